From an optimization exercise on the open Yosys and OpenROAD flow, aimed at small area and few clock cycles; shortcuts taken in it are not production practice.
In this exercise RTL edits were held to simulation tests only and were not proved equivalent to the original.
Order is by start time. A run may have started before the one above it ended, and the first run may already hold edits.
Not every run is shown, and edits may drop behaviour that the tests do not exercise.

$ cat flow/config.mk
export PLATFORM = sky130hd
export DESIGN_NAME = pot_oversample_ema_hysteresis_top
export DESIGN_NICKNAME = pot_oversample_ema_hysteresis_top
export VERILOG_FILES = /design/flow/design.v
export SDC_FILE = /design/flow/constraint.sdc
export NUM_CORES = 4
export LEC_CHECK = 0
export CAP_MARGIN = 20
export CORE_MARGIN = 2
export CORE_UTILIZATION = 40
export SLEW_MARGIN = 20
$ cat flow/constraint.sdc
create_clock -name core_clock -period 20.0 [get_ports {clk}]
set_input_delay 4.0000 -clock core_clock [delete_from_list [all_inputs] [get_ports {clk}]]
set_output_delay 4.0000 -clock core_clock [all_outputs]
set_load 0.01 [all_outputs]
$ cat flow/design.v
`timescale 1ns / 1ps
package pot_ema_pkg;
    localparam int CHANNELS            = 8;
    localparam int SAMPLES_PER_AVERAGE = 16;
    localparam int CH_W     = 3;
    localparam int SAMPLE_W = 12;
    localparam int SUM_W    = 16;
    localparam int CNT_W    = 4;
    localparam int AVG_W    = 24;
    localparam int FRAC_W   = 8;
    localparam int LEVEL_W  = 16;
    localparam int WEIGHT_W = 8;
    localparam int THRESH_W = 16;
    localparam int CFG_W    = 16;
    localparam int CFG_IDX_W = 1;
    localparam logic [CNT_W-1:0] BLOCK_END = CNT_W'(SAMPLES_PER_AVERAGE % 16);
    localparam logic [WEIGHT_W-1:0] WEIGHT_RESET = 8'd26;
    localparam logic [THRESH_W-1:0] THRESH_RESET = 16'd328;
    localparam logic [CFG_IDX_W-1:0] REG_WEIGHT    = 1'b0;
    localparam logic [CFG_IDX_W-1:0] REG_THRESHOLD = 1'b1;
    typedef struct packed {
        logic [CH_W-1:0]     channel;
        logic [SAMPLE_W-1:0] sample;
    } in_t;
    typedef struct packed {
        logic [CH_W-1:0]    report_channel;
        logic [LEVEL_W-1:0] smoothed_level;
    } out_t;
    typedef struct packed {
        logic [WEIGHT_W-1:0] smoothing_weight;
        logic [THRESH_W-1:0] report_threshold;
    } cfg_t;
endpackage
`timescale 1ns / 1ps
module pot_ema_cfg (
    input  logic                            clk,
    input  logic                            rst_n,
    input  logic                            cfg_write,
    input  logic [pot_ema_pkg::CFG_IDX_W-1:0] cfg_index,
    input  logic [pot_ema_pkg::CFG_W-1:0]   cfg_data,
    output pot_ema_pkg::cfg_t               cfg
);
    pot_ema_pkg::cfg_t cfg_reg;
    always_ff @(posedge clk or negedge rst_n)
    begin
        if (!rst_n)
        begin
            cfg_reg.smoothing_weight <= pot_ema_pkg::WEIGHT_RESET;
            cfg_reg.report_threshold <= pot_ema_pkg::THRESH_RESET;
        end
        else if (cfg_write)
        begin
            unique case (cfg_index)
                pot_ema_pkg::REG_WEIGHT:
                    cfg_reg.smoothing_weight <= cfg_data[pot_ema_pkg::WEIGHT_W-1:0];
                pot_ema_pkg::REG_THRESHOLD:
                    cfg_reg.report_threshold <= cfg_data[pot_ema_pkg::THRESH_W-1:0];
                default:
                begin
                end
            endcase
        end
    end
    assign cfg = cfg_reg;
endmodule
`timescale 1ns / 1ps
module pot_ema_core (
    input  logic               clk,
    input  logic               rst_n,
    input  logic               in_valid,
    output logic               in_ready,
    input  pot_ema_pkg::in_t   in_req,
    input  pot_ema_pkg::cfg_t  cfg,
    output logic               res_valid,
    input  logic               res_ready,
    output pot_ema_pkg::out_t  res
);
    logic                                s1_valid_reg;
    pot_ema_pkg::in_t                    s1_req_reg;
    logic [pot_ema_pkg::SUM_W-1:0]       sum_reg   [pot_ema_pkg::CHANNELS];
    logic [pot_ema_pkg::CNT_W-1:0]       cnt_reg   [pot_ema_pkg::CHANNELS];
    logic [pot_ema_pkg::AVG_W-1:0]       avg_reg   [pot_ema_pkg::CHANNELS];
    logic [pot_ema_pkg::LEVEL_W-1:0]     last_reg  [pot_ema_pkg::CHANNELS];
    logic [pot_ema_pkg::CHANNELS-1:0]    never_reg;
    logic [pot_ema_pkg::CH_W-1:0]        ch;
    logic                                in_range;
    logic [pot_ema_pkg::SUM_W-1:0]       sum_add;
    logic [pot_ema_pkg::CNT_W-1:0]       cnt_inc;
    logic                                done;
    logic signed [24:0]                  diff;
    logic signed [8:0]                   weight_s;
    logic signed [33:0]                  prod;
    logic signed [33:0]                  rounded;
    logic signed [25:0]                  step;
    logic signed [26:0]                  avg_sum;
    logic [pot_ema_pkg::AVG_W-1:0]       avg_new;
    logic [pot_ema_pkg::LEVEL_W-1:0]     level;
    logic [pot_ema_pkg::LEVEL_W-1:0]     last;
    logic [pot_ema_pkg::LEVEL_W-1:0]     delta;
    logic                                report;
    logic                                advance;
    logic                                fire;
    assign ch       = s1_req_reg.channel;
    assign in_range = (32'(ch) < pot_ema_pkg::CHANNELS);
    always_comb
    begin
        sum_add  = sum_reg[ch] + pot_ema_pkg::SUM_W'(s1_req_reg.sample);
        cnt_inc  = cnt_reg[ch] + 4'd1;
        done     = (cnt_inc == pot_ema_pkg::BLOCK_END);
        diff     = $signed({1'b0, sum_add, 8'h00}) - $signed({1'b0, avg_reg[ch]});
        weight_s = $signed({1'b0, cfg.smoothing_weight});
        prod     = diff * weight_s;
        rounded  = prod + 34'sd128;
        step     = rounded[33:8];
        avg_sum  = $signed({3'b000, avg_reg[ch]}) + $signed({step[25], step});
        if (avg_sum < 27'sd0)
            avg_new = '0;
        else if (avg_sum > $signed({3'b000, {pot_ema_pkg::AVG_W{1'b1}}}))
            avg_new = {pot_ema_pkg::AVG_W{1'b1}};
        else
            avg_new = avg_sum[pot_ema_pkg::AVG_W-1:0];
        level = avg_new[pot_ema_pkg::AVG_W-1:pot_ema_pkg::FRAC_W];
        last  = last_reg[ch];
        delta = (level > last) ? (level - last) : (last - level);
        report = in_range && done && (never_reg[ch] || (delta > cfg.report_threshold));
    end
    assign advance  = !report || res_ready;
    assign fire     = s1_valid_reg && advance;
    assign in_ready = !s1_valid_reg || advance;
    always_ff @(posedge clk or negedge rst_n)
    begin
        if (!rst_n)
        begin
            s1_valid_reg <= 1'b0;
        end
        else if (in_ready)
        begin
            s1_valid_reg <= in_valid;
        end
    end
    always_ff @(posedge clk)
    begin
        if (in_ready && in_valid)
        begin
            s1_req_reg <= in_req;
        end
    end
    always_ff @(posedge clk or negedge rst_n)
    begin
        if (!rst_n)
        begin
            for (int i = 0; i < pot_ema_pkg::CHANNELS; i++)
            begin
                sum_reg[i]  <= '0;
                cnt_reg[i]  <= '0;
                avg_reg[i]  <= '0;
                last_reg[i] <= '0;
            end
            never_reg <= '1;
        end
        else if (fire && in_range)
        begin
            if (done)
            begin
                sum_reg[ch] <= '0;
                cnt_reg[ch] <= '0;
                avg_reg[ch] <= avg_new;
            end
            else
            begin
                sum_reg[ch] <= sum_add;
                cnt_reg[ch] <= cnt_inc;
            end
            if (report)
            begin
                last_reg[ch]  <= level;
                never_reg[ch] <= 1'b0;
            end
        end
    end
    assign res_valid          = s1_valid_reg && report;
    assign res.report_channel = ch;
    assign res.smoothed_level = level;
endmodule
`timescale 1ns / 1ps
module pot_ema_out (
    input  logic               clk,
    input  logic               rst_n,
    input  logic               res_valid,
    output logic               res_ready,
    input  pot_ema_pkg::out_t  res,
    output logic               out_valid,
    input  logic               out_ready,
    output pot_ema_pkg::out_t  out_req
);
    logic              valid_reg;
    pot_ema_pkg::out_t data_reg;
    assign res_ready = !valid_reg || out_ready;
    always_ff @(posedge clk or negedge rst_n)
    begin
        if (!rst_n)
        begin
            valid_reg <= 1'b0;
        end
        else if (res_ready)
        begin
            valid_reg <= res_valid;
        end
    end
    always_ff @(posedge clk)
    begin
        if (res_ready && res_valid)
        begin
            data_reg <= res;
        end
    end
    assign out_valid = valid_reg;
    assign out_req   = data_reg;
endmodule
`timescale 1ns / 1ps
module pot_oversample_ema_hysteresis_top (
    input  logic                              clk,
    input  logic                              rst_n,
    input  logic                              in_valid,
    output logic                              in_ready,
    input  logic [14:0]                       in_req,
    output logic                              out_valid,
    input  logic                              out_ready,
    output logic [18:0]                       out_req,
    input  logic                              cfg_write,
    input  logic [pot_ema_pkg::CFG_IDX_W-1:0] cfg_index,
    input  logic [pot_ema_pkg::CFG_W-1:0]     cfg_data
);
    pot_ema_pkg::cfg_t cfg;
    pot_ema_pkg::out_t res;
    pot_ema_pkg::in_t  in_req_s;
    pot_ema_pkg::out_t out_req_s;
    assign in_req_s = in_req;
    assign out_req  = out_req_s;
    logic              res_valid;
    logic              res_ready;
    pot_ema_cfg u_cfg (
        .clk       (clk),
        .rst_n     (rst_n),
        .cfg_write (cfg_write),
        .cfg_index (cfg_index),
        .cfg_data  (cfg_data),
        .cfg       (cfg)
    );
    pot_ema_core u_core (
        .clk       (clk),
        .rst_n     (rst_n),
        .in_valid  (in_valid),
        .in_ready  (in_ready),
        .in_req    (in_req_s),
        .cfg       (cfg),
        .res_valid (res_valid),
        .res_ready (res_ready),
        .res       (res)
    );
    pot_ema_out u_out (
        .clk       (clk),
        .rst_n     (rst_n),
        .res_valid (res_valid),
        .res_ready (res_ready),
        .res       (res),
        .out_valid (out_valid),
        .out_ready (out_ready),
        .out_req   (out_req_s)
    );
endmodule
$ cat flow/run.sh
#!/bin/bash
# synth_recipe.tcl (not shown) runs the flow's synth.tcl, then flattens the netlist and writes it again
# the make line also repeats each setting of config.mk as NAME=value (left out here)
make -C /OpenROAD-flow-scripts/flow DESIGN_CONFIG=/design/flow/config.mk WORK_HOME=/design/flow/orfs CLKGATE_MAP_FILE= SYNTH_SCRIPT=/design/flow/synth_recipe.tcl finish
==> results.py, run 1 <==
metrics = {
    "drt": {
        "wl_mm": 101,
        "via_per_inst": 5.62,
        "drt_iter0_markers": 1997,
        "via_count": 26700,
        "antenna_left": 0,
        "drcViolationCount": 0,
        "drt_first_pass_iters": 6,
        "wl_per_cell_microns": 21.3,
    },
    "setup_path": {
        "cp_slowest_cell": "fa_1",
        "criticalPathCategory": "flip-flop to output pin",
        "crit_path_end_kind": "output pin",
        "reg2reg_slack_ns": 3.42,
        "cp-start-kind": "flip-flop",
        "crit_family": "compound AO/OA/AOI/OAI gates",
        "worstReg2RegEnd": "u_core.last_reg[1][8]",
        "cp_max_fo": 8,
        "r2r_start": "u_core.s1_req_reg[13]",
        "critPathRequiredTime_ns": 16.00,
        "arrival_ns": 15.47,
        "cpMostUsedCell": "o21a_1",
        "cp_slowest_stage_delay_ns": 0.57,
        "rr_worst_depth": 69,
        "cp_num_buf_inv": 7,
    },
    "timing": {
        "fmax_mhz": 51.4,
        "fin_skew_ns": 0.0277,
        "setup_viol": 0,
        "report.final.slew_viol_count": 0,
        "layout_setup_ws_ns": 0.530,
        "tightestPinTransition_ns": 0.982,
        "period_needed_ns": 19.47,
        "period_share": 0.973,
        "hold_violations": 0,
        "slew_headroom": 0.345,
    },
    "yosys": {
        "synth_cells": 3329,
        "syn_area_per_cell_sq_um": 11.1,
        "yosys_warnings": 7,
        "ys_seq_elements": 548,
        "ys_seq_area_frac": 0.377,
        "synth_top_area_share": 0.340,
        "synthFlopType": "dfrtp_1",
        "syn-cell-area_sq_mm": 0.0368,
        "yosys.area.top_type": "dfrtp_1",
        "syn_nets": 3723,
        "synth_area_leaders": "dfrtp_1 34%, mux2_2 12%, fa_1 8.7%",
        "synth-edff-count": 34,
        "async_flop_share": 0.938,
        "yosysUniqueCellTypes": 102,
    },
    "min_path": {
        "whs_path_depth": 1,
        "min-delay-start": "u_core.never_reg[1]",
        "worstHoldPathType": "flip-flop to flip-flop",
        "min_to": "u_core.never_reg[1]",
    },
    "layout": {
        "area_growth_pct": 16.2,
        "largest_reg_flops": 192,
        "post_layout_nonfiller_instances": 4750,
        "postLayoutCoreUtil": 0.468,
        "fill_cells": 8405,
        "layout.nets": 3909,
        "drive_gt1_frac": 0.275,
    },
    "global_routing": {
        "grt_max_degree": 98,
        "grt_pass1_wl_mm": 160,
        "grt_pass1_vias": 27200,
        "grt_util_all_layers": 0.214,
        "grt_antenna_before_repair": 2,
        "grt_overflow": 0,
    },
    "cts": {
        "cts_buffer_depth": 3,
        "cts_hold_buf": 0,
        "cts.sinks": 548,
        "numCtsBuffers": 58,
        "root_buffer": "clkbuf_16",
        "clk_pin_slew_ns": 0.06,
        "cts_max_level": 2,
        "insertion_delay_ns": 0.62,
        "cts_tree": "done",
    },
    "placement": {
        "dp_hpwl_mm": 72.4,
        "portBuffers": 57,
        "place_ws_ns": -0.119,
        "placed_cells": 4624,
        "gp_congestion": 0.948,
    },
    "die": {
        "row_count": 111,
        "die_w_microns": 308,
        "initial_core_util": 0.403,
        "die-area_sq_mm": 0.0946,
        "fp.coreArea_sq_mm": 0.0915,
        "fp.dieH_microns": 308,
        "pin_count": 58,
    },
    "flow_run": {
        "drv_cap": 0,
    },
    "run_status": {
        "outcome": "finished clean",
    },
}
## layout by cell type (no fill, tap or decap), types with 25 or more instances in the layout
cell type | synthesis | final
nor2b_1 | 38 | 35
mux2_1 | 70 | 70
buf_4 | 8 | 266
clkdlybuf4s50_1 | 0 | 55
xnor2_1 | 61 | 50
a21oi_1 | 104 | 82
a222oi_1 | 62 | 62
nor3_1 | 28 | 26
mux2_2 | 404 | 404
a22oi_1 | 64 | 63
dfrtp_1 | 500 | 500
clkbuf_16 | 0 | 62
fa_1 | 160 | 157
o21ai_0 | 75 | 63
nand2b_1 | 30 | 28
nand3_1 | 47 | 47
a22o_1 | 32 | 32
nand2_1 | 202 | 201
a21oi_2 | 7 | 26
ha_1 | 197 | 177
edfxtp_1 | 34 | 34
nor2_1 | 114 | 111
and2_1 | 111 | 110
a21o_1 | 38 | 38
inv_1 | 254 | 252
o21a_1 | 56 | 55
xor2_1 | 29 | 25
## layout make-up
| cell class | count | area [sq um] | area share |
|---|---|---|---|
| timing repair buffer | 338 | 2810 | 0.0656 |
| sequential | 548 | 13900 | 0.325 |
| multi-input combinational | 2313 | 21700 | 0.506 |
| tap | 1186 | 1480 | 0.0347 |
| inverter | 256 | 961 | 0.0224 |
| clock inverter | 21 | 213 | 0.00497 |
| antenna | 1 | 2.50 | 0.0000585 |
| clock buffer | 87 | 1760 | 0.0412 |
## layer usage
layer / vias up / track usage / wire length (microns)
li1: 12300 / - / -
met1: 13700 / 0.306 / 47400
met2: 613 / 0.350 / 47200
met3: 126 / 0.0224 / 4470
met4: 0 / 0.0521 / 2270
met5: - / 0 / 0
## worst max path at each step
stage,startpoint,slack (ns),cells after the start,to
5_1_grt,u_core.s1_req_reg[13],-0.11,69,in_ready
6_report,u_core.s1_req_reg[13],0.53,65,in_ready
3_5_place_dp,u_core.s1_req_reg[13],-0.12,67,in_ready
3_3_place_gp,u_core.s1_req_reg[13],0.23,68,in_ready
4_1_cts,u_core.s1_req_reg[13],0.003,66,in_ready
2_1_floorplan,u_core.s1_req_reg[13],0.06,75,in_ready
## Yosys cell counts, types with 19 or more instances
master and n:
nand2_1 202, a21oi_1 104, a221oi_1 22, nand3_1 47
and2_1 111, mux2_1 70, mux2i_1 19, nor2_1 114
nor3_1 28, and3_1 24, dfrtp_1 500, nand2b_1 30
inv_1 254, a31oi_1 19, xnor2_1 61, nor2b_1 38
fa_1 160, buf_1 20, mux2_2 404, buf_2 66
o21a_1 56, a222oi_1 62, a22oi_1 64, ha_1 197
xor2_1 29, a21o_1 38, clkbuf_1 103, a22o_1 32
o21ai_0 75, edfxtp_1 34
## worst reg2reg max path: cells and delay by family, from the launching register on
kind | cells | cell delay (ns)
buffers and inverters | 7 | 1.22
muxes | 2 | 0.84
DFF | 1 | 0.45
and+or+nand+nor | 20 | 4.04
adders and majority gates | 13 | 4.41
xor gates and xnor gates | 3 | 0.45
AOI/OAI and AO/OA | 24 | 5.10
## per-stage QoR
step / instance area (sq um) / hold WS [ns] / setup TNS (ns)
floorplan: 36900 / 0.439 / 0
global placement: 40000 / 0.449 / 0
detailed placement: 40000 / 0.453 / -0.119
CTS: 42100 / 0.461 / 0
global route: 42800 / 0.469 / -0.110
finish: 42800 / 0.460 / 0
## what timing repair did
action	4_1_cts	5_1_grt
endpoints found under the setup margin	1	1
cloned	0	1
setup buffers	1	15
pin swaps	4	53
resized for setup	25	116
## kinds of logic (layout without fill, tap and decap cells)
family          count (synthesis)  in the layout  share of synthesized area
other cells                     0              1                          0
flops                         548            548                      0.377
compound gates                668            668                      0.138
mux                           513            513                      0.159
fa+ha+maj                     357            357                      0.154
simple gates                  684            684                     0.0971
buf+inv                       468            702                     0.0538
xor+xnor                       91             91                     0.0218
Testbench counts, summed over its fixed seeds: cycles 32,953.
Power of run 1 is not shown: default switching activity piles up to over one toggle a cycle in this logic, so the estimate is an artifact.
==> run 2: changes to the inputs <==
==> flow/design.v (replaced) <==
`timescale 1ns / 1ps
package pot_ema_pkg;
    localparam int CHANNELS            = 8;
    localparam int SAMPLES_PER_AVERAGE = 16;
    localparam int CH_W     = 3;
    localparam int SAMPLE_W = 12;
    localparam int SUM_W    = 16;
    localparam int CNT_W    = 4;
    localparam int AVG_W    = 24;
    localparam int FRAC_W   = 8;
    localparam int LEVEL_W  = 16;
    localparam int WEIGHT_W = 8;
    localparam int THRESH_W = 16;
    localparam int CFG_W    = 16;
    localparam int CFG_IDX_W = 1;
    localparam logic [CNT_W-1:0] BLOCK_END = CNT_W'(SAMPLES_PER_AVERAGE % 16);
    localparam logic [WEIGHT_W-1:0] WEIGHT_RESET = 8'd26;
    localparam logic [THRESH_W-1:0] THRESH_RESET = 16'd328;
    localparam logic [CFG_IDX_W-1:0] REG_WEIGHT    = 1'b0;
    localparam logic [CFG_IDX_W-1:0] REG_THRESHOLD = 1'b1;
    typedef struct packed {
        logic [CH_W-1:0]     channel;
        logic [SAMPLE_W-1:0] sample;
    } in_t;
    typedef struct packed {
        logic [CH_W-1:0]    report_channel;
        logic [LEVEL_W-1:0] smoothed_level;
    } out_t;
    typedef struct packed {
        logic [WEIGHT_W-1:0] smoothing_weight;
        logic [THRESH_W-1:0] report_threshold;
    } cfg_t;
endpackage
`timescale 1ns / 1ps
module pot_ema_cfg (
    input  logic                            clk,
    input  logic                            rst_n,
    input  logic                            cfg_write,
    input  logic [pot_ema_pkg::CFG_IDX_W-1:0] cfg_index,
    input  logic [pot_ema_pkg::CFG_W-1:0]   cfg_data,
    output pot_ema_pkg::cfg_t               cfg
);
    pot_ema_pkg::cfg_t cfg_reg;
    always_ff @(posedge clk or negedge rst_n)
    begin
        if (!rst_n)
        begin
            cfg_reg.smoothing_weight <= pot_ema_pkg::WEIGHT_RESET;
            cfg_reg.report_threshold <= pot_ema_pkg::THRESH_RESET;
        end
        else if (cfg_write)
        begin
            unique case (cfg_index)
                pot_ema_pkg::REG_WEIGHT:
                    cfg_reg.smoothing_weight <= cfg_data[pot_ema_pkg::WEIGHT_W-1:0];
                pot_ema_pkg::REG_THRESHOLD:
                    cfg_reg.report_threshold <= cfg_data[pot_ema_pkg::THRESH_W-1:0];
                default:
                begin
                end
            endcase
        end
    end
    assign cfg = cfg_reg;
endmodule
`timescale 1ns / 1ps
module pot_ema_core (
    input  logic               clk,
    input  logic               rst_n,
    input  logic               in_valid,
    output logic               in_ready,
    input  pot_ema_pkg::in_t   in_req,
    input  pot_ema_pkg::cfg_t  cfg,
    input  logic               res_full,
    output logic               res_valid,
    output pot_ema_pkg::out_t  res
);
    localparam int NC = pot_ema_pkg::CHANNELS;
    logic [15:0] sum_q  [NC];
    logic [3:0]  cnt_q  [NC];
    logic [23:0] avg_q  [NC];
    logic [15:0] last_q [NC];
    logic [NC-1:0] vld_q;
    logic [NC-1:0] never_q;
    logic [2:0]  phase;
    logic [15:0] sum0;
    logic [3:0]  cnt0;
    logic [23:0] avg0;
    logic        fire;
    logic [11:0] x;
    logic [15:0] s;
    logic [3:0]  n;
    logic        done;
    logic signed [24:0] diff;
    logic signed [33:0] prod;
    logic signed [25:0] step;
    logic [23:0] a;
    logic [15:0] level;
    logic [16:0] dl;
    logic [15:0] delta;
    logic        report;
    logic [15:0] sum_n;
    logic [3:0]  cnt_n;
    logic [23:0] avg_n;
    logic [15:0] last_n;
    assign sum0 = vld_q[0] ? sum_q[0] : 16'd0;
    assign cnt0 = vld_q[0] ? cnt_q[0] : 4'd0;
    assign avg0 = never_q[0] ? 24'd0 : avg_q[0];
    assign in_ready = (in_req.channel == phase) && !((cnt0 == 4'd15) && res_full);
    assign fire     = in_valid && in_ready;
    always_comb
    begin
        x      = fire ? in_req.sample : 12'd0;
        s      = sum0 + 16'(x);
        n      = cnt0 + 4'(fire);
        done   = fire && (cnt0 == 4'd15);
        diff   = $signed({1'b0, s, 8'h00}) - $signed({1'b0, avg0});
        prod   = diff * $signed({1'b0, cfg.smoothing_weight});
        step   = 26'((prod + 34'sd128) >>> 8);
        a      = 24'($signed({2'b00, avg0}) + step);
        level  = a[23:8];
        dl     = {1'b0, level} - {1'b0, last_q[0]};
        delta  = dl[16] ? -dl[15:0] : dl[15:0];
        report = done && (never_q[0] || (delta > cfg.report_threshold));
        sum_n  = done ? 16'd0 : s;
        cnt_n  = n;
        avg_n  = done ? a : avg0;
        last_n = report ? level : last_q[0];
    end
    always_ff @(posedge clk)
    begin
        for (int i = 0; i < NC-1; i++)
        begin
            sum_q[i]  <= sum_q[i+1];
            cnt_q[i]  <= cnt_q[i+1];
            avg_q[i]  <= avg_q[i+1];
            last_q[i] <= last_q[i+1];
        end
        sum_q[NC-1]  <= sum_n;
        cnt_q[NC-1]  <= cnt_n;
        avg_q[NC-1]  <= avg_n;
        last_q[NC-1] <= last_n;
    end
    always_ff @(posedge clk or negedge rst_n)
    begin
        if (!rst_n)
        begin
            vld_q   <= '0;
            never_q <= '1;
            phase   <= '0;
        end
        else
        begin
            vld_q   <= {vld_q[0] | fire, vld_q[NC-1:1]};
            never_q <= {never_q[0] & !report, never_q[NC-1:1]};
            phase   <= phase + 3'd1;
        end
    end
    assign res_valid          = report;
    assign res.report_channel = phase;
    assign res.smoothed_level = level;
endmodule
`timescale 1ns / 1ps
module pot_ema_out (
    input  logic               clk,
    input  logic               rst_n,
    input  logic               res_valid,
    output logic               res_full,
    input  pot_ema_pkg::out_t  res,
    output logic               out_valid,
    input  logic               out_ready,
    output pot_ema_pkg::out_t  out_req
);
    logic              hv_q, bv_q;
    pot_ema_pkg::out_t hd_q, bd_q;
    logic              pop;
    assign pop      = hv_q && out_ready;
    assign res_full = bv_q && !out_ready;
    always_ff @(posedge clk or negedge rst_n)
    begin
        if (!rst_n)
        begin
            hv_q <= 1'b0;
            bv_q <= 1'b0;
        end
        else
        begin
            hv_q <= (hv_q && !pop) || bv_q || res_valid;
            bv_q <= (bv_q && !pop) || (res_valid && hv_q && !(pop && !bv_q));
        end
    end
    always_ff @(posedge clk)
    begin
        if (!hv_q || pop)
            hd_q <= bv_q ? bd_q : res;
        if (!bv_q || pop)
            bd_q <= res;
    end
    assign out_valid = hv_q;
    assign out_req   = hd_q;
endmodule
`timescale 1ns / 1ps
module pot_oversample_ema_hysteresis_top (
    input  logic                              clk,
    input  logic                              rst_n,
    input  logic                              in_valid,
    output logic                              in_ready,
    input  logic [14:0]                       in_req,
    output logic                              out_valid,
    input  logic                              out_ready,
    output logic [18:0]                       out_req,
    input  logic                              cfg_write,
    input  logic [pot_ema_pkg::CFG_IDX_W-1:0] cfg_index,
    input  logic [pot_ema_pkg::CFG_W-1:0]     cfg_data
);
    pot_ema_pkg::cfg_t cfg;
    pot_ema_pkg::out_t res;
    pot_ema_pkg::in_t  in_req_s;
    pot_ema_pkg::out_t out_req_s;
    assign in_req_s = in_req;
    assign out_req  = out_req_s;
    logic              res_valid;
    logic              res_full;
    pot_ema_cfg u_cfg (
        .clk       (clk),
        .rst_n     (rst_n),
        .cfg_write (cfg_write),
        .cfg_index (cfg_index),
        .cfg_data  (cfg_data),
        .cfg       (cfg)
    );
    pot_ema_core u_core (
        .clk       (clk),
        .rst_n     (rst_n),
        .in_valid  (in_valid),
        .in_ready  (in_ready),
        .in_req    (in_req_s),
        .cfg       (cfg),
        .res_full  (res_full),
        .res_valid (res_valid),
        .res       (res)
    );
    pot_ema_out u_out (
        .clk       (clk),
        .rst_n     (rst_n),
        .res_valid (res_valid),
        .res_full  (res_full),
        .res       (res),
        .out_valid (out_valid),
        .out_ready (out_ready),
        .out_req   (out_req_s)
    );
endmodule
==> results.py, run 2 <==
metrics = {
    "run_status": {
        "outcome": "finished clean",
    },
    "cts": {
        "cts_hold_buf": 0,
        "cts_max_level": 2,
        "cts_buffer_depth": 3,
        "post_cts_buffers": 0,
        "clk_pin_slew_ns": 0.06,
        "insertion_delay_ns": 0.63,
        "cts_tree": "done",
        "root_buffer": "clkbuf_16",
        "cts.sinks": 563,
        "numCtsBuffers": 54,
    },
    "timing": {
        "fin_tns_setup_ns": 0,
        "fmax_mhz": 54.0,
        "slew_headroom": 0.346,
        "hold_violations": 0,
        "fin_skew_ns": 0.0504,
        "tightestPinTransition_ns": 0.969,
        "setup_viol": 0,
        "period_needed_ns": 18.52,
        "whs_ns": 0.296,
        "report.final.slew_viol_count": 0,
        "period_share": 0.926,
        "rsz0062_at_grt": "no",
    },
    "setup_path": {
        "cp_max_fo": 16,
        "arrival_ns": 19.02,
        "rr_worst_depth": 62,
        "cpMostUsedCell": "ha_1",
        "reg2reg_slack_ns": 4.10,
        "cp-start-kind": "primary input",
        "crit_family": "compound AO/OA/AOI/OAI gates",
        "cp_num_buf_inv": 4,
        "crit_path_end_kind": "flip-flop",
        "criticalPathCategory": "primary input to flip-flop",
        "r2r_start": "u_core.vld_q[0]",
        "critPathRequiredTime_ns": 20.50,
        "cp_slowest_stage_delay_ns": 0.52,
        "worstReg2RegEnd": "u_core.last_q[7][14]",
        "cp_slowest_cell": "fa_1",
    },
    "yosys": {
        "yosys_warnings": 7,
        "synth_top_cells_by_count": "480 x dfxtp_1, 251 x inv_1, 192 x nand2_1, 174 x ha_1, 154 x fa_1",
        "synth_comb_area_leader": "adder cells",
        "synthAdderAreaFrac": 0.218,
        "syn_area_per_cell_sq_um": 11.3,
        "yosys.area.top_type": "dfxtp_1",
        "ys_seq_elements": 563,
        "synth_compound_gate_area_share": 0.0735,
        "post-synth-top-count-cell": "dfxtp_1",
        "synth-edff-count": 38,
        "ys_seq_area_frac": 0.493,
        "synthSimpleGateAreaFrac": 0.109,
        "synth_area_leaders": "dfxtp_1 40%, fa_1 13%, ha_1 9.0%",
        "synth_mux_area_frac": 0.0207,
        "async_flop_share": 0.0799,
        "synth_cells": 2144,
        "synthFlopType": "dfxtp_1",
        "syn_nets": 2509,
        "synth-xor-area-share": 0.0404,
        "synth_top_area_share": 0.398,
        "syn-cell-area_sq_mm": 0.0241,
        "yosysUniqueCellTypes": 69,
    },
    "layout": {
        "fill_cells": 5474,
        "area_growth_pct": 14.7,
        "mostFrequentLayoutCell": "dfxtp_1",
        "drive_gt1_frac": 0.0876,
        "layout.nets": 2602,
        "largest_reg_flops": 192,
        "diodes": 0,
        "most-common-layout-cells": "480 x dfxtp_1, 251 x inv_1, 192 x nand2_1, 174 x ha_1, 154 x fa_1",
    },
    "min_path": {
        "whs_path_depth": 0,
        "min_to": "u_core.avg_q[1][8]",
        "worstHoldPathType": "flip-flop to flip-flop",
        "min-delay-start": "u_core.avg_q[2][8]",
    },
    "placement": {
        "dp_hpwl_mm": 38.3,
        "portBuffers": 57,
        "gp_congestion": 0.856,
    },
    "drt": {
        "via_count": 14600,
        "drt_iter0_markers": 694,
        "wl_mm": 51.0,
        "drcViolationCount": 0,
        "wl_per_cell_microns": 16.6,
        "drt_first_pass_iters": 5,
        "antenna_left": 0,
        "via_per_inst": 4.75,
    },
    "global_routing": {
        "grt_max_degree": 46,
        "grt_pass1_vias": 15200,
        "grt_pass1_wl_mm": 82.1,
        "grt_antenna_before_repair": 1,
        "grt_overflow": 0,
        "grt_util_all_layers": 0.167,
    },
    "die": {
        "die_w_microns": 250,
        "pin_count": 58,
        "die-area_sq_mm": 0.0624,
        "row_count": 90,
        "fp.dieH_microns": 250,
        "initial_core_util": 0.402,
        "fp.coreArea_sq_mm": 0.0600,
    },
    "flow_run": {
        "drv_cap": 0,
    },
}
[run 2: worst max path at each step]
stage,from,end,slack (ns),depth (start not counted)
6_report,in_req[13],u_core.last_q[7][14],1.48,64
3_3_place_gp,in_req[13],u_core.last_q[7][14],0.27,63
3_5_place_dp,in_req[13],u_core.last_q[7][14],0.23,63
2_1_floorplan,in_req[14],u_core.last_q[7][14],3.30,62
4_1_cts,in_req[13],u_core.last_q[7][14],0.79,63
5_1_grt,in_req[13],u_core.last_q[7][14],0.12,64
[run 2: stage by stage]
stage | instances | util | setup WS [ns] | instance area [sq um]
after floorplan | 2144 | - | 3.30 | 24100
after detailed placement | 2963 | 0.429 | 0.231 | 25700
final | 3064 | 0.462 | 1.48 | 27700
after global routing | 3064 | 0.462 | 0.122 | 27700
after CTS | 3064 | 0.461 | 0.793 | 27700
after global placement | 2963 | 0.429 | 0.269 | 25700
[run 2: final cells by class]
class | instances | area, sq um | share of cell area
clock inverter | 28 | 342 | 0.0123
timing repair buffer | 81 | 746 | 0.0269
sequential | 563 | 11900 | 0.429
tap | 782 | 978 | 0.0353
multi-input combinational | 1286 | 11200 | 0.405
inverter | 251 | 942 | 0.0340
clock buffer | 73 | 1600 | 0.0576
[run 2: what timing repair did]
item | 4_1_cts | 5_1_grt
resized for setup | 0 | 6
hold endpoints to repair | 0 | 0
endpoints found under the setup margin | 0 | 18
[run 2: per-layer routing]
metal,track usage,up-vias,share of wire
met2,0.288,210,0.49
met5,0,-,0
met4,0.0534,0,0.028
met1,0.218,7106,0.45
li1,-,7166,-
met3,0.0213,84,0.031
[run 2: worst register-to-register path, delay by kind of cell, from the launching register on]
kind / cells / cell delay, ns
xor+xnor: 4 / 1.13
compound gates: 26 / 5.69
buf+inv: 4 / 0.38
fa+ha+maj: 11 / 4.20
flops: 1 / 0.89
mux: 1 / 0.36
simple gates: 16 / 3.15
[run 2: logic make-up after synthesis]
kind of cell,Yosys count
flops,563
simple gates,527
fa+ha+maj,328
buf+inv,295
compound gates,277
xor+xnor,109
mux,45
Testbench counts for the RTL of run 2, summed over its fixed seeds: cycles 33,140.
Power of run 2 is left out for the same reason.
==> run 3: changes to the inputs <==
--- a/flow/design.v
+++ b/flow/design.v
@@ -92,11 +92,5 @@
     logic [3:0]  n;
     logic        done;
-    logic signed [24:0] diff;
-    logic signed [33:0] prod;
-    logic signed [25:0] step;
-    logic [23:0] a;
     logic [15:0] level;
-    logic [16:0] dl;
-    logic [15:0] delta;
     logic        report;
     logic [15:0] sum_n;
@@ -109,23 +103,26 @@
     assign in_ready = (in_req.channel == phase) && !((cnt0 == 4'd15) && res_full);
     assign fire     = in_valid && in_ready;
-    always_comb
-    begin
-        x      = fire ? in_req.sample : 12'd0;
-        s      = sum0 + 16'(x);
-        n      = cnt0 + 4'(fire);
-        done   = fire && (cnt0 == 4'd15);
-        diff   = $signed({1'b0, s, 8'h00}) - $signed({1'b0, avg0});
-        prod   = diff * $signed({1'b0, cfg.smoothing_weight});
-        step   = 26'((prod + 34'sd128) >>> 8);
-        a      = 24'($signed({2'b00, avg0}) + step);
-        level  = a[23:8];
-        dl     = {1'b0, level} - {1'b0, last_q[0]};
-        delta  = dl[16] ? -dl[15:0] : dl[15:0];
-        report = done && (never_q[0] || (delta > cfg.report_threshold));
-        sum_n  = done ? 16'd0 : s;
-        cnt_n  = n;
-        avg_n  = done ? a : avg0;
-        last_n = report ? level : last_q[0];
-    end
+    logic [23:0] a;
+    logic        thr;
+    assign x    = fire ? in_req.sample : 12'd0;
+    assign n    = cnt0 + 4'(fire);
+    assign done = fire && (cnt0 == 4'd15);
+    pot_ema_dp u_dp (
+        .S0  (sum0),
+        .x   (x),
+        .A0  (avg0),
+        .w   (cfg.smoothing_weight),
+        .L   (last_q[0]),
+        .T   (cfg.report_threshold),
+        .s   (s),
+        .a   (a),
+        .thr (thr)
+    );
+    assign level  = a[23:8];
+    assign report = done && (never_q[0] || thr);
+    assign sum_n  = done ? 16'd0 : s;
+    assign cnt_n  = n;
+    assign avg_n  = done ? a : avg0;
+    assign last_n = report ? level : last_q[0];
     always_ff @(posedge clk)
     begin
@@ -161,4 +158,141 @@
     assign res.smoothed_level = level;
 endmodule
+module pot_ema_dp (
+    input  logic [15:0] S0,
+    input  logic [11:0] x,
+    input  logic [23:0] A0,
+    input  logic [7:0]  w,
+    input  logic [15:0] L,
+    input  logic [15:0] T,
+    output logic [15:0] s,
+    output logic [23:0] a,
+    output logic        thr
+);
+    logic [24:0] d;
+    logic [31:0] pp [8];
+    logic [31:0] r0, r1, r2, r3, r4, r5, r6, r7, r8, r9, r10, r11, r12, r13, r14, r15;
+    logic [16:0] e;
+    logic [15:0] sa_a, sa_b;
+    logic [16:0] sa;
+    logic [4:0] sa_k0;
+    logic [4:0] sa_k1;
+    logic [4:0] sa_k2;
+    logic [4:0] sa_k3;
+    logic [24:0] da_a, da_b;
+    logic [25:0] da;
+    logic [4:0] da_k0;
+    logic [4:0] da_k1;
+    logic [4:0] da_k2;
+    logic [4:0] da_k3;
+    logic [4:0] da_k4;
+    logic [4:0] da_k5;
+    logic [1:0] da_k6;
+    logic [31:0] ta_a, ta_b;
+    logic [32:0] ta;
+    logic [4:0] ta_k0;
+    logic [4:0] ta_k1;
+    logic [4:0] ta_k2;
+    logic [4:0] ta_k3;
+    logic [4:0] ta_k4;
+    logic [4:0] ta_k5;
+    logic [4:0] ta_k6;
+    logic [4:0] ta_k7;
+    logic [15:0] ea_a, ea_b;
+    logic [16:0] ea;
+    logic [4:0] ea_k0;
+    logic [4:0] ea_k1;
+    logic [4:0] ea_k2;
+    logic [4:0] ea_k3;
+    logic [15:0] c1_a, c1_b;
+    logic [16:0] c1;
+    logic [4:0] c1_k0;
+    logic [4:0] c1_k1;
+    logic [4:0] c1_k2;
+    logic [4:0] c1_k3;
+    logic [15:0] c2_a, c2_b;
+    logic [16:0] c2;
+    logic [4:0] c2_k0;
+    logic [4:0] c2_k1;
+    logic [4:0] c2_k2;
+    logic [4:0] c2_k3;
+    assign sa_a = S0;
+    assign sa_b = {4'd0, x};
+    assign sa_k0 = {1'b0, sa_a[3:0]} + {1'b0, sa_b[3:0]} + 5'(1'b0);
+    assign sa_k1 = {1'b0, sa_a[7:4]} + {1'b0, sa_b[7:4]} + 5'(sa_k0[4]);
+    assign sa_k2 = {1'b0, sa_a[11:8]} + {1'b0, sa_b[11:8]} + 5'(sa_k1[4]);
+    assign sa_k3 = {1'b0, sa_a[15:12]} + {1'b0, sa_b[15:12]} + 5'(sa_k2[4]);
+    assign sa = {sa_k3[4], sa_k3[3:0], sa_k2[3:0], sa_k1[3:0], sa_k0[3:0]};
+    assign s = sa[15:0];
+    assign da_a = {1'b0, s, 8'd0};
+    assign da_b = {1'b1, ~A0};
+    assign da_k0 = {1'b0, da_a[3:0]} + {1'b0, da_b[3:0]} + 5'(1'b1);
+    assign da_k1 = {1'b0, da_a[7:4]} + {1'b0, da_b[7:4]} + 5'(da_k0[4]);
+    assign da_k2 = {1'b0, da_a[11:8]} + {1'b0, da_b[11:8]} + 5'(da_k1[4]);
+    assign da_k3 = {1'b0, da_a[15:12]} + {1'b0, da_b[15:12]} + 5'(da_k2[4]);
+    assign da_k4 = {1'b0, da_a[19:16]} + {1'b0, da_b[19:16]} + 5'(da_k3[4]);
+    assign da_k5 = {1'b0, da_a[23:20]} + {1'b0, da_b[23:20]} + 5'(da_k4[4]);
+    assign da_k6 = {1'b0, da_a[24:24]} + {1'b0, da_b[24:24]} + 2'(da_k5[4]);
+    assign da = {da_k6[1], da_k6[0:0], da_k5[3:0], da_k4[3:0], da_k3[3:0], da_k2[3:0], da_k1[3:0], da_k0[3:0]};
+    assign d = da[24:0];
+    assign pp[0] = ({8'd0, {24{w[0]}} & d[23:0]} << 0) | ({31'd0, ~(w[0] & d[24])} << 24);
+    assign pp[1] = ({8'd0, {24{w[1]}} & d[23:0]} << 1) | ({31'd0, ~(w[1] & d[24])} << 25);
+    assign pp[2] = ({8'd0, {24{w[2]}} & d[23:0]} << 2) | ({31'd0, ~(w[2] & d[24])} << 26);
+    assign pp[3] = ({8'd0, {24{w[3]}} & d[23:0]} << 3) | ({31'd0, ~(w[3] & d[24])} << 27);
+    assign pp[4] = ({8'd0, {24{w[4]}} & d[23:0]} << 4) | ({31'd0, ~(w[4] & d[24])} << 28);
+    assign pp[5] = ({8'd0, {24{w[5]}} & d[23:0]} << 5) | ({31'd0, ~(w[5] & d[24])} << 29);
+    assign pp[6] = ({8'd0, {24{w[6]}} & d[23:0]} << 6) | ({31'd0, ~(w[6] & d[24])} << 30);
+    assign pp[7] = ({8'd0, {24{w[7]}} & d[23:0]} << 7) | ({31'd0, ~(w[7] & d[24])} << 31);
+    assign r0  = pp[0] ^ pp[1] ^ pp[2];
+    assign r1  = ((pp[0] & pp[1]) | (pp[2] & (pp[0] | pp[1]))) << 1;
+    assign r2  = pp[3] ^ pp[4] ^ pp[5];
+    assign r3  = ((pp[3] & pp[4]) | (pp[5] & (pp[3] | pp[4]))) << 1;
+    assign r4  = pp[6] ^ pp[7] ^ {A0, 8'd0};
+    assign r5  = ((pp[6] & pp[7]) | ({A0, 8'd0} & (pp[6] | pp[7]))) << 1;
+    assign r6  = r0 ^ r1 ^ r2;
+    assign r7  = ((r0 & r1) | (r2 & (r0 | r1))) << 1;
+    assign r8  = r3 ^ r4 ^ r5;
+    assign r9  = ((r3 & r4) | (r5 & (r3 | r4))) << 1;
+    assign r10 = r6 ^ r7 ^ 32'h0100_0080;
+    assign r11 = ((r6 & r7) | (32'h0100_0080 & (r6 | r7))) << 1;
+    assign r12 = r8 ^ r9 ^ r10;
+    assign r13 = ((r8 & r9) | (r10 & (r8 | r9))) << 1;
+    assign r14 = r11 ^ r12 ^ r13;
+    assign r15 = ((r11 & r12) | (r13 & (r11 | r12))) << 1;
+    assign ta_a = r14;
+    assign ta_b = r15;
+    assign ta_k0 = {1'b0, ta_a[3:0]} + {1'b0, ta_b[3:0]} + 5'(1'b0);
+    assign ta_k1 = {1'b0, ta_a[7:4]} + {1'b0, ta_b[7:4]} + 5'(ta_k0[4]);
+    assign ta_k2 = {1'b0, ta_a[11:8]} + {1'b0, ta_b[11:8]} + 5'(ta_k1[4]);
+    assign ta_k3 = {1'b0, ta_a[15:12]} + {1'b0, ta_b[15:12]} + 5'(ta_k2[4]);
+    assign ta_k4 = {1'b0, ta_a[19:16]} + {1'b0, ta_b[19:16]} + 5'(ta_k3[4]);
+    assign ta_k5 = {1'b0, ta_a[23:20]} + {1'b0, ta_b[23:20]} + 5'(ta_k4[4]);
+    assign ta_k6 = {1'b0, ta_a[27:24]} + {1'b0, ta_b[27:24]} + 5'(ta_k5[4]);
+    assign ta_k7 = {1'b0, ta_a[31:28]} + {1'b0, ta_b[31:28]} + 5'(ta_k6[4]);
+    assign ta = {ta_k7[4], ta_k7[3:0], ta_k6[3:0], ta_k5[3:0], ta_k4[3:0], ta_k3[3:0], ta_k2[3:0], ta_k1[3:0], ta_k0[3:0]};
+    assign a = ta[31:8];
+    assign ea_a = a[23:8];
+    assign ea_b = ~L;
+    assign ea_k0 = {1'b0, ea_a[3:0]} + {1'b0, ea_b[3:0]} + 5'(1'b1);
+    assign ea_k1 = {1'b0, ea_a[7:4]} + {1'b0, ea_b[7:4]} + 5'(ea_k0[4]);
+    assign ea_k2 = {1'b0, ea_a[11:8]} + {1'b0, ea_b[11:8]} + 5'(ea_k1[4]);
+    assign ea_k3 = {1'b0, ea_a[15:12]} + {1'b0, ea_b[15:12]} + 5'(ea_k2[4]);
+    assign ea = {ea_k3[4], ea_k3[3:0], ea_k2[3:0], ea_k1[3:0], ea_k0[3:0]};
+    assign e = {~ea[16], ea[15:0]};
+    assign c1_a = e[15:0];
+    assign c1_b = ~T;
+    assign c1_k0 = {1'b0, c1_a[3:0]} + {1'b0, c1_b[3:0]} + 5'(1'b0);
+    assign c1_k1 = {1'b0, c1_a[7:4]} + {1'b0, c1_b[7:4]} + 5'(c1_k0[4]);
+    assign c1_k2 = {1'b0, c1_a[11:8]} + {1'b0, c1_b[11:8]} + 5'(c1_k1[4]);
+    assign c1_k3 = {1'b0, c1_a[15:12]} + {1'b0, c1_b[15:12]} + 5'(c1_k2[4]);
+    assign c1 = {c1_k3[4], c1_k3[3:0], c1_k2[3:0], c1_k1[3:0], c1_k0[3:0]};
+    assign c2_a = e[15:0];
+    assign c2_b = T;
+    assign c2_k0 = {1'b0, c2_a[3:0]} + {1'b0, c2_b[3:0]} + 5'(1'b0);
+    assign c2_k1 = {1'b0, c2_a[7:4]} + {1'b0, c2_b[7:4]} + 5'(c2_k0[4]);
+    assign c2_k2 = {1'b0, c2_a[11:8]} + {1'b0, c2_b[11:8]} + 5'(c2_k1[4]);
+    assign c2_k3 = {1'b0, c2_a[15:12]} + {1'b0, c2_b[15:12]} + 5'(c2_k2[4]);
+    assign c2 = {c2_k3[4], c2_k3[3:0], c2_k2[3:0], c2_k1[3:0], c2_k0[3:0]};
+    assign thr = e[16] ? !c2[16] : c1[16];
+endmodule
 `timescale 1ns / 1ps
 module pot_ema_out (
==> results.py, run 3 <==
metrics = {
    "run_status": {
        "outcome": "finished clean",
    },
    "setup_path": {
        "crit_cells": 52,
        "criticalPathCategory": "primary input to flip-flop",
        "crit_path_end_kind": "flip-flop",
        "rr_worst_depth": 53,
        "cp_slowest_stage_delay_ns": 0.51,
        "cp_num_buf_inv": 9,
        "arrival_ns": 18.97,
        "cp_max_fo": 11,
        "crit_family": "adder cells",
        "cp_slowest_cell": "fa_1",
        "critPathRequiredTime_ns": 20.48,
        "cpMostUsedCell": "fa_1",
        "cp-start-kind": "primary input",
    },
    "die": {
        "die_w_microns": 241,
        "fp.dieH_microns": 241,
        "pin_count": 58,
        "row_count": 86,
        "die-area_sq_mm": 0.0579,
        "fp.coreArea_sq_mm": 0.0552,
        "initial_core_util": 0.406,
    },
    "cts": {
        "cts.sinks": 563,
        "cts_hold_buf": 0,
        "cts_max_level": 2,
        "numCtsBuffers": 52,
        "cts_tree": "done",
        "cts_buffer_depth": 3,
        "insertion_delay_ns": 0.61,
        "clk_pin_slew_ns": 0.07,
        "root_buffer": "clkbuf_16",
        "post_cts_buffers": 0,
        "cts-resized-gates": 0,
    },
    "global_routing": {
        "grt_util_met1": 0.208,
        "grt_max_degree": 46,
        "grt_pass1_vias": 12600,
        "grt_antenna_before_repair": 0,
        "grt_overflow": 0,
        "grt-busiest-layer": "met2",
        "grt_pass1_wl_mm": 66.7,
        "grtUsageMet3": 0.0288,
        "grt_util_all_layers": 0.148,
        "use_met2": 0.231,
    },
    "layout": {
        "area_growth_pct": 14.7,
        "drive_gt1_frac": 0.0820,
        "diodes": 0,
        "largest_reg_flops": 192,
        "mostFrequentLayoutCell": "dfxtp_1",
        "most-common-layout-cells": "480 x dfxtp_1, 302 x inv_1, 193 x fa_1, 130 x ha_1, 109 x nand2_1",
        "layout.nets": 2267,
        "fill_cells": 4984,
    },
    "min_path": {
        "worstHoldPathType": "flip-flop to flip-flop",
        "whs_path_depth": 0,
    },
    "flow_run": {
        "drv_cap": 0,
    },
    "placement": {
        "gp_congestion": 0.800,
        "dp_hpwl_mm": 29.8,
        "portBuffers": 57,
    },
    "yosys": {
        "syn_area_per_cell_sq_um": 12.3,
        "ys_seq_elements": 563,
        "post-synth-top-count-cell": "dfxtp_1",
        "synth-edff-count": 38,
        "synth_cells": 1816,
        "yosys.area.top_type": "dfxtp_1",
        "syn-cell-area_sq_mm": 0.0224,
        "synth_top_cells_by_count": "480 x dfxtp_1, 302 x inv_1, 193 x fa_1, 130 x ha_1, 109 x nand2_1",
        "synth_area_leaders": "dfxtp_1 43%, fa_1 17%, ha_1 7.3%",
        "synthFlopType": "dfxtp_1",
        "yosys_warnings": 13,
        "async_flop_share": 0.0799,
        "syn_nets": 2176,
        "synth_top_area_share": 0.429,
        "yosysUniqueCellTypes": 48,
        "ys_seq_area_frac": 0.531,
    },
    "timing": {
        "report.final.slew_viol_count": 0,
        "rsz0062_at_grt": "no",
        "slew_headroom": 0.310,
        "fmax_mhz": 54.1,
        "period_share": 0.925,
        "fin_skew_ns": 0.0267,
        "period_needed_ns": 18.49,
        "hold_violations": 0,
        "setup_viol": 0,
        "tightestPinTransition_ns": 1.03,
        "fin_tns_setup_ns": 0,
    },
    "drt": {
        "antenna_left": 0,
        "drcViolationCount": 0,
        "via_count": 11800,
        "drt_first_pass_iters": 4,
        "wl_mm": 40.5,
        "wl_per_cell_microns": 15.0,
        "via_per_inst": 4.38,
        "drt_iter0_markers": 542,
    },
}
## run 3: changes by cell type in the layout (fill, tap and decap cells not counted), sizes merged, moves of 18 or more
cell	before	now
fa	154	193
xor2	32	14
nor2b	27	54
ha	174	130
and2	124	101
nand2b	15	47
o21ai	80	44
nor3	21	3
nand2	192	109
nor2	66	14
xnor2	76	39
inv	256	306
a21oi	70	30
## run 3: cells by family after synthesis
family | count (synthesis) | share of synthesized area
flip-flops | 563 | 0.531
AND/OR/NAND/NOR | 366 | 0.0886
buffers and inverters | 340 | 0.0581
adder cells (fa/ha/maj) | 323 | 0.245
AO/OA/AOI/OAI | 127 | 0.0351
XOR/XNOR | 53 | 0.0207
multiplexers | 44 | 0.0216
## run 3: path summary, 6_finish.rpt
path | startpoint | end | slack, ns
worst max-delay path | in_req[13] | u_core.last_q[7][2] | 1.51
worst min-delay path | u_core.last_q[1][8] | u_core.last_q[0][8] | 0.30
worst max register to register | u_core.never_q[0] | u_core.last_q[7][2] | 4.20
worst min register to register | u_core.last_q[1][8] | u_core.last_q[0][8] | 0.30
max in group asynchronous | rst_n | u_cfg.cfg_reg[1] | 16.00
min in group asynchronous | rst_n | u_core.vld_q[6] | 3.49
## run 3: through the flow
stage | cells | cell area [sq um] | hold slack (ns) | setup WS, ns | utilization
2_1_floorplan | 1816 | 22400 | 0.310 | 2.81 | -
3_3_place_gp | 2601 | 23900 | 0.310 | 0.947 | 0.433
3_5_place_dp | 2601 | 23900 | 0.312 | 0.784 | 0.433
4_1_cts | 2699 | 25700 | 0.302 | 1.40 | 0.465
5_1_grt | 2699 | 25700 | 0.316 | 0.489 | 0.465
6_report | 2699 | 25700 | 0.305 | 1.51 | 0.465
## run 3: cell type report
| type | instances | area [sq um] | share of cell area |
|---|---|---|---|
| Sequential cell | 563 | 11900 | 0.463 |
| Tap cell | 748 | 936 | 0.0364 |
| Clock buffer | 76 | 1530 | 0.0597 |
| Timing Repair Buffer | 75 | 701 | 0.0273 |
| Multi-Input combinational cell | 913 | 9220 | 0.359 |
| Clock inverter | 22 | 282 | 0.0110 |
| Inverter | 302 | 1130 | 0.0441 |
## run 3: worst register-to-register path, delay by kind of cell, from the launching register on
family	cells	cell delay, ns
buf+inv	8	1.29
compound gates	12	1.96
mux	1	0.37
xor+xnor	3	0.99
fa+ha+maj	23	9.24
flops	1	0.52
simple gates	6	1.28
## run 3: metal layers
| layer | share of wire | up-vias |
|---|---|---|
| met5 | 0 | - |
| met3 | 0.037 | 66 |
| li1 | - | 5768 |
| met4 | 0.025 | 0 |
| met1 | 0.49 | 5825 |
| met2 | 0.45 | 161 |
Testbench counts for the RTL of run 3, summed over its fixed seeds: cycles 33,140.
Power of run 3 is not shown: the default activity estimate is doubtful for this run.
==> run 4: changes to the inputs <==
==> flow/design.v: back to that of run 2 <==
--- a/flow/config.mk
+++ b/flow/config.mk
@@ -9,3 +9,4 @@
 export CORE_MARGIN = 2
 export CORE_UTILIZATION = 40
+export CTS_BUF_LIST = sky130_fd_sc_hd__clkbuf_4
 export SLEW_MARGIN = 20
==> results.py, run 4 <==
metrics = {
    "yosys": {
        "synth_top_cells_by_count": "480 x dfxtp_1, 251 x inv_1, 192 x nand2_1, 174 x ha_1, 154 x fa_1",
        "yosys.area.top_type": "dfxtp_1",
        "synth-edff-count": 38,
        "ys_seq_elements": 563,
        "ys_seq_area_frac": 0.493,
        "syn_nets": 2509,
        "syn_area_per_cell_sq_um": 11.3,
        "synth_top_area_share": 0.398,
        "post-synth-top-count-cell": "dfxtp_1",
        "synth_area_leaders": "dfxtp_1 40%, fa_1 13%, ha_1 9.0%",
        "yosysUniqueCellTypes": 69,
        "async_flop_share": 0.0799,
        "synthFlopType": "dfxtp_1",
        "synth_cells": 2144,
        "syn-cell-area_sq_mm": 0.0241,
        "yosys_warnings": 7,
    },
    "drt": {
        "drcViolationCount": 0,
        "drt_first_pass_iters": 5,
        "wl_met2_mm": 25.0,
        "route.met3.wl_mm": 2.01,
        "via_per_inst": 4.72,
        "drt_iter0_markers": 547,
        "top_layer": "met4",
        "wl_met1_mm": 23.1,
        "antenna_left": 0,
        "wl_mm": 52.0,
        "wl_per_cell_microns": 16.2,
        "via_count": 15200,
    },
    "placement": {
        "portBuffers": 57,
        "dp_hpwl_mm": 38.3,
        "placed_cell_area_sq_mm": 0.0257,
        "gp_congestion": 0.856,
        "place_ws_ns": 0.231,
    },
    "setup_path": {
        "criticalPathCategory": "primary input to flip-flop",
        "cp-start-kind": "primary input",
        "crit_path_end_kind": "flip-flop",
        "critPathRequiredTime_ns": 20.80,
        "rr_worst_depth": 62,
        "cp_max_fo": 16,
        "arrival_ns": 19.57,
        "cp_slowest_cell": "a31oi_1",
        "crit_start": "in_req[14]",
        "cp_slowest_stage_delay_ns": 0.64,
        "reg2reg_slack_ns": 3.57,
        "cpMostUsedCell": "ha_1",
        "r2r_start": "u_core.vld_q[0]",
    },
    "cts": {
        "insertion_delay_ns": 0.96,
        "cts.sinks": 563,
        "root_buffer": "clkbuf_4",
        "cts_buffer_depth": 3,
        "clk_pin_slew_ns": 0.06,
        "cts_max_level": 4,
        "cts_tree": "done",
        "cts-resized-gates": 0,
        "cts_hold_buf": 0,
        "numCtsBuffers": 141,
        "post_cts_buffers": 0,
    },
    "min_path": {
        "whs_path_depth": 0,
        "min-delay-start": "u_core.avg_q[1][18]",
        "worstHoldPathType": "flip-flop to flip-flop",
    },
    "timing": {
        "setup_viol": 0,
        "fin_skew_ns": 0.0850,
        "hold_violations": 0,
        "rsz0062_at_grt": "no",
        "slew_headroom": 0.311,
        "fin_tns_setup_ns": 0,
        "layout_setup_ws_ns": 1.23,
        "period_needed_ns": 18.77,
        "period_share": 0.939,
        "fmax_mhz": 53.3,
        "tightestPinTransition_ns": 1.02,
        "report.final.slew_viol_count": 0,
    },
    "layout": {
        "postLayoutCoreUtil": 0.459,
        "most-common-layout-cells": "480 x dfxtp_1, 251 x inv_1, 197 x clkbuf_4, 192 x nand2_1, 174 x ha_1",
        "mostFrequentLayoutCell": "dfxtp_1",
        "largest_reg_flops": 192,
        "drive_gt1_frac": 0.130,
        "layout.nets": 2689,
        "area_growth_pct": 14.2,
        "fin_area_sq_mm": 0.0276,
    },
    "global_routing": {
        "grt_pass1_vias": 16100,
        "grt_antenna_before_repair": 2,
        "grt_max_degree": 46,
        "grt_pass1_wl_mm": 84.0,
        "grt_util_all_layers": 0.174,
        "grt_overflow": 0,
    },
    "die": {
        "row_count": 90,
        "fp.dieH_microns": 250,
        "initial_core_util": 0.402,
        "pin_count": 58,
        "die-area_sq_mm": 0.0624,
        "die_w_microns": 250,
        "fp.coreArea_sq_mm": 0.0600,
    },
    "flow_run": {
        "drv_cap": 0,
    },
    "run_status": {
        "outcome": "finished clean",
    },
}
[run 4: cell families (layout without fill, tap and decap cells)]
group | count (synthesis) | in the layout | synth area share
buffers and inverters | 295 | 574 | 0.0459
other | 0 | 5 | 0
and+or+nand+nor | 527 | 527 | 0.109
xor gates and xnor gates | 109 | 109 | 0.0404
DFF | 563 | 563 | 0.493
adders and majority gates | 328 | 328 | 0.218
muxes | 45 | 45 | 0.0207
AOI/OAI and AO/OA | 277 | 277 | 0.0735
[run 4: area by class of cell]
type / count / area (sq um)
clock inverter: 45 / 333
multi-input combinational: 1286 / 11200
antenna: 5 / 12.5
tap: 782 / 978
sequential: 563 / 11900
clock buffer: 197 / 1480
inverter: 251 / 942
fill: 5537 / 32500
timing repair buffer: 81 / 746
[run 4: final timing paths]
path                                              to
worst max-delay path            u_core.last_q[7][15]
worst min-delay path             u_core.avg_q[0][18]
worst max register to register  u_core.last_q[7][15]
worst min register to register   u_core.avg_q[0][18]
max in group asynchronous            u_core.vld_q[1]
min in group asynchronous          u_cfg.cfg_reg[16]
[run 4: layer usage]
| metal | vias to the layer above | GRT usage |
|---|---|---|
| li1 | 7436 | - |
| met1 | 7343 | 0.215 |
| met2 | 280 | 0.286 |
| met3 | 106 | 0.0373 |
| met4 | 0 | 0.0866 |
| met5 | - | 0 |
[run 4: through the flow]
| step | std cells | hold WS, ns |
|---|---|---|
| detailed placement | 2963 | 0.312 |
| global route | 3210 | 0.281 |
| global placement | 2963 | 0.310 |
| CTS | 3205 | 0.252 |
| finish | 3210 | 0.270 |
| floorplan | 2144 | 0.310 |
[run 4: worst max-delay path: cells and delay by family]
kind | cells | cell delay [ns]
AOI/OAI and AO/OA | 26 | 6.36
adders and majority gates | 11 | 4.09
and+or+nand+nor | 15 | 2.61
xor gates and xnor gates | 5 | 1.26
buffers and inverters | 5 | 0.85
muxes | 1 | 0.37
Testbench counts for the RTL of run 4, summed over its fixed seeds: cycles 33,140.
Power of run 4 is left out: the tool's default activity adds up to more than one toggle a clock period on the data nets, which glitch-free logic cannot reach.
==> run 5: changes to the inputs <==
--- a/flow/design.v
+++ b/flow/design.v
@@ -92,11 +92,5 @@
     logic [3:0]  n;
     logic        done;
-    logic signed [24:0] diff;
-    logic signed [33:0] prod;
-    logic signed [25:0] step;
-    logic [23:0] a;
     logic [15:0] level;
-    logic [16:0] dl;
-    logic [15:0] delta;
     logic        report;
     logic [15:0] sum_n;
@@ -104,28 +98,31 @@
     logic [23:0] avg_n;
     logic [15:0] last_n;
-    assign sum0 = vld_q[0] ? sum_q[0] : 16'd0;
-    assign cnt0 = vld_q[0] ? cnt_q[0] : 4'd0;
-    assign avg0 = never_q[0] ? 24'd0 : avg_q[0];
-    assign in_ready = (in_req.channel == phase) && !((cnt0 == 4'd15) && res_full);
+    assign sum0 = sum_q[0];
+    assign cnt0 = cnt_q[0];
+    assign avg0 = avg_q[0];
+    assign in_ready = (in_req.channel == phase) && vld_q[0] && !((cnt0 == 4'd15) && res_full);
     assign fire     = in_valid && in_ready;
-    always_comb
-    begin
-        x      = fire ? in_req.sample : 12'd0;
-        s      = sum0 + 16'(x);
-        n      = cnt0 + 4'(fire);
-        done   = fire && (cnt0 == 4'd15);
-        diff   = $signed({1'b0, s, 8'h00}) - $signed({1'b0, avg0});
-        prod   = diff * $signed({1'b0, cfg.smoothing_weight});
-        step   = 26'((prod + 34'sd128) >>> 8);
-        a      = 24'($signed({2'b00, avg0}) + step);
-        level  = a[23:8];
-        dl     = {1'b0, level} - {1'b0, last_q[0]};
-        delta  = dl[16] ? -dl[15:0] : dl[15:0];
-        report = done && (never_q[0] || (delta > cfg.report_threshold));
-        sum_n  = done ? 16'd0 : s;
-        cnt_n  = n;
-        avg_n  = done ? a : avg0;
-        last_n = report ? level : last_q[0];
-    end
+    logic [23:0] a;
+    logic        thr;
+    assign x    = fire ? in_req.sample : 12'd0;
+    assign n    = cnt0 + 4'(fire);
+    assign done = fire && (cnt0 == 4'd15);
+    pot_ema_dp u_dp (
+        .S0  (sum0),
+        .x   (x),
+        .A0  (avg0),
+        .w   (cfg.smoothing_weight),
+        .L   (last_q[0]),
+        .T   (cfg.report_threshold),
+        .s   (s),
+        .a   (a),
+        .thr (thr)
+    );
+    assign level  = a[23:8];
+    assign report = done && (never_q[0] || thr);
+    assign sum_n  = (done || !vld_q[0]) ? 16'd0 : s;
+    assign cnt_n  = vld_q[0] ? n : 4'd0;
+    assign avg_n  = !vld_q[0] ? 24'd0 : done ? a : avg0;
+    assign last_n = report ? level : last_q[0];
     always_ff @(posedge clk)
     begin
@@ -152,5 +149,5 @@
         else
         begin
-            vld_q   <= {vld_q[0] | fire, vld_q[NC-1:1]};
+            vld_q   <= {1'b1, vld_q[NC-1:1]};
             never_q <= {never_q[0] & !report, never_q[NC-1:1]};
             phase   <= phase + 3'd1;
@@ -161,4 +158,199 @@
     assign res.smoothed_level = level;
 endmodule
+module pot_ema_dp (
+    input  logic [15:0] S0,
+    input  logic [11:0] x,
+    input  logic [23:0] A0,
+    input  logic [7:0]  w,
+    input  logic [15:0] L,
+    input  logic [15:0] T,
+    output logic [15:0] s,
+    output logic [23:0] a,
+    output logic        thr
+);
+    logic [24:0] d;
+    logic [31:0] pp [8];
+    logic [31:0] r0, r1, r2, r3, r4, r5, r6, r7, r8, r9, r10, r11, r12, r13;
+    logic [16:0] e;
+    logic [15:0] sa_a, sa_b;
+    logic [16:0] sa;
+    logic [2:0] sa_k0;
+    logic [2:0] sa_k1;
+    logic [2:0] sa_k2;
+    logic [2:0] sa_k3;
+    logic [2:0] sa_k4;
+    logic [2:0] sa_k5;
+    logic [2:0] sa_k6;
+    logic [2:0] sa_k7;
+    logic [24:0] da_a, da_b;
+    logic [25:0] da;
+    logic [2:0] da_k0;
+    logic [2:0] da_k1;
+    logic [2:0] da_k2;
+    logic [2:0] da_k3;
+    logic [2:0] da_k4;
+    logic [2:0] da_k5;
+    logic [2:0] da_k6;
+    logic [2:0] da_k7;
+    logic [2:0] da_k8;
+    logic [2:0] da_k9;
+    logic [2:0] da_k10;
+    logic [2:0] da_k11;
+    logic [1:0] da_k12;
+    logic [31:0] ta_a, ta_b;
+    logic [32:0] ta;
+    logic [2:0] ta_k0;
+    logic [2:0] ta_k1;
+    logic [2:0] ta_k2;
+    logic [2:0] ta_k3;
+    logic [2:0] ta_k4;
+    logic [2:0] ta_k5;
+    logic [2:0] ta_k6;
+    logic [2:0] ta_k7;
+    logic [2:0] ta_k8;
+    logic [2:0] ta_k9;
+    logic [2:0] ta_k10;
+    logic [2:0] ta_k11;
+    logic [2:0] ta_k12;
+    logic [2:0] ta_k13;
+    logic [2:0] ta_k14;
+    logic [2:0] ta_k15;
+    logic [15:0] ea_a, ea_b;
+    logic [16:0] ea;
+    logic [2:0] ea_k0;
+    logic [2:0] ea_k1;
+    logic [2:0] ea_k2;
+    logic [2:0] ea_k3;
+    logic [2:0] ea_k4;
+    logic [2:0] ea_k5;
+    logic [2:0] ea_k6;
+    logic [2:0] ea_k7;
+    logic [15:0] c1_a, c1_b;
+    logic [16:0] c1;
+    logic [2:0] c1_k0;
+    logic [2:0] c1_k1;
+    logic [2:0] c1_k2;
+    logic [2:0] c1_k3;
+    logic [2:0] c1_k4;
+    logic [2:0] c1_k5;
+    logic [2:0] c1_k6;
+    logic [2:0] c1_k7;
+    logic [15:0] c2_a, c2_b;
+    logic [16:0] c2;
+    logic [2:0] c2_k0;
+    logic [2:0] c2_k1;
+    logic [2:0] c2_k2;
+    logic [2:0] c2_k3;
+    logic [2:0] c2_k4;
+    logic [2:0] c2_k5;
+    logic [2:0] c2_k6;
+    logic [2:0] c2_k7;
+    assign sa_a = S0;
+    assign sa_b = {4'd0, x};
+    assign sa_k0 = {1'b0, sa_a[1:0]} + {1'b0, sa_b[1:0]} + 3'(1'b0);
+    assign sa_k1 = {1'b0, sa_a[3:2]} + {1'b0, sa_b[3:2]} + 3'(sa_k0[2]);
+    assign sa_k2 = {1'b0, sa_a[5:4]} + {1'b0, sa_b[5:4]} + 3'(sa_k1[2]);
+    assign sa_k3 = {1'b0, sa_a[7:6]} + {1'b0, sa_b[7:6]} + 3'(sa_k2[2]);
+    assign sa_k4 = {1'b0, sa_a[9:8]} + {1'b0, sa_b[9:8]} + 3'(sa_k3[2]);
+    assign sa_k5 = {1'b0, sa_a[11:10]} + {1'b0, sa_b[11:10]} + 3'(sa_k4[2]);
+    assign sa_k6 = {1'b0, sa_a[13:12]} + {1'b0, sa_b[13:12]} + 3'(sa_k5[2]);
+    assign sa_k7 = {1'b0, sa_a[15:14]} + {1'b0, sa_b[15:14]} + 3'(sa_k6[2]);
+    assign sa = {sa_k7[2], sa_k7[1:0], sa_k6[1:0], sa_k5[1:0], sa_k4[1:0], sa_k3[1:0], sa_k2[1:0], sa_k1[1:0], sa_k0[1:0]};
+    assign s = sa[15:0];
+    assign da_a = {1'b0, s, 8'd0};
+    assign da_b = {1'b1, ~A0};
+    assign da_k0 = {1'b0, da_a[1:0]} + {1'b0, da_b[1:0]} + 3'(1'b1);
+    assign da_k1 = {1'b0, da_a[3:2]} + {1'b0, da_b[3:2]} + 3'(da_k0[2]);
+    assign da_k2 = {1'b0, da_a[5:4]} + {1'b0, da_b[5:4]} + 3'(da_k1[2]);
+    assign da_k3 = {1'b0, da_a[7:6]} + {1'b0, da_b[7:6]} + 3'(da_k2[2]);
+    assign da_k4 = {1'b0, da_a[9:8]} + {1'b0, da_b[9:8]} + 3'(da_k3[2]);
+    assign da_k5 = {1'b0, da_a[11:10]} + {1'b0, da_b[11:10]} + 3'(da_k4[2]);
+    assign da_k6 = {1'b0, da_a[13:12]} + {1'b0, da_b[13:12]} + 3'(da_k5[2]);
+    assign da_k7 = {1'b0, da_a[15:14]} + {1'b0, da_b[15:14]} + 3'(da_k6[2]);
+    assign da_k8 = {1'b0, da_a[17:16]} + {1'b0, da_b[17:16]} + 3'(da_k7[2]);
+    assign da_k9 = {1'b0, da_a[19:18]} + {1'b0, da_b[19:18]} + 3'(da_k8[2]);
+    assign da_k10 = {1'b0, da_a[21:20]} + {1'b0, da_b[21:20]} + 3'(da_k9[2]);
+    assign da_k11 = {1'b0, da_a[23:22]} + {1'b0, da_b[23:22]} + 3'(da_k10[2]);
+    assign da_k12 = {1'b0, da_a[24:24]} + {1'b0, da_b[24:24]} + 2'(da_k11[2]);
+    assign da = {da_k12[1], da_k12[0:0], da_k11[1:0], da_k10[1:0], da_k9[1:0], da_k8[1:0], da_k7[1:0], da_k6[1:0], da_k5[1:0], da_k4[1:0], da_k3[1:0], da_k2[1:0], da_k1[1:0], da_k0[1:0]};
+    assign d = da[24:0];
+    assign pp[0] = {6'd0, ~(w[0] & d[24]), w[0] & d[24], {24{w[0]}} & d[23:0]};
+    assign pp[1] = ({8'd0, {24{w[1]}} & d[23:0]} << 1) | ({31'd0, ~(w[1] & d[24])} << 25);
+    assign pp[2] = ({8'd0, {24{w[2]}} & d[23:0]} << 2) | ({31'd0, ~(w[2] & d[24])} << 26);
+    assign pp[3] = ({8'd0, {24{w[3]}} & d[23:0]} << 3) | ({31'd0, ~(w[3] & d[24])} << 27);
+    assign pp[4] = ({8'd0, {24{w[4]}} & d[23:0]} << 4) | ({31'd0, ~(w[4] & d[24])} << 28);
+    assign pp[5] = ({8'd0, {24{w[5]}} & d[23:0]} << 5) | ({31'd0, ~(w[5] & d[24])} << 29);
+    assign pp[6] = ({8'd0, {24{w[6]}} & d[23:0]} << 6) | ({31'd0, ~(w[6] & d[24])} << 30);
+    assign pp[7] = ({8'd0, {24{w[7]}} & d[23:0]} << 7) | ({31'd0, ~(w[7] & d[24])} << 31);
+    assign r0  = pp[0] ^ pp[1] ^ pp[2];
+    assign r1  = ((pp[0] & pp[1]) | (pp[2] & (pp[0] | pp[1]))) << 1;
+    assign r2  = pp[3] ^ pp[4] ^ pp[5];
+    assign r3  = ((pp[3] & pp[4]) | (pp[5] & (pp[3] | pp[4]))) << 1;
+    assign r4  = pp[6] ^ pp[7] ^ {A0, 8'h80};
+    assign r5  = ((pp[6] & pp[7]) | ({A0, 8'h80} & (pp[6] | pp[7]))) << 1;
+    assign r6  = r0 ^ r1 ^ r2;
+    assign r7  = ((r0 & r1) | (r2 & (r0 | r1))) << 1;
+    assign r8  = r3 ^ r4 ^ r5;
+    assign r9  = ((r3 & r4) | (r5 & (r3 | r4))) << 1;
+    assign r10 = r6 ^ r7 ^ r8;
+    assign r11 = ((r6 & r7) | (r8 & (r6 | r7))) << 1;
+    assign r12 = r9 ^ r10 ^ r11;
+    assign r13 = ((r9 & r10) | (r11 & (r9 | r10))) << 1;
+    assign ta_a = r12;
+    assign ta_b = r13;
+    assign ta_k0 = {1'b0, ta_a[1:0]} + {1'b0, ta_b[1:0]} + 3'(1'b0);
+    assign ta_k1 = {1'b0, ta_a[3:2]} + {1'b0, ta_b[3:2]} + 3'(ta_k0[2]);
+    assign ta_k2 = {1'b0, ta_a[5:4]} + {1'b0, ta_b[5:4]} + 3'(ta_k1[2]);
+    assign ta_k3 = {1'b0, ta_a[7:6]} + {1'b0, ta_b[7:6]} + 3'(ta_k2[2]);
+    assign ta_k4 = {1'b0, ta_a[9:8]} + {1'b0, ta_b[9:8]} + 3'(ta_k3[2]);
+    assign ta_k5 = {1'b0, ta_a[11:10]} + {1'b0, ta_b[11:10]} + 3'(ta_k4[2]);
+    assign ta_k6 = {1'b0, ta_a[13:12]} + {1'b0, ta_b[13:12]} + 3'(ta_k5[2]);
+    assign ta_k7 = {1'b0, ta_a[15:14]} + {1'b0, ta_b[15:14]} + 3'(ta_k6[2]);
+    assign ta_k8 = {1'b0, ta_a[17:16]} + {1'b0, ta_b[17:16]} + 3'(ta_k7[2]);
+    assign ta_k9 = {1'b0, ta_a[19:18]} + {1'b0, ta_b[19:18]} + 3'(ta_k8[2]);
+    assign ta_k10 = {1'b0, ta_a[21:20]} + {1'b0, ta_b[21:20]} + 3'(ta_k9[2]);
+    assign ta_k11 = {1'b0, ta_a[23:22]} + {1'b0, ta_b[23:22]} + 3'(ta_k10[2]);
+    assign ta_k12 = {1'b0, ta_a[25:24]} + {1'b0, ta_b[25:24]} + 3'(ta_k11[2]);
+    assign ta_k13 = {1'b0, ta_a[27:26]} + {1'b0, ta_b[27:26]} + 3'(ta_k12[2]);
+    assign ta_k14 = {1'b0, ta_a[29:28]} + {1'b0, ta_b[29:28]} + 3'(ta_k13[2]);
+    assign ta_k15 = {1'b0, ta_a[31:30]} + {1'b0, ta_b[31:30]} + 3'(ta_k14[2]);
+    assign ta = {ta_k15[2], ta_k15[1:0], ta_k14[1:0], ta_k13[1:0], ta_k12[1:0], ta_k11[1:0], ta_k10[1:0], ta_k9[1:0], ta_k8[1:0], ta_k7[1:0], ta_k6[1:0], ta_k5[1:0], ta_k4[1:0], ta_k3[1:0], ta_k2[1:0], ta_k1[1:0], ta_k0[1:0]};
+    assign a = ta[31:8];
+    assign ea_a = a[23:8];
+    assign ea_b = ~L;
+    assign ea_k0 = {1'b0, ea_a[1:0]} + {1'b0, ea_b[1:0]} + 3'(1'b1);
+    assign ea_k1 = {1'b0, ea_a[3:2]} + {1'b0, ea_b[3:2]} + 3'(ea_k0[2]);
+    assign ea_k2 = {1'b0, ea_a[5:4]} + {1'b0, ea_b[5:4]} + 3'(ea_k1[2]);
+    assign ea_k3 = {1'b0, ea_a[7:6]} + {1'b0, ea_b[7:6]} + 3'(ea_k2[2]);
+    assign ea_k4 = {1'b0, ea_a[9:8]} + {1'b0, ea_b[9:8]} + 3'(ea_k3[2]);
+    assign ea_k5 = {1'b0, ea_a[11:10]} + {1'b0, ea_b[11:10]} + 3'(ea_k4[2]);
+    assign ea_k6 = {1'b0, ea_a[13:12]} + {1'b0, ea_b[13:12]} + 3'(ea_k5[2]);
+    assign ea_k7 = {1'b0, ea_a[15:14]} + {1'b0, ea_b[15:14]} + 3'(ea_k6[2]);
+    assign ea = {ea_k7[2], ea_k7[1:0], ea_k6[1:0], ea_k5[1:0], ea_k4[1:0], ea_k3[1:0], ea_k2[1:0], ea_k1[1:0], ea_k0[1:0]};
+    assign e = {~ea[16], ea[15:0]};
+    assign c1_a = e[15:0];
+    assign c1_b = ~T;
+    assign c1_k0 = {1'b0, c1_a[1:0]} + {1'b0, c1_b[1:0]} + 3'(1'b0);
+    assign c1_k1 = {1'b0, c1_a[3:2]} + {1'b0, c1_b[3:2]} + 3'(c1_k0[2]);
+    assign c1_k2 = {1'b0, c1_a[5:4]} + {1'b0, c1_b[5:4]} + 3'(c1_k1[2]);
+    assign c1_k3 = {1'b0, c1_a[7:6]} + {1'b0, c1_b[7:6]} + 3'(c1_k2[2]);
+    assign c1_k4 = {1'b0, c1_a[9:8]} + {1'b0, c1_b[9:8]} + 3'(c1_k3[2]);
+    assign c1_k5 = {1'b0, c1_a[11:10]} + {1'b0, c1_b[11:10]} + 3'(c1_k4[2]);
+    assign c1_k6 = {1'b0, c1_a[13:12]} + {1'b0, c1_b[13:12]} + 3'(c1_k5[2]);
+    assign c1_k7 = {1'b0, c1_a[15:14]} + {1'b0, c1_b[15:14]} + 3'(c1_k6[2]);
+    assign c1 = {c1_k7[2], c1_k7[1:0], c1_k6[1:0], c1_k5[1:0], c1_k4[1:0], c1_k3[1:0], c1_k2[1:0], c1_k1[1:0], c1_k0[1:0]};
+    assign c2_a = e[15:0];
+    assign c2_b = T;
+    assign c2_k0 = {1'b0, c2_a[1:0]} + {1'b0, c2_b[1:0]} + 3'(1'b0);
+    assign c2_k1 = {1'b0, c2_a[3:2]} + {1'b0, c2_b[3:2]} + 3'(c2_k0[2]);
+    assign c2_k2 = {1'b0, c2_a[5:4]} + {1'b0, c2_b[5:4]} + 3'(c2_k1[2]);
+    assign c2_k3 = {1'b0, c2_a[7:6]} + {1'b0, c2_b[7:6]} + 3'(c2_k2[2]);
+    assign c2_k4 = {1'b0, c2_a[9:8]} + {1'b0, c2_b[9:8]} + 3'(c2_k3[2]);
+    assign c2_k5 = {1'b0, c2_a[11:10]} + {1'b0, c2_b[11:10]} + 3'(c2_k4[2]);
+    assign c2_k6 = {1'b0, c2_a[13:12]} + {1'b0, c2_b[13:12]} + 3'(c2_k5[2]);
+    assign c2_k7 = {1'b0, c2_a[15:14]} + {1'b0, c2_b[15:14]} + 3'(c2_k6[2]);
+    assign c2 = {c2_k7[2], c2_k7[1:0], c2_k6[1:0], c2_k5[1:0], c2_k4[1:0], c2_k3[1:0], c2_k2[1:0], c2_k1[1:0], c2_k0[1:0]};
+    assign thr = e[16] ? !c2[16] : c1[16];
+endmodule
 `timescale 1ns / 1ps
 module pot_ema_out (
--- a/flow/config.mk
+++ b/flow/config.mk
@@ -9,4 +9,3 @@
 export CORE_MARGIN = 2
 export CORE_UTILIZATION = 40
-export CTS_BUF_LIST = sky130_fd_sc_hd__clkbuf_4
 export SLEW_MARGIN = 20
==> results.py, run 5 <==
metrics = {
    "die": {
        "initial_core_util": 0.404,
        "fp.coreArea_sq_mm": 0.0526,
        "fp.dieH_microns": 234,
        "die_w_microns": 234,
        "die-area_sq_mm": 0.0550,
        "row_count": 84,
        "pin_count": 58,
    },
    "placement": {
        "gp_congestion": 0.796,
        "dp_hpwl_mm": 28.9,
        "portBuffers": 57,
    },
    "yosys": {
        "syn-cell-area_sq_mm": 0.0212,
        "synth_top_area_share": 0.452,
        "ys_seq_area_frac": 0.560,
        "synthFlopType": "dfxtp_1",
        "yosys.area.top_type": "dfxtp_1",
        "synth_area_leaders": "dfxtp_1 45%, fa_1 21%, edfxtp_1 5.4%",
        "syn_area_per_cell_sq_um": 13.3,
        "yosysUniqueCellTypes": 47,
        "post-synth-top-count-cell": "dfxtp_1",
        "synth_cells": 1593,
        "yosys_warnings": 13,
        "async_flop_share": 0.0799,
        "synth-edff-count": 38,
        "syn_nets": 1917,
        "ys_seq_elements": 563,
        "synth_top_cells_by_count": "480 x dfxtp_1, 269 x inv_1, 228 x fa_1, 87 x nand2_1, 76 x nor2b_1",
    },
    "setup_path": {
        "crit_path_end_kind": "flip-flop",
        "arrival_ns": 19.95,
        "r2r_start": "u_core.avg_q[0][0]",
        "worstReg2RegEnd": "u_core.last_q[7][11]",
        "critPathRequiredTime_ns": 20.49,
        "cp_slowest_stage_delay_ns": 0.54,
        "reg2reg_slack_ns": 3.45,
        "cp_max_fo": 7,
        "cp_slowest_cell": "fa_1",
        "cpMostUsedCell": "fa_2",
        "cp-start-kind": "primary input",
        "rr_worst_depth": 56,
        "criticalPathCategory": "primary input to flip-flop",
    },
    "drt": {
        "wl_per_cell_microns": 15.9,
        "drt_first_pass_iters": 4,
        "wl_mm": 39.1,
        "antenna_left": 0,
        "drt_iter0_markers": 419,
        "drcViolationCount": 0,
        "via_per_inst": 4.39,
        "via_count": 10800,
    },
    "timing": {
        "fmax_mhz": 51.4,
        "fin_skew_ns": 0.0160,
        "rsz0062_at_grt": "no",
        "setup_viol": 0,
        "fin_tns_setup_ns": 0,
        "period_needed_ns": 19.46,
        "slew_headroom": 0.335,
        "period_share": 0.973,
        "hold_violations": 0,
        "report.final.slew_viol_count": 0,
        "tightestPinTransition_ns": 0.997,
    },
    "min_path": {
        "min_to": "u_core.sum_q[1][15]",
        "whs_path_depth": 0,
        "worstHoldPathType": "flip-flop to flip-flop",
        "min-delay-start": "u_core.sum_q[2][15]",
    },
    "global_routing": {
        "grt_pass1_wl_mm": 62.8,
        "grt_pass1_vias": 11900,
        "grt_antenna_before_repair": 1,
        "grt_util_all_layers": 0.149,
        "grt_overflow": 0,
        "grt_max_degree": 46,
    },
    "cts": {
        "cts_buffer_depth": 3,
        "numCtsBuffers": 53,
        "cts_tree": "done",
        "cts.sinks": 563,
        "insertion_delay_ns": 0.61,
        "root_buffer": "clkbuf_16",
        "clk_pin_slew_ns": 0.06,
        "cts_max_level": 2,
    },
    "layout": {
        "area_growth_pct": 18.4,
        "diodes": 0,
        "largest_reg_flops": 192,
        "multiInputGateArea_sq_mm": 0.00840,
        "fill_cells": 4632,
        "most-common-layout-cells": "480 x dfxtp_1, 268 x inv_1, 174 x fa_1, 86 x nand2_1, 76 x nor2b_1",
        "regArea_sq_mm": 0.0119,
        "mostFrequentLayoutCell": "dfxtp_1",
        "layout.nets": 2057,
        "drive_gt1_frac": 0.160,
    },
    "run_status": {
        "outcome": "finished clean",
    },
    "flow_run": {
        "drv_cap": 0,
    },
}
[run 5: routing by layer]
| layer | wire (microns) | global-route usage | vias to the layer above |
|---|---|---|---|
| met5 | 0 | 0 | - |
| met4 | 1340 | 0.0629 | 0 |
| met3 | 1240 | 0.0234 | 85 |
| met2 | 19500 | 0.256 | 156 |
| met1 | 17000 | 0.187 | 5481 |
| li1 | - | - | 5111 |
[run 5: cell families (layout without fill, tap and decap cells)]
kind of cell,after synthesis,in the layout,share of synthesized area
buffers and inverters,303,487,0.0543
flip-flops,563,563,0.560
other,1,1,0.000177
adder cells (fa/ha/maj),287,287,0.250
AND/OR/NAND/NOR,306,306,0.0775
AO/OA/AOI/OAI,71,71,0.0255
XOR/XNOR,12,12,0.00495
multiplexers,50,50,0.0281
[run 5: through the flow]
stage               utilization  hold slack (ns)  worst slack [ns]  instance area, sq um  instances
CTS                       0.477            0.314            0.0217                 25000       2463
detailed placement        0.438            0.312             -1.26                 23000       2361
global placement          0.438            0.310             -1.05                 23000       2361
floorplan                     -            0.310            0.0208                 21300       1593
global route              0.479            0.316           0.00285                 25200       2465
finish                    0.479            0.315             0.541                 25200       2465
[run 5: area by class of cell]
type / count / share of cell area
sequential: 563 / 0.473
multi-input combinational: 727 / 0.334
clock buffer: 67 / 0.0580
timing repair buffer: 119 / 0.0434
inverter: 269 / 0.0401
tap: 688 / 0.0342
clock inverter: 32 / 0.0173
[run 5: worst max-delay path by stage]
stage | start | to | slack, ns | depth (start not counted)
final | in_req[12] | u_core.last_q[7][11] | 0.54 | 55
after global routing | in_req[13] | u_core.last_q[7][12] | 0.003 | 55
after CTS | in_req[12] | u_core.last_q[7][2] | 0.02 | 50
after detailed placement | in_req[13] | u_core.last_q[7][2] | -1.26 | 49
after global placement | in_req[13] | u_core.last_q[7][4] | -1.05 | 49
after floorplan | in_req[13] | u_core.last_q[7][10] | 0.02 | 48
[run 5: repair_timing]
action	4_1_cts	5_1_grt
cloned	1	0
pin swaps	12	23
endpoints found under the setup margin	18	17
hold buffers	0	0
setup buffers	2	2
resized for setup	27	28
[run 5: worst max-delay path, delay by kind of cell]
family / cells / cell delay (ns)
AO/OA/AOI/OAI: 5 / 0.72
adder cells (fa/ha/maj): 32 / 12.61
AND/OR/NAND/NOR: 4 / 0.59
multiplexers: 1 / 0.29
XOR/XNOR: 1 / 0.12
buffers and inverters: 12 / 1.62
Testbench counts for the RTL of run 5, summed over its fixed seeds: cycles 33,140.
Power of run 5 is not shown: the default activity estimate is doubtful for this run.
==> run 6: changes to the inputs <==
--- a/flow/config.mk
+++ b/flow/config.mk
@@ -9,3 +9,6 @@
 export CORE_MARGIN = 2
 export CORE_UTILIZATION = 40
+export CTS_BUF_LIST = sky130_fd_sc_hd__clkbuf_8
+export CTS_CLUSTER_DIAMETER = 60
+export CTS_CLUSTER_SIZE = 20
 export SLEW_MARGIN = 20
==> results.py, run 6 <==
metrics = {
    "yosys": {
        "synth-edff-count": 38,
        "synth_top_area_share": 0.452,
        "synthFlopType": "dfxtp_1",
        "synth_top_cells_by_count": "480 x dfxtp_1, 269 x inv_1, 228 x fa_1, 87 x nand2_1, 76 x nor2b_1",
        "syn-cell-area_sq_mm": 0.0212,
        "ys_seq_elements": 563,
        "synth_cells": 1593,
        "async_flop_share": 0.0799,
        "syn_nets": 1917,
        "syn_area_per_cell_sq_um": 13.3,
        "yosys.area.top_type": "dfxtp_1",
        "post-synth-top-count-cell": "dfxtp_1",
        "yosys_warnings": 13,
        "yosysUniqueCellTypes": 47,
        "ys_seq_area_frac": 0.560,
        "synth_area_leaders": "dfxtp_1 45%, fa_1 21%, edfxtp_1 5.4%",
    },
    "timing": {
        "setup_viol": 0,
        "period_share": 0.974,
        "fmax_mhz": 51.3,
        "report.final.slew_viol_count": 0,
        "period_needed_ns": 19.47,
        "fin_skew_ns": 0.0396,
        "tightestPinTransition_ns": 1.04,
        "slew_headroom": 0.308,
        "hold_violations": 0,
    },
    "drt": {
        "via_count": 10700,
        "drt_iter0_markers": 395,
        "drcViolationCount": 0,
        "wl_mm": 38.5,
        "via_per_inst": 4.39,
        "antenna_left": 0,
        "wl_per_cell_microns": 15.8,
        "drt_first_pass_iters": 4,
    },
    "layout": {
        "largest_reg_flops": 192,
        "drive_gt1_frac": 0.147,
        "area_growth_pct": 13.3,
        "layout.nets": 2043,
        "postLayoutCoreUtil": 0.458,
        "mostFrequentLayoutCell": "dfxtp_1",
        "most-common-layout-cells": "480 x dfxtp_1, 272 x inv_1, 174 x fa_1, 86 x nand2_1, 76 x nor2b_1",
    },
    "setup_path": {
        "cpMostUsedCell": "fa_2",
        "worstReg2RegEnd": "u_core.last_q[7][12]",
        "rr_worst_depth": 56,
        "critPathRequiredTime_ns": 20.52,
        "crit_path_end_kind": "flip-flop",
        "arrival_ns": 20.00,
        "r2r_start": "u_core.avg_q[0][0]",
        "criticalPathCategory": "primary input to flip-flop",
        "cp_slowest_cell": "fa_2",
        "cp_slowest_stage_delay_ns": 0.59,
        "worstSetupEndpoint": "u_core.last_q[7][12]",
        "cp_max_fo": 7,
        "cp-start-kind": "primary input",
        "crit_start": "in_req[12]",
        "reg2reg_slack_ns": 3.44,
    },
    "run_status": {
        "outcome": "finished clean",
    },
    "cts": {
        "clk_pin_slew_ns": 0.11,
        "cts_buffer_depth": 3,
        "root_buffer": "clkbuf_8",
        "cts_max_level": 2,
        "numCtsBuffers": 40,
        "cts_hold_buf": 0,
        "cts_tree": "done",
        "cts.sinks": 563,
        "insertion_delay_ns": 0.63,
    },
    "die": {
        "row_count": 84,
        "fp.coreArea_sq_mm": 0.0526,
        "initial_core_util": 0.404,
        "fp.dieH_microns": 234,
        "die-area_sq_mm": 0.0550,
        "die_w_microns": 234,
        "pin_count": 58,
    },
    "flow_run": {
        "drv_cap": 0,
    },
    "global_routing": {
        "grt_pass1_wl_mm": 61.9,
        "grt_pass1_vias": 11600,
        "grt_util_all_layers": 0.147,
        "grt_antenna_before_repair": 1,
        "grt_max_degree": 46,
        "grt_overflow": 0,
    },
    "min_path": {
        "whs_path_depth": 0,
        "worstHoldPathType": "flip-flop to flip-flop",
    },
    "placement": {
        "dp_hpwl_mm": 28.9,
        "gp_congestion": 0.796,
        "portBuffers": 57,
    },
}
[run 6: cell counts after synthesis]
No cell type changed its count.
[run 6: worst min path at each step]
| stage | from | end | slack [ns] |
|---|---|---|---|
| 6_report | u_core.avg_q[6][7] | u_core.avg_q[5][7] | 0.31 |
| 5_1_grt | u_core.avg_q[6][7] | u_core.avg_q[5][7] | 0.30 |
| 4_1_cts | u_core.avg_q[6][7] | u_core.avg_q[5][7] | 0.31 |
| 3_5_place_dp | u_core.sum_q[6][6] | u_core.sum_q[5][6] | 0.31 |
| 3_3_place_gp | u_core.avg_q[1][21] | u_core.avg_q[0][21] | 0.31 |
| 2_1_floorplan | u_core.avg_q[1][0] | u_core.avg_q[0][0] | 0.31 |
[run 6: repair_timing]
| item | in CTS | in global routing |
|---|---|---|
| setup buffers | 3 | 0 |
| gates resized for setup | 25 | 31 |
| setup endpoints to repair | 17 | 17 |
| hold endpoints to repair | 0 | 0 |
| cloned | 1 | 0 |
| pin swaps | 12 | 35 |
[run 6: layout make-up]
cell class	count	area [sq um]
Antenna cell	1	2.50
Fill cell	4739	28500
Tap cell	688	861
Timing Repair Buffer	118	1090
Multi-Input combinational cell	727	8400
Clock buffer	43	592
Clock inverter	21	218
Inverter	269	1010
Sequential cell	563	11900
[run 6: cell families after synthesis]
kind of cell	after synthesis	synth area share
fa+ha+maj	287	0.250
buf+inv	303	0.0543
mux	50	0.0281
xor+xnor	12	0.00495
other cells	1	0.000177
simple gates	306	0.0775
compound gates	71	0.0255
flops	563	0.560
[run 6: metrics by stage]
step | std cells | hold WS (ns) | TNS [ns] | worst slack, ns | area [sq um]
6_report | 2430 | 0.309 | 0 | 0.526 | 24100
5_1_grt | 2429 | 0.303 | -0.0590 | -0.0158 | 24100
4_1_cts | 2429 | 0.309 | 0 | 0.0251 | 24000
3_5_place_dp | 2361 | 0.312 | -21.25 | -1.26 | 23000
3_3_place_gp | 2361 | 0.310 | -17.80 | -1.05 | 23000
2_1_floorplan | 1593 | 0.310 | 0 | 0.0208 | 21300
[run 6: per-layer routing]
metal	track usage	share of wire
met4	0.0570	0.032
met2	0.254	0.50
met3	0.0200	0.028
met1	0.187	0.44
met5	0	0
[run 6: worst max-delay path: cells and delay by family]
kind	cells	cell delay, ns
XOR/XNOR	1	0.12
multiplexers	1	0.29
AO/OA/AOI/OAI	5	0.74
buffers and inverters	11	1.51
AND/OR/NAND/NOR	4	0.52
adder cells (fa/ha/maj)	32	12.78
Power of run 6 is not shown: the default activity estimate is doubtful for this run.
==> run 7: changes to the inputs <==
--- a/flow/config.mk
+++ b/flow/config.mk
@@ -12,3 +12,4 @@
 export CTS_CLUSTER_DIAMETER = 60
 export CTS_CLUSTER_SIZE = 20
+export GPL_TIMING_DRIVEN = 0
 export SLEW_MARGIN = 20
==> results.py, run 7 <==
metrics = {
    "yosys": {
        "synthFlopType": "dfxtp_1",
        "yosys_warnings": 13,
        "synth_cells": 1593,
        "synth-edff-count": 38,
        "ys_seq_elements": 563,
        "syn-cell-area_sq_mm": 0.0212,
        "synth_top_cells_by_count": "480 x dfxtp_1, 269 x inv_1, 228 x fa_1, 87 x nand2_1, 76 x nor2b_1",
        "syn_nets": 1917,
        "ys_seq_area_frac": 0.560,
        "yosysUniqueCellTypes": 47,
        "synth_area_leaders": "dfxtp_1 45%, fa_1 21%, edfxtp_1 5.4%",
        "yosys.area.top_type": "dfxtp_1",
        "syn_area_per_cell_sq_um": 13.3,
        "async_flop_share": 0.0799,
        "post-synth-top-count-cell": "dfxtp_1",
        "synth_top_area_share": 0.452,
    },
    "layout": {
        "fin_area_sq_mm": 0.0240,
        "multiInputGateArea_sq_mm": 0.00841,
        "layout.nets": 2049,
        "post_layout_nonfiller_instances": 2435,
        "fill_cells": 4744,
        "drive_gt1_frac": 0.134,
        "most-common-layout-cells": "480 x dfxtp_1, 273 x inv_1, 168 x fa_1, 87 x nand2_1, 75 x nor2b_1",
        "regArea_sq_mm": 0.0119,
        "mostFrequentLayoutCell": "dfxtp_1",
        "largest_reg_flops": 192,
        "area_growth_pct": 12.9,
        "diodes": 0,
    },
    "global_routing": {
        "grt_antenna_before_repair": 0,
        "grt_max_degree": 25,
        "grt_pass1_wl_mm": 63.3,
        "grt_util_all_layers": 0.152,
        "grt_overflow": 0,
        "grt_pass1_vias": 11500,
    },
    "cts": {
        "cts_hold_buf": 0,
        "root_buffer": "clkbuf_8",
        "cts_buffer_depth": 3,
        "cts_max_level": 2,
        "insertion_delay_ns": 0.64,
        "cts_tree": "done",
        "numCtsBuffers": 39,
        "clk_pin_slew_ns": 0.11,
        "cts.sinks": 563,
    },
    "die": {
        "initial_core_util": 0.404,
        "row_count": 84,
        "die-area_sq_mm": 0.0550,
        "fp.coreArea_sq_mm": 0.0526,
        "die_w_microns": 234,
        "pin_count": 58,
        "fp.dieH_microns": 234,
    },
    "placement": {
        "portBuffers": 57,
        "placed_cells": 2340,
        "gp_congestion": 0.841,
        "dp_hpwl_mm": 29.1,
        "placed_cell_area_sq_mm": 0.0228,
    },
    "drt": {
        "drt_first_pass_iters": 4,
        "wl_per_cell_microns": 16.3,
        "antenna_left": 0,
        "drcViolationCount": 0,
        "via_count": 10700,
        "drt_iter0_markers": 455,
        "via_per_inst": 4.37,
        "wl_mm": 39.6,
    },
    "setup_path": {
        "r2r_start": "u_core.avg_q[0][0]",
        "criticalPathCategory": "primary input to flip-flop",
        "crit_family": "adder cells",
        "arrival_ns": 20.07,
        "reg2reg_slack_ns": 3.13,
        "cp_num_buf_inv": 10,
        "cp-start-kind": "primary input",
        "cp_max_fo": 5,
        "rr_worst_depth": 54,
        "cp_slowest_stage_delay_ns": 0.56,
        "worstReg2RegEnd": "u_core.last_q[7][13]",
        "cp_slowest_cell": "fa_1",
        "crit_path_end_kind": "flip-flop",
        "critPathRequiredTime_ns": 20.52,
        "cpMostUsedCell": "fa_2",
    },
    "min_path": {
        "whs_path_depth": 0,
        "min-delay-start": "u_core.avg_q[1][9]",
        "min_to": "u_core.avg_q[0][9]",
        "worstHoldPathType": "flip-flop to flip-flop",
    },
    "timing": {
        "period_needed_ns": 19.55,
        "fin_tns_setup_ns": 0,
        "slew_headroom": 0.383,
        "setup_viol": 0,
        "fin_skew_ns": 0.0397,
        "period_share": 0.977,
        "tightestPinTransition_ns": 0.923,
        "report.final.slew_viol_count": 0,
        "fmax_mhz": 51.2,
        "hold_violations": 0,
    },
    "run_status": {
        "outcome": "finished clean",
    },
    "flow_run": {
        "drv_cap": 0,
    },
}
## run 7: cell counts after synthesis
Identical to the previous run, type by type.
## run 7: what timing repair did
| item | in CTS | in global routing |
|---|---|---|
| setup endpoints to repair | 18 | 17 |
| gates cloned | 1 | 0 |
| gates resized for setup | 59 | 9 |
| pin swaps | 17 | 37 |
| setup buffers | 17 | 14 |
## run 7: final cells by class
cell class,instances,area share
Tap cell,688,0.0359
Timing Repair Buffer,91,0.0371
Clock buffer,43,0.0247
Clock inverter,20,0.00736
Multi-Input combinational cell,727,0.351
Sequential cell,563,0.496
Buffer,34,0.00616
Inverter,269,0.0421
## run 7: layer usage
layer	track usage	share of wire
met3	0.0304	0.041
met2	0.243	0.46
met4	0.0656	0.042
met1	0.201	0.46
met5	0	0
## run 7: how the worst max path moves through the flow
stage,end,cells after the start,start
after global placement,u_core.last_q[7][13],50,in_req[13]
after detailed placement,u_core.last_q[7][13],50,in_req[12]
final,u_core.last_q[7][13],50,out_ready
after global routing,u_core.last_q[7][13],53,in_req[13]
after CTS,u_core.last_q[7][13],52,in_req[12]
after floorplan,u_core.last_q[7][10],48,in_req[13]
## run 7: cells by family (layout without fill, tap and decap cells)
group	Yosys count	in the layout	share of synthesized area
AO/OA/AOI/OAI	71	71	0.0255
XOR/XNOR	12	12	0.00495
adder cells (fa/ha/maj)	287	287	0.250
buffers and inverters	303	457	0.0543
flip-flops	563	563	0.560
multiplexers	50	50	0.0281
other	1	1	0.000177
AND/OR/NAND/NOR	306	306	0.0775
## run 7: per-stage QoR
stage | hold slack [ns] | setup slack (ns) | utilization
after floorplan | 0.310 | 0.0208 | -
after global placement | 0.310 | -1.93 | 0.432
after detailed placement | 0.312 | -1.98 | 0.433
after CTS | 0.318 | 0.0329 | 0.454
after global routing | 0.320 | -0.0206 | 0.456
final | 0.315 | 0.454 | 0.456
## run 7: worst reg2reg max path, delay by kind of cell, from the launching register on
family                     cells  cell delay, ns
adders and majority gates     38           13.90
buffers and inverters         10            1.16
AOI/OAI and AO/OA              3            0.81
DFF                            1            0.32
muxes                          1            0.32
and+or+nand+nor                2            0.27
Power of run 7 is not shown: the default activity estimate is doubtful for this run.
==> run 8: changes to the inputs <==
--- a/flow/config.mk
+++ b/flow/config.mk
@@ -6,5 +6,5 @@
 export NUM_CORES = 4
 export LEC_CHECK = 0
-export CAP_MARGIN = 20
+export CAP_MARGIN = 5
 export CORE_MARGIN = 2
 export CORE_UTILIZATION = 40
@@ -13,3 +13,3 @@
 export CTS_CLUSTER_SIZE = 20
 export GPL_TIMING_DRIVEN = 0
-export SLEW_MARGIN = 20
+export SLEW_MARGIN = 5
==> results.py, run 8 <==
metrics = {
    "drt": {
        "drcViolationCount": 0,
        "wl_per_cell_microns": 16.2,
        "drt_first_pass_iters": 5,
        "wl_mm": 39.4,
        "antenna_left": 0,
        "drt_iter0_markers": 427,
        "via_per_inst": 4.41,
        "via_count": 10700,
    },
    "yosys": {
        "ys_seq_elements": 563,
        "yosys_warnings": 13,
        "synth-xor-area-share": 0.00495,
        "synth-edff-count": 38,
        "synth_top_area_share": 0.452,
        "synth_top_cells_by_count": "480 x dfxtp_1, 269 x inv_1, 228 x fa_1, 87 x nand2_1, 76 x nor2b_1",
        "synth_compound_gate_area_share": 0.0255,
        "synth_cells": 1593,
        "yosys.area.top_type": "dfxtp_1",
        "synthSimpleGateAreaFrac": 0.0775,
        "yosysUniqueCellTypes": 47,
        "syn-cell-area_sq_mm": 0.0212,
        "async_flop_share": 0.0799,
        "ys_seq_area_frac": 0.560,
        "post-synth-top-count-cell": "dfxtp_1",
        "synthFlopType": "dfxtp_1",
        "syn_nets": 1917,
        "syn_area_per_cell_sq_um": 13.3,
        "synthAdderAreaFrac": 0.250,
        "synth_area_leaders": "dfxtp_1 45%, fa_1 21%, edfxtp_1 5.4%",
        "synth_mux_area_frac": 0.0281,
        "synth_comb_area_leader": "adder cells",
    },
    "die": {
        "fp.dieH_microns": 234,
        "initial_core_util": 0.404,
        "row_count": 84,
        "die_w_microns": 234,
        "die-area_sq_mm": 0.0550,
        "fp.coreArea_sq_mm": 0.0526,
        "pin_count": 58,
    },
    "layout": {
        "largest_reg_flops": 192,
        "area_growth_pct": 12.5,
        "layout.nets": 2044,
        "drive_gt1_frac": 0.132,
        "fill_cells": 4742,
        "mostFrequentLayoutCell": "dfxtp_1",
        "most-common-layout-cells": "480 x dfxtp_1, 273 x inv_1, 167 x fa_1, 87 x nand2_1, 73 x nor2b_1",
        "diodes": 0,
    },
    "cts": {
        "root_buffer": "clkbuf_8",
        "insertion_delay_ns": 0.62,
        "cts_tree": "done",
        "cts_max_level": 2,
        "cts.sinks": 563,
        "numCtsBuffers": 38,
        "clk_pin_slew_ns": 0.11,
        "cts_buffer_depth": 3,
        "cts_hold_buf": 0,
    },
    "global_routing": {
        "grt_pass1_wl_mm": 62.9,
        "grt_util_all_layers": 0.151,
        "grt_antenna_before_repair": 0,
        "grt_overflow": 0,
        "grt_max_degree": 38,
        "grt_pass1_vias": 11600,
    },
    "setup_path": {
        "criticalPathCategory": "primary input to flip-flop",
        "cp_num_buf_inv": 10,
        "crit_family": "adder cells",
        "cp_slowest_cell": "fa_1",
        "crit_path_end_kind": "flip-flop",
        "cp-start-kind": "primary input",
        "cp_max_fo": 5,
        "arrival_ns": 20.09,
        "critPathRequiredTime_ns": 20.50,
        "cpMostUsedCell": "fa_2",
        "cp_slowest_stage_delay_ns": 0.54,
    },
    "placement": {
        "place_ws_ns": -1.98,
        "portBuffers": 57,
        "dp_hpwl_mm": 29.1,
        "gp_congestion": 0.841,
    },
    "timing": {
        "fmax_mhz": 51.0,
        "fin_skew_ns": 0.0359,
        "report.final.slew_viol_count": 0,
        "period_share": 0.979,
        "rsz0062_at_grt": "no",
        "period_needed_ns": 19.59,
        "slew_headroom": 0.374,
        "setup_viol": 0,
        "tightestPinTransition_ns": 0.936,
        "layout_setup_ws_ns": 0.411,
        "hold_violations": 0,
    },
    "min_path": {
        "worstHoldPathType": "flip-flop to flip-flop",
    },
    "run_status": {
        "outcome": "finished clean",
    },
    "flow_run": {
        "drv_cap": 0,
    },
}
-- run 8: changes by cell type in the layout (fill, tap and decap cells not counted), moves of 2 or more --
cell	change
inv_6	-2
nor2b_2	+2
and2_1	-2
and2_4	+2
buf_4	-3
nor2b_1	-2
clkbuf_8	-4
-- run 8: final timing paths --
kind | cells past startpoint | end | from | slack [ns]
max in group asynchronous | 2 | u_cfg.cfg_reg[8] | rst_n | 16.23
worst max register to register | 53 | u_core.last_q[7][13] | u_core.avg_q[0][0] | 3.06
min in group asynchronous | 1 | u_core.never_q[6] | rst_n | 3.46
worst min register to register | 0 | u_core.avg_q[0][13] | u_core.avg_q[1][13] | 0.31
worst min-delay path | 0 | u_core.avg_q[0][13] | u_core.avg_q[1][13] | 0.31
worst max-delay path | 52 | u_core.last_q[7][13] | in_req[14] | 0.41
-- run 8: layout make-up --
type,count,area (sq um),area share
Tap cell,688,861,0.0360
Multi-Input combinational cell,727,8440,0.353
Inverter,269,1010,0.0423
Buffer,34,148,0.00618
Sequential cell,563,11900,0.498
Clock buffer,39,537,0.0225
Timing Repair Buffer,87,851,0.0356
Clock inverter,18,153,0.00639
-- run 8: kinds of logic after synthesis --
family                     Yosys count
AOI/OAI and AO/OA                   71
muxes                               50
adders and majority gates          287
xor gates and xnor gates            12
buffers and inverters              303
and+or+nand+nor                    306
DFF                                563
other                                1
-- run 8: layer usage --
metal | share of wire | track usage
met1 | 0.46 | 0.201
met2 | 0.47 | 0.247
met3 | 0.038 | 0.0277
met4 | 0.032 | 0.0550
met5 | 0 | 0
-- run 8: what timing repair did --
item | 4_1_cts | 5_1_grt
gates cloned | 1 | 0
endpoints found under the hold margin | 0 | 0
pin swaps | 19 | 55
endpoints found under the setup margin | 18 | 17
setup buffers | 15 | 12
resized for setup | 55 | 20
-- run 8: worst reg2reg max path: cells and delay by family (launching register included) --
family | cells | cell delay [ns]
AOI/OAI and AO/OA | 4 | 0.89
adders and majority gates | 38 | 14.00
buffers and inverters | 7 | 0.99
DFF | 1 | 0.32
muxes | 1 | 0.32
and+or+nand+nor | 3 | 0.31
-- run 8: through the flow --
stage | TNS (ns) | cells | hold slack [ns] | cell area, sq um | utilization
after floorplan | 0 | 1593 | 0.310 | 21300 | -
after global placement | -32.44 | 2338 | 0.310 | 22700 | 0.432
after detailed placement | -33.43 | 2340 | 0.312 | 22800 | 0.433
after CTS | 0 | 2413 | 0.302 | 23700 | 0.452
after global routing | 0 | 2425 | 0.302 | 23900 | 0.455
final | 0 | 2425 | 0.305 | 23900 | 0.455
Power of run 8 is not shown: the default activity estimate is doubtful for this run.
==> run 9: changes to the inputs <==
--- a/flow/design.v
+++ b/flow/design.v
@@ -74,5 +74,6 @@
     input  logic               res_full,
     output logic               res_valid,
-    output pot_ema_pkg::out_t  res
+    output pot_ema_pkg::out_t  res,
+    output pot_ema_pkg::out_t  tap
 );
     localparam int NC = pot_ema_pkg::CHANNELS;
@@ -105,5 +106,5 @@
     logic [23:0] a;
     logic        thr;
-    assign x    = fire ? in_req.sample : 12'd0;
+    assign x    = in_req.sample & {12{fire}};
     assign n    = cnt0 + 4'(fire);
     assign done = fire && (cnt0 == 4'd15);
@@ -121,8 +122,8 @@
     assign level  = a[23:8];
     assign report = done && (never_q[0] || thr);
-    assign sum_n  = (done || !vld_q[0]) ? 16'd0 : s;
-    assign cnt_n  = vld_q[0] ? n : 4'd0;
-    assign avg_n  = !vld_q[0] ? 24'd0 : done ? a : avg0;
-    assign last_n = report ? level : last_q[0];
+    assign sum_n  = s & {16{vld_q[0] & !done}};
+    assign cnt_n  = n & {4{vld_q[0]}};
+    assign avg_n  = (a & {24{vld_q[0] & done}}) | (avg0 & {24{vld_q[0] & !done}});
+    assign last_n = (level & {16{report}}) | (last_q[0] & {16{!report}});
     always_ff @(posedge clk)
     begin
@@ -157,4 +158,6 @@
     assign res.report_channel = phase;
     assign res.smoothed_level = level;
+    assign tap.report_channel = phase - 3'd1;
+    assign tap.smoothed_level = last_q[NC-1];
 endmodule
 module pot_ema_dp (
@@ -351,5 +354,5 @@
     assign c2_k7 = {1'b0, c2_a[15:14]} + {1'b0, c2_b[15:14]} + 3'(c2_k6[2]);
     assign c2 = {c2_k7[2], c2_k7[1:0], c2_k6[1:0], c2_k5[1:0], c2_k4[1:0], c2_k3[1:0], c2_k2[1:0], c2_k1[1:0], c2_k0[1:0]};
-    assign thr = e[16] ? !c2[16] : c1[16];
+    assign thr = (e[16] & !c2[16]) | (!e[16] & c1[16]);
 endmodule
 `timescale 1ns / 1ps
@@ -360,13 +363,19 @@
     output logic               res_full,
     input  pot_ema_pkg::out_t  res,
+    input  pot_ema_pkg::out_t  tap,
     output logic               out_valid,
     input  logic               out_ready,
     output pot_ema_pkg::out_t  out_req
 );
-    logic              hv_q, bv_q;
-    pot_ema_pkg::out_t hd_q, bd_q;
-    logic              pop;
-    assign pop      = hv_q && out_ready;
-    assign res_full = bv_q && !out_ready;
+    logic                                hv_q, pv_q;
+    pot_ema_pkg::out_t                   hd_q;
+    logic [pot_ema_pkg::CH_W-1:0]        pch_q;
+    logic                                free;
+    logic                                tap_hit;
+    logic                                direct;
+    assign free     = !hv_q || out_ready;
+    assign tap_hit  = pv_q && (tap.report_channel == pch_q) && free;
+    assign direct   = res_valid && free && !pv_q;
+    assign res_full = pv_q && !tap_hit;
     always_ff @(posedge clk or negedge rst_n)
     begin
@@ -374,18 +383,18 @@
         begin
             hv_q <= 1'b0;
-            bv_q <= 1'b0;
+            pv_q <= 1'b0;
         end
         else
         begin
-            hv_q <= (hv_q && !pop) || bv_q || res_valid;
-            bv_q <= (bv_q && !pop) || (res_valid && hv_q && !(pop && !bv_q));
+            hv_q <= tap_hit || direct || !free;
+            pv_q <= (res_valid && !direct) || (pv_q && !tap_hit);
         end
     end
     always_ff @(posedge clk)
     begin
-        if (!hv_q || pop)
-            hd_q <= bv_q ? bd_q : res;
-        if (!bv_q || pop)
-            bd_q <= res;
+        if (free)
+            hd_q <= (tap & {19{tap_hit}}) | (res & {19{!tap_hit}});
+        if (res_valid)
+            pch_q <= res.report_channel;
     end
     assign out_valid = hv_q;
@@ -408,4 +417,5 @@
     pot_ema_pkg::cfg_t cfg;
     pot_ema_pkg::out_t res;
+    pot_ema_pkg::out_t tap;
     pot_ema_pkg::in_t  in_req_s;
     pot_ema_pkg::out_t out_req_s;
@@ -431,5 +441,6 @@
         .res_full  (res_full),
         .res_valid (res_valid),
-        .res       (res)
+        .res       (res),
+        .tap       (tap)
     );
     pot_ema_out u_out (
@@ -439,4 +450,5 @@
         .res_full  (res_full),
         .res       (res),
+        .tap       (tap),
         .out_valid (out_valid),
         .out_ready (out_ready),
==> results.py, run 9 <==
metrics = {
    "run_status": {
        "outcome": "finished clean",
    },
    "yosys": {
        "synthFlopType": "dfxtp_1",
        "synth_comb_area_leader": "adder cells",
        "post-synth-top-count-cell": "dfxtp_1",
        "syn-cell-area_sq_mm": 0.0206,
        "synth_cells": 1574,
        "ys_seq_elements": 547,
        "synth_compound_gate_area_share": 0.0213,
        "synth-xor-area-share": 0.00722,
        "synth_top_area_share": 0.466,
        "yosys.area.top_type": "dfxtp_1",
        "syn_area_per_cell_sq_um": 13.1,
        "synthAdderAreaFrac": 0.258,
        "synth_top_cells_by_count": "480 x dfxtp_1, 285 x inv_1, 228 x fa_1, 92 x nor2b_1, 63 x and2_1",
        "synth_mux_area_frac": 0.0215,
        "synth-edff-count": 22,
        "async_flop_share": 0.0823,
        "synthSimpleGateAreaFrac": 0.0795,
        "ys_seq_area_frac": 0.553,
        "yosys_warnings": 13,
        "yosysUniqueCellTypes": 48,
        "synth_area_leaders": "dfxtp_1 47%, fa_1 22%, inv_1 5.2%",
        "syn_nets": 1899,
    },
    "flow_run": {
        "drv_cap": 0,
    },
    "timing": {
        "fin_skew_ns": 0.0522,
        "setup_viol": 0,
        "report.final.slew_viol_count": 0,
        "hold_violations": 0,
        "whs_ns": 0.306,
        "period_share": 0.977,
        "rsz0062_at_grt": "no",
        "slew_headroom": 0.370,
        "period_needed_ns": 19.55,
        "fmax_mhz": 51.2,
        "tightestPinTransition_ns": 0.944,
    },
    "cts": {
        "cts_max_level": 2,
        "cts.sinks": 547,
        "cts_hold_buf": 0,
        "cts_buffer_depth": 3,
        "insertion_delay_ns": 0.65,
        "numCtsBuffers": 39,
        "cts_tree": "done",
        "root_buffer": "clkbuf_8",
        "clk_pin_slew_ns": 0.12,
    },
    "setup_path": {
        "cp_max_fo": 6,
        "critPathRequiredTime_ns": 20.53,
        "criticalPathCategory": "primary input to flip-flop",
        "cp-start-kind": "primary input",
        "arrival_ns": 20.08,
        "crit_path_end_kind": "flip-flop",
        "cpMostUsedCell": "fa_2",
        "cp_slowest_cell": "fa_2",
        "cp_slowest_stage_delay_ns": 0.59,
        "rr_worst_depth": 56,
    },
    "global_routing": {
        "grt_overflow": 0,
        "grt_antenna_before_repair": 0,
        "grt_max_degree": 26,
        "grt_pass1_wl_mm": 62.2,
        "grt_util_all_layers": 0.152,
        "grt_pass1_vias": 11500,
    },
    "layout": {
        "fill_cells": 4658,
        "regArea_sq_mm": 0.0114,
        "multiInputGateArea_sq_mm": 0.00827,
        "diodes": 0,
        "most-common-layout-cells": "480 x dfxtp_1, 280 x inv_1, 166 x fa_1, 87 x nor2b_1, 62 x fa_2",
        "largest_reg_flops": 192,
        "area_growth_pct": 13.4,
        "postLayoutCoreUtil": 0.458,
        "mostFrequentLayoutCell": "dfxtp_1",
        "drive_gt1_frac": 0.130,
        "post_layout_nonfiller_instances": 2401,
        "layout.nets": 2028,
    },
    "min_path": {
        "worstHoldPathType": "flip-flop to flip-flop",
        "whs_path_depth": 0,
    },
    "drt": {
        "wl_per_cell_microns": 15.8,
        "antenna_left": 0,
        "drt_iter0_markers": 434,
        "drcViolationCount": 0,
        "wl_mm": 37.9,
        "via_per_inst": 4.35,
        "drt_first_pass_iters": 4,
        "via_count": 10400,
    },
    "die": {
        "die_w_microns": 231,
        "fp.coreArea_sq_mm": 0.0511,
        "fp.dieH_microns": 231,
        "initial_core_util": 0.404,
        "die-area_sq_mm": 0.0534,
        "row_count": 83,
        "pin_count": 58,
    },
    "placement": {
        "dp_hpwl_mm": 28.2,
        "gp_congestion": 0.842,
        "portBuffers": 57,
        "placed_cells": 2312,
    },
}
[run 9: changes by cell type after synthesis, sizes merged, moves of 8 or more]
cell / delta
edfxtp: -16
o211a: -12
and2: +8
nand2b: -17
a21boi: -9
mux2: -24
nor2: +10
o22ai: +14
a21oi: +14
inv: +16
nand2: -44
mux2i: +15
nor2b: +16
[run 9: path summary, 6_finish.rpt]
path | to | slack, ns | from
min | u_core.last_q[5][2] | 0.31 | u_core.last_q[6][2]
min in group asynchronous | u_cfg.cfg_reg[10] | 3.32 | rst_n
max reg2reg | u_core.last_q[7][0] | 2.95 | u_core.avg_q[0][0]
max in group asynchronous | u_core.never_q[0] | 16.06 | rst_n
min reg2reg | u_core.last_q[5][2] | 0.31 | u_core.last_q[6][2]
max | u_core.last_q[7][0] | 0.45 | in_req[14]
[run 9: kinds of logic (layout without fill, tap and decap cells)]
logic type / Yosys count / count (layout)
simple gates: 290 / 290
other cells: 1 / 1
flops: 547 / 547
xor+xnor: 17 / 17
buf+inv: 319 / 466
mux: 41 / 41
compound gates: 71 / 71
fa+ha+maj: 288 / 288
[run 9: metal layers]
layer,vias to the layer above,GRT usage,wire length (microns)
li1,4968,-,-
met1,5254,0.201,17100
met2,148,0.249,17800
met3,69,0.0219,1320
met4,0,0.0688,1610
met5,-,0,0
[run 9: area by class of cell]
type	count	share of cell area
well taps	680	0.0364
repair buffers	88	0.0363
clock buffers	41	0.0241
clock inverters	18	0.00963
multi-input cells	708	0.353
plain buffers	34	0.00658
inverters	285	0.0457
flip-flops and latches	547	0.488
[run 9: timing repair]
action / CTS / global route
setup buffers: 16 / 13
gates cloned: 1 / 0
pin swaps: 35 / 66
setup endpoints to repair: 21 / 21
resized for setup: 33 / 30
[run 9: worst max-delay path: cells and delay by family]
family | cells | cell delay, ns
mux | 1 | 0.34
fa+ha+maj | 31 | 12.23
buf+inv | 7 | 0.89
compound gates | 1 | 0.33
xor+xnor | 4 | 0.67
simple gates | 9 | 1.58
[run 9: metrics by stage]
step | worst slack (ns) | area (sq um) | setup TNS (ns)
after floorplan | 0.000625 | 20700 | 0
after global placement | -1.87 | 22100 | -36.80
after detailed placement | -2.02 | 22200 | -39.97
after CTS | 0.00158 | 23200 | 0
after global routing | 0.00369 | 23400 | 0
final | 0.454 | 23400 | 0
Testbench counts for the RTL of run 9, summed over its fixed seeds: cycles 33,204.
Power of run 9 is not shown: the default activity estimate is doubtful for this run.
==> run 10: changes to the inputs <==
--- a/flow/design.v
+++ b/flow/design.v
@@ -173,6 +173,4 @@
 );
     logic [24:0] d;
-    logic [31:0] pp [8];
-    logic [31:0] r0, r1, r2, r3, r4, r5, r6, r7, r8, r9, r10, r11, r12, r13;
     logic [16:0] e;
     logic [15:0] sa_a, sa_b;
@@ -201,4 +199,20 @@
     logic [2:0] da_k11;
     logic [1:0] da_k12;
+    logic [26:0] pp0;
+    logic [25:0] pp1;
+    logic [25:0] pp2;
+    logic [25:0] pp3;
+    logic [25:0] pp4;
+    logic [25:0] pp5;
+    logic [25:0] pp6;
+    logic [25:0] pp7;
+    logic [57:0] f0a, f0b, f0c, f0s, f0y;
+    logic [1:0] h0a, h0b, h0s, h0y;
+    logic [47:0] f1a, f1b, f1c, f1s, f1y;
+    logic [1:0] h1a, h1b, h1s, h1y;
+    logic [26:0] f2a, f2b, f2c, f2s, f2y;
+    logic [0:0] h2a, h2b, h2s, h2y;
+    logic [28:0] f3a, f3b, f3c, f3s, f3y;
+    logic [0:0] h3a, h3b, h3s, h3y;
     logic [31:0] ta_a, ta_b;
     logic [32:0] ta;
@@ -278,28 +292,50 @@
     assign da = {da_k12[1], da_k12[0:0], da_k11[1:0], da_k10[1:0], da_k9[1:0], da_k8[1:0], da_k7[1:0], da_k6[1:0], da_k5[1:0], da_k4[1:0], da_k3[1:0], da_k2[1:0], da_k1[1:0], da_k0[1:0]};
     assign d = da[24:0];
-    assign pp[0] = {6'd0, ~(w[0] & d[24]), w[0] & d[24], {24{w[0]}} & d[23:0]};
-    assign pp[1] = ({8'd0, {24{w[1]}} & d[23:0]} << 1) | ({31'd0, ~(w[1] & d[24])} << 25);
-    assign pp[2] = ({8'd0, {24{w[2]}} & d[23:0]} << 2) | ({31'd0, ~(w[2] & d[24])} << 26);
-    assign pp[3] = ({8'd0, {24{w[3]}} & d[23:0]} << 3) | ({31'd0, ~(w[3] & d[24])} << 27);
-    assign pp[4] = ({8'd0, {24{w[4]}} & d[23:0]} << 4) | ({31'd0, ~(w[4] & d[24])} << 28);
-    assign pp[5] = ({8'd0, {24{w[5]}} & d[23:0]} << 5) | ({31'd0, ~(w[5] & d[24])} << 29);
-    assign pp[6] = ({8'd0, {24{w[6]}} & d[23:0]} << 6) | ({31'd0, ~(w[6] & d[24])} << 30);
-    assign pp[7] = ({8'd0, {24{w[7]}} & d[23:0]} << 7) | ({31'd0, ~(w[7] & d[24])} << 31);
-    assign r0  = pp[0] ^ pp[1] ^ pp[2];
-    assign r1  = ((pp[0] & pp[1]) | (pp[2] & (pp[0] | pp[1]))) << 1;
-    assign r2  = pp[3] ^ pp[4] ^ pp[5];
-    assign r3  = ((pp[3] & pp[4]) | (pp[5] & (pp[3] | pp[4]))) << 1;
-    assign r4  = pp[6] ^ pp[7] ^ {A0, 8'h80};
-    assign r5  = ((pp[6] & pp[7]) | ({A0, 8'h80} & (pp[6] | pp[7]))) << 1;
-    assign r6  = r0 ^ r1 ^ r2;
-    assign r7  = ((r0 & r1) | (r2 & (r0 | r1))) << 1;
-    assign r8  = r3 ^ r4 ^ r5;
-    assign r9  = ((r3 & r4) | (r5 & (r3 | r4))) << 1;
-    assign r10 = r6 ^ r7 ^ r8;
-    assign r11 = ((r6 & r7) | (r8 & (r6 | r7))) << 1;
-    assign r12 = r9 ^ r10 ^ r11;
-    assign r13 = ((r9 & r10) | (r11 & (r9 | r10))) << 1;
-    assign ta_a = r12;
-    assign ta_b = r13;
+    assign pp0 = {~(w[0] & d[24]), w[0] & d[24], {24{w[0]}} & d[23:0]};
+    assign pp1 = {~(w[1] & d[24]), {24{w[1]}} & d[23:0]};
+    assign pp2 = {~(w[2] & d[24]), {24{w[2]}} & d[23:0]};
+    assign pp3 = {~(w[3] & d[24]), {24{w[3]}} & d[23:0]};
+    assign pp4 = {~(w[4] & d[24]), {24{w[4]}} & d[23:0]};
+    assign pp5 = {~(w[5] & d[24]), {24{w[5]}} & d[23:0]};
+    assign pp6 = {~(w[6] & d[24]), {24{w[6]}} & d[23:0]};
+    assign pp7 = {~(w[7] & d[24]), {24{w[7]}} & d[23:0]};
+    assign f0a = {pp3[24], pp5[21], pp2[24], pp6[19], pp3[22], pp0[25], pp6[18], pp3[21], pp0[24], pp6[17], pp3[20], pp0[23], pp6[16], pp3[19], pp0[22], pp6[15], pp3[18], pp0[21], pp6[14], pp3[17], pp0[20], pp6[13], pp3[16], pp0[19], pp6[12], pp3[15], pp0[18], pp6[11], pp3[14], pp0[17], pp6[10], pp3[13], pp0[16], pp6[9], pp3[12], pp0[15], pp6[8], pp3[11], pp0[14], pp6[7], pp3[10], pp0[13], pp6[6], pp3[9], pp0[12], pp6[5], pp3[8], pp0[11], pp6[4], pp3[7], pp0[10], pp6[3], pp3[6], pp0[9], pp3[5], pp0[8], pp3[4], pp0[7]};
+    assign f0b = {pp4[23], pp6[20], pp3[23], pp7[18], pp4[21], pp1[24], pp7[17], pp4[20], pp1[23], pp7[16], pp4[19], pp1[22], pp7[15], pp4[18], pp1[21], pp7[14], pp4[17], pp1[20], pp7[13], pp4[16], pp1[19], pp7[12], pp4[15], pp1[18], pp7[11], pp4[14], pp1[17], pp7[10], pp4[13], pp1[16], pp7[9], pp4[12], pp1[15], pp7[8], pp4[11], pp1[14], pp7[7], pp4[10], pp1[13], pp7[6], pp4[9], pp1[12], pp7[5], pp4[8], pp1[11], pp7[4], pp4[7], pp1[10], pp7[3], pp4[6], pp1[9], pp7[2], pp4[5], pp1[8], pp4[4], pp1[7], pp4[3], pp1[6]};
+    assign f0c = {pp5[22], pp7[19], pp4[22], A0[17], pp5[20], pp2[23], A0[16], pp5[19], pp2[22], A0[15], pp5[18], pp2[21], A0[14], pp5[17], pp2[20], A0[13], pp5[16], pp2[19], A0[12], pp5[15], pp2[18], A0[11], pp5[14], pp2[17], A0[10], pp5[13], pp2[16], A0[9], pp5[12], pp2[15], A0[8], pp5[11], pp2[14], A0[7], pp5[10], pp2[13], A0[6], pp5[9], pp2[12], A0[5], pp5[8], pp2[11], A0[4], pp5[7], pp2[10], A0[3], pp5[6], pp2[9], A0[2], pp5[5], pp2[8], A0[1], pp5[4], pp2[7], pp5[3], pp2[6], pp5[2], pp2[5]};
+    assign f0s = f0a ^ f0b ^ f0c;
+    assign f0y = (f0a & f0b) | (f0c & (f0a | f0b));
+    assign h0a = {pp6[2], pp0[6]};
+    assign h0b = {pp7[1], pp1[5]};
+    assign h0s = h0a ^ h0b;
+    assign h0y = h0a & h0b;
+    assign f1a = {pp5[24], pp7[21], pp4[24], f0y[55], pp6[21], f0y[54], A0[18], f0s[52], f0y[49], f0s[49], f0y[46], f0s[46], f0y[43], f0s[43], f0y[40], f0s[40], f0y[37], f0s[37], f0y[34], f0s[34], f0y[31], f0s[31], f0y[28], f0s[28], f0y[25], f0s[25], f0y[22], f0s[22], f0y[19], f0s[19], f0y[16], f0s[16], f0y[13], f0s[13], f0y[10], f0s[10], f0y[7], f0s[7], f0y[4], f0s[5], f0y[2], f0s[2], A0[0], f0s[0], pp6[1], pp5[1], pp2[4], pp0[5]};
+    assign f1b = {pp6[23], A0[20], pp5[23], f0y[56], pp7[20], f0s[55], f0y[52], f0s[53], f0y[50], f0s[50], f0y[47], f0s[47], f0y[44], f0s[44], f0y[41], f0s[41], f0y[38], f0s[38], f0y[35], f0s[35], f0y[32], f0s[32], f0y[29], f0s[29], f0y[26], f0s[26], f0y[23], f0s[23], f0y[20], f0s[20], f0y[17], f0s[17], f0y[14], f0s[14], f0y[11], f0s[11], f0y[8], f0s[8], f0y[5], f0s[6], f0y[3], f0s[3], f0y[0], f0s[1], pp7[0], pp6[0], pp3[3], pp1[4]};
+    assign f1c = {pp7[22], f0y[57], pp6[22], f0s[57], A0[19], f0s[56], f0y[53], f0s[54], f0y[51], f0s[51], f0y[48], f0s[48], f0y[45], f0s[45], f0y[42], f0s[42], f0y[39], f0s[39], f0y[36], f0s[36], f0y[33], f0s[33], f0y[30], f0s[30], f0y[27], f0s[27], f0y[24], f0s[24], f0y[21], f0s[21], f0y[18], f0s[18], f0y[15], f0s[15], f0y[12], f0s[12], f0y[9], f0s[9], f0y[6], h0y[1], f0s[4], h0s[1], f0y[1], h0y[0], 1'b1, h0s[0], pp4[2], pp2[3]};
+    assign f1s = f1a ^ f1b ^ f1c;
+    assign f1y = (f1a & f1b) | (f1c & (f1a | f1b));
+    assign h1a = {pp3[2], pp0[4]};
+    assign h1b = {pp4[1], pp1[3]};
+    assign h1s = h1a ^ h1b;
+    assign h1y = h1a & h1b;
+    assign f2a = {pp6[24], A0[21], f1y[43], f1y[41], f1y[39], f1y[37], f1y[35], f1y[33], f1y[31], f1y[29], f1y[27], f1y[25], f1y[23], f1y[21], f1y[19], f1y[17], f1y[15], f1y[13], f1y[11], f1y[9], f1y[7], f1y[5], f1y[3], f1y[1], f1y[0], pp5[0], pp2[2]};
+    assign f2b = {pp7[23], f1y[45], f1y[44], f1y[42], f1y[40], f1y[38], f1y[36], f1y[34], f1y[32], f1y[30], f1y[28], f1y[26], f1y[24], f1y[22], f1y[20], f1y[18], f1y[16], f1y[14], f1y[12], f1y[10], f1y[8], f1y[6], f1y[4], f1y[2], f1s[1], f1s[0], pp3[1]};
+    assign f2c = {A0[22], f1y[46], f1s[45], f1s[43], f1s[41], f1s[39], f1s[37], f1s[35], f1s[33], f1s[31], f1s[29], f1s[27], f1s[25], f1s[23], f1s[21], f1s[19], f1s[17], f1s[15], f1s[13], f1s[11], f1s[9], f1s[7], f1s[5], f1s[3], f1s[2], h1y[0], pp4[0]};
+    assign f2s = f2a ^ f2b ^ f2c;
+    assign f2y = (f2a & f2b) | (f2c & (f2a | f2b));
+    assign h2a = {pp0[3]};
+    assign h2b = {pp1[2]};
+    assign h2s = h2a ^ h2b;
+    assign h2y = h2a & h2b;
+    assign f3a = {pp7[24], f1y[47], f1s[47], f1s[46], f1s[44], f1s[42], f1s[40], f1s[38], f1s[36], f1s[34], f1s[32], f1s[30], f1s[28], f1s[26], f1s[24], f1s[22], f1s[20], f1s[18], f1s[16], f1s[14], f1s[12], f1s[10], f1s[8], f1s[6], f1s[4], h1y[1], h1s[1], h1s[0], pp2[1]};
+    assign f3b = {A0[23], f2y[25], f2y[24], f2y[23], f2y[22], f2y[21], f2y[20], f2y[19], f2y[18], f2y[17], f2y[16], f2y[15], f2y[14], f2y[13], f2y[12], f2y[11], f2y[10], f2y[9], f2y[8], f2y[7], f2y[6], f2y[5], f2y[4], f2y[3], f2y[2], f2y[1], f2y[0], f2s[0], pp3[0]};
+    assign f3c = {f2y[26], f2s[26], f2s[25], f2s[24], f2s[23], f2s[22], f2s[21], f2s[20], f2s[19], f2s[18], f2s[17], f2s[16], f2s[15], f2s[14], f2s[13], f2s[12], f2s[11], f2s[10], f2s[9], f2s[8], f2s[7], f2s[6], f2s[5], f2s[4], f2s[3], f2s[2], f2s[1], h2y[0], h2s[0]};
+    assign f3s = f3a ^ f3b ^ f3c;
+    assign f3y = (f3a & f3b) | (f3c & (f3a | f3b));
+    assign h3a = {pp0[2]};
+    assign h3b = {pp1[1]};
+    assign h3s = h3a ^ h3b;
+    assign h3y = h3a & h3b;
+    assign ta_a = {f3y[27], f3y[26], f3y[25], f3y[24], f3y[23], f3y[22], f3y[21], f3y[20], f3y[19], f3y[18], f3y[17], f3y[16], f3y[15], f3y[14], f3y[13], f3y[12], f3y[11], f3y[10], f3y[9], f3y[8], f3y[7], f3y[6], f3y[5], f3y[4], f3y[3], f3y[2], f3y[1], f3y[0], f3s[0], pp2[0], pp0[1], pp0[0]};
+    assign ta_b = {f3s[28], f3s[27], f3s[26], f3s[25], f3s[24], f3s[23], f3s[22], f3s[21], f3s[20], f3s[19], f3s[18], f3s[17], f3s[16], f3s[15], f3s[14], f3s[13], f3s[12], f3s[11], f3s[10], f3s[9], f3s[8], f3s[7], f3s[6], f3s[5], f3s[4], f3s[3], f3s[2], f3s[1], h3y[0], h3s[0], pp1[0], 1'b0};
     assign ta_k0 = {1'b0, ta_a[1:0]} + {1'b0, ta_b[1:0]} + 3'(1'b0);
     assign ta_k1 = {1'b0, ta_a[3:2]} + {1'b0, ta_b[3:2]} + 3'(ta_k0[2]);
==> results.py, run 10 <==
metrics = {
    "cts": {
        "cts_max_level": 2,
        "insertion_delay_ns": 0.67,
        "cts_buffer_depth": 3,
        "root_buffer": "clkbuf_8",
        "numCtsBuffers": 38,
        "cts_hold_buf": 0,
        "cts.sinks": 547,
        "clk_pin_slew_ns": 0.11,
        "cts_tree": "done",
    },
    "global_routing": {
        "grtUsageMet3": 0.0244,
        "grt_util_all_layers": 0.152,
        "grt_max_degree": 26,
        "grt-busiest-layer": "met2",
        "use_met2": 0.241,
        "grt_antenna_before_repair": 0,
        "grt_util_met1": 0.204,
        "grt_pass1_vias": 11100,
        "grt_pass1_wl_mm": 61.6,
        "grt_overflow": 0,
    },
    "placement": {
        "gp_congestion": 0.830,
        "place_ws_ns": -2.08,
        "dp_hpwl_mm": 28.2,
        "portBuffers": 57,
        "placed_cell_area_sq_mm": 0.0219,
    },
    "timing": {
        "layout_setup_ws_ns": 0.520,
        "fmax_mhz": 51.3,
        "slew_headroom": 0.346,
        "period_needed_ns": 19.48,
        "fin_skew_ns": 0.0717,
        "hold_violations": 0,
        "period_share": 0.974,
        "fin_tns_setup_ns": 0,
        "setup_viol": 0,
        "tightestPinTransition_ns": 0.980,
        "report.final.slew_viol_count": 0,
    },
    "die": {
        "fp.coreArea_sq_mm": 0.0502,
        "initial_core_util": 0.405,
        "pin_count": 58,
        "row_count": 82,
        "die-area_sq_mm": 0.0527,
        "fp.dieH_microns": 230,
        "die_w_microns": 230,
    },
    "setup_path": {
        "cp_slowest_stage_delay_ns": 0.56,
        "cp_max_fo": 6,
        "cp-start-kind": "primary input",
        "cp_slowest_cell": "fa_1",
        "arrival_ns": 19.84,
        "reg2reg_slack_ns": 3.14,
        "critPathRequiredTime_ns": 20.36,
        "cpMostUsedCell": "fa_2",
        "criticalPathCategory": "primary input to flip-flop",
        "crit_path_end_kind": "flip-flop",
    },
    "yosys": {
        "syn-cell-area_sq_mm": 0.0203,
        "synth_top_area_share": 0.472,
        "async_flop_share": 0.0823,
        "yosys_warnings": 11,
        "yosys.area.top_type": "dfxtp_1",
        "ys_seq_elements": 547,
        "synth-edff-count": 22,
        "post-synth-top-count-cell": "dfxtp_1",
        "syn_nets": 1847,
        "synth_cells": 1525,
        "synthFlopType": "dfxtp_1",
        "synth_top_cells_by_count": "480 x dfxtp_1, 233 x inv_1, 225 x fa_1, 112 x nand2b_1, 71 x nand2_1",
        "ys_seq_area_frac": 0.561,
        "synth_area_leaders": "dfxtp_1 47%, fa_1 22%, inv_1 4.3%",
        "yosysUniqueCellTypes": 50,
        "syn_area_per_cell_sq_um": 13.3,
    },
    "drt": {
        "via_per_inst": 4.37,
        "via_count": 10300,
        "wl_per_cell_microns": 16.3,
        "wl_mm": 38.3,
        "antenna_left": 0,
        "drcViolationCount": 0,
        "drt_iter0_markers": 421,
        "drt_first_pass_iters": 4,
    },
    "layout": {
        "mostFrequentLayoutCell": "dfxtp_1",
        "fin_area_sq_mm": 0.0230,
        "multiInputGateArea_sq_mm": 0.00810,
        "area_growth_pct": 12.9,
        "layout.nets": 1974,
        "most-common-layout-cells": "480 x dfxtp_1, 235 x inv_1, 174 x fa_1, 111 x nand2b_1, 69 x nand2_1",
        "regArea_sq_mm": 0.0114,
        "drive_gt1_frac": 0.126,
        "diodes": 0,
        "largest_reg_flops": 192,
        "fill_cells": 4497,
    },
    "flow_run": {
        "drv_cap": 0,
    },
    "min_path": {
        "worstHoldPathType": "flip-flop to flip-flop",
    },
    "run_status": {
        "outcome": "finished clean",
    },
}
[run 10: changes by cell type in the layout (fill, tap and decap cells not counted), moves of 8 or more]
cell / change
nand2b_1: +80
nor2b_1: -77
inv_1: -45
nand2_1: +28
and2_1: -26
fa_2: -11
a31o_2: +9
nor2_1: +9
fa_1: +8
nand3_1: -8
o21ai_0: -8
[run 10: logic make-up after synthesis]
family,share of synthesized area
DFF,0.561
and+or+nand+nor,0.0762
adders and majority gates,0.258
buffers and inverters,0.0512
AOI/OAI and AO/OA,0.0243
muxes,0.0218
xor gates and xnor gates,0.00689
other,0.000184
[run 10: worst max-delay path: cells and delay by family]
kind                       cells  cell delay [ns]
AOI/OAI and AO/OA              1             0.31
and+or+nand+nor                9             1.86
xor gates and xnor gates       1             0.12
adders and majority gates     32            12.34
buffers and inverters          9             1.19
[run 10: final timing paths]
kind                                startpoint                  end  cells after the start
max in group asynchronous                rst_n    u_cfg.cfg_reg[17]                      2
min                        u_core.avg_q[6][19]  u_core.avg_q[5][19]                      0
min in group asynchronous                rst_n    u_cfg.cfg_reg[11]                      1
max reg2reg                    u_core.phase[0]       u_out.pch_q[2]                     54
min reg2reg                u_core.avg_q[6][19]  u_core.avg_q[5][19]                      0
max                                 in_req[14]       u_out.pch_q[2]                     52
[run 10: area by class of cell]
class,instances,share of cell area
tap,672,0.0366
buffer,37,0.00730
timing repair buffer,87,0.0365
clock inverter,20,0.00817
clock buffer,40,0.0240
inverter,233,0.0381
sequential,547,0.497
multi-input combinational,708,0.353
[run 10: per-stage QoR]
stage | util | hold WS, ns | std cells
after floorplan | - | 0.310 | 1525
after global placement | 0.435 | 0.309 | 2254
after detailed placement | 0.436 | 0.312 | 2255
after CTS | 0.454 | 0.290 | 2331
after global routing | 0.458 | 0.306 | 2344
final | 0.458 | 0.290 | 2344
[run 10: timing repair]
action	in CTS	in global routing
setup buffers	15	13
setup endpoints to repair	21	21
gates cloned	1	0
pin swaps	37	59
gates resized for setup	20	29
[run 10: layer usage]
layer  up-vias  part of all wire
met5         -                 0
met4         0             0.044
met3        63             0.041
met2       168              0.46
met1      5141              0.45
li1       4882                 -
Testbench counts for the RTL of run 10, summed over its fixed seeds: cycles 33,204.
Power of run 10 is not shown: the default activity estimate is doubtful for this run.
==> run 11: changes to the inputs <==
--- a/flow/config.mk
+++ b/flow/config.mk
@@ -10,5 +10,5 @@
 export CORE_UTILIZATION = 40
 export CTS_BUF_LIST = sky130_fd_sc_hd__clkbuf_8
-export CTS_CLUSTER_DIAMETER = 60
+export CTS_CLUSTER_DIAMETER = 40
 export CTS_CLUSTER_SIZE = 20
 export GPL_TIMING_DRIVEN = 0
==> results.py, run 11 <==
metrics = {
    "timing": {
        "period_needed_ns": 19.47,
        "period_share": 0.973,
        "fmax_mhz": 51.4,
        "report.final.slew_viol_count": 0,
        "fin_skew_ns": 0.0547,
        "slew_headroom": 0.339,
        "whs_ns": 0.304,
        "tightestPinTransition_ns": 0.990,
        "hold_violations": 0,
        "setup_viol": 0,
        "fin_tns_setup_ns": 0,
        "rsz0062_at_grt": "no",
    },
    "layout": {
        "area_growth_pct": 16.0,
        "layout.nets": 1991,
        "diodes": 0,
        "regArea_sq_mm": 0.0114,
        "fill_cells": 4429,
        "mostFrequentLayoutCell": "dfxtp_1",
        "largest_reg_flops": 192,
        "fin_area_sq_mm": 0.0236,
        "most-common-layout-cells": "480 x dfxtp_1, 230 x inv_1, 174 x fa_1, 111 x nand2b_1, 69 x nand2_1",
        "multiInputGateArea_sq_mm": 0.00809,
        "drive_gt1_frac": 0.151,
    },
    "global_routing": {
        "grt_pass1_vias": 11300,
        "grt_max_degree": 26,
        "grt_overflow": 0,
        "grt_pass1_wl_mm": 62.4,
        "grt_antenna_before_repair": 0,
        "grt_util_all_layers": 0.154,
    },
    "setup_path": {
        "crit_path_end_kind": "flip-flop",
        "criticalPathCategory": "primary input to flip-flop",
        "cp_slowest_cell": "fa_1",
        "cp-start-kind": "primary input",
        "critPathRequiredTime_ns": 20.56,
        "arrival_ns": 20.03,
        "cp_num_buf_inv": 10,
        "cp_max_fo": 6,
        "crit_family": "adder cells",
        "cp_slowest_stage_delay_ns": 0.56,
        "cpMostUsedCell": "fa_2",
    },
    "yosys": {
        "syn_area_per_cell_sq_um": 13.3,
        "synth-edff-count": 22,
        "synth_top_area_share": 0.472,
        "synth_area_leaders": "dfxtp_1 47%, fa_1 22%, inv_1 4.3%",
        "yosys.area.top_type": "dfxtp_1",
        "synthFlopType": "dfxtp_1",
        "synth_top_cells_by_count": "480 x dfxtp_1, 233 x inv_1, 225 x fa_1, 112 x nand2b_1, 71 x nand2_1",
        "post-synth-top-count-cell": "dfxtp_1",
        "yosys_warnings": 11,
        "yosysUniqueCellTypes": 50,
        "async_flop_share": 0.0823,
        "syn-cell-area_sq_mm": 0.0203,
        "ys_seq_elements": 547,
        "synth_cells": 1525,
        "syn_nets": 1847,
        "ys_seq_area_frac": 0.561,
    },
    "die": {
        "die-area_sq_mm": 0.0527,
        "row_count": 82,
        "pin_count": 58,
        "fp.dieH_microns": 230,
        "die_w_microns": 230,
        "initial_core_util": 0.405,
        "fp.coreArea_sq_mm": 0.0502,
    },
    "drt": {
        "top_layer": "met4",
        "drcViolationCount": 0,
        "wl_met1_mm": 17.5,
        "wl_per_cell_microns": 16.2,
        "antenna_left": 0,
        "route.met3.wl_mm": 1.74,
        "drt_iter0_markers": 463,
        "via_count": 10400,
        "via_per_inst": 4.37,
        "wl_met2_mm": 18.1,
        "drt_first_pass_iters": 5,
        "wl_mm": 38.7,
    },
    "placement": {
        "gp_congestion": 0.830,
        "portBuffers": 57,
        "dp_hpwl_mm": 28.2,
        "placed_cell_area_sq_mm": 0.0219,
    },
    "cts": {
        "cts_hold_buf": 0,
        "insertion_delay_ns": 0.67,
        "cts.sinks": 547,
        "cts_tree": "done",
        "clk_pin_slew_ns": 0.10,
        "numCtsBuffers": 55,
        "cts_max_level": 2,
        "cts_buffer_depth": 3,
        "root_buffer": "clkbuf_8",
    },
    "flow_run": {
        "drv_cap": 0,
    },
    "min_path": {
        "worstHoldPathType": "flip-flop to flip-flop",
    },
    "run_status": {
        "outcome": "finished clean",
    },
}
==> run 11: cell counts after synthesis <==
Identical to the previous run, type by type.
==> run 11: final timing paths <==
kind                                      from             endpoint  slack (ns)  cells past startpoint
max                                 in_req[14]  u_core.last_q[7][9]        0.53                     54
min                        u_core.avg_q[7][23]  u_core.avg_q[6][23]        0.30                      0
max reg2reg                    u_core.phase[0]  u_core.last_q[7][9]        3.10                     56
min reg2reg                u_core.avg_q[7][23]  u_core.avg_q[6][23]        0.30                      0
max in group asynchronous                rst_n    u_core.never_q[6]       16.05                      2
min in group asynchronous                rst_n      u_core.phase[1]        3.31                      1
==> run 11: kinds of logic (layout without fill, tap and decap cells) <==
kind of cell | count (synthesis) | in the layout | share of synthesized area
flip-flops | 547 | 547 | 0.561
AND/OR/NAND/NOR | 290 | 290 | 0.0762
adder cells (fa/ha/maj) | 285 | 285 | 0.258
buffers and inverters | 270 | 461 | 0.0512
AO/OA/AOI/OAI | 75 | 75 | 0.0243
multiplexers | 41 | 41 | 0.0218
XOR/XNOR | 16 | 16 | 0.00689
other | 1 | 1 | 0.000184
==> run 11: final cells by class <==
class,count,area share
multi-input combinational,708,0.343
inverter,233,0.0371
clock inverter,47,0.0240
sequential,547,0.484
clock buffer,57,0.0332
timing repair buffer,87,0.0364
tap,672,0.0356
buffer,37,0.00710
==> run 11: layer usage <==
metal | vias up | GRT usage
li1 | 4952 | -
met1 | 5235 | 0.207
met2 | 189 | 0.247
met3 | 70 | 0.0263
met4 | 0 | 0.0635
met5 | - | 0
==> run 11: metrics by stage <==
step	instances	utilization	setup slack, ns
6_report	2388	0.470	0.531
5_1_grt	2388	0.470	0.00439
4_1_cts	2374	0.466	0.0105
3_5_place_dp	2255	0.436	-2.08
3_3_place_gp	2254	0.435	-1.92
2_1_floorplan	1525	-	0.00349
==> run 11: timing repair <==
item | CTS | global route
setup buffers | 14 | 14
pin swaps | 37 | 59
endpoints found under the setup margin | 21 | 21
gates cloned | 1 | 0
gates resized for setup | 20 | 27
==> run 11: worst reg2reg max path: cells and delay by family, from the launching register on <==
kind | cells | cell delay, ns
fa+ha+maj | 33 | 12.68
simple gates | 10 | 2.10
buf+inv | 10 | 0.88
flops | 1 | 0.45
compound gates | 1 | 0.31
mux | 1 | 0.22
xor+xnor | 1 | 0.18
Power of run 11 is not shown: the default activity estimate is doubtful for this run.
==> run 12: changes to the inputs <==
--- a/flow/config.mk
+++ b/flow/config.mk
@@ -8,7 +8,7 @@
 export CAP_MARGIN = 5
 export CORE_MARGIN = 2
-export CORE_UTILIZATION = 40
+export CORE_UTILIZATION = 60
 export CTS_BUF_LIST = sky130_fd_sc_hd__clkbuf_8
-export CTS_CLUSTER_DIAMETER = 40
+export CTS_CLUSTER_DIAMETER = 60
 export CTS_CLUSTER_SIZE = 20
 export GPL_TIMING_DRIVEN = 0
==> results.py, run 12 <==
metrics = {
    "yosys": {
        "synth_cells": 1525,
        "yosys.area.top_type": "dfxtp_1",
        "post-synth-top-count-cell": "dfxtp_1",
        "syn_nets": 1847,
        "synthFlopType": "dfxtp_1",
        "syn-cell-area_sq_mm": 0.0203,
        "synthAdderAreaFrac": 0.258,
        "synth_top_cells_by_count": "480 x dfxtp_1, 233 x inv_1, 225 x fa_1, 112 x nand2b_1, 71 x nand2_1",
        "ys_seq_elements": 547,
        "synth_compound_gate_area_share": 0.0243,
        "synth_top_area_share": 0.472,
        "synth-xor-area-share": 0.00689,
        "synth_area_leaders": "dfxtp_1 47%, fa_1 22%, inv_1 4.3%",
        "async_flop_share": 0.0823,
        "yosys_warnings": 11,
        "yosysUniqueCellTypes": 50,
        "syn_area_per_cell_sq_um": 13.3,
        "ys_seq_area_frac": 0.561,
        "synth-edff-count": 22,
        "synth_comb_area_leader": "adder cells",
        "synthSimpleGateAreaFrac": 0.0762,
        "synth_mux_area_frac": 0.0218,
    },
    "layout": {
        "post_layout_nonfiller_instances": 2104,
        "fill_cells": 2494,
        "area_growth_pct": 10.9,
        "largest_reg_flops": 192,
        "mostFrequentLayoutCell": "dfxtp_1",
        "drive_gt1_frac": 0.111,
        "diodes": 0,
        "most-common-layout-cells": "480 x dfxtp_1, 235 x inv_1, 184 x fa_1, 111 x nand2b_1, 69 x nand2_1",
        "layout.nets": 1960,
    },
    "cts": {
        "cts.sinks": 547,
        "cts_max_level": 2,
        "insertion_delay_ns": 0.62,
        "cts_buffer_depth": 3,
        "numCtsBuffers": 37,
        "root_buffer": "clkbuf_8",
        "clk_pin_slew_ns": 0.12,
        "cts_tree": "done",
        "cts_hold_buf": 0,
    },
    "die": {
        "fp.coreArea_sq_mm": 0.0334,
        "die-area_sq_mm": 0.0354,
        "pin_count": 58,
        "initial_core_util": 0.608,
        "fp.dieH_microns": 188,
        "row_count": 67,
        "die_w_microns": 188,
    },
    "setup_path": {
        "cp_max_fo": 6,
        "cpMostUsedCell": "fa_2",
        "cp-start-kind": "primary input",
        "arrival_ns": 20.00,
        "cp_slowest_cell": "fa_1",
        "crit_path_end_kind": "flip-flop",
        "critPathRequiredTime_ns": 20.52,
        "criticalPathCategory": "primary input to flip-flop",
        "cp_slowest_stage_delay_ns": 0.56,
    },
    "drt": {
        "wl_mm": 36.6,
        "drt_iter0_markers": 432,
        "via_per_inst": 4.88,
        "antenna_left": 0,
        "drcViolationCount": 0,
        "wl_per_cell_microns": 17.4,
        "drt_first_pass_iters": 4,
        "via_count": 10300,
    },
    "global_routing": {
        "grt_overflow": 0,
        "grt_antenna_before_repair": 0,
        "grt_util_all_layers": 0.220,
        "grt_pass1_wl_mm": 59.3,
        "grt_max_degree": 39,
        "grt_pass1_vias": 11000,
    },
    "placement": {
        "placed_cells": 2031,
        "gp_congestion": 0.854,
        "dp_hpwl_mm": 26.9,
        "place_ws_ns": -1.87,
        "portBuffers": 57,
    },
    "flow_run": {
        "drv_cap": 0,
    },
    "timing": {
        "period_share": 0.974,
        "report.final.slew_viol_count": 0,
        "fmax_mhz": 51.3,
        "period_needed_ns": 19.48,
        "slew_headroom": 0.361,
        "tightestPinTransition_ns": 0.958,
        "layout_setup_ws_ns": 0.522,
        "fin_skew_ns": 0.0418,
        "setup_viol": 0,
        "hold_violations": 0,
    },
    "run_status": {
        "outcome": "finished clean",
    },
    "min_path": {
        "worstHoldPathType": "flip-flop to flip-flop",
    },
}
run 12: per-layer routing:
metal | GRT usage | part of all wire
met5 | 0 | 0
met4 | 0.0936 | 0.044
met3 | 0.0328 | 0.035
met2 | 0.347 | 0.47
met1 | 0.308 | 0.45
run 12: critical path, delay by kind of cell:
family / cells / cell delay, ns
buffers and inverters: 9 / 1.08
adders and majority gates: 32 / 12.26
xor gates and xnor gates: 1 / 0.11
muxes: 1 / 0.32
AOI/OAI and AO/OA: 1 / 0.32
and+or+nand+nor: 9 / 1.89
run 12: kinds of logic (layout without fill, tap and decap cells):
logic type               count (synthesis)  after routing
AND/OR/NAND/NOR                        290            290
flip-flops                             547            547
AO/OA/AOI/OAI                           75             75
XOR/XNOR                                16             16
multiplexers                            41             41
buffers and inverters                  270            401
adder cells (fa/ha/maj)                285            285
other                                    1              1
run 12: layout make-up:
class	count	area, sq um	share of cell area
flip-flops and latches	547	11400	0.506
well taps	448	561	0.0249
repair buffers	74	756	0.0335
inverters	233	875	0.0388
multi-input cells	708	8080	0.358
clock buffers	37	509	0.0226
plain buffers	37	166	0.00738
clock inverters	20	188	0.00832
run 12: what timing repair did:
action                                  in CTS  in global routing
endpoints found under the setup margin      21                 21
setup buffers                               10                  5
pin swaps                                   31                 42
cloned                                       1                  0
resized for setup                           15                 20
run 12: worst paths after layout:
kind,start,endpoint,slack [ns],cells past startpoint
max reg2reg,u_core.phase[0],u_core.last_q[7][0],3.14,55
max,in_req[14],u_core.last_q[7][0],0.52,53
min reg2reg,u_core.last_q[3][14],u_core.last_q[2][14],0.30,0
min,u_core.last_q[3][14],u_core.last_q[2][14],0.30,0
max in group asynchronous,rst_n,u_cfg.cfg_reg[20],16.24,2
min in group asynchronous,rst_n,u_cfg.cfg_reg[10],3.21,1
run 12: through the flow:
stage          hold WS [ns]  TNS (ns)   util  instance area (sq um)
6_report              0.305         0  0.674                  22600
4_1_cts               0.308         0  0.671                  22400
2_1_floorplan         0.310         0      -                  20400
3_3_place_gp          0.310    -34.67  0.645                  21600
5_1_grt               0.297  -0.00637  0.674                  22600
3_5_place_dp          0.312    -36.86  0.645                  21600
Power of run 12 is not shown: the default activity estimate is doubtful for this run.
==> run 13: changes to the inputs <==
--- a/flow/config.mk
+++ b/flow/config.mk
@@ -8,5 +8,5 @@
 export CAP_MARGIN = 5
 export CORE_MARGIN = 2
-export CORE_UTILIZATION = 60
+export CORE_UTILIZATION = 75
 export CTS_BUF_LIST = sky130_fd_sc_hd__clkbuf_8
 export CTS_CLUSTER_DIAMETER = 60
==> results.py, run 13 <==
metrics = {
    "run_status": {
        "outcome": "finished clean",
    },
    "timing": {
        "setup_viol": 0,
        "period_share": 0.978,
        "tightestPinTransition_ns": 0.948,
        "hold_violations": 0,
        "report.final.slew_viol_count": 0,
        "fmax_mhz": 51.1,
        "fin_skew_ns": 0.0309,
        "whs_ns": 0.320,
        "period_needed_ns": 19.55,
        "slew_headroom": 0.368,
        "rsz0062_at_grt": "no",
    },
    "yosys": {
        "ys_seq_area_frac": 0.561,
        "syn-cell-area_sq_mm": 0.0203,
        "synth-edff-count": 22,
        "yosys.area.top_type": "dfxtp_1",
        "yosys_warnings": 11,
        "ys_seq_elements": 547,
        "synthFlopType": "dfxtp_1",
        "syn_nets": 1847,
        "synth_top_area_share": 0.472,
        "synth_area_leaders": "dfxtp_1 47%, fa_1 22%, inv_1 4.3%",
        "synth_top_cells_by_count": "480 x dfxtp_1, 233 x inv_1, 225 x fa_1, 112 x nand2b_1, 71 x nand2_1",
        "yosysUniqueCellTypes": 50,
        "async_flop_share": 0.0823,
        "synth_cells": 1525,
        "post-synth-top-count-cell": "dfxtp_1",
        "syn_area_per_cell_sq_um": 13.3,
    },
    "layout": {
        "mostFrequentLayoutCell": "dfxtp_1",
        "diodes": 0,
        "most-common-layout-cells": "480 x dfxtp_1, 232 x inv_1, 178 x fa_1, 111 x nand2b_1, 69 x nand2_1",
        "drive_gt1_frac": 0.119,
        "layout.nets": 1965,
        "fin_area_sq_mm": 0.0225,
        "largest_reg_flops": 192,
        "area_growth_pct": 10.5,
    },
    "flow_run": {
        "drv_cap": 0,
    },
    "setup_path": {
        "criticalPathCategory": "primary input to flip-flop",
        "critPathRequiredTime_ns": 20.50,
        "arrival_ns": 20.06,
        "cpMostUsedCell": "fa_2",
        "cp-start-kind": "primary input",
        "crit_path_end_kind": "flip-flop",
        "cp_max_fo": 6,
        "cp_slowest_stage_delay_ns": 0.52,
        "cp_slowest_cell": "fa_1",
    },
    "drt": {
        "wl_mm": 39.9,
        "top_layer": "met4",
        "wl_met2_mm": 19.5,
        "drt_iter0_markers": 692,
        "via_per_inst": 5.39,
        "drt_first_pass_iters": 6,
        "antenna_left": 0,
        "wl_per_cell_microns": 20.0,
        "wl_met1_mm": 16.1,
        "drcViolationCount": 0,
        "route.met3.wl_mm": 1.97,
        "via_count": 10800,
    },
    "die": {
        "row_count": 60,
        "fp.coreArea_sq_mm": 0.0268,
        "fp.dieH_microns": 169,
        "initial_core_util": 0.759,
        "die_w_microns": 169,
        "pin_count": 58,
        "die-area_sq_mm": 0.0285,
    },
    "global_routing": {
        "grt_pass1_vias": 12000,
        "grt_pass1_wl_mm": 63.3,
        "grt_max_degree": 27,
        "grt_antenna_before_repair": 0,
        "grt_overflow": 0,
        "grt_util_all_layers": 0.295,
    },
    "cts": {
        "cts.sinks": 547,
        "cts_max_level": 2,
        "cts_tree": "done",
        "numCtsBuffers": 37,
        "root_buffer": "clkbuf_8",
        "cts_hold_buf": 0,
        "cts_buffer_depth": 3,
        "clk_pin_slew_ns": 0.12,
        "insertion_delay_ns": 0.59,
    },
    "placement": {
        "placed_cell_area_sq_mm": 0.0214,
        "portBuffers": 57,
        "gp_congestion": 0.886,
        "dp_hpwl_mm": 28.1,
    },
    "min_path": {
        "worstHoldPathType": "flip-flop to flip-flop",
    },
}
[run 13: through the flow]
step / setup TNS, ns / cells / utilization / setup slack (ns)
after floorplan: 0 / 1525 / - / 0.00349
after CTS: 0 / 1996 / 0.836 / 0.00459
after detailed placement: -38.58 / 1924 / 0.800 / -1.95
after global routing: 0 / 2000 / 0.839 / 0.0432
final: 0 / 2000 / 0.839 / 0.448
after global placement: -33.94 / 1923 / 0.800 / -1.73
[run 13: logic make-up (layout without fill, tap and decap cells)]
family,after synthesis,in the layout,synth area share
buffers and inverters,270,404,0.0512
DFF,547,547,0.561
other,1,1,0.000184
muxes,41,41,0.0218
and+or+nand+nor,290,290,0.0762
xor gates and xnor gates,16,16,0.00689
adders and majority gates,285,285,0.258
AOI/OAI and AO/OA,75,75,0.0243
[run 13: path summary, 6_finish.rpt]
check	start	endpoint	slack (ns)	cells after the start
setup / recovery	out_ready	u_core.last_q[7][7]	0.45	54
hold / removal	u_core.avg_q[4][22]	u_core.avg_q[3][22]	0.32	0
setup reg to reg	u_core.phase[0]	u_core.last_q[7][7]	2.90	55
hold reg to reg	u_core.avg_q[4][22]	u_core.avg_q[3][22]	0.32	0
max in group asynchronous	rst_n	u_core.never_q[3]	16.03	2
min in group asynchronous	rst_n	u_cfg.cfg_reg[10]	3.38	1
[run 13: layout make-up]
class | instances | area (sq um)
Clock buffer | 38 | 523
Tap cell | 341 | 427
Multi-Input combinational cell | 708 | 8090
Sequential cell | 547 | 11400
Buffer | 36 | 163
Fill cell | 1315 | 4320
Inverter | 233 | 875
Timing Repair Buffer | 80 | 777
Clock inverter | 17 | 216
[run 13: worst max-delay path, delay by kind of cell]
family          cells  cell delay, ns
fa+ha+maj          32           12.39
compound gates      1            0.31
simple gates       11            2.35
mux                 1            0.21
buf+inv             9            0.77
[run 13: repair_timing]
item / CTS / global route
gates resized for setup: 24 / 22
setup endpoints to repair: 21 / 21
endpoints found under the hold margin: 0 / 0
gates cloned: 1 / 0
pin swaps: 45 / 45
setup buffers: 16 / 5
[run 13: layer usage]
layer | track usage | vias up
li1 | - | 4846
met1 | 0.380 | 5431
met2 | 0.486 | 361
met3 | 0.0489 | 142
met4 | 0.163 | 0
met5 | 0 | -
Power of run 13 is not shown: the default activity estimate is doubtful for this run.
==> run 14: changes to the inputs <==
--- a/flow/config.mk
+++ b/flow/config.mk
@@ -8,6 +8,6 @@
 export CAP_MARGIN = 5
 export CORE_MARGIN = 2
-export CORE_UTILIZATION = 75
-export CTS_BUF_LIST = sky130_fd_sc_hd__clkbuf_8
+export CORE_UTILIZATION = 60
+export CTS_BUF_LIST = sky130_fd_sc_hd__clkbuf_4 sky130_fd_sc_hd__clkbuf_8
 export CTS_CLUSTER_DIAMETER = 60
 export CTS_CLUSTER_SIZE = 20
==> results.py, run 14 <==
metrics = {
    "setup_path": {
        "crit_path_end_kind": "flip-flop",
        "crit_family": "adder cells",
        "criticalPathCategory": "primary input to flip-flop",
        "cp-start-kind": "primary input",
        "cp_num_buf_inv": 9,
        "r2r_start": "u_core.phase[0]",
        "cpMostUsedCell": "fa_2",
        "worstReg2RegEnd": "u_core.last_q[7][0]",
        "rr_worst_depth": 55,
        "crit_start": "in_req[14]",
        "cp_slowest_stage_delay_ns": 0.56,
        "arrival_ns": 19.99,
        "cp_max_fo": 6,
        "cp_slowest_cell": "fa_1",
        "reg2reg_slack_ns": 3.15,
        "critPathRequiredTime_ns": 20.52,
    },
    "placement": {
        "placed_cell_area_sq_mm": 0.0216,
        "portBuffers": 57,
        "dp_hpwl_mm": 26.9,
        "gp_congestion": 0.854,
    },
    "cts": {
        "insertion_delay_ns": 0.62,
        "cts.sinks": 547,
        "clk_pin_slew_ns": 0.12,
        "cts_tree": "done",
        "root_buffer": "clkbuf_8",
        "cts_max_level": 2,
        "cts_buffer_depth": 3,
        "numCtsBuffers": 37,
        "cts_hold_buf": 0,
    },
    "timing": {
        "tightestPinTransition_ns": 0.936,
        "period_share": 0.974,
        "setup_viol": 0,
        "fin_tns_setup_ns": 0,
        "period_needed_ns": 19.47,
        "hold_violations": 0,
        "report.final.slew_viol_count": 0,
        "whs_ns": 0.305,
        "fin_skew_ns": 0.0440,
        "slew_headroom": 0.376,
        "fmax_mhz": 51.4,
    },
    "die": {
        "initial_core_util": 0.608,
        "fp.dieH_microns": 188,
        "die_w_microns": 188,
        "fp.coreArea_sq_mm": 0.0334,
        "die-area_sq_mm": 0.0354,
        "row_count": 67,
        "pin_count": 58,
    },
    "yosys": {
        "yosys_warnings": 11,
        "ys_seq_area_frac": 0.561,
        "synth_cells": 1525,
        "yosysUniqueCellTypes": 50,
        "syn_nets": 1847,
        "ys_seq_elements": 547,
        "syn-cell-area_sq_mm": 0.0203,
        "synth-edff-count": 22,
        "synth_area_leaders": "dfxtp_1 47%, fa_1 22%, inv_1 4.3%",
        "async_flop_share": 0.0823,
        "syn_area_per_cell_sq_um": 13.3,
        "post-synth-top-count-cell": "dfxtp_1",
        "synthFlopType": "dfxtp_1",
        "synth_top_area_share": 0.472,
        "synth_top_cells_by_count": "480 x dfxtp_1, 233 x inv_1, 225 x fa_1, 112 x nand2b_1, 71 x nand2_1",
        "yosys.area.top_type": "dfxtp_1",
    },
    "min_path": {
        "min-delay-start": "u_core.last_q[3][14]",
        "min_to": "u_core.last_q[2][14]",
        "whs_path_depth": 0,
        "worstHoldPathType": "flip-flop to flip-flop",
    },
    "global_routing": {
        "grt_pass1_vias": 11000,
        "grt_util_all_layers": 0.220,
        "grt_pass1_wl_mm": 59.3,
        "grt_antenna_before_repair": 0,
        "grt_max_degree": 39,
        "grt_overflow": 0,
    },
    "layout": {
        "drive_gt1_frac": 0.115,
        "largest_reg_flops": 192,
        "diodes": 0,
        "fin_area_sq_mm": 0.0226,
        "postLayoutCoreUtil": 0.675,
        "fill_cells": 2488,
        "layout.nets": 1960,
        "area_growth_pct": 11.0,
        "mostFrequentLayoutCell": "dfxtp_1",
        "most-common-layout-cells": "480 x dfxtp_1, 229 x inv_1, 184 x fa_1, 111 x nand2b_1, 69 x nand2_1",
    },
    "drt": {
        "via_count": 10300,
        "wl_per_cell_microns": 17.4,
        "drt_iter0_markers": 421,
        "drcViolationCount": 0,
        "wl_mm": 36.6,
        "via_per_inst": 4.88,
        "antenna_left": 0,
        "drt_first_pass_iters": 5,
    },
    "run_status": {
        "outcome": "finished clean",
    },
    "flow_run": {
        "drv_cap": 0,
    },
}
-- run 14: area by class of cell --
type	count	area, sq um	area share
Sequential cell	547	11400	0.506
Clock buffer	43	554	0.0246
Timing Repair Buffer	74	756	0.0335
Buffer	37	166	0.00737
Inverter	233	875	0.0387
Multi-Input combinational cell	708	8080	0.358
Tap cell	448	561	0.0248
Clock inverter	14	165	0.00732
-- run 14: worst max-delay path by stage --
stage                                endpoint  slack, ns  cells past startpoint
after CTS                 u_core.last_q[7][9]      0.007                     54
after global routing      u_core.last_q[7][0]     -0.007                     53
after detailed placement       u_out.pch_q[2]      -1.87                     53
after floorplan           u_core.last_q[7][0]      0.003                     52
after global placement    u_core.last_q[7][9]      -1.78                     54
final                     u_core.last_q[7][0]       0.53                     53
-- run 14: cell families (layout without fill, tap and decap cells) --
logic type | Yosys count | count (layout) | share of synthesized area
fa+ha+maj | 285 | 285 | 0.258
other cells | 1 | 1 | 0.000184
compound gates | 75 | 75 | 0.0243
flops | 547 | 547 | 0.561
buf+inv | 270 | 401 | 0.0512
xor+xnor | 16 | 16 | 0.00689
mux | 41 | 41 | 0.0218
simple gates | 290 | 290 | 0.0762
-- run 14: what timing repair did --
action / in CTS / in global routing
cloned: 1 / 0
setup buffers: 10 / 5
resized for setup: 15 / 20
pin swaps: 31 / 42
endpoints found under the setup margin: 21 / 21
-- run 14: per-layer routing --
metal,track usage,share of wire,vias up
met5,0,0,-
met4,0.0906,0.043,0
met3,0.0328,0.035,69
met2,0.348,0.47,165
met1,0.309,0.46,5202
li1,-,-,4842
-- run 14: stage by stage --
step | cells | setup WS (ns)
2_1_floorplan | 1525 | 0.00349
3_3_place_gp | 2030 | -1.78
3_5_place_dp | 2031 | -1.87
5_1_grt | 2104 | -0.00659
4_1_cts | 2099 | 0.00658
6_report | 2104 | 0.528
Power of run 14 is not shown: the default activity estimate is doubtful for this run.
==> run 15: changes to the inputs <==
--- a/flow/config.mk
+++ b/flow/config.mk
@@ -9,7 +9,7 @@
 export CORE_MARGIN = 2
 export CORE_UTILIZATION = 60
-export CTS_BUF_LIST = sky130_fd_sc_hd__clkbuf_4 sky130_fd_sc_hd__clkbuf_8
-export CTS_CLUSTER_DIAMETER = 60
-export CTS_CLUSTER_SIZE = 20
+export CTS_BUF_LIST = sky130_fd_sc_hd__clkbuf_8
+export CTS_CLUSTER_DIAMETER = 50
+export CTS_CLUSTER_SIZE = 24
 export GPL_TIMING_DRIVEN = 0
 export SLEW_MARGIN = 5
==> results.py, run 15 <==
metrics = {
    "drt": {
        "drt_first_pass_iters": 5,
        "wl_per_cell_microns": 17.3,
        "via_count": 10300,
        "via_per_inst": 4.85,
        "wl_mm": 36.7,
        "antenna_left": 0,
        "drcViolationCount": 0,
        "drt_iter0_markers": 403,
    },
    "layout": {
        "fin_area_sq_mm": 0.0228,
        "diodes": 0,
        "regArea_sq_mm": 0.0114,
        "largest_reg_flops": 192,
        "drive_gt1_frac": 0.123,
        "postLayoutCoreUtil": 0.682,
        "most-common-layout-cells": "480 x dfxtp_1, 229 x inv_1, 184 x fa_1, 111 x nand2b_1, 69 x nand2_1",
        "multiInputGateArea_sq_mm": 0.00808,
        "fill_cells": 2466,
        "mostFrequentLayoutCell": "dfxtp_1",
        "area_growth_pct": 12.2,
        "layout.nets": 1964,
    },
    "global_routing": {
        "grt_pass1_vias": 11000,
        "grt-busiest-layer": "met2",
        "grt_overflow": 0,
        "grt_max_degree": 39,
        "use_met2": 0.351,
        "grt_util_met1": 0.308,
        "grt_pass1_wl_mm": 59.5,
        "grt_util_all_layers": 0.221,
        "grt_antenna_before_repair": 0,
        "grtUsageMet3": 0.0339,
    },
    "setup_path": {
        "cp_max_fo": 6,
        "crit_path_end_kind": "flip-flop",
        "cp-start-kind": "primary input",
        "r2r_start": "u_core.phase[0]",
        "reg2reg_slack_ns": 3.15,
        "worstReg2RegEnd": "u_out.pch_q[2]",
        "cpMostUsedCell": "fa_2",
        "cp_slowest_cell": "fa_1",
        "cp_slowest_stage_delay_ns": 0.56,
        "rr_worst_depth": 55,
        "arrival_ns": 19.82,
        "critPathRequiredTime_ns": 20.32,
        "criticalPathCategory": "primary input to flip-flop",
    },
    "cts": {
        "numCtsBuffers": 40,
        "root_buffer": "clkbuf_8",
        "clk_pin_slew_ns": 0.12,
        "cts_hold_buf": 0,
        "cts_buffer_depth": 3,
        "cts_tree": "done",
        "cts.sinks": 547,
        "cts_max_level": 2,
        "insertion_delay_ns": 0.63,
    },
    "yosys": {
        "ys_seq_area_frac": 0.561,
        "yosys_warnings": 11,
        "yosysUniqueCellTypes": 50,
        "synth_cells": 1525,
        "ys_seq_elements": 547,
        "synth_area_leaders": "dfxtp_1 47%, fa_1 22%, inv_1 4.3%",
        "synth_top_cells_by_count": "480 x dfxtp_1, 233 x inv_1, 225 x fa_1, 112 x nand2b_1, 71 x nand2_1",
        "yosys.area.top_type": "dfxtp_1",
        "synth-edff-count": 22,
        "post-synth-top-count-cell": "dfxtp_1",
        "synth_top_area_share": 0.472,
        "synthFlopType": "dfxtp_1",
        "syn_area_per_cell_sq_um": 13.3,
        "async_flop_share": 0.0823,
        "syn_nets": 1847,
        "syn-cell-area_sq_mm": 0.0203,
    },
    "timing": {
        "period_needed_ns": 19.50,
        "setup_viol": 0,
        "period_share": 0.975,
        "fmax_mhz": 51.3,
        "tightestPinTransition_ns": 0.952,
        "fin_skew_ns": 0.0459,
        "hold_violations": 0,
        "layout_setup_ws_ns": 0.499,
        "report.final.slew_viol_count": 0,
        "slew_headroom": 0.365,
        "fin_tns_setup_ns": 0,
    },
    "die": {
        "die_w_microns": 188,
        "pin_count": 58,
        "initial_core_util": 0.608,
        "die-area_sq_mm": 0.0354,
        "row_count": 67,
        "fp.dieH_microns": 188,
        "fp.coreArea_sq_mm": 0.0334,
    },
    "run_status": {
        "outcome": "finished clean",
    },
    "placement": {
        "place_ws_ns": -1.87,
        "placed_cell_area_sq_mm": 0.0216,
        "gp_congestion": 0.854,
        "portBuffers": 57,
        "dp_hpwl_mm": 26.9,
    },
    "min_path": {
        "min-delay-start": "u_core.avg_q[1][23]",
        "worstHoldPathType": "flip-flop to flip-flop",
        "whs_path_depth": 0,
        "min_to": "u_core.avg_q[0][23]",
    },
    "flow_run": {
        "drv_cap": 0,
    },
}
-- run 15: logic make-up after synthesis --
group,Yosys count,share of synthesized area
adders and majority gates,285,0.258
other,1,0.000184
buffers and inverters,270,0.0512
muxes,41,0.0218
and+or+nand+nor,290,0.0762
DFF,547,0.561
xor gates and xnor gates,16,0.00689
AOI/OAI and AO/OA,75,0.0243
-- run 15: worst max-delay path by stage --
stage / slack (ns) / end / cells after the start / startpoint
2_1_floorplan: 0.003 / u_core.last_q[7][0] / 52 / out_ready
3_3_place_gp: -1.78 / u_core.last_q[7][9] / 54 / out_ready
5_1_grt: -0.02 / u_out.pch_q[2] / 53 / in_req[14]
3_5_place_dp: -1.87 / u_out.pch_q[2] / 53 / out_ready
4_1_cts: 0.008 / u_core.last_q[7][12] / 54 / out_ready
6_report: 0.50 / u_out.pch_q[2] / 53 / in_req[14]
-- run 15: layer usage --
layer / part of all wire / vias to the layer above
met5: 0 / -
met4: 0.038 / 0
met3: 0.034 / 66
met2: 0.47 / 155
met1: 0.46 / 5175
li1: - / 4872
-- run 15: final cells by class --
type	count	share of cell area
Buffer	37	0.00729
Sequential cell	547	0.500
Clock inverter	29	0.0168
Clock buffer	42	0.0253
Timing Repair Buffer	75	0.0334
Tap cell	448	0.0246
Multi-Input combinational cell	708	0.354
Inverter	233	0.0383
-- run 15: what timing repair did --
action,4_1_cts,5_1_grt
setup endpoints to repair,21,21
gates cloned,1,0
pin swaps,31,41
gates resized for setup,15,20
setup buffers,10,6
-- run 15: stage by stage --
stage / hold WS, ns / instances
after floorplan: 0.310 / 1525
after global routing: 0.291 / 2119
after CTS: 0.306 / 2113
after detailed placement: 0.312 / 2031
after global placement: 0.310 / 2030
final: 0.305 / 2119
-- run 15: critical path, delay by kind of cell --
family | cells | cell delay [ns]
fa+ha+maj | 32 | 12.27
simple gates | 9 | 1.88
buf+inv | 10 | 1.22
compound gates | 1 | 0.32
xor+xnor | 1 | 0.11
Power of run 15 is not shown: the default activity estimate is doubtful for this run.
==> run 16: changes to the inputs <==
--- a/flow/design.v
+++ b/flow/design.v
@@ -82,5 +82,5 @@
     logic [23:0] avg_q  [NC];
     logic [15:0] last_q [NC];
-    logic [NC-1:0] vld_q;
+    logic          clean_q;
     logic [NC-1:0] never_q;
     logic [2:0]  phase;
@@ -102,5 +102,5 @@
     assign cnt0 = cnt_q[0];
     assign avg0 = avg_q[0];
-    assign in_ready = (in_req.channel == phase) && vld_q[0] && !((cnt0 == 4'd15) && res_full);
+    assign in_ready = (in_req.channel == phase) && clean_q && !((cnt0 == 4'd15) && res_full);
     assign fire     = in_valid && in_ready;
     logic [23:0] a;
@@ -122,7 +122,7 @@
     assign level  = a[23:8];
     assign report = done && (never_q[0] || thr);
-    assign sum_n  = s & {16{vld_q[0] & !done}};
-    assign cnt_n  = n & {4{vld_q[0]}};
-    assign avg_n  = (a & {24{vld_q[0] & done}}) | (avg0 & {24{vld_q[0] & !done}});
+    assign sum_n  = s & {16{clean_q & !done}};
+    assign cnt_n  = n & {4{clean_q}};
+    assign avg_n  = (a & {24{clean_q & done}}) | (avg0 & {24{clean_q & !done}});
     assign last_n = (level & {16{report}}) | (last_q[0] & {16{!report}});
     always_ff @(posedge clk)
@@ -144,5 +144,5 @@
         if (!rst_n)
         begin
-            vld_q   <= '0;
+            clean_q <= 1'b0;
             never_q <= '1;
             phase   <= '0;
@@ -150,5 +150,5 @@
         else
         begin
-            vld_q   <= {1'b1, vld_q[NC-1:1]};
+            clean_q <= clean_q || (phase == 3'(NC-1));
             never_q <= {never_q[0] & !report, never_q[NC-1:1]};
             phase   <= phase + 3'd1;
--- a/flow/config.mk
+++ b/flow/config.mk
@@ -10,6 +10,6 @@
 export CORE_UTILIZATION = 60
 export CTS_BUF_LIST = sky130_fd_sc_hd__clkbuf_8
-export CTS_CLUSTER_DIAMETER = 50
-export CTS_CLUSTER_SIZE = 24
+export CTS_CLUSTER_DIAMETER = 60
+export CTS_CLUSTER_SIZE = 20
 export GPL_TIMING_DRIVEN = 0
 export SLEW_MARGIN = 5
==> results.py, run 16 <==
metrics = {
    "run_status": {
        "outcome": "finished clean",
    },
    "yosys": {
        "synthFlopType": "dfxtp_1",
        "synth_top_cells_by_count": "480 x dfxtp_1, 233 x inv_1, 225 x fa_1, 112 x nand2b_1, 71 x nand2_1",
        "syn-cell-area_sq_mm": 0.0201,
        "synth-edff-count": 22,
        "yosys.area.top_type": "dfxtp_1",
        "ys_seq_elements": 540,
        "yosysUniqueCellTypes": 49,
        "synth_area_leaders": "dfxtp_1 48%, fa_1 22%, inv_1 4.3%",
        "syn_area_per_cell_sq_um": 13.3,
        "synth_cells": 1517,
        "ys_seq_area_frac": 0.558,
        "syn_nets": 1840,
        "synth_top_area_share": 0.477,
        "yosys_warnings": 11,
        "post-synth-top-count-cell": "dfxtp_1",
        "async_flop_share": 0.0704,
    },
    "setup_path": {
        "crit_start": "in_req[14]",
        "cp_max_fo": 8,
        "crit_family": "adder cells",
        "cp_slowest_cell": "fa_1",
        "crit_path_end_kind": "flip-flop",
        "criticalPathCategory": "primary input to flip-flop",
        "critPathRequiredTime_ns": 20.53,
        "cp_slowest_stage_delay_ns": 0.60,
        "cpMostUsedCell": "fa_1",
        "cp-start-kind": "primary input",
        "cp_num_buf_inv": 7,
        "r2r_start": "u_core.phase[0]",
        "arrival_ns": 19.99,
    },
    "cts": {
        "cts.sinks": 540,
        "cts_buffer_depth": 3,
        "root_buffer": "clkbuf_8",
        "clk_pin_slew_ns": 0.12,
        "cts_tree": "done",
        "numCtsBuffers": 39,
        "cts_hold_buf": 0,
        "insertion_delay_ns": 0.61,
        "cts_max_level": 2,
    },
    "placement": {
        "portBuffers": 57,
        "gp_congestion": 0.831,
        "place_ws_ns": -1.91,
        "dp_hpwl_mm": 26.4,
        "placed_cell_area_sq_mm": 0.0214,
    },
    "global_routing": {
        "grt_pass1_vias": 10900,
        "grt_pass1_wl_mm": 58.7,
        "grt_overflow": 0,
        "grt_antenna_before_repair": 0,
        "grt_max_degree": 36,
        "grt_util_all_layers": 0.220,
    },
    "layout": {
        "area_growth_pct": 11.3,
        "diodes": 0,
        "largest_reg_flops": 192,
        "mostFrequentLayoutCell": "dfxtp_1",
        "most-common-layout-cells": "480 x dfxtp_1, 234 x inv_1, 179 x fa_1, 111 x nand2b_1, 70 x nand2_1",
        "fin_area_sq_mm": 0.0224,
        "layout.nets": 1955,
        "postLayoutCoreUtil": 0.674,
        "drive_gt1_frac": 0.114,
    },
    "die": {
        "row_count": 67,
        "fp.dieH_microns": 187,
        "die-area_sq_mm": 0.0351,
        "initial_core_util": 0.605,
        "die_w_microns": 187,
        "pin_count": 58,
        "fp.coreArea_sq_mm": 0.0333,
    },
    "drt": {
        "via_count": 10100,
        "drt_iter0_markers": 474,
        "wl_mm": 36.2,
        "drcViolationCount": 0,
        "antenna_left": 0,
        "drt_first_pass_iters": 5,
        "via_per_inst": 4.83,
        "wl_per_cell_microns": 17.2,
    },
    "timing": {
        "fin_skew_ns": 0.0334,
        "fmax_mhz": 51.4,
        "period_needed_ns": 19.46,
        "period_share": 0.973,
        "report.final.slew_viol_count": 0,
        "slew_headroom": 0.364,
        "layout_setup_ws_ns": 0.538,
        "tightestPinTransition_ns": 0.953,
        "hold_violations": 0,
        "rsz0062_at_grt": "no",
        "setup_viol": 0,
    },
    "min_path": {
        "min-delay-start": "u_core.last_q[4][0]",
        "worstHoldPathType": "flip-flop to flip-flop",
    },
    "flow_run": {
        "drv_cap": 0,
    },
}
==> run 16: worst paths after layout <==
path / to / slack [ns] / depth (start not counted)
worst max-delay path: u_core.last_q[7][9] / 0.54 / 52
worst min-delay path: u_core.last_q[3][0] / 0.30 / 0
worst max register to register: u_core.last_q[7][9] / 3.20 / 54
worst min register to register: u_core.last_q[3][0] / 0.30 / 0
max in group asynchronous: u_cfg.cfg_reg[20] / 16.32 / 2
min in group asynchronous: u_cfg.cfg_reg[12] / 3.19 / 1
==> run 16: worst register-to-register path: cells and delay by family (launching register included) <==
family	cells	cell delay, ns
AOI/OAI and AO/OA	2	0.69
xor gates and xnor gates	4	0.76
muxes	1	0.23
and+or+nand+nor	9	2.01
buffers and inverters	7	0.65
adders and majority gates	31	11.94
DFF	1	0.46
==> run 16: cell families after synthesis <==
group / Yosys count / synth area share
flip-flops: 540 / 0.558
AO/OA/AOI/OAI: 75 / 0.0229
multiplexers: 41 / 0.0220
AND/OR/NAND/NOR: 291 / 0.0778
adder cells (fa/ha/maj): 286 / 0.261
buffers and inverters: 269 / 0.0515
XOR/XNOR: 15 / 0.00652
==> run 16: final cells by class <==
class                           instances  area (sq um)
Timing Repair Buffer                   75           743
Sequential cell                       540         11200
Inverter                              233           875
Tap cell                              448           561
Multi-Input combinational cell        708          8100
Clock buffer                           39           537
Clock inverter                         22           211
Buffer                                 35           159
Fill cell                            2556         10900
==> run 16: repair_timing <==
action	in CTS	in global routing
endpoints found under the hold margin	0	0
gates resized for setup	13	33
pin swaps	26	38
setup endpoints to repair	21	21
setup buffers	13	3
gates cloned	1	0
==> run 16: routing by layer <==
| metal | global-route usage | up-vias | part of all wire |
|---|---|---|---|
| met4 | 0.0852 | 0 | 0.035 |
| met2 | 0.356 | 143 | 0.48 |
| met3 | 0.0325 | 60 | 0.034 |
| met5 | 0 | - | 0 |
| met1 | 0.304 | 5102 | 0.46 |
| li1 | - | 4831 | - |
==> run 16: through the flow <==
step                hold WS [ns]  TNS [ns]  cells
floorplan                  0.310         0   1517
global placement           0.310    -35.36   2022
detailed placement         0.312    -37.04   2023
CTS                        0.306     -2.04   2098
global route               0.302         0   2100
finish                     0.301         0   2100
Testbench counts for the RTL of run 16, summed over its fixed seeds: cycles 33,204.
Power of run 16 is not shown: the default activity estimate is doubtful for this run.

## what the ideal ports hide
How much do the figures lean on ideal ports? The routed layouts below were timed once more, with nothing changed but the port constraints. Step 1: set_driving_cell puts a clkbuf_16 on clk and a buf_2 on each other input, an assumption about the parent block. Step 2 times the ports against the registers' clock, not the clock port: input delays grow and output delays shrink by t, the midpoint of the rising clock arrivals with the driver on. Three values: no drivers, after step 1, after step 2; two values: the first two.
run	t (ns)	slack for setup (ns)	worst setup path after step 2	worst slew at a driven data input, ns	pins driven straight from the clock port
run 1	0.676	0.530 / 0.465 / 1.141	register to output	0.06	1
run 2	0.665	1.480 / 1.512 / 0.846	input to register	0.04	1
run 3	0.653	1.509 / 1.531 / 0.878	input to register	0.06	1
run 4	0.968	1.228 / 1.254 / 0.285	input to register	0.04	1
run 5	0.651	0.541 / 0.571 / -0.080	input to register	0.04	1
run 6	0.665	0.526 / 0.556 / -0.109	input to register	0.04	1
run 7	0.663	0.454 / 0.472 / -0.191	input to register	0.04	1
run 8	0.661	0.411 / 0.435 / -0.226	input to register	0.04	1
run 9	0.670	0.454 / 0.482 / -0.188	input to register	0.04	1
run 10	0.680	0.520 / 0.548 / -0.133	input to register	0.04	1
run 11	0.692	0.531 / 0.558 / -0.134	input to register	0.04	1
run 12	0.645	0.522 / 0.541 / -0.103	input to register	0.03	1
run 13	0.625	0.448 / 0.472 / -0.154	input to register	0.05	1
run 14	0.647	0.528 / 0.548 / -0.099	input to register	0.03	1
run 15	0.657	0.499 / 0.522 / -0.135	input to register	0.03	1
run 16	0.645	0.538 / 0.556 / -0.090	input to register	0.04	1
With both steps, setup timing fails in 12 of these runs, where it was met with ideal ports. The setup slack of run 4, which loses most, moves by +0.026 ns with the drivers and by -0.943 ns with both steps.
